Background: an optimization exercise with open tools, aiming at small area, a short achievable clock period and few clock cycles. Do not read the settings as production practice.
RTL that was checked went through simulation tests only; none was proved equivalent to the original.
Runs are listed by start time; runs that overlapped did not see each other's results, and the first one shown may already differ from the original design.
The series may have gaps, and a smaller design here may also do less where the tests do not look.
Function not checked in runs 3 to 8, 12 and 13: the RTL went through the layout flow alone.

==> flow/design.v <==
`timescale 1ns/10ps
package link_pkg;
    localparam int LINK_W = 16;
    localparam int ADR_W = 24;
    localparam int MEM_DEPTH = 64;
    localparam int MEM_AW = 6;
    localparam logic HDR_MARKER = 1'b1;   
    typedef logic [LINK_W-1:0] link_word_t;
    typedef logic [ADR_W-1:0] link_adr_t;
    typedef logic [2:0] beat_cnt_t;   
    typedef enum logic [3:0] {
        CYC_SINGLE = 4'd0,
        CYC_BURST8 = 4'd1,
        CYC_BURST4 = 4'd2
    } cyc_type_e;
    typedef struct packed {
        logic [ADR_W-LINK_W-1:0] adr_hi;
        cyc_type_e cyc;
        logic we;
        logic [1:0] sel;
        logic marker;
    } link_hdr0_t;
    typedef struct packed {
        link_adr_t adr;
        logic we;
        logic [1:0] sel;
        beat_cnt_t last;
    } link_cmd_t;
    typedef struct packed {
        logic ok;
        logic err;
        link_word_t rdata;
    } link_result_t;
    function automatic beat_cnt_t cyc_last(cyc_type_e cyc);
        case (cyc)
            link_pkg::CYC_BURST8: cyc_last = 3'd7;
            link_pkg::CYC_BURST4: cyc_last = 3'd3;
            default: cyc_last = 3'd0;   
        endcase
    endfunction
endpackage
`timescale 1ns/10ps
package wb_pkg;
    localparam int WB_ADR_W = 24;
    localparam int WB_DAT_W = 16;
    typedef logic [WB_ADR_W-1:0] wb_adr_t;   
    typedef logic [WB_DAT_W-1:0] wb_dat_t;
    typedef struct packed {
        logic cyc;
        logic stb;
        logic we;
        logic [1:0] sel;
        wb_adr_t adr;
        wb_dat_t dat;
        logic burst4;
        logic burst8;   
    } wb_req_t;
endpackage
`timescale 1ns/10ps
module wb_compressor (
    input  logic                 i_clk,
    input  logic                 i_rst,
    input  wb_pkg::wb_req_t      wb_req_i,
    output wb_pkg::wb_dat_t      wb_dat_o,
    output logic                 wb_ack_o,
    output logic                 wb_err_o,
    output link_pkg::link_word_t cw_word_o,
    output logic                 cw_req_o,
    output logic                 cw_dir_o,
    input  link_pkg::link_word_t rw_word_i,
    input  logic                 rw_ack_i,
    input  logic                 rw_err_i
);
    typedef enum logic [2:0] {
        ST_IDLE,
        ST_HDR1,
        ST_WACK,
        ST_RDATA,
        ST_WDATA,
        ST_WWAIT,
        ST_WDOWN
    } state_e;
    state_e state;
    link_pkg::cyc_type_e cyc_type;
    link_pkg::link_hdr0_t hdr0;
    link_pkg::beat_cnt_t cnt;
    link_pkg::beat_cnt_t last_q;
    logic we_q;
    logic beat_done;
    logic last_beat;
    logic req_seen;
    always_comb begin
        if (wb_req_i.burst8) begin
            cyc_type = link_pkg::CYC_BURST8;
        end else if (wb_req_i.burst4) begin
            cyc_type = link_pkg::CYC_BURST4;
        end else begin
            cyc_type = link_pkg::CYC_SINGLE;
        end
        hdr0.adr_hi = wb_req_i.adr[link_pkg::ADR_W-1:link_pkg::LINK_W];
        hdr0.cyc = cyc_type;
        hdr0.we = wb_req_i.we;
        hdr0.sel = wb_req_i.sel;
        hdr0.marker = link_pkg::HDR_MARKER;
    end
    assign req_seen = wb_req_i.cyc & wb_req_i.stb;
    assign beat_done = rw_ack_i | rw_err_i;
    assign last_beat = (cnt == last_q);
    always_ff @(posedge i_clk) begin
        if (i_rst) begin
            state <= ST_IDLE;
            cw_req_o <= 1'b0;
            cw_dir_o <= 1'b0;
            wb_ack_o <= 1'b0;
            wb_err_o <= 1'b0;
            we_q <= 1'b0;
            last_q <= '0;
            cnt <= '0;
        end else begin
            cw_req_o <= 1'b0;   
            wb_ack_o <= 1'b0;
            wb_err_o <= 1'b0;
            case (state)
                ST_IDLE: begin
                    if (req_seen) begin
                        cw_word_o <= link_pkg::link_word_t'(hdr0);
                        cw_req_o <= 1'b1;
                        we_q <= wb_req_i.we;
                        last_q <= link_pkg::cyc_last(cyc_type);
                        cnt <= '0;
                        state <= ST_HDR1;
                    end
                end
                ST_HDR1: begin
                    cw_word_o <= wb_req_i.adr[link_pkg::LINK_W-1:0];   
                    state <= ST_WACK;
                end
                ST_WACK: begin
                    if (rw_ack_i) begin
                        if (we_q) begin
                            cw_word_o <= wb_req_i.dat;
                            cw_req_o <= 1'b1;
                            state <= ST_WDATA;
                        end else begin
                            cw_dir_o <= 1'b1;   
                            state <= ST_RDATA;
                        end
                    end
                end
                ST_RDATA: begin
                    if (beat_done) begin
                        wb_ack_o <= rw_ack_i;
                        wb_err_o <= rw_err_i;
                        wb_dat_o <= rw_word_i;
                        cnt <= cnt + 1'b1;
                        if (last_beat) begin
                            cw_dir_o <= 1'b0;
                            state <= ST_WDOWN;
                        end
                    end
                end
                ST_WDATA: begin
                    if (beat_done) begin
                        wb_ack_o <= rw_ack_i;
                        wb_err_o <= rw_err_i;
                        cnt <= cnt + 1'b1;
                        state <= last_beat ? ST_WDOWN : ST_WWAIT;
                    end
                end
                ST_WWAIT: begin
                    if (req_seen && !wb_ack_o) begin
                        cw_word_o <= wb_req_i.dat;
                        cw_req_o <= 1'b1;
                        state <= ST_WDATA;
                    end
                end
                ST_WDOWN: begin
                    state <= ST_IDLE;   
                end
                default: begin
                    state <= ST_IDLE;
                end
            endcase
        end
    end
endmodule
`timescale 1ns/10ps
module link_decoder (
    input  logic                 i_clk,
    input  logic                 i_rst,
    input  link_pkg::link_word_t cw_word_i,
    input  logic                 cw_req_i,
    output link_pkg::link_cmd_t  cmd_o,
    output logic                 cmd_stb_o,
    output link_pkg::link_word_t beat_word_o,
    output logic                 beat_stb_o
);
    typedef enum logic [1:0] {
        ST_IDLE,
        ST_HDR1,
        ST_WDATA
    } state_e;
    state_e state;
    link_pkg::link_hdr0_t hdr_in;
    link_pkg::link_hdr0_t hdr_q;
    link_pkg::beat_cnt_t cnt;
    assign hdr_in = link_pkg::link_hdr0_t'(cw_word_i);
    always_ff @(posedge i_clk) begin
        if (i_rst) begin
            state <= ST_IDLE;
            cmd_stb_o <= 1'b0;
            beat_stb_o <= 1'b0;
            cnt <= '0;
        end else begin
            cmd_stb_o <= 1'b0;
            beat_stb_o <= 1'b0;
            case (state)
                ST_IDLE: begin
                    if (cw_req_i && hdr_in.marker == link_pkg::HDR_MARKER) begin
                        hdr_q <= hdr_in;
                        state <= ST_HDR1;
                    end
                end
                ST_HDR1: begin
                    cmd_o.adr <= {hdr_q.adr_hi, cw_word_i};
                    cmd_o.we <= hdr_q.we;
                    cmd_o.sel <= hdr_q.sel;
                    cmd_o.last <= link_pkg::cyc_last(hdr_q.cyc);
                    cmd_stb_o <= 1'b1;
                    cnt <= '0;
                    state <= hdr_q.we ? ST_WDATA : ST_IDLE;   
                end
                ST_WDATA: begin
                    if (cw_req_i) begin
                        beat_word_o <= cw_word_i;
                        beat_stb_o <= 1'b1;
                        cnt <= cnt + 1'b1;
                        if (cnt == cmd_o.last) begin
                            state <= ST_IDLE;
                        end
                    end
                end
                default: begin
                    state <= ST_IDLE;
                end
            endcase
        end
    end
endmodule
`timescale 1ns/10ps
module link_target (
    input  logic                   i_clk,
    input  logic                   i_rst,
    input  link_pkg::link_cmd_t    cmd_i,
    input  logic                   cmd_stb_i,
    input  link_pkg::link_word_t   beat_word_i,
    input  logic                   beat_stb_i,
    output link_pkg::link_result_t res_o,
    output logic                   res_stb_o
);
    link_pkg::link_word_t mem [link_pkg::MEM_DEPTH];
    link_pkg::link_cmd_t cmd_q;
    link_pkg::beat_cnt_t cnt;
    logic rd_run;
    logic [link_pkg::ADR_W:0] beat_adr;   
    logic [link_pkg::MEM_AW-1:0] idx;
    logic in_range;
    logic wr_en;
    assign beat_adr = {1'b0, cmd_q.adr} + (link_pkg::ADR_W + 1)'(cnt);
    assign in_range = beat_adr < (link_pkg::ADR_W + 1)'(link_pkg::MEM_DEPTH);
    assign idx = beat_adr[link_pkg::MEM_AW-1:0];
    assign wr_en = beat_stb_i & in_range;
    always_ff @(posedge i_clk) begin
        if (i_rst) begin
            cmd_q <= '0;
            cnt <= '0;
            rd_run <= 1'b0;
            res_stb_o <= 1'b0;
        end else begin
            res_stb_o <= 1'b0;
            if (cmd_stb_i) begin
                cmd_q <= cmd_i;
                cnt <= '0;
                rd_run <= ~cmd_i.we;   
            end else if (rd_run) begin
                res_o.ok <= in_range;
                res_o.err <= ~in_range;
                res_o.rdata <= in_range ? mem[idx] : '0;
                res_stb_o <= 1'b1;
                cnt <= cnt + 1'b1;
                if (cnt == cmd_q.last) begin
                    rd_run <= 1'b0;
                end
            end else if (beat_stb_i) begin
                res_o.ok <= in_range;
                res_o.err <= ~in_range;
                res_o.rdata <= '0;
                res_stb_o <= 1'b1;
                cnt <= cnt + 1'b1;
            end
        end
    end
    always_ff @(posedge i_clk) begin
        if (i_rst) begin
            for (int i = 0; i < link_pkg::MEM_DEPTH; i++) begin
                mem[i] <= '0;
            end
        end else if (wr_en) begin
            if (cmd_q.sel[1]) begin
                mem[idx][15:8] <= beat_word_i[15:8];
            end
            if (cmd_q.sel[0]) begin
                mem[idx][7:0] <= beat_word_i[7:0];
            end
        end
    end
endmodule
`timescale 1ns/10ps
module link_responder (
    input  logic                   i_clk,
    input  logic                   i_rst,
    input  logic                   cmd_stb_i,
    input  link_pkg::link_result_t res_i,
    input  logic                   res_stb_i,
    output link_pkg::link_word_t   rw_word_o,
    output logic                   rw_ack_o,
    output logic                   rw_err_o
);
    logic res_ok;
    logic res_err;
    assign res_ok = res_stb_i & res_i.ok;
    assign res_err = res_stb_i & res_i.err;
    always_ff @(posedge i_clk) begin
        if (i_rst) begin
            rw_ack_o <= 1'b0;
            rw_err_o <= 1'b0;
        end else begin
            rw_ack_o <= cmd_stb_i | res_ok;   
            rw_err_o <= res_err;
        end
    end
    always_ff @(posedge i_clk) begin
        rw_word_o <= res_stb_i ? res_i.rdata : '0;
    end
endmodule
`timescale 1ns/10ps
module link_bridge_top (
    input  logic            i_clk,
    input  logic            i_rst,
    input  wb_pkg::wb_req_t wb_req_i,
    output wb_pkg::wb_dat_t wb_dat_o,
    output logic            wb_ack_o,
    output logic            wb_err_o,
    output logic            link_dir_o
);
    link_pkg::link_word_t cw_word;
    logic cw_req;
    logic cw_dir;
    link_pkg::link_word_t rw_word;
    logic rw_ack;
    logic rw_err;
    link_pkg::link_cmd_t cmd;
    logic cmd_stb;
    link_pkg::link_word_t beat_word;
    logic beat_stb;
    link_pkg::link_result_t res;
    logic res_stb;
    assign link_dir_o = cw_dir;   
    wb_compressor u_compressor (
        .i_clk     (i_clk),
        .i_rst     (i_rst),
        .wb_req_i  (wb_req_i),
        .wb_dat_o  (wb_dat_o),
        .wb_ack_o  (wb_ack_o),
        .wb_err_o  (wb_err_o),
        .cw_word_o (cw_word),
        .cw_req_o  (cw_req),
        .cw_dir_o  (cw_dir),
        .rw_word_i (rw_word),
        .rw_ack_i  (rw_ack),
        .rw_err_i  (rw_err)
    );
    link_decoder u_decoder (
        .i_clk       (i_clk),
        .i_rst       (i_rst),
        .cw_word_i   (cw_word),
        .cw_req_i    (cw_req),
        .cmd_o       (cmd),
        .cmd_stb_o   (cmd_stb),
        .beat_word_o (beat_word),
        .beat_stb_o  (beat_stb)
    );
    link_target u_target (
        .i_clk       (i_clk),
        .i_rst       (i_rst),
        .cmd_i       (cmd),
        .cmd_stb_i   (cmd_stb),
        .beat_word_i (beat_word),
        .beat_stb_i  (beat_stb),
        .res_o       (res),
        .res_stb_o   (res_stb)
    );
    link_responder u_responder (
        .i_clk     (i_clk),
        .i_rst     (i_rst),
        .cmd_stb_i (cmd_stb),
        .res_i     (res),
        .res_stb_i (res_stb),
        .rw_word_o (rw_word),
        .rw_ack_o  (rw_ack),
        .rw_err_o  (rw_err)
    );
endmodule
`timescale 1ns/10ps
module link_bridge (
    input  logic        i_clk,
    input  logic        i_rst,
    input  logic        wb_cyc_i,
    input  logic        wb_stb_i,
    input  logic        wb_we_i,
    input  logic [1:0]  wb_sel_i,
    input  logic [23:0] wb_adr_i,
    input  logic [15:0] wb_dat_i,
    input  logic        wb_burst4_i,
    input  logic        wb_burst8_i,
    output logic [15:0] wb_dat_o,
    output logic        wb_ack_o,
    output logic        wb_err_o,
    output logic        link_dir_o
);
    wb_pkg::wb_req_t req;
    always_comb begin
        req.cyc = wb_cyc_i;
        req.stb = wb_stb_i;
        req.we = wb_we_i;
        req.sel = wb_sel_i;
        req.adr = wb_adr_i;
        req.dat = wb_dat_i;
        req.burst4 = wb_burst4_i;
        req.burst8 = wb_burst8_i;
    end
    link_bridge_top u_top (
        .i_clk      (i_clk),
        .i_rst      (i_rst),
        .wb_req_i   (req),
        .wb_dat_o   (wb_dat_o),
        .wb_ack_o   (wb_ack_o),
        .wb_err_o   (wb_err_o),
        .link_dir_o (link_dir_o)
    );
endmodule
==> flow/run.sh <==
#!/bin/bash
# synth_recipe.tcl (not shown) runs the flow's synth.tcl, then flattens the netlist and writes it again
# the make line also repeats each setting of config.mk as NAME=value (left out here)
make -C /OpenROAD-flow-scripts/flow DESIGN_CONFIG=/design/flow/config.mk WORK_HOME=/design/flow/orfs CLKGATE_MAP_FILE= SYNTH_SCRIPT=/design/flow/synth_recipe.tcl finish
==> flow/config.mk <==
export PLATFORM = sky130hd
export DESIGN_NAME = link_bridge
export DESIGN_NICKNAME = link_bridge
export VERILOG_FILES = /design/flow/design.v
export SDC_FILE = /design/flow/constraint.sdc
export NUM_CORES = 4
export LEC_CHECK = 0
export CAP_MARGIN = 20
export CORE_MARGIN = 2
export CORE_UTILIZATION = 30
export SLEW_MARGIN = 20
==> flow/constraint.sdc <==
create_clock -name core_clock -period 6.5 [get_ports {i_clk}]
set_input_delay 1.3000 -clock core_clock [delete_from_list [all_inputs] [get_ports {i_clk}]]
set_output_delay 1.3000 -clock core_clock [all_outputs]
set_load 0.01 [all_outputs]
==> results of run 1 <==
==> cell families after synthesis <==
group | synth area share
AOI/OAI and AO/OA | 0.125
xor gates and xnor gates | 0.00260
adders and majority gates | 0.00188
buffers and inverters | 0.0289
DFF | 0.702
muxes | 0.0138
and+or+nand+nor | 0.125
==> per-stage QoR <==
stage	worst slack [ns]	utilization
global route	1.20	0.345
global placement	1.47	0.322
CTS	1.54	0.345
detailed placement	1.58	0.322
floorplan	1.70	-
finish	1.46	0.345
==> per-layer routing <==
layer  wire length, microns  GRT usage  vias up  share of wire
met1                  71400      0.287    18214           0.36
li1                       -          -    14999              -
met3                  31700     0.0845      645           0.16
met5                     62          0        -        0.00031
met2                  81400      0.314     3347           0.41
met4                  12800      0.127        6          0.065
==> flip-flops by register name (all words and copies together), names as in the netlist, 2 cells and up <==
signal,cells
u_top.u_compressor.cnt,3
u_top.u_compressor.cw_word_o,16
u_top.u_compressor.last_q,2
u_top.u_compressor.state,3
u_top.u_compressor.wb_dat_o,16
u_top.u_decoder.beat_word_o,16
u_top.u_decoder.cmd_o,29
u_top.u_decoder.cnt,3
u_top.u_decoder.hdr_q,15
u_top.u_decoder.state,2
u_top.u_responder.rw_word_o,16
u_top.u_target.cmd_q,28
u_top.u_target.cnt,3
u_top.u_target.mem,1024
u_top.u_target.res_o,18
==> synth_stat cells, types with 9 or more instances <==
cell       instances  area, sq um
a2111oi_0         10         87.6
a21o_1           131          983
a21oi_1           72          360
a221oi_1          27          236
a222oi_1          14          140
a22o_1            11         96.3
a22oi_1          394         2960
a31oi_1           52          325
a41oi_1           63          552
and2_1            21          131
and3_1             9         56.3
buf_1             37          139
buf_2             16         80.1
buf_6             24          270
clkbuf_1         242          908
dfxtp_1           71         1420
edfxtp_1        1134        34100
inv_1             12         45.0
mux2i_1           55          551
nand2_1          262          983
nand2b_1          10         62.6
nand3_1           31          155
nand4_1           21          131
nor2_1          1127         4230
nor2b_1            9         56.3
nor3_1            19         95.1
nor4_1            15         93.8
o21ai_0           24          120
xnor2_1           10         87.6
==> layout make-up <==
cell class | count | area (sq um)
Clock buffer | 166 | 3300
Timing Repair Buffer | 180 | 1680
Fill cell | 16237 | 110000
Sequential cell | 1205 | 35500
Antenna cell | 7 | 17.5
Inverter | 13 | 48.8
Tap cell | 2204 | 2760
Multi-Input combinational cell | 2503 | 13800
Clock inverter | 58 | 551
==> path summary, 6_finish.rpt <==
kind                                    from                         endpoint  slack, ns  cells after the start
max                    u_top.u_target.cnt[0]       u_top.u_target.mem[21][15]       1.46                     11
min          u_top.u_responder.rw_word_o[13]  u_top.u_compressor.wb_dat_o[13]       0.40                      0
max reg2reg            u_top.u_target.cnt[0]       u_top.u_target.mem[21][15]       1.46                     11
min reg2reg  u_top.u_responder.rw_word_o[13]  u_top.u_compressor.wb_dat_o[13]       0.40                      0
==> results.txt, run 1 <==
* Outcome: complete, no violations
* Period minus WS final at 5.04 ns
* H-tree levels at 3
* F_max at 0.199 GHz
* EDFF count, synth at 1134
* Syn Area/Cell at 12.5 sq um
* Starting Density at 0.302
* Final Setup Violations at 0
* Resized cells post-CTS at 0
* CP top delay family: simple AND/OR/NAND/NOR gates
* Cells after DPL at 6105
* CP max stage delay at around 1.0 ns
* Placed Area at roughly 54000 sq um
* FF+latch count, synth at around 1200
* WP data arrival at 5.62 ns
* WL/cell at 31.1 microns
* Critical path peak fanout at 68
* Measured slew at the worst slew-check pin at approximately 1.2 ns
* Synth warn at 5
* Post-CTS Setup Bufs at 0
* Top Ports at 68
* Cts hold-fix bufs at 0
* Worst-path cell chain: ha_1, inv_1, fa_2, nand2b_1, a211o_1, a2111oi_2, o22ai_1, nor4_4, nand3_4, buf_4, nor2_1
* Total core area at 167000 sq um
* Fin Hold WS at 0.402 ns
* Synthesized area at 50500 sq um
* Max Buffers Root-to-Sink at 3
* First-pass GRT wire length at 268000 microns
* Crit. End Element: flop
* Slew headroom at 0.171
* Clk sink count at 1205
* Non-filler instance count after layout at 6336
* Die X at 414 microns
* Row Count at 150
* Num CTS Buffers at 121
* Most frequent cells in the layout: 1134 x edfxtp_1, 1117 x nor2_1, 394 x a22oi_1
* Global placement routability congestion at 0.984
* 1st-iter DRT viols at about 7500
* Initial antenna violation count at 10
* Die Area at 172000 sq um
* Worst Clk Skew at ~0.037 ns
* RSZ-0062 raised after global routing: false
* Vias in the first global route at 34619
* Root Driver: clkbuf_16
* Max cap viols at 0
* Detail Route Antenna Nets at 0
* Req. time, crit path at 7.08 ns
* Final period utilization at 0.775
* Ys async rst share at 0
* Crit path buffers/inverters at 2
* Synth Flop Type: edfxtp_1
* Vias at 37211
* Final Hold Viols at 0
* Clock Latency Late Sink at 0.79 ns
* Cells after synthesis at about 4000
* CTS tree: built
* Leading cell type in the layout, fill and taps excluded: edfxtp_1
* Number of distinct library cells after synthesis at 67
* Largest net degree at the start of global routing at 84
* CP Class: flop to flop
* Total track usage at 0.221
* Total congestion overflow at 0
* Final wirelength at 197000 microns
* Vias/cell at 5.87
* Final instance area at around 58000 sq um
* Hold crit path type: flop to flop
* Sequential area share after synthesis at 0.702
* Die Span Y at 414 microns
* Nets at 4080
* PortBufs at 67
* Fin. max-slew vios at 0
* Post-synth net total at around 4100
* Fraction of final layout cells with drive strength greater than 1 at 0.0822
* Worst-path clk slew at 0.06 ns
* Drt drc at 0
* Synthesis-to-finish area growth at 14.2%
* CP startpoint kind: flop
* Drt first pass iters at 9
* Crit path max-delay cell type: nor4_4
* Post-DP HPWL at about 120000 microns
* Setup TNS at 0 ns
Testbench counts, summed over its fixed seeds: cycles 67,197.
Power of run 1 is not shown: the default activity estimate is doubtful for this run.
==> run 2: changes to the inputs <==
==> flow/design.v (replaced) <==
`timescale 1ns/10ps
package link_pkg;
    localparam int LINK_W = 16;
    localparam int ADR_W = 24;
    localparam int MEM_DEPTH = 64;
    localparam int MEM_AW = 6;
    localparam logic HDR_MARKER = 1'b1;   
    typedef logic [LINK_W-1:0] link_word_t;
    typedef logic [ADR_W-1:0] link_adr_t;
    typedef logic [2:0] beat_cnt_t;   
    typedef enum logic [3:0] {
        CYC_SINGLE = 4'd0,
        CYC_BURST8 = 4'd1,
        CYC_BURST4 = 4'd2
    } cyc_type_e;
    typedef struct packed {
        logic [ADR_W-LINK_W-1:0] adr_hi;
        cyc_type_e cyc;
        logic we;
        logic [1:0] sel;
        logic marker;
    } link_hdr0_t;
    typedef struct packed {
        link_adr_t adr;
        logic we;
        logic [1:0] sel;
        beat_cnt_t last;
    } link_cmd_t;
    typedef struct packed {
        logic ok;
        logic err;
        link_word_t rdata;
    } link_result_t;
    function automatic beat_cnt_t cyc_last(cyc_type_e cyc);
        case (cyc)
            link_pkg::CYC_BURST8: cyc_last = 3'd7;
            link_pkg::CYC_BURST4: cyc_last = 3'd3;
            default: cyc_last = 3'd0;   
        endcase
    endfunction
endpackage
`timescale 1ns/10ps
package wb_pkg;
    localparam int WB_ADR_W = 24;
    localparam int WB_DAT_W = 16;
    typedef logic [WB_ADR_W-1:0] wb_adr_t;   
    typedef logic [WB_DAT_W-1:0] wb_dat_t;
    typedef struct packed {
        logic cyc;
        logic stb;
        logic we;
        logic [1:0] sel;
        wb_adr_t adr;
        wb_dat_t dat;
        logic burst4;
        logic burst8;   
    } wb_req_t;
endpackage
`timescale 1ns/10ps
`timescale 1ns/10ps
`timescale 1ns/10ps
`timescale 1ns/10ps
`timescale 1ns/10ps
`timescale 1ns/10ps
module link_bridge (
    input  logic        i_clk,
    input  logic        i_rst,
    input  logic        wb_cyc_i,
    input  logic        wb_stb_i,
    input  logic        wb_we_i,
    input  logic [1:0]  wb_sel_i,
    input  logic [23:0] wb_adr_i,
    input  logic [15:0] wb_dat_i,
    input  logic        wb_burst4_i,
    input  logic        wb_burst8_i,
    output logic [15:0] wb_dat_o,
    output logic        wb_ack_o,
    output logic        wb_err_o,
    output logic        link_dir_o
);
    logic [15:0] mem [64];
    logic [2:0] cnt;        
    logic [5:0] nidx_q;     
    logic       novf_q;     
    logic [15:0] rdat_q;
    logic       err_q;
    logic       beat;
    logic       first;
    logic [2:0] last;
    logic       is_last;
    logic [5:0] idx;
    logic       hi_zero;
    logic       in_range;
    logic       wr;
    logic [15:0] wdat;
    assign beat = wb_cyc_i & wb_stb_i;
    assign first = (cnt == 3'd0);
    assign last = wb_burst8_i ? 3'd7 : (wb_burst4_i ? 3'd3 : 3'd0);
    assign is_last = (cnt == last);
    assign idx = first ? wb_adr_i[5:0] : nidx_q;
    assign hi_zero = (wb_adr_i[23:6] == 18'd0);
    assign in_range = hi_zero & (first | ~novf_q);
    assign wr = beat & wb_we_i & in_range;
    always_ff @(posedge i_clk) begin
        if (i_rst) begin
            cnt <= 3'd0;
            nidx_q <= 6'd0;
            novf_q <= 1'b0;
            wb_ack_o <= 1'b0;
            err_q <= 1'b0;
            link_dir_o <= 1'b0;
        end else begin
            wb_ack_o <= beat & in_range;
            err_q <= beat & ~in_range;
            link_dir_o <= beat & ~wb_we_i & ~is_last;
            if (beat) begin
                cnt <= is_last ? 3'd0 : cnt + 3'd1;
                {novf_q, nidx_q} <= {~in_range, 6'd0} | ({1'b0, idx} + 7'd1);
            end
        end
    end
    always_ff @(posedge i_clk) begin
        rdat_q <= mem[idx];
    end
    assign wb_err_o = err_q;
    assign wb_dat_o = err_q ? 16'd0 : rdat_q;
    assign wdat = i_rst ? 16'd0 : wb_dat_i;
    always_ff @(posedge i_clk) begin
        for (int i = 0; i < 64; i++) begin
            if (i_rst || (wr && idx == 6'(i) && wb_sel_i[1])) begin
                mem[i][15:8] <= wdat[15:8];
            end
            if (i_rst || (wr && idx == 6'(i) && wb_sel_i[0])) begin
                mem[i][7:0] <= wdat[7:0];
            end
        end
    end
endmodule
==> results.txt, run 2 <==
* Outcome: complete, no violations
* Post-synth net total at 2432
* Resized cells post-CTS at 0
* Final wirelength at approximately 150000 microns
* WL/cell at 33.6 microns
* Worst-path cell chain: clkdlybuf4s50_1, nand4b_1, o21ai_2, buf_4, nand2_1, nor2_1, nand4b_1, nor4_1, and3_1, a2111o_1
* XOR/XNOR Fraction of Synth Area at 0.000654
* Fin Hold WS at 0.454 ns
* First-pass GRT wire length at 201000 microns
* Crit. End Element: flop
* Synthesized area at about 40000 sq um
* Leading cell type in the layout, fill and taps excluded: edfxtp_1
* Ranking of synthesized cells by area: edfxtp_1 77%, a22oi_1 5.9%, a21o_1 2.1%, dfxtp_1 1.4%, a221oi_1 1.4%
* Detail Route Antenna Nets at 0
* Synth Flop Type: edfxtp_1
* Cts hold-fix bufs at 0
* Fin util at 0.351
* Total track usage at 0.209
* Reg2Reg Depth at 15
* Multi-input gate area at 8440 sq um
* Nets at 2550
* Die X at between 300 and 400 microns
* Crit path max-delay cell type: clkdlybuf4s50_1
* Sequential area share after synthesis at 0.780
* Register area at 31300 sq um
* Vias/cell at between 5 and 6
* CTS tree: built
* CP max stage delay at 0.67 ns
* Period minus WS final at 4.88 ns
* Hold depth at 1
* Most frequent cells in the layout: 1024 x edfxtp_1, 318 x a22oi_1, 114 x a21o_1
* Global placement routability congestion at roughly 0.95
* Hold crit path type: flop to flop
* Total core area at 133000 sq um
* Final Hold Viols at 0
* WP data arrival at 5.43 ns
* F_max at 0.205 GHz
* Die Span Y at 370 microns
* Vias at around 26000
* Num CTS Buffers at 101
* CP Class: input pin to flop
* CP startpoint kind: input pin
* Worst reg2reg path startpoint: cnt[0]
* Drt drc at 0
* Root Driver: clkbuf_16
* Mux contribution to synthesized area at 0.00308
* Req. time, crit path at between 7 and 8 ns
* Die Area at between 100000 and 150000 sq um
* H-tree levels at 3
* Synth top cells by count: 1024 x edfxtp_1, 318 x a22oi_1, 115 x a21o_1, 115 x clkbuf_1
* Worst-path clk slew at around 0.07 ns
* Post-DP HPWL at around 94000 microns
* Row Count at 134
* Synth warn at 2
* Fillers at roughly 13000
* Critical Path Most Common Cell: nand4b_1
* Fraction of final layout cells with drive strength greater than 1 at 0.131
* Measured slew at the worst slew-check pin at ~1.2 ns
* Final Setup Violations at 0
* Slew headroom at 0.181
* Synthesis-to-finish area growth at 16.4%
* Simple-gate share of the synthesized area at 0.0513
* Setup TNS at 0 ns
* Max Buffers Root-to-Sink at 3
* Number of distinct library cells after synthesis at 74
* Hold EP: rdat_q[8]
* Top reg by flops: mem
* EDFF count, synth at 1024
* RSZ-0062 raised after global routing: false
* Most common cell in the netlist: edfxtp_1
* Clk sink count at 1053
* 1st-iter DRT viols at 4932
* Starting Density at 0.302
* Number of flip-flops under the largest register name at 1024
* Worst Clk Skew at between 0.02 and 0.025 ns
* Cells after synthesis at roughly 2400
* Max cap viols at 0
* # diodes at 0
* Reg2reg setup slack at between 1.5 and 2 ns
* Post-CTS Setup Bufs at 0
* Syn Area/Cell at 16.9 sq um
* Compound-Gate Fraction of Synth Area at 0.146
* Critical path peak fanout at 17
* Largest regs: mem: 1024 flops, rdat_q: 16 flops, nidx_q: 6 flops
* Largest net degree at the start of global routing at 65
* FF+latch count, synth at 1053
* Total congestion overflow at 0
* Synth top area share at 0.766
* Vias in the first global route at 24413
* Min-delay src: mem[0][8]
* Largest family of logic cells by synthesized area: compound AO/OA/AOI/OAI gates
* Fin. max-slew vios at 0
* Adder-Cell Fraction of Synth Area at 0.00125
* Reg-to-Reg End: rdat_q[10]
* PortBufs at 67
* Final period utilization at 0.751
* Top Ports at 68
* Ys async rst share at 0
* Yosys top cell by area: edfxtp_1
* Clock Latency Late Sink at 0.69 ns
* Initial antenna violation count at 11
* Drt first pass iters at 6
## run 2: changes by cell type after synthesis, moves of 62 or more
cell and change:
a22oi_1 -76, nand2_1 -189, edfxtp_1 -110, nor2_1 -1054, a41oi_1 -62, clkbuf_1 -127
## run 2: logic make-up after synthesis
family	after synthesis
fa+ha+maj	4
simple gates	384
buf+inv	165
compound gates	760
xor+xnor	3
mux	10
flops	1053
## run 2: per-layer routing
layer	up-vias	global-route usage	part of all wire	wire [microns]
met4	4	0.0707	0.038	5530
met5	-	0	0.00017	25
met1	13302	0.284	0.38	54800
li1	10177	-	-	-
met2	2005	0.328	0.46	66900
met3	339	0.0501	0.13	18700
## run 2: worst max-delay path: cells and delay by family
kind	cells	cell delay, ns
buf+inv	2	1.01
simple gates	6	2.24
compound gates	2	0.85
## run 2: final cells by class
type                       count  share of cell area
clock buffer                 129              0.0592
clock inverter                48             0.00950
inverter                       5            0.000401
multi-input combinational   1161               0.181
sequential                  1053               0.670
tap                         1768              0.0473
timing repair buffer         175              0.0328
## run 2: per-stage QoR
stage          instances  instance area (sq um)  setup WS, ns
3_5_place_dp        4162                  43500          1.08
6_report            4339                  46700          1.62
2_1_floorplan       2379                  40200          2.56
3_3_place_gp        4162                  43500          1.17
5_1_grt             4339                  46700          1.48
4_1_cts             4339                  46700          1.78
## run 2: worst max path at each step
stage               slack [ns]   startpoint  depth (start not counted)    endpoint
global placement          1.17  wb_adr_i[0]                         11   rdat_q[1]
CTS                       1.78  wb_adr_i[4]                         10  rdat_q[10]
floorplan                 2.56       cnt[0]                         18  rdat_q[12]
global route              1.48  wb_adr_i[5]                         10  rdat_q[10]
finish                    1.62  wb_adr_i[5]                         10  rdat_q[10]
detailed placement        1.08  wb_adr_i[4]                         10  rdat_q[10]
Testbench counts for the RTL of run 2, summed over its fixed seeds: cycles 14,055.
Power of run 2 is not shown: the default activity estimate is doubtful for this run.
==> run 3: changes to the inputs <==
--- a/flow/design.v
+++ b/flow/design.v
@@ -80,17 +80,16 @@
 );
     logic [15:0] mem [64];
-    logic [2:0] cnt;        
-    logic [5:0] nidx_q;     
-    logic       novf_q;     
-    logic [15:0] rdat_q;
-    logic       err_q;
-    logic       beat;
-    logic       first;
-    logic [2:0] last;
-    logic       is_last;
-    logic [5:0] idx;
-    logic       hi_zero;
-    logic       in_range;
-    logic       wr;
+    logic [2:0]  cnt;        
+    logic [5:0]  nidx_q;     
+    logic        novf_q;     
+    logic        beat;
+    logic        first;
+    logic [2:0]  last;
+    logic        is_last;
+    logic [5:0]  idx;
+    logic        in_range;
+    logic [63:0] word_oh;    
+    logic [15:0] rdat;
+    logic [1:0]  wsel;
     logic [15:0] wdat;
     assign beat = wb_cyc_i & wb_stb_i;
@@ -99,7 +98,12 @@
     assign is_last = (cnt == last);
     assign idx = first ? wb_adr_i[5:0] : nidx_q;
-    assign hi_zero = (wb_adr_i[23:6] == 18'd0);
-    assign in_range = hi_zero & (first | ~novf_q);
-    assign wr = beat & wb_we_i & in_range;
+    assign in_range = (wb_adr_i[23:6] == 18'd0) & (first | ~novf_q);
+    always_comb begin
+        rdat = 16'd0;
+        for (int i = 0; i < 64; i++) begin
+            word_oh[i] = in_range & (idx == 6'(i));
+            rdat = rdat | (mem[i] & {16{word_oh[i]}});
+        end
+    end
     always_ff @(posedge i_clk) begin
         if (i_rst) begin
@@ -108,9 +112,9 @@
             novf_q <= 1'b0;
             wb_ack_o <= 1'b0;
-            err_q <= 1'b0;
+            wb_err_o <= 1'b0;
             link_dir_o <= 1'b0;
         end else begin
             wb_ack_o <= beat & in_range;
-            err_q <= beat & ~in_range;
+            wb_err_o <= beat & ~in_range;
             link_dir_o <= beat & ~wb_we_i & ~is_last;
             if (beat) begin
@@ -121,15 +125,14 @@
     end
     always_ff @(posedge i_clk) begin
-        rdat_q <= mem[idx];
+        wb_dat_o <= rdat;
     end
-    assign wb_err_o = err_q;
-    assign wb_dat_o = err_q ? 16'd0 : rdat_q;
+    assign wsel = {2{beat & wb_we_i}} & wb_sel_i;
     assign wdat = i_rst ? 16'd0 : wb_dat_i;
     always_ff @(posedge i_clk) begin
         for (int i = 0; i < 64; i++) begin
-            if (i_rst || (wr && idx == 6'(i) && wb_sel_i[1])) begin
+            if (i_rst || (word_oh[i] && wsel[1])) begin
                 mem[i][15:8] <= wdat[15:8];
             end
-            if (i_rst || (wr && idx == 6'(i) && wb_sel_i[0])) begin
+            if (i_rst || (word_oh[i] && wsel[0])) begin
                 mem[i][7:0] <= wdat[7:0];
             end
--- a/flow/config.mk
+++ b/flow/config.mk
@@ -8,4 +8,6 @@
 export CAP_MARGIN = 20
 export CORE_MARGIN = 2
-export CORE_UTILIZATION = 30
+export CORE_UTILIZATION = 50
+export CTS_BUF_LIST = sky130_fd_sc_hd__clkbuf_4 sky130_fd_sc_hd__clkbuf_8
+export CTS_CLUSTER_SIZE = 30
 export SLEW_MARGIN = 20
==> results.txt, run 3 <==
* H-tree levels at 4
* Synth top area share at 0.762
* Initial antenna violation count at 5
* Worst reg2reg path startpoint: cnt[0]
* Number of flip-flops under the largest register name at slightly above 1000
* Detail Route Antenna Nets at 0
* Cells after synthesis at 2374
* Crit. End Element: flop
* Post-CTS Setup Bufs at 0
* Crit path buffers/inverters at 3
* Total congestion overflow at 0
* Drt first pass iters at 8
* Leading cell type in the layout, fill and taps excluded: edfxtp_1
* Final Hold Viols at 0
* WL/cell at 32.7 microns
* Resized cells post-CTS at 0
* Req. time, crit path at 7.20 ns
* Setup TNS at 0 ns
* Vias in the first global route at between 20000 and 25000
* RSZ-0062 raised after global routing: false
* PortBufs at 67
* Reg2Reg Depth at 11
* Yosys top cell by area: edfxtp_1
* Critical Path Most Common Cell: buf_4
* Cts hold-fix bufs at 0
* Post-synth net total at between 2000 and 2500
* Die X at between 200 and 300 microns
* Die Span Y at around 290 microns
* F_max at 0.212 GHz
* Max cap viols at 0
* Ranking of synthesized cells by area: edfxtp_1 76%, a222oi_1 3.3%, a22oi_1 1.8%, a21o_1 1.5%, dfxtp_1 1.4%
* Synthesized area at between 40000 and 50000 sq um
* CP top delay family: simple AND/OR/NAND/NOR gates
* Synth top cells by count: 1024 x edfxtp_1, 140 x clkbuf_1, 132 x a222oi_1, 96 x a22oi_1, 93 x nand2_1
* First-pass GRT wire length at 173000 microns
* Slew headroom at 0.189
* CP endpoint: wb_dat_o[2]
* Syn Area/Cell at approximately 17 sq um
* Final period utilization at 0.725
* Worst setup path start: cnt[0]
* Crit path max-delay cell type: a222oi_1
* Fraction of final layout cells with drive strength greater than 1 at 0.167
* Reg2reg setup slack at 1.79 ns
* Die Area at slightly above 80000 sq um
* Largest net degree at the start of global routing at 87
* Hold crit path type: flop to flop
* Worst Clk Skew at 0.0480 ns
* CTS tree: built
* Nets at 2550
* Synthesis-to-finish area growth at 13.5%
* Top reg by flops: mem
* Number of distinct library cells after synthesis at 75
* Hold depth at 2
* Fillers at 6221
* Final Setup Violations at 0
* Top Ports at 68
* Vias at 24821
* Total track usage at 0.292
* CP startpoint kind: flop
* Max Buffers Root-to-Sink at 3
* Fin Hold WS at approximately 0.52 ns
* Worst-path cell chain: inv_1, ha_1, nor2b_4, buf_4, nor3_1, or2_2, buf_4, a222oi_1, a31o_2, o2111ai_1, or4_1
* Clk sink count at 1053
* FF+latch count, synth at 1053
* CP Class: flop to flop
* Starting Density at 0.503
* Worst-path clk slew at 0.06 ns
* EDFF count, synth at approximately 1000
* Critical path peak fanout at 30
* Sequential area share after synthesis at 0.776
* Vias/cell at 6.71
* Synth warn at 2
* Most frequent cells in the layout: 1024 x edfxtp_1, 170 x clkbuf_8, 132 x a222oi_1
* Num CTS Buffers at approximately 170
* Final wirelength at 121000 microns
* Outcome: complete, no violations
* Post-DP HPWL at 75300 microns
* Global placement routability congestion at 0.908
* Clock Latency Late Sink at 0.83 ns
* 1st-iter DRT viols at 3836
* CP max stage delay at 0.77 ns
* Ys async rst share at 0
* Fin. max-slew vios at 0
* Reg-to-Reg End: wb_dat_o[2]
* Root Driver: clkbuf_8
* Most common cell in the netlist: edfxtp_1
* Drt drc at 0
* Row Count at 104
* Total core area at 80200 sq um
* WP data arrival at approximately 5.4 ns
* Period minus WS final at ~4.7 ns
* Worst path depth at 11
* Measured slew at the worst slew-check pin at 1.22 ns
* Largest regs: mem: 1024 flops, wb_dat_o: 16 flops, nidx_q: 6 flops
* Synth Flop Type: edfxtp_1
run 3: cell types whose count changed after synthesis, moves of 24 or more:
cell / change
a222oi_1: +103
nand4_1: -46
clkbuf_1: +25
a221oi_1: -24
o22ai_1: -31
a21o_1: -33
o21bai_1: +35
a22oi_1: -222
a31oi_1: +33
a221o_1: +28
run 3: metrics by stage:
step	instances	setup slack, ns	cell area, sq um	utilization
after floorplan	2374	2.69	40400	-
after global placement	3389	1.10	42500	0.530
after detailed placement	3391	1.16	42500	0.530
after CTS	3695	1.82	45800	0.571
after global routing	3696	1.62	45800	0.571
final	3697	1.79	45800	0.571
run 3: worst min path at each step:
| stage | startpoint | endpoint | slack, ns |
|---|---|---|---|
| after floorplan | nidx_q[5] | nidx_q[5] | 0.47 |
| after global placement | nidx_q[5] | nidx_q[5] | 0.48 |
| after detailed placement | nidx_q[5] | nidx_q[5] | 0.50 |
| after CTS | nidx_q[5] | nidx_q[5] | 0.50 |
| after global routing | nidx_q[5] | nidx_q[5] | 0.55 |
| final | nidx_q[5] | nidx_q[5] | 0.52 |
run 3: cell families (layout without fill, tap and decap cells):
kind of cell,after synthesis,in the layout,synth area share
XOR/XNOR,2,2,0.000434
multiplexers,9,9,0.00233
flip-flops,1053,1053,0.776
AO/OA/AOI/OAI,753,753,0.154
adder cells (fa/ha/maj),2,2,0.000620
AND/OR/NAND/NOR,356,356,0.0453
buffers and inverters,199,460,0.0205
other,0,2,0
run 3: cell type report:
type	count	area, sq um	area share
multi-input cells	1122	8500	0.186
inverters	8	30.0	0.000656
clock inverters	85	577	0.0126
clock buffers	219	2710	0.0591
flip-flops and latches	1053	31300	0.684
repair buffers	148	1330	0.0289
diodes	2	5.00	0.000109
well taps	1060	1330	0.0290
run 3: metal layers:
layer / track usage / vias to the layer above / share of wire / routed length, microns
li1: - / 10339 / - / -
met1: 0.413 / 12710 / 0.40 / 48400
met2: 0.451 / 1543 / 0.46 / 56100
met3: 0.0599 / 225 / 0.10 / 12300
met4: 0.108 / 4 / 0.033 / 3950
met5: 0 / - / 0.00021 / 25
run 3: worst min-delay path: stages (launching register included):
cell and delay [ns]:
dfxtp_1 0.35, nand2_1 0.07, a21oi_1 0.05
Power of run 3 is not shown: the default activity estimate is doubtful for this run.
==> run 4: changes to the inputs <==
--- a/flow/config.mk
+++ b/flow/config.mk
@@ -9,5 +9,4 @@
 export CORE_MARGIN = 2
 export CORE_UTILIZATION = 50
-export CTS_BUF_LIST = sky130_fd_sc_hd__clkbuf_4 sky130_fd_sc_hd__clkbuf_8
-export CTS_CLUSTER_SIZE = 30
+export SETUP_SLACK_MARGIN = 3.5
 export SLEW_MARGIN = 20
==> results.txt, run 4 <==
* Ys async rst share at 0
* Post-synth net total at roughly 2400
* Synthesized area at 40400 sq um
* Critical path peak fanout at 12
* Die Area at 83000 sq um
* Measured slew at the worst slew-check pin at approximately 1.1 ns
* H-tree levels at 3
* Largest net degree at the start of global routing at 65
* Worst Clk Skew at 0.0303 ns
* Total track usage at 0.329
* Initial antenna violation count at 12
* Root Driver: clkbuf_16
* Die X at 288 microns
* Cells after DPL at 3374
* Req. time, crit path at 7.02 ns
* Vias in the first global route at 25124
* Vias at 26560
* Max cap viols at 0
* Post-DP HPWL at 74400 microns
* CP Class: flop to flop
* Synth warn at 2
* WP data arrival at between 3 and 4 ns
* WL/cell at 36.0 microns
* Outcome: complete, no violations
* Num CTS Buffers at 105
* Final Setup Violations at 0
* Clock Latency Late Sink at 0.67 ns
* Fin. max-slew vios at 0
* Fraction of final layout cells with drive strength greater than 1 at 0.295
* Syn Area/Cell at roughly 17 sq um
* Cts hold-fix bufs at 0
* Worst-path clk slew at ~0.060 ns
* Yosys top cell by area: edfxtp_1
* Row Count at 104
* Most common cell in the netlist: edfxtp_1
* Top reg by flops: mem
* Final Hold Viols at 0
* 1st-iter DRT viols at 4329
* Synth Flop Type: edfxtp_1
* Hold crit path type: flop to flop
* Most frequent cells in the layout: 1024 x edfxtp_1, 172 x buf_4, 132 x a222oi_1
* Top Ports at 68
* Final period utilization at 0.534
* Drt drc at 0
* RSZ-0062 raised after global routing: true
* Slew headroom at 0.290
* Number of flip-flops under the largest register name at approximately 1000
* Global placement routability congestion at 0.896
* Synth top area share at 0.762
* CP startpoint kind: flop
* Non-filler instance count after layout at approximately 3800
* Final wirelength at 138000 microns
* Nets at 2730
* FF+latch count, synth at 1053
* Synthesis-to-finish area growth at 26.4%
* F_max at approximately 0.29 GHz
* First-pass GRT wire length at around 190000 microns
* Leading cell type in the layout, fill and taps excluded: edfxtp_1
* Max Buffers Root-to-Sink at 3
* Synth top cells by count: 1024 x edfxtp_1, 140 x clkbuf_1, 132 x a222oi_1, 96 x a22oi_1, 93 x nand2_1
* Detail Route Antenna Nets at 0
* Sequential area share after synthesis at 0.776
* Total congestion overflow at 0
* Die Span Y at 288 microns
* Setup TNS at 0 ns
* Total core area at about 80000 sq um
* Ranking of synthesized cells by area: edfxtp_1 76%, a222oi_1 3.3%, a22oi_1 1.8%, a21o_1 1.5%, dfxtp_1 1.4%
* Clk sink count at 1053
* Largest regs: mem: 1024 flops, wb_dat_o: 16 flops, nidx_q: 6 flops
* PortBufs at 67
* Drt first pass iters at 9
* CTS tree: built
* Cells after synthesis at between 2000 and 2500
* Number of distinct library cells after synthesis at 75
* Vias/cell at 6.93
* Starting Density at 0.503
* EDFF count, synth at a little over 1000
* Period minus WS final at 3.47 ns
* Crit. End Element: flop
-- run 4: layout make-up --
type | instances | area (sq um)
Clock buffer | 137 | 2890
Timing Repair Buffer | 366 | 4210
Fill cell | 5572 | 29200
Tap cell | 1060 | 1330
Inverter | 8 | 30.0
Sequential cell | 1053 | 31400
Clock inverter | 60 | 574
Antenna cell | 4 | 10.0
Multi-Input combinational cell | 1145 | 10600
-- run 4: layer usage --
layer | part of all wire | track usage | up-vias
met1 | 0.38 | 0.463 | 13521
met2 | 0.44 | 0.492 | 1940
met4 | 0.054 | 0.149 | 10
met3 | 0.12 | 0.0759 | 369
li1 | - | - | 10720
met5 | 0.00049 | 0 | -
-- run 4: cells by family (layout without fill, tap and decap cells) --
kind of cell	Yosys count	count (layout)	share of synthesized area
DFF	1053	1053	0.776
AOI/OAI and AO/OA	753	754	0.154
and+or+nand+nor	356	375	0.0453
buffers and inverters	199	571	0.0205
muxes	9	12	0.00233
adders and majority gates	2	2	0.000620
xor gates and xnor gates	2	2	0.000434
other	0	4	0
-- run 4: worst paths after layout --
kind,slack [ns],depth (start not counted),to,from
min,0.55,3,wb_dat_o[15],mem[47][15]
max reg2reg,3.03,13,wb_dat_o[4],cnt[0]
min reg2reg,0.55,3,wb_dat_o[15],mem[47][15]
max,3.03,13,wb_dat_o[4],cnt[0]
-- run 4: critical path, cell delays in order, from the launching register on --
cell and delay (ns):
dfxtp_4 0.35, inv_2 0.04, ha_4 0.17, nor2b_4 0.14
buf_6 0.15, buf_6 0.12, mux2i_4 0.21, and2_4 0.22
buf_4 0.16, bufbuf_16 0.28, a222oi_1 0.27, a31oi_1 0.24
or4_4 0.56, or4_1 0.41
-- run 4: repair_timing --
item | CTS | global route
resized for setup | 311 | 69
setup buffers | 181 | 37
pin swaps | 120 | 102
gates cloned | 33 | 5
endpoints found under the hold margin | 0 | 0
endpoints found under the setup margin | 1054 | 820
-- run 4: through the flow --
| stage | hold WS, ns | setup WS [ns] | instance area (sq um) | utilization |
|---|---|---|---|---|
| after floorplan | 0.470 | 2.89 | 42100 | - |
| after global placement | 0.480 | 1.22 | 43600 | 0.544 |
| after detailed placement | 0.499 | 1.30 | 43600 | 0.544 |
| after global routing | 0.575 | 2.99 | 51000 | 0.636 |
| final | 0.550 | 3.03 | 51000 | 0.636 |
| after CTS | 0.534 | 3.11 | 50200 | 0.626 |
Power of run 4 is not shown: the default activity estimate is doubtful for this run.
==> run 5: changes to the inputs <==
--- a/flow/design.v
+++ b/flow/design.v
@@ -81,8 +81,8 @@
     logic [15:0] mem [64];
     logic [2:0]  cnt;        
+    logic        first;      
     logic [5:0]  nidx_q;     
     logic        novf_q;     
     logic        beat;
-    logic        first;
     logic [2:0]  last;
     logic        is_last;
@@ -94,5 +94,4 @@
     logic [15:0] wdat;
     assign beat = wb_cyc_i & wb_stb_i;
-    assign first = (cnt == 3'd0);
     assign last = wb_burst8_i ? 3'd7 : (wb_burst4_i ? 3'd3 : 3'd0);
     assign is_last = (cnt == last);
@@ -109,4 +108,5 @@
         if (i_rst) begin
             cnt <= 3'd0;
+            first <= 1'b1;
             nidx_q <= 6'd0;
             novf_q <= 1'b0;
@@ -120,4 +120,5 @@
             if (beat) begin
                 cnt <= is_last ? 3'd0 : cnt + 3'd1;
+                first <= is_last;
                 {novf_q, nidx_q} <= {~in_range, 6'd0} | ({1'b0, idx} + 7'd1);
             end
--- a/flow/config.mk
+++ b/flow/config.mk
@@ -9,4 +9,4 @@
 export CORE_MARGIN = 2
 export CORE_UTILIZATION = 50
-export SETUP_SLACK_MARGIN = 3.5
+export SETUP_SLACK_MARGIN = 3.8
 export SLEW_MARGIN = 20
==> results.txt, run 5 <==
* Reg2reg setup slack at 2.64 ns
* Most common cell in the netlist: edfxtp_1
* RSZ-0062 raised after global routing: true
* Row Count at roughly 110
* Final period utilization at 0.608
* PortBufs at 67
* CP Class: input pin to flop
* Final Setup Violations at 0
* Post-synth net total at 2606
* Synth warn at 2
* Critical path peak fanout at 5
* Synth Flop Type: edfxtp_1
* Ys async rst share at 0
* Final wirelength at 171000 microns
* Max cap viols at 0
* Period minus WS final at 3.95 ns
* Leading cell type in the layout, fill and taps excluded: edfxtp_1
* Vias in the first global route at 28407
* Crit. End Element: flop
* CP startpoint kind: input pin
* Crit path max-delay cell type: a222oi_1
* Placed Area at approximately 45000 sq um
* Most frequent cells in the layout: 1024 x edfxtp_1, 272 x buf_4, 171 x a22oi_1
* Req. time, crit path at between 7 and 8 ns
* Nets at 3105
* WL/cell at 40.5 microns
* Fin. max-slew vios at 0
* Total track usage at 0.388
* Top reg by flops: mem
* Global placement routability congestion at 0.978
* Num CTS Buffers at 107
* Hold crit path type: flop to flop
* Final instance area at 54900 sq um
* Clock Latency Late Sink at 0.70 ns
* F_max at ~0.25 GHz
* WP data arrival at ~4.5 ns
* Synthesis-to-finish area growth at 32.2%
* CP top delay family: compound AO/OA/AOI/OAI gates
* CTS tree: built
* Synth top cells by count: 1024 x edfxtp_1, 184 x a22oi_1, 105 x clkbuf_1, 93 x a22o_1, 82 x o21ai_0
* Root Driver: clkbuf_16
* Initial antenna violation count at 11
* Die Span Y at 292 microns
* Total core area at between 80000 and 90000 sq um
* First-pass GRT wire length at between 200000 and 250000 microns
* Synthesized area at between 40000 and 50000 sq um
* Worst Clk Skew at between 0.03 and 0.04 ns
* Measured slew at the worst slew-check pin at 1.12 ns
* Largest regs: mem: 1024 flops, wb_dat_o: 16 flops, nidx_q: 6 flops
* Number of flip-flops under the largest register name at 1024
* Top Ports at slightly below 70
* CP max stage delay at ~0.97 ns
* H-tree levels at 3
* Synth top area share at 0.741
* Worst-path cell chain: buf_6, mux2i_4, inv_2, ha_4, buf_12, a222oi_1, a21o_1, nand4_1, a22o_1, or4_4, or4_1
* 1st-iter DRT viols at 5320
* Worst-path clk slew at 0.06 ns
* Slew headroom at 0.253
* Starting Density at 0.506
* Clk sink count at 1054
* Drt first pass iters at 8
* Number of distinct library cells after synthesis at 83
* Post-DP HPWL at 93100 microns
* Ranking of synthesized cells by area: edfxtp_1 74%, a22oi_1 3.3%, a22o_1 2.0%, a222oi_1 1.9%, dfxtp_1 1.4%
* Outcome: complete, no violations
* Vias at 30510
* Die Area at ~85000 sq um
* Max Buffers Root-to-Sink at 3
* Crit path buffers/inverters at 3
* Syn Area/Cell at 16.3 sq um
* Total congestion overflow at 0
* EDFF count, synth at between 1000 and 1500
* Yosys top cell by area: edfxtp_1
* Largest net degree at the start of global routing at 112
* Drt drc at 0
* Cells after synthesis at 2552
* Vias/cell at 7.24
* Setup TNS at 0 ns
* Fraction of final layout cells with drive strength greater than 1 at 0.339
* Final Hold Viols at 0
* Detail Route Antenna Nets at 0
* FF+latch count, synth at 1054
* Sequential area share after synthesis at 0.755
* Die X at 292 microns
run 5: cell types whose count changed after synthesis, moves of 40 or more:
cell,before,now
a22oi_1,96,184
o21ai_0,18,82
a222oi_1,132,80
inv_1,8,57
nor4_1,10,59
buf_2,23,64
nor2_1,85,45
run 5: metrics by stage:
| step | setup slack, ns | utilization | std cells | hold WS [ns] |
|---|---|---|---|---|
| floorplan | 2.73 | - | 2552 | 0.451 |
| global placement | 0.929 | 0.549 | 3588 | 0.474 |
| detailed placement | 0.888 | 0.549 | 3588 | 0.499 |
| CTS | 2.74 | 0.651 | 4118 | 0.501 |
| global route | 2.58 | 0.668 | 4215 | 0.540 |
| finish | 2.55 | 0.668 | 4217 | 0.513 |
run 5: worst reg2reg max path: cells and delay by family (launching register included):
family,cells,cell delay [ns]
fa+ha+maj,1,0.22
compound gates,3,1.46
mux,1,0.30
simple gates,3,1.00
buf+inv,2,0.26
flops,1,0.48
run 5: path summary, 6_finish.rpt:
kind,end,startpoint,depth (start not counted)
setup / recovery,wb_dat_o[12],wb_adr_i[1],11
hold / removal,wb_dat_o[3],mem[24][3],2
setup reg to reg,wb_dat_o[12],first,10
hold reg to reg,wb_dat_o[3],mem[24][3],2
run 5: area by class of cell:
class / instances / area [sq um]
antenna: 5 / 12.5
clock buffer: 126 / 2780
clock inverter: 74 / 777
fill: 5403 / 27200
inverter: 57 / 214
multi-input combinational: 1249 / 11600
sequential: 1054 / 31400
tap: 1070 / 1340
timing repair buffer: 582 / 6770
run 5: cell families after synthesis:
family                     Yosys count  synth area share
adders and majority gates            5           0.00151
muxes                                3          0.000723
and+or+nand+nor                    401            0.0581
buffers and inverters              266            0.0282
AOI/OAI and AO/OA                  817             0.155
DFF                               1054             0.755
xor gates and xnor gates             6           0.00127
run 5: layer usage:
| metal | wire (microns) | part of all wire | vias to the layer above | global-route usage |
|---|---|---|---|---|
| met5 | 227 | 0.0013 | - | 0 |
| met4 | 14100 | 0.082 | 14 | 0.242 |
| met3 | 25500 | 0.15 | 703 | 0.132 |
| met2 | 73200 | 0.43 | 2739 | 0.568 |
| met1 | 57900 | 0.34 | 15315 | 0.500 |
| li1 | - | - | 11739 | - |
run 5: what timing repair did:
item,CTS,global route
pin swaps,174,124
resized for setup,441,137
hold buffers,0,0
cloned,21,10
setup buffers,309,84
setup endpoints to repair,1325,1323
Power of run 5 is not shown: the default activity estimate is doubtful for this run.
==> run 6: changes to the inputs <==
--- a/flow/design.v
+++ b/flow/design.v
@@ -82,10 +82,12 @@
     logic [2:0]  cnt;        
     logic        first;      
-    logic [5:0]  nidx_q;     
-    logic        novf_q;     
+    logic [5:0]  idx_q;      
+    logic        ovf_q;      
     logic        beat;
     logic [2:0]  last;
     logic        is_last;
     logic [5:0]  idx;
+    logic [5:0]  nidx;       
+    logic        novf;       
     logic        in_range;
     logic [63:0] word_oh;    
@@ -96,6 +98,7 @@
     assign last = wb_burst8_i ? 3'd7 : (wb_burst4_i ? 3'd3 : 3'd0);
     assign is_last = (cnt == last);
-    assign idx = first ? wb_adr_i[5:0] : nidx_q;
-    assign in_range = (wb_adr_i[23:6] == 18'd0) & (first | ~novf_q);
+    assign {novf, nidx} = {ovf_q, 6'd0} | ({1'b0, idx_q} + 7'd1);
+    assign idx = first ? wb_adr_i[5:0] : nidx;
+    assign in_range = (wb_adr_i[23:6] == 18'd0) & (first | ~novf);
     always_comb begin
         rdat = 16'd0;
@@ -109,6 +112,6 @@
             cnt <= 3'd0;
             first <= 1'b1;
-            nidx_q <= 6'd0;
-            novf_q <= 1'b0;
+            idx_q <= 6'd0;
+            ovf_q <= 1'b0;
             wb_ack_o <= 1'b0;
             wb_err_o <= 1'b0;
@@ -121,5 +124,6 @@
                 cnt <= is_last ? 3'd0 : cnt + 3'd1;
                 first <= is_last;
-                {novf_q, nidx_q} <= {~in_range, 6'd0} | ({1'b0, idx} + 7'd1);
+                idx_q <= idx;
+                ovf_q <= ~in_range;
             end
         end
--- a/flow/config.mk
+++ b/flow/config.mk
@@ -9,4 +9,6 @@
 export CORE_MARGIN = 2
 export CORE_UTILIZATION = 50
-export SETUP_SLACK_MARGIN = 3.8
+export CTS_CLUSTER_DIAMETER = 80
+export CTS_CLUSTER_SIZE = 25
+export SETUP_SLACK_MARGIN = 3.0
 export SLEW_MARGIN = 20
==> results.txt, run 6 <==
* Outcome: complete, no violations
* Critical path peak fanout at 18
* Fraction of final layout cells with drive strength greater than 1 at 0.222
* Vias/cell at 6.83
* Cts hold-fix bufs at 0
* Row Count at ~100
* F_max at around 0.27 GHz
* Ranking of synthesized cells by area: edfxtp_1 75%, a22o_1 2.6%, nand2_1 1.9%, a21o_1 1.6%, a22oi_1 1.6%
* Synthesis-to-finish area growth at 17.0%
* Synth Flop Type: edfxtp_1
* Final period utilization at 0.578
* Root Driver: clkbuf_16
* Post-DP HPWL at 74900 microns
* Worst-path clk slew at 0.09 ns
* RSZ-0062 raised after global routing: true
* Clock Latency Late Sink at 0.66 ns
* Hold crit path type: flop to flop
* Yosys top cell by area: edfxtp_1
* CP max stage delay at 1.03 ns
* Detail Route Antenna Nets at 0
* FF+latch count, synth at 1054
* Critical Path Most Common Cell: nand4_1
* Register area at roughly 31000 sq um
* Req. time, crit path at between 7 and 8 ns
* First-pass GRT wire length at 179000 microns
* Setup TNS at 0 ns
* PortBufs at between 60 and 70
* H-tree levels at 2
* Vias in the first global route at 24569
* Sequential area share after synthesis at 0.769
* Crit path max-delay cell type: a2111oi_0
* Most common cell in the netlist: edfxtp_1
* Total track usage at 0.299
* Most frequent cells in the layout: 1024 x edfxtp_1, 191 x nand2_1, 179 x buf_4
* Final worst slack at 2.74 ns
* Non-filler instance count after layout at 3816
* Total core area at 80500 sq um
* Global placement routability congestion at 0.894
* Number of flip-flops under the largest register name at 1024
* Cells after DPL at 3534
* Measured slew at the worst slew-check pin at 1.34 ns
* Leading cell type in the layout, fill and taps excluded: edfxtp_1
* Ys async rst share at 0
* Cells after synthesis at 2538
* Period minus WS final at 3.76 ns
* Dpl ws at 1.14 ns
* Nets at 2764
* Crit path buffers/inverters at 4
* Total congestion overflow at 0
* Clk sink count at roughly 1100
* Synth top area share at 0.755
* WP data arrival at 4.36 ns
* CTS tree: built
* Synth warn at 2
* Top reg by flops: mem
* Starting Density at 0.506
* Die Span Y at 289 microns
* Syn Area/Cell at 16.1 sq um
* Initial antenna violation count at 13
* Reg2reg setup slack at 2.74 ns
* WL/cell at 33.5 microns
* 1st-iter DRT viols at 3692
* Final Hold Viols at 0
* CP Class: flop to flop
* Post-synth net total at 2589
* CP startpoint kind: flop
* Largest regs: mem: 1024 flops, wb_dat_o: 16 flops, idx_q: 6 flops
* Num CTS Buffers at 51
* Worst-path cell chain: buf_4, a2111oi_0, a41oi_2, nand4_1, buf_6, buf_12, buf_8, and3_1, a22oi_1, nand4_1, or4_4
* Fin util at 0.592
* Multi-input gate area at ~10000 sq um
* Largest net degree at the start of global routing at 75
* EDFF count, synth at between 1000 and 1500
* Synthesized area at 40700 sq um
* Drt drc at 0
* CP top delay family: simple AND/OR/NAND/NOR gates
* Die X at roughly 290 microns
* Worst Clk Skew at 0.0219 ns
* Slew headroom at 0.105
* Top Ports at between 60 and 70
* Vias at 26068
* Max cap viols at 0
* Final Setup Violations at 0
* Synth top cells by count: 1024 x edfxtp_1, 201 x nand2_1, 168 x clkbuf_1, 123 x a22o_1, 88 x a21o_1
* Final wirelength at 128000 microns
* Max Buffers Root-to-Sink at 3
* Fin. max-slew vios at 0
* Die Area at roughly 84000 sq um
* Drt first pass iters at 6
* Fillers at 5932
* Number of distinct library cells after synthesis at between 60 and 70
* Crit. End Element: flop
==> run 6: cell types whose count changed in the layout (fill, tap and decap cells not counted), moves of 37 or more <==
cell / change
a21o_1: +67
a21o_4: -37
a221o_1: +39
a222oi_1: -64
a22oi_1: -86
a31o_4: -42
buf_12: -92
buf_4: -93
buf_6: -73
clkbuf_16: -64
nand2_1: +134
nand4_1: +51
o21ai_0: -40
o22ai_1: +60
==> run 6: layout make-up <==
cell class                      instances  area share
Clock inverter                         13     0.00344
Timing Repair Buffer                  309      0.0617
Antenna cell                            5    0.000262
Sequential cell                      1054       0.658
Clock buffer                           78      0.0289
Tap cell                             1060      0.0278
Multi-Input combinational cell       1261       0.217
Inverter                               36     0.00291
==> run 6: tightest hold or removal path, stage by stage, from the launching register on <==
cell and delay, ns:
dfxtp_1 0.32, nor2_1 0.10, a211oi_1 0.05
==> run 6: path summary, 6_finish.rpt <==
kind,from,end,cells after the start
setup / recovery,idx_q[4],wb_dat_o[0],11
hold / removal,ovf_q,ovf_q,2
setup reg to reg,idx_q[4],wb_dat_o[0],11
hold reg to reg,ovf_q,ovf_q,2
==> run 6: timing repair <==
action	4_1_cts	5_1_grt
setup buffers	105	59
gates cloned	18	4
setup endpoints to repair	937	304
pin swaps	72	59
gates resized for setup	330	106
==> run 6: per-stage QoR <==
stage | hold slack, ns | cell area [sq um]
3_3_place_gp | 0.487 | 43000
2_1_floorplan | 0.475 | 41200
6_report | 0.509 | 47700
5_1_grt | 0.544 | 47700
4_1_cts | 0.510 | 46800
3_5_place_dp | 0.499 | 43000
==> run 6: cells by family after synthesis <==
logic type | share of synthesized area
and+or+nand+nor | 0.0673
DFF | 0.769
buffers and inverters | 0.0232
adders and majority gates | 0.000614
AOI/OAI and AO/OA | 0.138
xor gates and xnor gates | 0.00126
==> run 6: metal layers <==
layer,GRT usage,share of wire,wire [microns],vias to the layer above
met5,0,0.0013,167,-
met3,0.0591,0.10,12700,328
met1,0.414,0.39,49300,13306
li1,-,-,-,10778
met4,0.110,0.047,6060,12
met2,0.472,0.47,59400,1644
Power of run 6 is not shown: the default activity estimate is doubtful for this run.
==> run 7: changes to the inputs <==
--- a/flow/config.mk
+++ b/flow/config.mk
@@ -11,4 +11,4 @@
 export CTS_CLUSTER_DIAMETER = 80
 export CTS_CLUSTER_SIZE = 25
-export SETUP_SLACK_MARGIN = 3.0
+export SETUP_SLACK_MARGIN = 3.5
 export SLEW_MARGIN = 20
==> results.txt, run 7 <==
* Outcome: complete, no violations
* Worst reg2reg path startpoint: idx_q[0]
* Drt first pass iters at 8
* Total track usage at 0.315
* Clk sink count at 1054
* F_max at 0.274 GHz
* Critical path peak fanout at 18
* FF+latch count, synth at 1054
* WL/cell at 35.6 microns
* Post-synth net total at 2589
* Cells after synthesis at 2538
* Most common cell in the netlist: edfxtp_1
* Synth top cells by count: 1024 x edfxtp_1, 201 x nand2_1, 168 x clkbuf_1, 123 x a22o_1, 88 x a21o_1
* Measured slew at the worst slew-check pin at 0.984 ns
* Number of flip-flops under the largest register name at 1024
* Num CTS Buffers at 50
* Ys async rst share at 0
* Vias at 27333
* Fillers at between 5000 and 6000
* Synth Flop Type: edfxtp_1
* Largest regs: mem: 1024 flops, wb_dat_o: 16 flops, idx_q: 6 flops
* Final Hold Viols at 0
* Global placement routability congestion at 0.861
* Total core area at 80500 sq um
* Register area at between 30000 and 40000 sq um
* Fin. max-slew vios at 0
* CTS tree: built
* WP data arrival at 4.18 ns
* Period minus WS final at 3.65 ns
* Root Driver: clkbuf_16
* Nets at 2901
* Final Setup Violations at 0
* Hold crit path type: flop to flop
* Worst-path clk slew at 0.10 ns
* Die X at 289 microns
* Yosys top cell by area: edfxtp_1
* Final wirelength at 140000 microns
* Vias in the first global route at 25250
* Ranking of synthesized cells by area: edfxtp_1 75%, a22o_1 2.6%, nand2_1 1.9%, a21o_1 1.6%, a22oi_1 1.6%
* Die Area at 83800 sq um
* PortBufs at 67
* Synth top area share at 0.755
* CP startpoint kind: flop
* Die Span Y at 289 microns
* Top reg by flops: mem
* Synth warn at 2
* Crit. End Element: flop
* Detail Route Antenna Nets at 0
* Multi-input gate area at 11600 sq um
* Starting Density at 0.506
* Leading cell type in the layout, fill and taps excluded: edfxtp_1
* CP Class: flop to flop
* Vias/cell at 6.92
* Max cap viols at 0
* Min-delay src: cnt[1]
* Worst Clk Skew at 0.0280 ns
* Top Ports at 68
* Row Count at 104
* H-tree levels at 2
* Drt drc at 0
* EDFF count, synth at 1024
* Final period utilization at 0.561
* Sequential area share after synthesis at 0.769
* Most frequent cells in the layout: 1024 x edfxtp_1, 228 x buf_4, 189 x nand2_1
* 1st-iter DRT viols at 4113
* Total congestion overflow at 0
* RSZ-0062 raised after global routing: true
* Largest net degree at the start of global routing at 76
* Initial antenna violation count at 6
* Req. time, crit path at around 7.0 ns
* Clock Latency Late Sink at 0.66 ns
* Syn Area/Cell at between 15 and 20 sq um
* Cts hold-fix bufs at 0
* First-pass GRT wire length at between 150000 and 200000 microns
* Worst setup path start: idx_q[0]
* Setup TNS at 0 ns
* Synthesized area at 40700 sq um
* Post-DP HPWL at 73500 microns
* Synthesis-to-finish area growth at 24.3%
* Number of distinct library cells after synthesis at 69
* Slew headroom at 0.344
* Fraction of final layout cells with drive strength greater than 1 at 0.300
* Max Buffers Root-to-Sink at 3
-- run 7: cell counts after synthesis --
No cell type changed its count.
-- run 7: kinds of logic after synthesis --
family / after synthesis / share of synthesized area
flip-flops: 1054 / 0.769
AO/OA/AOI/OAI: 715 / 0.138
AND/OR/NAND/NOR: 527 / 0.0673
buffers and inverters: 235 / 0.0232
XOR/XNOR: 5 / 0.00126
adder cells (fa/ha/maj): 2 / 0.000614
-- run 7: timing repair --
action / in CTS / in global routing
pin swaps: 107 / 89
setup buffers: 162 / 128
endpoints found under the setup margin: 1043 / 861
cloned: 31 / 19
gates resized for setup: 385 / 145
-- run 7: layout make-up --
cell class / instances / share of cell area
clock buffer: 77 / 0.0275
tap: 1060 / 0.0262
inverter: 36 / 0.00274
multi-input combinational: 1280 / 0.230
clock inverter: 11 / 0.00368
sequential: 1054 / 0.620
timing repair buffer: 428 / 0.0903
antenna: 3 / 0.000148
-- run 7: final timing paths --
kind,end,slack (ns),depth (start not counted)
hold / removal,cnt[1],0.52,2
hold reg to reg,cnt[1],0.52,2
setup reg to reg,wb_dat_o[6],2.85,12
setup / recovery,wb_dat_o[6],2.85,12
-- run 7: worst max-delay path, stage by stage (launching register included) --
cell,delay (ns)
dfxtp_4,0.39
buf_4,0.14
buf_4,0.13
nand3b_1,0.17
buf_4,0.20
a41oi_4,0.21
nand2_4,0.23
o21ai_4,0.15
buf_12,0.21
nor2_4,0.12
a221o_1,0.38
or4_4,0.60
or4_1,0.55
-- run 7: through the flow --
step	utilization	instance area (sq um)	hold WS, ns	worst slack (ns)	cells
finish	0.629	50600	0.520	2.85	3949
global route	0.628	50600	0.547	2.90	3946
CTS	0.604	48700	0.522	2.94	3799
detailed placement	0.544	43800	0.508	0.855	3518
global placement	0.543	43800	0.487	0.889	3517
floorplan	-	42800	0.475	2.89	2538
-- run 7: layer usage --
layer | GRT usage | vias up | wire length, microns
met5 | 0 | - | 222
met4 | 0.121 | 6 | 7050
met3 | 0.0632 | 403 | 16500
met2 | 0.492 | 1896 | 64400
met1 | 0.439 | 13921 | 52400
li1 | - | 11107 | -
Power of run 7 is not shown: the default activity estimate is doubtful for this run.
==> run 8: changes to the inputs <==
--- a/flow/design.v
+++ b/flow/design.v
@@ -81,50 +81,80 @@
     logic [15:0] mem [64];
     logic [2:0]  cnt;        
-    logic        first;      
+    logic        rd_act;     
     logic [5:0]  idx_q;      
-    logic        ovf_q;      
+    logic        rin_q;      
+    logic        wv_q;       
+    logic [1:0]  wsel_q;
+    logic [15:0] wdat_q;
+    logic        clr_q;      
     logic        beat;
+    logic        first;
     logic [2:0]  last;
     logic        is_last;
-    logic [5:0]  idx;
+    logic        hi_zero;
     logic [5:0]  nidx;       
-    logic        novf;       
-    logic        in_range;
-    logic [63:0] word_oh;    
+    logic        nin;        
+    logic [63:0] word_oh;
     logic [15:0] rdat;
-    logic [1:0]  wsel;
-    logic [15:0] wdat;
     assign beat = wb_cyc_i & wb_stb_i;
+    assign first = (cnt == 3'd0);
     assign last = wb_burst8_i ? 3'd7 : (wb_burst4_i ? 3'd3 : 3'd0);
     assign is_last = (cnt == last);
-    assign {novf, nidx} = {ovf_q, 6'd0} | ({1'b0, idx_q} + 7'd1);
-    assign idx = first ? wb_adr_i[5:0] : nidx;
-    assign in_range = (wb_adr_i[23:6] == 18'd0) & (first | ~novf);
-    always_comb begin
-        rdat = 16'd0;
-        for (int i = 0; i < 64; i++) begin
-            word_oh[i] = in_range & (idx == 6'(i));
-            rdat = rdat | (mem[i] & {16{word_oh[i]}});
-        end
-    end
+    assign hi_zero = (wb_adr_i[23:6] == 18'd0);
+    assign nidx = idx_q + 6'd1;
+    assign nin = rin_q & (idx_q != 6'd63);
     always_ff @(posedge i_clk) begin
         if (i_rst) begin
             cnt <= 3'd0;
-            first <= 1'b1;
+            rd_act <= 1'b0;
             idx_q <= 6'd0;
-            ovf_q <= 1'b0;
+            rin_q <= 1'b0;
+            wv_q <= 1'b0;
+            wsel_q <= 2'b00;
+            wdat_q <= 16'd0;
+            clr_q <= 1'b1;
             wb_ack_o <= 1'b0;
             wb_err_o <= 1'b0;
             link_dir_o <= 1'b0;
         end else begin
-            wb_ack_o <= beat & in_range;
-            wb_err_o <= beat & ~in_range;
-            link_dir_o <= beat & ~wb_we_i & ~is_last;
-            if (beat) begin
+            wv_q <= 1'b0;
+            clr_q <= 1'b0;
+            wb_ack_o <= 1'b0;
+            wb_err_o <= 1'b0;
+            link_dir_o <= 1'b0;
+            if (rd_act) begin
+                wb_ack_o <= rin_q;
+                wb_err_o <= ~rin_q;
+                link_dir_o <= ~is_last;
+                idx_q <= nidx;
+                rin_q <= nin;
                 cnt <= is_last ? 3'd0 : cnt + 3'd1;
-                first <= is_last;
-                idx_q <= idx;
-                ovf_q <= ~in_range;
+                rd_act <= ~is_last;
+            end else if (beat) begin
+                if (first) begin
+                    idx_q <= wb_adr_i[5:0];
+                    rin_q <= hi_zero;
+                end else begin
+                    idx_q <= nidx;
+                    rin_q <= nin;
+                end
+                if (wb_we_i) begin
+                    wb_ack_o <= first ? hi_zero : nin;
+                    wb_err_o <= first ? ~hi_zero : ~nin;
+                    wv_q <= 1'b1;
+                    wsel_q <= wb_sel_i;
+                    wdat_q <= wb_dat_i;
+                    cnt <= is_last ? 3'd0 : cnt + 3'd1;
+                end else begin
+                    rd_act <= 1'b1;
+                end
             end
+        end
+    end
+    always_comb begin
+        rdat = 16'd0;
+        for (int i = 0; i < 64; i++) begin
+            word_oh[i] = rin_q & (idx_q == 6'(i));
+            rdat = rdat | (mem[i] & {16{word_oh[i]}});
         end
     end
@@ -132,13 +162,11 @@
         wb_dat_o <= rdat;
     end
-    assign wsel = {2{beat & wb_we_i}} & wb_sel_i;
-    assign wdat = i_rst ? 16'd0 : wb_dat_i;
     always_ff @(posedge i_clk) begin
         for (int i = 0; i < 64; i++) begin
-            if (i_rst || (word_oh[i] && wsel[1])) begin
-                mem[i][15:8] <= wdat[15:8];
+            if (clr_q || (wv_q && word_oh[i] && wsel_q[1])) begin
+                mem[i][15:8] <= wdat_q[15:8];
             end
-            if (i_rst || (word_oh[i] && wsel[0])) begin
-                mem[i][7:0] <= wdat[7:0];
+            if (clr_q || (wv_q && word_oh[i] && wsel_q[0])) begin
+                mem[i][7:0] <= wdat_q[7:0];
             end
         end
--- a/flow/config.mk
+++ b/flow/config.mk
@@ -11,4 +11,4 @@
 export CTS_CLUSTER_DIAMETER = 80
 export CTS_CLUSTER_SIZE = 25
-export SETUP_SLACK_MARGIN = 3.5
+export SETUP_SLACK_MARGIN = 3.9
 export SLEW_MARGIN = 20
==> results.txt, run 8 <==
* Largest regs: mem: 1024 flops, wb_dat_o: 16 flops, wdat_q: 16 flops
* Total track usage at 0.499
* Leading cell type in the layout, fill and taps excluded: edfxtp_1
* Max Buffers Root-to-Sink at 3
* Initial antenna violation count at 18
* Period minus WS final at 3.21 ns
* F_max at 0.311 GHz
* Req. time, crit path at 7.04 ns
* Critical path peak fanout at 13
* Top Ports at between 60 and 70
* Vias/cell at 7.78
* Final instance area at 51100 sq um
* CP Class: flop to flop
* Global placement routability congestion at 1.03
* Most frequent cells in the layout: 1024 x edfxtp_1, 270 x buf_4, 193 x a22oi_1
* Worst reg2reg path startpoint: idx_q[2]
* Measured slew at the worst slew-check pin at around 1.1 ns
* Die Area at 85500 sq um
* Post-DP HPWL at 135000 microns
* FF+latch count, synth at 1074
* Cells after DPL at 3745
* CTS tree: built
* Crit. End Element: flop
* Synth warn at 2
* Worst-path clk slew at 0.10 ns
* Die X at 292 microns
* PortBufs at 67
* Hold EP: cnt[2]
* Worst-path cell chain: buf_12, nand4b_1, nor2_2, buf_6, a22oi_2, nand4_1, nor4_4, nand3_1
* CP max stage delay at between 0.6 and 0.7 ns
* Root Driver: clkbuf_16
* Crit path max-delay cell type: a22oi_2
* Non-filler instance count after layout at 4058
* Synthesized area at 41600 sq um
* Final period utilization at 0.494
* Total congestion overflow at 0
* Fraction of final layout cells with drive strength greater than 1 at 0.289
* Post-synth net total at between 2000 and 3000
* Placed Area at 44700 sq um
* Reg2reg setup slack at 3.29 ns
* Clk sink count at 1074
* Row Count at 105
* Number of distinct library cells after synthesis at 72
* Final wirelength at roughly 210000 microns
* First-pass GRT wire length at 278000 microns
* Fin Hold WS at 0.567 ns
* Drt first pass iters at 9
* Number of flip-flops under the largest register name at 1024
* Largest net degree at the start of global routing at 79
* Min-delay src: cnt[2]
* Vias in the first global route at 29055
* Clock Latency Late Sink at 0.68 ns
* WL/cell at between 50 and 60 microns
* 1st-iter DRT viols at 6504
* Synthesis-to-finish area growth at 22.8%
* Outcome: complete, no violations
* Reg2Reg Depth at 8
* Detail Route Antenna Nets at 0
* Syn Area/Cell at between 15 and 20 sq um
* EDFF count, synth at 1024
* Die Span Y at 292 microns
* Ranking of synthesized cells by area: edfxtp_1 74%, a22oi_1 4.2%, dfxtp_1 2.4%, o21bai_1 2.3%, mux2i_1 1.3%
* Hold crit path type: flop to flop
* Setup TNS at 0 ns
* Final Hold Viols at 0
* Sequential area share after synthesis at 0.763
* Yosys top cell by area: edfxtp_1
* Vias at 31551
* Hold depth at 2
* Total core area at 82200 sq um
* H-tree levels at 2
* Synth top cells by count: 1024 x edfxtp_1, 231 x a22oi_1, 128 x o21bai_1, 119 x nand2_1, 115 x nor2_1
* RSZ-0062 raised after global routing: true
* Nets at roughly 3000
* CP startpoint kind: flop
* Num CTS Buffers at 51
* Most common cell in the netlist: edfxtp_1
* Fin. max-slew vios at 0
* Final Setup Violations at 0
* Reg-to-Reg End: wb_dat_o[1]
* Max cap viols at 0
* Slew headroom at 0.286
* Synth top area share at 0.739
* Ys async rst share at 0
* Top reg by flops: mem
* Synth Flop Type: edfxtp_1
* Cells after synthesis at 2594
* Drt drc at 0
* Worst Clk Skew at 0.0319 ns
* Starting Density at 0.506
* WP data arrival at 3.75 ns
-- run 8: how the worst max path moves through the flow --
stage | startpoint | to | cells past startpoint
2_1_floorplan | idx_q[5] | mem[22][10] | 9
3_3_place_gp | idx_q[5] | mem[43][12] | 6
3_5_place_dp | idx_q[1] | wb_dat_o[5] | 8
4_1_cts | idx_q[0] | wb_dat_o[12] | 9
5_1_grt | idx_q[2] | wb_dat_o[1] | 8
6_report | idx_q[2] | wb_dat_o[1] | 8
-- run 8: area by class of cell --
cell class                      instances  area, sq um
Antenna cell                           13         32.5
Clock buffer                           83         1510
Clock inverter                         12          108
Fill cell                            6017        31200
Inverter                               10         50.0
Multi-Input combinational cell       1339        11400
Sequential cell                      1074        31800
Tap cell                             1070         1340
Timing Repair Buffer                  457         4800
-- run 8: what timing repair did --
action,4_1_cts,5_1_grt
gates resized for setup,464,104
hold buffers,0,0
setup endpoints to repair,1059,159
gates cloned,11,1
setup buffers,154,37
pin swaps,81,50
-- run 8: kinds of logic (layout without fill, tap and decap cells) --
| family | after synthesis | count (layout) | share of synthesized area |
|---|---|---|---|
| muxes | 78 | 78 | 0.0196 |
| AOI/OAI and AO/OA | 745 | 745 | 0.133 |
| adders and majority gates | 6 | 6 | 0.00180 |
| DFF | 1074 | 1074 | 0.763 |
| other | 0 | 13 | 0 |
| buffers and inverters | 182 | 562 | 0.0191 |
| and+or+nand+nor | 509 | 510 | 0.0631 |
-- run 8: critical path, delay by kind of cell (launching register included) --
family | cells | cell delay, ns
buffers and inverters | 2 | 0.42
AND/OR/NAND/NOR | 5 | 1.40
AO/OA/AOI/OAI | 1 | 0.66
flip-flops | 1 | 0.57
-- run 8: per-stage QoR --
stage / utilization / setup slack, ns
4_1_cts: 0.610 / 3.59
2_1_floorplan: - / 3.81
3_5_place_dp: 0.544 / 2.34
3_3_place_gp: 0.541 / 2.20
5_1_grt: 0.621 / 3.42
6_report: 0.621 / 3.29
-- run 8: metal layers --
layer | share of wire | vias up | wire length, microns | GRT usage
li1 | - | 11311 | - | -
met2 | 0.41 | 3508 | 87900 | 0.699
met3 | 0.16 | 1041 | 34800 | 0.217
met4 | 0.11 | 10 | 24400 | 0.426
met1 | 0.31 | 15681 | 67300 | 0.590
met5 | 0.00031 | - | 66 | 0.00113
Power of run 8 is not shown: the default activity estimate is doubtful for this run.
==> run 9: changes to the inputs <==
--- a/flow/design.v
+++ b/flow/design.v
@@ -82,6 +82,6 @@
     logic [2:0]  cnt;        
     logic        rd_act;     
-    logic [5:0]  idx_q;      
-    logic        rin_q;      
+    logic [7:0]  lo_q;
+    logic [7:0]  hi_q;
     logic        wv_q;       
     logic [1:0]  wsel_q;
@@ -93,5 +93,9 @@
     logic        is_last;
     logic        hi_zero;
-    logic [5:0]  nidx;       
+    logic        rin;        
+    logic [7:0]  lo_dec;     
+    logic [7:0]  hi_dec;
+    logic [7:0]  nlo;        
+    logic [7:0]  nhi;
     logic        nin;        
     logic [63:0] word_oh;
@@ -102,12 +106,20 @@
     assign is_last = (cnt == last);
     assign hi_zero = (wb_adr_i[23:6] == 18'd0);
-    assign nidx = idx_q + 6'd1;
-    assign nin = rin_q & (idx_q != 6'd63);
+    assign rin = |hi_q;
+    assign nlo = {lo_q[6:0], lo_q[7]};
+    assign nhi = lo_q[7] ? {hi_q[6:0], 1'b0} : hi_q;
+    assign nin = |nhi;
+    always_comb begin
+        for (int j = 0; j < 8; j++) begin
+            lo_dec[j] = (wb_adr_i[2:0] == 3'(j));
+            hi_dec[j] = hi_zero & (wb_adr_i[5:3] == 3'(j));
+        end
+    end
     always_ff @(posedge i_clk) begin
         if (i_rst) begin
             cnt <= 3'd0;
             rd_act <= 1'b0;
-            idx_q <= 6'd0;
-            rin_q <= 1'b0;
+            lo_q <= 8'd0;
+            hi_q <= 8'd0;
             wv_q <= 1'b0;
             wsel_q <= 2'b00;
@@ -124,18 +136,18 @@
             link_dir_o <= 1'b0;
             if (rd_act) begin
-                wb_ack_o <= rin_q;
-                wb_err_o <= ~rin_q;
+                wb_ack_o <= rin;
+                wb_err_o <= ~rin;
                 link_dir_o <= ~is_last;
-                idx_q <= nidx;
-                rin_q <= nin;
+                lo_q <= nlo;
+                hi_q <= nhi;
                 cnt <= is_last ? 3'd0 : cnt + 3'd1;
                 rd_act <= ~is_last;
             end else if (beat) begin
                 if (first) begin
-                    idx_q <= wb_adr_i[5:0];
-                    rin_q <= hi_zero;
+                    lo_q <= lo_dec;
+                    hi_q <= hi_dec;
                 end else begin
-                    idx_q <= nidx;
-                    rin_q <= nin;
+                    lo_q <= nlo;
+                    hi_q <= nhi;
                 end
                 if (wb_we_i) begin
@@ -155,5 +167,5 @@
         rdat = 16'd0;
         for (int i = 0; i < 64; i++) begin
-            word_oh[i] = rin_q & (idx_q == 6'(i));
+            word_oh[i] = hi_q[i / 8] & lo_q[i % 8];
             rdat = rdat | (mem[i] & {16{word_oh[i]}});
         end
==> results.txt, run 9 <==
* Reg-to-Reg End: wb_dat_o[4]
* Max Buffers Root-to-Sink at 3
* Cells after synthesis at 2491
* Nets at about 2500
* Row Count at 104
* Total core area at about 81000 sq um
* H-tree levels at 2
* Synthesized area at 40900 sq um
* Hold EP: wdat_q[7]
* Number of distinct library cells after synthesis at 53
* Syn Area/Cell at 16.4 sq um
* Worst Clk Skew at 0.0228 ns
* Min-delay src: wdat_q[7]
* Cts hold-fix bufs at 0
* CP startpoint kind: flop
* CP Class: flop to flop
* Num CTS Buffers at around 50
* Synthesis-to-finish area growth at 8.94%
* Setup TNS at 0 ns
* PortBufs at 67
* RSZ-0062 raised after global routing: true
* Reg2Reg Depth at 6
* Detail Route Antenna Nets at 0
* Worst-path clk slew at ~0.1 ns
* F_max at 0.370 GHz
* Leading cell type in the layout, fill and taps excluded: edfxtp_1
* Hold crit path type: flop to flop
* Die Span Y at 290 microns
* Initial antenna violation count at 4
* Post-synth net total at 2542
* Hold depth at 2
* Starting Density at 0.506
* Global placement routability congestion at 0.903
* Vias in the first global route at 24521
* WL/cell at 38.3 microns
* Total track usage at 0.318
* First-pass GRT wire length at 191000 microns
* Post-DP HPWL at 78800 microns
* Die Area at 84100 sq um
* Sequential area share after synthesis at 0.780
* Synth top area share at 0.751
* Max cap viols at 0
* Top Ports at 68
* Req. time, crit path at roughly 7 ns
* Most frequent cells in the layout: 1024 x edfxtp_1, 290 x a22oi_1, 116 x nand3_1
* Drt drc at 0
* Ys async rst share at 0
* EDFF count, synth at 1024
* Number of flip-flops under the largest register name at 1024
* Clock Latency Late Sink at 0.64 ns
* Top reg by flops: mem
* Synth warn at 2
* Synth Flop Type: edfxtp_1
* Slew headroom at 0.271
* Critical path peak fanout at 51
* Die X at 290 microns
* Fraction of final layout cells with drive strength greater than 1 at 0.132
* WP data arrival at 3.21 ns
* Total congestion overflow at 0
* Synth top cells by count: 1024 x edfxtp_1, 291 x a22oi_1, 117 x nand3_1, 114 x a31o_2, 103 x a21oi_1
* Vias/cell at 7.23
* Period minus WS final at 2.70 ns
* Most common cell in the netlist: edfxtp_1
* Root Driver: clkbuf_16
* Clk sink count at 1083
* Fillers at 6326
* Outcome: complete, no violations
* Fin. max-slew vios at 0
* CTS tree: built
* Crit. End Element: flop
* Measured slew at the worst slew-check pin at between 1 and 1.5 ns
* Worst reg2reg path startpoint: lo_q[4]
* Largest regs: mem: 1024 flops, wb_dat_o: 16 flops, wdat_q: 16 flops
* FF+latch count, synth at around 1100
* Final period utilization at 0.416
* 1st-iter DRT viols at 4344
* Final Hold Viols at 0
* Final Setup Violations at 0
* Final wirelength at about 140000 microns
* Largest net degree at the start of global routing at 95
* Reg2reg setup slack at around 3.8 ns
* Ranking of synthesized cells by area: edfxtp_1 75%, a22oi_1 5.3%, dfxtp_1 2.9%, a31o_2 2.4%, a222oi_1 1.8%
* Vias at ~26000
* Drt first pass iters at 6
* Yosys top cell by area: edfxtp_1
[run 9: cell types whose count changed in the layout (fill, tap and decap cells not counted), sizes merged, moves of 23 or more]
| cell | previous run | this run |
|---|---|---|
| a222oi | 15 | 72 |
| a22oi | 231 | 291 |
| a31o | 1 | 114 |
| a32oi | 59 | 28 |
| buf | 378 | 73 |
| mux2 | 26 | 0 |
| mux2i | 52 | 1 |
| nand2 | 120 | 70 |
| nand3 | 51 | 117 |
| nand4 | 54 | 31 |
| nor2 | 115 | 45 |
| o21bai | 128 | 1 |
| o22ai | 31 | 60 |
[run 9: layer usage]
layer  vias up  GRT usage  share of wire
li1      10282          -              -
met1     13125      0.426           0.36
met2      1979      0.506           0.47
met3       357     0.0499           0.11
met4         4      0.171          0.064
met5         -          0        0.00021
[run 9: critical path: stages, from the launching register on]
cell,delay [ns]
dfxtp_4,0.46
buf_6,0.29
a222oi_1,0.92
o22ai_1,0.19
nor2_1,0.15
nand2_1,0.08
or3_1,0.40
[run 9: kinds of logic after synthesis]
family / synth area share
AOI/OAI and AO/OA: 0.149
buffers and inverters: 0.0250
muxes: 0.000245
and+or+nand+nor: 0.0450
adders and majority gates: 0.000611
DFF: 0.780
[run 9: how the worst max path moves through the flow]
stage / cells after the start / to / start / slack (ns)
after floorplan: 5 / cnt[2] / wb_burst4_i / 4.13
after global placement: 5 / hi_q[1] / wb_cyc_i / 3.12
after detailed placement: 5 / hi_q[1] / wb_cyc_i / 3.07
after CTS: 6 / wb_dat_o[2] / lo_q[4] / 3.84
after global routing: 5 / wb_dat_o[14] / hi_q[6] / 3.87
final: 6 / wb_dat_o[4] / lo_q[4] / 3.80
[run 9: final cells by class]
cell class | instances | area (sq um) | area share
inverters | 17 | 88.8 | 0.00199
diodes | 1 | 2.50 | 0.0000561
clock buffers | 83 | 1470 | 0.0329
flip-flops and latches | 1083 | 32000 | 0.718
multi-input cells | 1168 | 8140 | 0.183
well taps | 1060 | 1330 | 0.0298
repair buffers | 141 | 1450 | 0.0325
clock inverters | 7 | 80.1 | 0.00180
[run 9: stage by stage]
| stage | utilization | hold WS (ns) | instances | area [sq um] | setup WS (ns) |
|---|---|---|---|---|---|
| finish | 0.552 | 0.459 | 3560 | 44600 | 3.80 |
| global route | 0.552 | 0.486 | 3559 | 44600 | 3.87 |
| CTS | 0.549 | 0.460 | 3551 | 44400 | 3.84 |
| detailed placement | 0.526 | 0.446 | 3452 | 42500 | 3.07 |
| global placement | 0.526 | 0.441 | 3452 | 42500 | 3.12 |
| floorplan | - | 0.432 | 2491 | 40900 | 4.13 |
[run 9: repair_timing]
item	4_1_cts	5_1_grt
resized for setup	83	26
pin swaps	6	7
cloned	1	1
setup endpoints to repair	107	37
setup buffers	8	7
Testbench counts for the RTL of run 9, summed over its fixed seeds: cycles 15,650.
Power of run 9 is not shown: the default activity estimate is doubtful for this run.
==> run 10: changes to the inputs <==
--- a/flow/config.mk
+++ b/flow/config.mk
@@ -11,4 +11,4 @@
 export CTS_CLUSTER_DIAMETER = 80
 export CTS_CLUSTER_SIZE = 25
-export SETUP_SLACK_MARGIN = 3.9
+export SETUP_SLACK_MARGIN = 4.1
 export SLEW_MARGIN = 20
==> results.txt, run 10 <==
* Synth Flop Type: edfxtp_1
* Synth top area share at 0.751
* Vias at 26448
* Number of flip-flops under the largest register name at roughly 1000
* Die Span Y at around 290 microns
* F_max at 0.404 GHz
* Final period utilization at 0.381
* Ys async rst share at 0
* Dpl ws at 3.07 ns
* Synth warn at 2
* Worst Clk Skew at 0.0220 ns
* Largest net degree at the start of global routing at 66
* Most frequent cells in the layout: 1024 x edfxtp_1, 289 x a22oi_1, 115 x nand3_1
* Setup TNS at 0 ns
* Crit. End Element: primary output
* WL/cell at 40.4 microns
* CTS tree: built
* CP top delay family: flip-flops
* Post-DP HPWL at 78800 microns
* 1st-iter DRT viols at 4930
* Initial antenna violation count at 1
* Root Driver: clkbuf_16
* Most common cell in the netlist: edfxtp_1
* Number of distinct library cells after synthesis at between 50 and 60
* Cells after synthesis at 2491
* Clock Latency Late Sink at 0.65 ns
* Fin util at 0.562
* Yosys top cell by area: edfxtp_1
* Worst-path clk slew at 0.10 ns
* Drt drc at 0
* Synthesized area at 40900 sq um
* Drt first pass iters at 8
* Final worst slack at 4.02 ns
* PortBufs at 67
* Global placement routability congestion at 0.903
* Critical path peak fanout at 1
* FF+latch count, synth at 1083
* Final Setup Violations at 0
* Synthesis-to-finish area growth at 11.0%
* Num CTS Buffers at 51
* Post-synth net total at 2542
* Nets at 2544
* RSZ-0062 raised after global routing: true
* Max cap viols at 0
* Slew headroom at 0.310
* Largest regs: mem: 1024 flops, wb_dat_o: 16 flops, wdat_q: 16 flops
* Outcome: complete, no violations
* CP startpoint kind: flop
* Period minus WS final at 2.48 ns
* Ranking of synthesized cells by area: edfxtp_1 75%, a22oi_1 5.3%, dfxtp_1 2.9%, a31o_2 2.4%, a222oi_1 1.8%
* Starting Density at 0.506
* Crit path max-delay cell type: dfxtp_4
* CP Class: flop to primary output
* H-tree levels at 2
* Top Ports at 68
* Row Count at 104
* Worst-path cell chain: buf_6
* Die Area at about 84000 sq um
* Final Hold Viols at 0
* CP max stage delay at 0.41 ns
* Measured slew at the worst slew-check pin at 1.03 ns
* Hold crit path type: flop to flop
* First-pass GRT wire length at 200000 microns
* Sequential area share after synthesis at 0.780
* Req. time, crit path at 5.20 ns
* Max Buffers Root-to-Sink at 3
* Detail Route Antenna Nets at 0
* Synth top cells by count: 1024 x edfxtp_1, 291 x a22oi_1, 117 x nand3_1, 114 x a31o_2, 103 x a21oi_1
* Total track usage at 0.338
* Crit path buffers/inverters at 1
* Syn Area/Cell at 16.4 sq um
* Total congestion overflow at 0
* Top reg by flops: mem
* Leading cell type in the layout, fill and taps excluded: edfxtp_1
* WP data arrival at 1.18 ns
* Vias in the first global route at about 25000
* EDFF count, synth at 1024
* Final wirelength at 145000 microns
* Die X at 290 microns
* Fraction of final layout cells with drive strength greater than 1 at 0.163
* Fin. max-slew vios at 0
* Total core area at 80800 sq um
* Clk sink count at roughly 1100
* Vias/cell at ~7.4
-- run 10: final timing paths --
check | start | endpoint | slack (ns) | depth (start not counted)
worst max-delay path | wb_dat_o[11] | wb_dat_o[11] | 4.02 | 1
worst min-delay path | wdat_q[7] | wdat_q[7] | 0.46 | 2
worst max register to register | lo_q[4] | wb_dat_o[0] | 4.03 | 6
worst min register to register | wdat_q[7] | wdat_q[7] | 0.46 | 2
-- run 10: stage by stage --
step / std cells / hold slack [ns] / instance area, sq um
2_1_floorplan: 2491 / 0.432 / 40900
3_3_place_gp: 3452 / 0.441 / 42500
3_5_place_dp: 3452 / 0.446 / 42500
4_1_cts: 3575 / 0.460 / 45100
5_1_grt: 3590 / 0.486 / 45400
6_report: 3593 / 0.460 / 45400
-- run 10: repair_timing --
item,4_1_cts,5_1_grt
setup buffers,24,15
gates resized for setup,190,38
hold buffers,0,0
gates cloned,9,0
endpoints found under the setup margin,183,59
pin swaps,11,12
-- run 10: per-layer routing --
layer | part of all wire | track usage | up-vias
met3 | 0.12 | 0.0607 | 423
met5 | 0 | 0.00170 | -
met1 | 0.35 | 0.449 | 13382
met4 | 0.069 | 0.194 | 0
met2 | 0.46 | 0.528 | 2282
li1 | - | - | 10361
-- run 10: final cells by class --
class                           count  area, sq um
Timing Repair Buffer              172         2090
Sequential cell                  1083        32000
Fill cell                        6234        35400
Clock inverter                      7         80.1
Antenna cell                        3         7.51
Tap cell                         1060         1330
Inverter                           17         88.8
Clock buffer                       83         1470
Multi-Input combinational cell   1168         8320
-- run 10: cell families after synthesis --
kind of cell | count (synthesis) | share of synthesized area
adder cells (fa/ha/maj) | 2 | 0.000611
multiplexers | 1 | 0.000245
buffers and inverters | 241 | 0.0250
AO/OA/AOI/OAI | 801 | 0.149
AND/OR/NAND/NOR | 363 | 0.0450
flip-flops | 1083 | 0.780
Power of run 10 is not shown: the default activity estimate is doubtful for this run.
==> run 11: changes to the inputs <==
==> flow/flow/run.sh (new file) <==
#!/bin/bash
# The standard layout, with the port buffers made of plain buffers (which
# timing repair can resize) instead of delay cells.
set -euo pipefail
bash standard.sh synth > synth.log 2>&1
bash standard.sh finish 'BUFFER_PORTS_ARGS=-buffer_cell sky130_fd_sc_hd__buf_2' > layout.log 2>&1
==> flow/standard.sh (new file) <==
#!/bin/bash
# synth_recipe.tcl (not shown) runs the flow's synth.tcl, then flattens the netlist and writes it again
# the make line also repeats each setting of config.mk as NAME=value (left out here)
make -C /OpenROAD-flow-scripts/flow DESIGN_CONFIG=/design/flow/config.mk WORK_HOME=/design/flow/orfs CLKGATE_MAP_FILE= SYNTH_SCRIPT=/design/flow/synth_recipe.tcl "${@:-finish}"
--- a/flow/config.mk
+++ b/flow/config.mk
@@ -11,4 +11,4 @@
 export CTS_CLUSTER_DIAMETER = 80
 export CTS_CLUSTER_SIZE = 25
-export SETUP_SLACK_MARGIN = 4.1
+export SETUP_SLACK_MARGIN = 3.9
 export SLEW_MARGIN = 20
removed: flow/run.sh
==> results.txt, run 11 <==
* Num CTS Buffers at 51
* Crit path max-delay cell type: a222oi_1
* Ranking of synthesized cells by area: edfxtp_1 75%, a22oi_1 5.3%, dfxtp_1 2.9%, a31o_2 2.4%, a222oi_1 1.8%
* WP data arrival at 3.20 ns
* Vias at 25647
* Synthesis-to-finish area growth at 7.55%
* Slew headroom at 0.335
* CTS tree: built
* Synth Flop Type: edfxtp_1
* Vias/cell at 7.22
* Final wirelength at between 100000 and 150000 microns
* Cells after synthesis at 2491
* Worst reg2reg path startpoint: lo_q[3]
* Top reg by flops: mem
* Critical path peak fanout at 62
* Vias in the first global route at 24503
* CP Class: flop to flop
* Drt drc at 0
* Synth top cells by count: 1024 x edfxtp_1, 291 x a22oi_1, 117 x nand3_1, 114 x a31o_2, 103 x a21oi_1
* First-pass GRT wire length at ~190000 microns
* H-tree levels at 2
* Die X at 290 microns
* Fillers at 6341
* Reg2reg setup slack at 3.84 ns
* Number of distinct library cells after synthesis at 53
* PortBufs at 67
* Min-delay src: wdat_q[7]
* Die Area at between 80000 and 90000 sq um
* Worst setup path start: lo_q[3]
* Max cap viols at 0
* Drt first pass iters at 9
* Final period utilization at 0.409
* Root Driver: clkbuf_16
* Number of flip-flops under the largest register name at 1024
* Starting Density at 0.506
* Req. time, crit path at just over 7 ns
* Sequential area share after synthesis at 0.780
* Detail Route Antenna Nets at 0
* CP top delay family: compound AO/OA/AOI/OAI gates
* Worst-path clk slew at approximately 0.1 ns
* Fin. max-slew vios at 0
* Largest net degree at the start of global routing at 82
* Leading cell type in the layout, fill and taps excluded: edfxtp_1
* Final Setup Violations at 0
* Total congestion overflow at 0
* EDFF count, synth at 1024
* Largest regs: mem: 1024 flops, wb_dat_o: 16 flops, wdat_q: 16 flops
* Setup TNS at 0 ns
* Max Buffers Root-to-Sink at 3
* Measured slew at the worst slew-check pin at around 1.0 ns
* Yosys top cell by area: edfxtp_1
* Total track usage at 0.321
* Crit. End Element: flop
* Period minus WS final at 2.66 ns
* RSZ-0062 raised after global routing: false
* Synth top area share at 0.751
* Total core area at 80800 sq um
* CP max stage delay at 0.75 ns
* Worst-path cell chain: buf_12, a222oi_1, o22a_1, o21ai_0, or4_1
* FF+latch count, synth at 1083
* Top Ports at 68
* F_max at between 0.3 and 0.4 GHz
* Post-synth net total at 2542
* Worst Clk Skew at 0.0363 ns
* Clk sink count at 1083
* WL/cell at 38.7 microns
* Syn Area/Cell at around 16 sq um
* Fraction of final layout cells with drive strength greater than 1 at 0.147
* Row Count at 104
* Clock Latency Late Sink at 0.66 ns
* Most common cell in the netlist: edfxtp_1
* Hold crit path type: flop to flop
* 1st-iter DRT viols at approximately 4300
* Synthesized area at 40900 sq um
* Synth warn at 2
* Nets at 2502
* Die Span Y at 290 microns
* Ys async rst share at 0
* CP startpoint kind: flop
* Cts hold-fix bufs at 0
* Crit path buffers/inverters at 1
* Final Hold Viols at 0
* Initial antenna violation count at 1
* Post-DP HPWL at 81800 microns
* Outcome: complete, no violations
* Global placement routability congestion at roughly 0.93
* Most frequent cells in the layout: 1024 x edfxtp_1, 290 x a22oi_1, 116 x nand3_1
[run 11: cell counts after synthesis]
No cell type changed its count.
[run 11: kinds of logic after synthesis]
group	after synthesis	share of synthesized area
DFF	1083	0.780
AOI/OAI and AO/OA	801	0.149
and+or+nand+nor	363	0.0450
buffers and inverters	241	0.0250
adders and majority gates	2	0.000611
muxes	1	0.000245
[run 11: metrics by stage]
step,instances,cell area [sq um],setup slack (ns),utilization,hold WS (ns)
floorplan,2491,40900,4.13,-,0.432
global placement,3452,42200,3.43,0.522,0.445
detailed placement,3452,42200,3.40,0.522,0.446
CTS,3551,44000,3.88,0.544,0.459
global route,3551,44000,3.90,0.545,0.477
finish,3552,44000,3.84,0.545,0.456
[run 11: final cells by class]
cell class / instances / area (sq um) / share of cell area
Clock buffer: 82 / 1450 / 0.0328
Clock inverter: 11 / 136 / 0.00310
Inverter: 17 / 71.3 / 0.00162
Multi-Input combinational cell: 1167 / 8080 / 0.184
Timing Repair Buffer: 131 / 936 / 0.0213
Sequential cell: 1083 / 32000 / 0.727
Antenna cell: 1 / 2.50 / 0.0000569
Tap cell: 1060 / 1330 / 0.0301
[run 11: final timing paths]
kind | to | cells past startpoint
worst max-delay path | wb_dat_o[12] | 5
worst min-delay path | wdat_q[7] | 2
worst max register to register | wb_dat_o[12] | 5
worst min register to register | wdat_q[7] | 2
[run 11: tightest hold or removal path: cells and delay by family, from the launching register on]
| kind | cells | cell delay [ns] |
|---|---|---|
| simple gates | 1 | 0.05 |
| compound gates | 1 | 0.05 |
| flops | 1 | 0.32 |
[run 11: repair_timing]
| action | CTS | global route |
|---|---|---|
| endpoints found under the setup margin | 145 | 12 |
| gates cloned | 0 | 0 |
| resized for setup | 27 | 14 |
| setup buffers | 6 | 0 |
| pin swaps | 2 | 1 |
[run 11: routing by layer]
metal	global-route usage	wire length (microns)	vias to the layer above
met2	0.522	65800	1838
met1	0.432	50200	13251
met5	0	13	-
met4	0.162	8060	2
li1	-	-	10257
met3	0.0401	13400	299
Power of run 11 is not shown: the default activity estimate is doubtful for this run.
==> run 12: changes to the inputs <==
--- a/flow/design.v
+++ b/flow/design.v
@@ -84,8 +84,6 @@
     logic [7:0]  lo_q;
     logic [7:0]  hi_q;
-    logic        wv_q;       
-    logic [1:0]  wsel_q;
+    logic [1:0]  wsel_q;     
     logic [15:0] wdat_q;
-    logic        clr_q;      
     logic        beat;
     logic        first;
@@ -120,16 +118,13 @@
             cnt <= 3'd0;
             rd_act <= 1'b0;
-            lo_q <= 8'd0;
-            hi_q <= 8'd0;
-            wv_q <= 1'b0;
-            wsel_q <= 2'b00;
+            lo_q <= 8'hFF;
+            hi_q <= 8'hFF;
+            wsel_q <= 2'b11;
             wdat_q <= 16'd0;
-            clr_q <= 1'b1;
             wb_ack_o <= 1'b0;
             wb_err_o <= 1'b0;
             link_dir_o <= 1'b0;
         end else begin
-            wv_q <= 1'b0;
-            clr_q <= 1'b0;
+            wsel_q <= 2'b00;
             wb_ack_o <= 1'b0;
             wb_err_o <= 1'b0;
@@ -154,5 +149,4 @@
                     wb_ack_o <= first ? hi_zero : nin;
                     wb_err_o <= first ? ~hi_zero : ~nin;
-                    wv_q <= 1'b1;
                     wsel_q <= wb_sel_i;
                     wdat_q <= wb_dat_i;
@@ -176,8 +170,8 @@
     always_ff @(posedge i_clk) begin
         for (int i = 0; i < 64; i++) begin
-            if (clr_q || (wv_q && word_oh[i] && wsel_q[1])) begin
+            if (word_oh[i] && wsel_q[1]) begin
                 mem[i][15:8] <= wdat_q[15:8];
             end
-            if (clr_q || (wv_q && word_oh[i] && wsel_q[0])) begin
+            if (word_oh[i] && wsel_q[0]) begin
                 mem[i][7:0] <= wdat_q[7:0];
             end
==> flow/run.sh (new file) <==
#!/bin/bash
# synth_recipe.tcl (not shown) runs the flow's synth.tcl, then flattens the netlist and writes it again
# the make line also repeats each setting of config.mk as NAME=value (left out here)
make -C /OpenROAD-flow-scripts/flow DESIGN_CONFIG=/design/flow/config.mk WORK_HOME=/design/flow/orfs CLKGATE_MAP_FILE= SYNTH_SCRIPT=/design/flow/synth_recipe.tcl finish
--- a/flow/config.mk
+++ b/flow/config.mk
@@ -11,4 +11,4 @@
 export CTS_CLUSTER_DIAMETER = 80
 export CTS_CLUSTER_SIZE = 25
-export SETUP_SLACK_MARGIN = 3.9
+export SETUP_SLACK_MARGIN = 4.1
 export SLEW_MARGIN = 20
removed: flow/flow/run.sh
removed: flow/standard.sh
==> results.txt, run 12 <==
* Final wirelength at approximately 150000 microns
* Clk sink count at ~1100
* Clock Latency Late Sink at 0.65 ns
* EDFF count, synth at 1024
* Num CTS Buffers at 49
* Synth top cells by count: 1024 x edfxtp_1, 267 x a22oi_1, 138 x and3_1, 119 x clkbuf_1, 90 x a21oi_1
* PortBufs at 67
* Fraction of final layout cells with drive strength greater than 1 at 0.122
* FF+latch count, synth at 1081
* Root Driver: clkbuf_16
* Synthesized area at 40500 sq um
* Outcome: complete, no violations
* Top Ports at 68
* CP max stage delay at 0.62 ns
* WP data arrival at 3.02 ns
* Fin. max-slew vios at 0
* Final Setup Violations at 0
* Row Count at between 100 and 150
* Most common cell in the netlist: edfxtp_1
* Die X at a little under 300 microns
* Sequential area share after synthesis at 0.788
* Post-synth net total at 2509
* Worst-path cell chain: inv_1, buf_4, o22ai_2, or3_4, or4b_4
* Starting Density at 0.504
* Ranking of synthesized cells by area: edfxtp_1 76%, a22oi_1 5.0%, dfxtp_1 2.8%, and3_1 2.1%, a222oi_1 1.8%
* Slew headroom at 0.337
* Number of distinct library cells after synthesis at 54
* Number of flip-flops under the largest register name at between 1000 and 1500
* Vias in the first global route at between 20000 and 25000
* Top reg by flops: mem
* RSZ-0062 raised after global routing: true
* Global placement routability congestion at 0.884
* Most frequent cells in the layout: 1024 x edfxtp_1, 265 x a22oi_1, 131 x and3_1
* Req. time, crit path at 6.99 ns
* Yosys top cell by area: edfxtp_1
* WL/cell at 40.6 microns
* Cells after synthesis at approximately 2500
* Ys async rst share at 0
* Vias at ~26000
* Synth Flop Type: edfxtp_1
* Reg2reg setup slack at 3.96 ns
* Crit. End Element: flop
* Post-DP HPWL at 81000 microns
* Final Hold Viols at 0
* 1st-iter DRT viols at 5413
* Synth warn at 2
* Critical path peak fanout at 24
* Largest regs: mem: 1024 flops, wb_dat_o: 16 flops, wdat_q: 16 flops
* F_max at 0.394 GHz
* Setup TNS at 0 ns
* Total track usage at 0.339
* Total core area at 80300 sq um
* Max cap viols at 0
* Die Area at 83200 sq um
* Final period utilization at 0.391
* Worst Clk Skew at 0.0305 ns
* Hold crit path type: flop to flop
* Largest net degree at the start of global routing at 66
* Die Span Y at between 200 and 300 microns
* Leading cell type in the layout, fill and taps excluded: edfxtp_1
* Drt first pass iters at 8
* Nets at 2542
* CP top delay family: simple AND/OR/NAND/NOR gates
* CP Class: flop to flop
* Crit path buffers/inverters at 2
* Initial antenna violation count at 3
* Total congestion overflow at 0
* First-pass GRT wire length at 195000 microns
* Fillers at 6157
* CTS tree: built
* Worst-path clk slew at 0.10 ns
* Vias/cell at 7.37
* Max Buffers Root-to-Sink at 3
* Detail Route Antenna Nets at 0
* Drt drc at 0
* Period minus WS final at 2.54 ns
* Syn Area/Cell at approximately 16 sq um
* CP startpoint kind: flop
* Crit path max-delay cell type: or4b_4
* H-tree levels at 2
* Synth top area share at 0.760
* Measured slew at the worst slew-check pin at 0.994 ns
* Synthesis-to-finish area growth at 11.6%
-- run 12: metal layers --
metal,vias to the layer above,track usage,wire (microns)
li1,10238,-,-
met1,13512,0.494,53600
met2,2433,0.487,62800
met3,289,0.117,24600
met4,6,0.0927,4610
met5,-,0,32
-- run 12: logic make-up after synthesis --
family,count (synthesis),synth area share
flip-flops,1081,0.788
AO/OA/AOI/OAI,679,0.125
AND/OR/NAND/NOR,466,0.0626
buffers and inverters,227,0.0226
multiplexers,3,0.000742
adder cells (fa/ha/maj),2,0.000618
-- run 12: layout make-up --
| cell class | count | area [sq um] | area share |
|---|---|---|---|
| clock inverters | 2 | 17.5 | 0.000388 |
| well taps | 1060 | 1330 | 0.0294 |
| repair buffers | 189 | 2330 | 0.0516 |
| multi-input cells | 1150 | 8000 | 0.177 |
| flip-flops and latches | 1081 | 32000 | 0.709 |
| diodes | 3 | 7.51 | 0.000166 |
| inverters | 20 | 91.3 | 0.00202 |
| clock buffers | 86 | 1390 | 0.0307 |
-- run 12: final timing paths --
path | from | endpoint | depth (start not counted)
worst min-delay path | wdat_q[8] | mem[12][8] | 0
worst max-delay path | hi_q[1] | wb_dat_o[2] | 5
worst min register to register | wdat_q[8] | mem[12][8] | 0
worst max register to register | hi_q[1] | wb_dat_o[2] | 5
-- run 12: what timing repair did --
| item | 4_1_cts | 5_1_grt |
|---|---|---|
| gates resized for setup | 190 | 68 |
| hold endpoints to repair | 0 | 0 |
| gates cloned | 4 | 8 |
| pin swaps | 6 | 23 |
| endpoints found under the setup margin | 491 | 59 |
| hold buffers | 0 | 0 |
| setup buffers | 18 | 35 |
-- run 12: worst reg2reg max path, stage by stage, from the launching register on --
cell     delay (ns)
dfxtp_4        0.48
inv_1          0.11
buf_4          0.48
o22ai_2        0.25
or3_4          0.45
or4b_4         0.62
-- run 12: metrics by stage --
step                      instance area, sq um  setup slack [ns]  instances  hold WS (ns)   util
after detailed placement                 42200              2.98       3435         0.428  0.525
after floorplan                          40500              4.11       2458         0.469      -
after CTS                                44300              3.89       3545         0.450  0.552
after global placement                   42200              3.05       3435         0.425  0.525
after global routing                     45100              3.98       3588         0.466  0.562
final                                    45200              3.96       3591         0.446  0.562
Power of run 12 is not shown: the default activity estimate is doubtful for this run.
==> run 13: changes to the inputs <==
==> flow/flow/run.sh (new file) <==
#!/bin/bash
# The standard layout, with the port buffers made of plain buffers (which
# timing repair can resize) instead of delay cells.
set -euo pipefail
bash standard.sh synth > synth.log 2>&1
bash standard.sh finish 'BUFFER_PORTS_ARGS=-buffer_cell sky130_fd_sc_hd__buf_2' > layout.log 2>&1
==> flow/standard.sh (new file) <==
#!/bin/bash
# synth_recipe.tcl (not shown) runs the flow's synth.tcl, then flattens the netlist and writes it again
# the make line also repeats each setting of config.mk as NAME=value (left out here)
make -C /OpenROAD-flow-scripts/flow DESIGN_CONFIG=/design/flow/config.mk WORK_HOME=/design/flow/orfs CLKGATE_MAP_FILE= SYNTH_SCRIPT=/design/flow/synth_recipe.tcl "${@:-finish}"
removed: flow/run.sh
==> results.txt, run 13 <==
* Synth top cells by count: 1024 x edfxtp_1, 267 x a22oi_1, 138 x and3_1, 119 x clkbuf_1, 90 x a21oi_1
* Num CTS Buffers at 49
* Worst-path clk slew at approximately 0.1 ns
* Leading cell type in the layout, fill and taps excluded: edfxtp_1
* Slew headroom at 0.263
* CP startpoint kind: flop
* Drt first pass iters at 7
* Row Count at ~100
* RSZ-0062 raised after global routing: true
* Vias/cell at 7.42
* Placed Area at 41800 sq um
* Initial antenna violation count at 7
* Wire length on met3 at 25200 microns
* FF+latch count, synth at 1081
* Cts hold-fix bufs at 0
* Req. time, crit path at ~7 ns
* Critical Path Most Common Cell: o2111ai_1
* Top Ports at 68
* WL/cell at between 40 and 50 microns
* Fraction of final layout cells with drive strength greater than 1 at 0.131
* Final wirelength at 147000 microns
* PortBufs at 67
* Reg2reg setup slack at 3.93 ns
* Worst reg2reg path startpoint: lo_q[0]
* Syn Area/Cell at 16.5 sq um
* CP Class: flop to flop
* Vias at 26578
* Starting Density at 0.504
* Most frequent cells in the layout: 1024 x edfxtp_1, 260 x a22oi_1, 134 x and3_1
* Die X at 289 microns
* Period minus WS final at between 2 and 3 ns
* Max cap viols at 0
* Post-DP HPWL at 84500 microns
* Worst-path cell chain: buf_12, a222oi_1, o2111ai_1, or3_1, nor4_4, o2111ai_1
* Die Span Y at 289 microns
* First-pass GRT wire length at approximately 200000 microns
* Largest regs: mem: 1024 flops, wb_dat_o: 16 flops, wdat_q: 16 flops
* Clk sink count at 1081
* CP endpoint: wb_dat_o[0]
* Crit path max-delay cell type: a222oi_1
* Sequential area share after synthesis at 0.788
* Final Setup Violations at 0
* Detail Route Antenna Nets at 0
* Crit path buffers/inverters at 1
* Reg-to-Reg End: wb_dat_o[0]
* CP top delay family: compound AO/OA/AOI/OAI gates
* Global placement routability congestion at 0.968
* Worst path depth at 6
* Cells after synthesis at 2458
* Synthesized area at 40500 sq um
* Reg2Reg Depth at 6
* Outcome: complete, no violations
* Clock Latency Late Sink at between 0.6 and 0.7 ns
* Largest net degree at the start of global routing at 66
* 1st-iter DRT viols at 5791
* Hold depth at 2
* Nets at 2529
* Critical path peak fanout at 37
* CTS tree: built
* Total core area at 80300 sq um
* Max Buffers Root-to-Sink at 3
* Final Hold Viols at 0
* F_max at 0.389 GHz
* EDFF count, synth at 1024
* Synth warn at 2
* Root Driver: clkbuf_16
* Synthesis-to-finish area growth at 10.2%
* Crit. End Element: flop
* Synth Flop Type: edfxtp_1
* Number of flip-flops under the largest register name at 1024
* Ranking of synthesized cells by area: edfxtp_1 76%, a22oi_1 5.0%, dfxtp_1 2.8%, and3_1 2.1%, a222oi_1 1.8%
* Ys async rst share at 0
* Top reg by flops: mem
* WP data arrival at 3.06 ns
* Final period utilization at 0.396
* Number of distinct library cells after synthesis at between 50 and 60
* Synth top area share at 0.760
* Worst setup path start: lo_q[0]
* Total congestion overflow at 0
* Die Area at 83200 sq um
* Most common cell in the netlist: edfxtp_1
* Metal2 WL at 62500 microns
* Hold crit path type: flop to flop
* Metal1 wirelength at 53700 microns
* CP max stage delay at 0.65 ns
* Yosys top cell by area: edfxtp_1
* Final instance area at 44600 sq um
* Fin. max-slew vios at 0
* Post-synth net total at 2509
* Worst Clk Skew at 0.0304 ns
* Drt drc at 0
* Vias in the first global route at 24568
* Measured slew at the worst slew-check pin at 1.10 ns
* Setup TNS at 0 ns
* Total track usage at 0.348
* H-tree levels at 2
* Top Layer Used: met5
run 13: final cells by class:
cell class                      instances  area (sq um)
Antenna cell                            2          5.00
Clock buffer                           88          1450
Clock inverter                          4          50.0
Fill cell                            6242         35700
Inverter                               20           104
Multi-Input combinational cell       1150          7910
Sequential cell                      1081         32000
Tap cell                             1060          1330
Timing Repair Buffer                  176          1750
run 13: worst register-to-register path, cell delays in order (launching register included):
cell	delay (ns)
dfxtp_4	0.40
buf_12	0.21
a222oi_1	0.70
o2111ai_1	0.16
or3_1	0.38
nor4_4	0.39
o2111ai_1	0.19
run 13: stage by stage:
step           hold WS [ns]  cells  utilization  worst slack [ns]
2_1_floorplan         0.469   2458            -              4.11
3_3_place_gp          0.440   3437        0.521              3.09
3_5_place_dp          0.445   3437        0.521              3.15
4_1_cts               0.458   3554        0.550              4.01
5_1_grt               0.478   3579        0.555              3.97
6_report              0.457   3581        0.556              3.93
run 13: cell families (layout without fill, tap and decap cells):
logic type / after synthesis / count (layout) / synth area share
multiplexers: 3 / 3 / 0.000742
adder cells (fa/ha/maj): 2 / 2 / 0.000618
buffers and inverters: 227 / 288 / 0.0226
other: 0 / 2 / 0
flip-flops: 1081 / 1081 / 0.788
AO/OA/AOI/OAI: 679 / 679 / 0.125
AND/OR/NAND/NOR: 466 / 466 / 0.0626
run 13: how the worst min path moves through the flow:
stage / startpoint / end / slack (ns)
after floorplan: mem[9][5] / wb_dat_o[5] / 0.47
after global placement: wdat_q[14] / wdat_q[14] / 0.44
after detailed placement: wdat_q[6] / wdat_q[6] / 0.45
after CTS: wdat_q[6] / wdat_q[6] / 0.46
after global routing: wdat_q[14] / wdat_q[14] / 0.48
final: wdat_q[6] / wdat_q[6] / 0.46
run 13: what timing repair did:
action	4_1_cts	5_1_grt
endpoints found under the setup margin	418	69
setup buffers	21	24
pin swaps	12	11
gates cloned	4	1
resized for setup	111	37
run 13: metal layers:
| layer | up-vias | global-route usage |
|---|---|---|
| met5 | - | 0 |
| met2 | 2558 | 0.495 |
| met1 | 13488 | 0.510 |
| met4 | 6 | 0.103 |
| met3 | 331 | 0.119 |
| li1 | 10195 | - |
Power of run 13 is not shown: the default activity estimate is doubtful for this run.
==> run 14: changes to the inputs <==
--- a/flow/design.v
+++ b/flow/design.v
@@ -158,9 +158,16 @@
         end
     end
+    logic [15:0] grp [8];    
     always_comb begin
-        rdat = 16'd0;
         for (int i = 0; i < 64; i++) begin
             word_oh[i] = hi_q[i / 8] & lo_q[i % 8];
-            rdat = rdat | (mem[i] & {16{word_oh[i]}});
+        end
+        rdat = 16'd0;
+        for (int k = 0; k < 8; k++) begin
+            grp[k] = 16'd0;
+            for (int j = 0; j < 8; j++) begin
+                grp[k] = grp[k] | (mem[8 * k + j] & {16{lo_q[j]}});
+            end
+            rdat = rdat | (grp[k] & {16{hi_q[k]}});
         end
     end
==> results.txt, run 14 <==
* Outcome: complete, no violations
* Post-DP HPWL at 53400 microns
* GR Layer Usage met1 at 0.373
* Worst-path cell chain: buf_6
* Crit path max-delay cell type: dfxtp_4
* Max Buffers Root-to-Sink at 3
* Crit. End Element: primary output
* GRT met2 Usage at 0.379
* Number of distinct library cells after synthesis at 40
* Slew headroom at 0.309
* Vias/cell at ~6.6
* Fin util at 0.542
* Global placement routability congestion at 0.806
* Worst Clk Skew at about 0.038 ns
* WP data arrival at 1.14 ns
* Max cap viols at 0
* XOR/XNOR Fraction of Synth Area at 0
* Most frequent cells in the layout: 1024 x edfxtp_1, 573 x a22oi_1, 149 x nand4_1
* CTS tree: built
* Most common cell in the netlist: edfxtp_1
* Detail Route Antenna Nets at 0
* Fin. max-slew vios at 0
* EDFF count, synth at 1024
* Final Hold Viols at 0
* Synth Flop Type: edfxtp_1
* Top reg by flops: mem
* Synth top area share at 0.775
* Sequential area share after synthesis at 0.804
* Syn Area/Cell at between 15 and 20 sq um
* Drt drc at 0
* Final instance area at between 40000 and 50000 sq um
* Measured slew at the worst slew-check pin at 1.04 ns
* Yosys top cell by area: edfxtp_1
* Synthesized area at between 30000 and 40000 sq um
* Fillers at around 6100
* Final period utilization at 0.375
* Placed Area at 41000 sq um
* Largest family of logic cells by synthesized area: compound AO/OA/AOI/OAI gates
* CP max stage delay at 0.38 ns
* Total core area at 78700 sq um
* Synth top cells by count: 1024 x edfxtp_1, 576 x a22oi_1, 171 x clkbuf_1, 149 x nand4_1, 130 x and3_1
* First-pass GRT wire length at 147000 microns
* Drt first pass iters at 6
* Mux contribution to synthesized area at 0.00196
* RSZ-0062 raised after global routing: true
* Initial antenna violation count at 1
* Cells after synthesis at between 2000 and 2500
* Top Ports at between 60 and 70
* FF+latch count, synth at 1081
* Adder-Cell Fraction of Synth Area at 0.000631
* Total track usage at 0.241
* CP startpoint kind: flop
* CP top delay family: flip-flops
* Final wirelength at 99900 microns
* Multi-input gate area at 7070 sq um
* Row Count at 103
* Starting Density at 0.504
* Vias in the first global route at about 21000
* Total congestion overflow at 0
* Vias at 22190
* Critical path peak fanout at 1
* Hold crit path type: flop to flop
* Register area at 32000 sq um
* Synthesis-to-finish area growth at 7.68%
* GRT met3 Usage at 0.0276
* H-tree levels at 2
* Fraction of final layout cells with drive strength greater than 1 at 0.0970
* F_max at 0.410 GHz
* 1st-iter DRT viols at between 2000 and 3000
* Number of flip-flops under the largest register name at 1024
* Req. time, crit path at about 5.2 ns
* Num CTS Buffers at 50
* Worst-path clk slew at 0.10 ns
* Setup TNS at 0 ns
* WL/cell at 29.7 microns
* Leading cell type in the layout, fill and taps excluded: edfxtp_1
* Compound-Gate Fraction of Synth Area at 0.118
* Ys async rst share at 0
* Synth warn at 3
* Final Setup Violations at 0
* Largest net degree at the start of global routing at 155
* Root Driver: clkbuf_16
* Simple-gate share of the synthesized area at 0.0574
* Clk sink count at 1081
* Ranking of synthesized cells by area: edfxtp_1 78%, a22oi_1 11%, dfxtp_1 2.9%, nand4_1 2.3%, and3_1 2.1%
* Crit path buffers/inverters at 1
* Die Span Y at 286 microns
* CP Class: flop to primary output
* Post-synth net total at between 2000 and 2500
* Nets at between 2000 and 2500
* Clock Latency Late Sink at 0.65 ns
* Period minus WS final at 2.44 ns
* PortBufs at 67
* Most used routing layer: met2
* Die X at 286 microns
* Largest regs: mem: 1024 flops, wb_dat_o: 16 flops, wdat_q: 16 flops
* Die Area at 81600 sq um
-- run 14: worst paths after layout --
path | startpoint | end | slack (ns) | cells after the start
worst max-delay path | wb_dat_o[8] | wb_dat_o[8] | 4.06 | 1
worst min-delay path | wdat_q[13] | mem[21][13] | 0.45 | 0
worst max register to register | lo_q[5] | wb_dat_o[6] | 4.13 | 5
worst min register to register | wdat_q[13] | mem[21][13] | 0.45 | 0
-- run 14: cell type report --
type,count,area share
flip-flops and latches,1081,0.749
repair buffers,107,0.0191
multi-input cells,1028,0.165
clock buffers,82,0.0328
inverters,2,0.000176
clock inverters,10,0.00281
diodes,1,0.0000586
well taps,1050,0.0308
-- run 14: metal layers --
metal	part of all wire	wire, microns
met1	0.43	43300
met2	0.47	47300
met3	0.079	7920
met4	0.013	1330
met5	0.000070	7
-- run 14: kinds of logic (layout without fill, tap and decap cells) --
group,after synthesis,count (layout)
other,0,1
adder cells (fa/ha/maj),2,2
buffers and inverters,190,201
AO/OA/AOI/OAI,631,631
AND/OR/NAND/NOR,388,388
multiplexers,7,7
flip-flops,1081,1081
-- run 14: per-stage QoR --
stage / cells / setup slack, ns / hold slack, ns
finish: 3361 / 4.06 / 0.453
global route: 3360 / 4.03 / 0.474
CTS: 3360 / 4.04 / 0.458
detailed placement: 3265 / 3.70 / 0.436
global placement: 3265 / 3.74 / 0.428
floorplan: 2299 / 4.16 / 0.501
-- run 14: repair_timing --
action	CTS	global route
hold buffers	0	0
setup endpoints to repair	287	74
setup buffers	3	0
hold endpoints to repair	0	0
cloned	0	0
resized for setup	34	15
Testbench counts for the RTL of run 14, summed over its fixed seeds: cycles 15,650.
Power of run 14 is not shown: the default activity estimate is doubtful for this run.
==> run 15: changes to the inputs <==
==> flow/run.sh (new file) <==
#!/bin/bash
# synth_recipe.tcl (not shown) runs the flow's synth.tcl, then flattens the netlist and writes it again
# the make line also repeats each setting of config.mk as NAME=value (left out here)
make -C /OpenROAD-flow-scripts/flow DESIGN_CONFIG=/design/flow/config.mk WORK_HOME=/design/flow/orfs CLKGATE_MAP_FILE= SYNTH_SCRIPT=/design/flow/synth_recipe.tcl finish
removed: flow/flow/run.sh
removed: flow/standard.sh
==> results.txt, run 15 <==
* Outcome: complete, no violations
* CP startpoint kind: flop
* Sequential area share after synthesis at 0.804
* Die Area at roughly 80000 sq um
* RSZ-0062 raised after global routing: true
* # diodes at 0
* Total core area at between 70000 and 80000 sq um
* Total congestion overflow at 0
* Synth Flop Type: edfxtp_1
* Vias at between 20000 and 25000
* Vias in the first global route at around 22000
* Global placement routability congestion at between 0.7 and 0.8
* Final Setup Violations at 0
* Post-DP HPWL at 51400 microns
* Worst-path clk slew at 0.10 ns
* CP max stage delay at 0.37 ns
* Largest net degree at the start of global routing at 145
* Fraction of final layout cells with drive strength greater than 1 at 0.0739
* 1st-iter DRT viols at slightly below 3000
* Measured slew at the worst slew-check pin at 0.978 ns
* CP Class: flop to primary output
* Num CTS Buffers at around 50
* Yosys top cell by area: edfxtp_1
* Reg2Reg Depth at 2
* Crit. End Element: primary output
* Synthesized area at 39700 sq um
* Ys async rst share at 0
* Most common cell in the netlist: edfxtp_1
* Fillers at 6075
* Root Driver: clkbuf_16
* Final wirelength at 100000 microns
* Vias/cell at 6.55
* Top reg by flops: mem
* CP top delay family: flip-flops
* Final period utilization at 0.373
* CTS tree: built
* Top Ports at between 60 and 70
* Ranking of synthesized cells by area: edfxtp_1 78%, a22oi_1 11%, dfxtp_1 2.9%, nand4_1 2.3%, and3_1 2.1%
* Worst Clk Skew at roughly 0.024 ns
* Most frequent cells in the layout: 1024 x edfxtp_1, 576 x a22oi_1, 149 x nand4_1
* Hold depth at 2
* H-tree levels at 2
* WP data arrival at 1.13 ns
* Nets at ~2300
* Starting Density at 0.504
* Largest regs: mem: 1024 flops, wb_dat_o: 16 flops, wdat_q: 16 flops
* F_max at 0.412 GHz
* Setup TNS at 0 ns
* First-pass GRT wire length at 147000 microns
* Crit path buffers/inverters at 1
* Clk sink count at 1081
* Detail Route Antenna Nets at 0
* Critical path peak fanout at 1
* Hold crit path type: flop to flop
* PortBufs at 67
* Req. time, crit path at around 5.2 ns
* Slew headroom at 0.347
* Crit path max-delay cell type: dfxtp_4
* Total track usage at 0.244
* Number of distinct library cells after synthesis at 40
* Clock Latency Late Sink at about 0.64 ns
* Worst path depth at 1
* Max cap viols at 0
* FF+latch count, synth at between 1000 and 1500
* Die Span Y at 286 microns
* Row Count at about 100
* Synth top cells by count: 1024 x edfxtp_1, 576 x a22oi_1, 171 x clkbuf_1, 149 x nand4_1, 130 x and3_1
* Post-synth net total at 2350
* Max Buffers Root-to-Sink at 3
* Drt drc at 0
* Period minus WS final at 2.43 ns
* WL/cell at 29.8 microns
* Initial antenna violation count at 0
* Syn Area/Cell at between 15 and 20 sq um
* Final Hold Viols at 0
* Worst-path cell chain: buf_6
* Drt first pass iters at 6
* Cells after synthesis at 2299
* Number of flip-flops under the largest register name at 1024
* Cts hold-fix bufs at 0
* Leading cell type in the layout, fill and taps excluded: edfxtp_1
* Fin. max-slew vios at 0
* Fin util at 0.546
* Synthesis-to-finish area growth at 8.42%
* EDFF count, synth at 1024
* Synth top area share at 0.775
* Die X at 286 microns
* Synth warn at 3
## run 15: cell counts after synthesis
No cell type changed its count.
## run 15: metrics by stage
step | setup WS (ns) | instance area, sq um | hold WS, ns | cells
floorplan | 4.16 | 39700 | 0.501 | 2299
global placement | 3.41 | 41300 | 0.445 | 3261
detailed placement | 3.36 | 41300 | 0.447 | 3262
CTS | 4.02 | 42900 | 0.460 | 3361
global route | 4.04 | 43000 | 0.482 | 3364
finish | 4.07 | 43000 | 0.457 | 3364
## run 15: per-layer routing
layer / routed length [microns] / share of wire / track usage / up-vias
li1: - / - / - / 9508
met3: 8080 / 0.081 / 0.0338 / 116
met5: 0 / 0 / 0 / -
met1: 43300 / 0.43 / 0.366 / 11421
met2: 47000 / 0.47 / 0.386 / 1001
met4: 1710 / 0.017 / 0.0483 / 0
## run 15: logic make-up after synthesis
group	share of synthesized area
and+or+nand+nor	0.0574
DFF	0.804
buffers and inverters	0.0184
muxes	0.00196
adders and majority gates	0.000631
AOI/OAI and AO/OA	0.118
## run 15: path summary, 6_finish.rpt
| path | slack, ns | endpoint | startpoint |
|---|---|---|---|
| max | 4.07 | wb_dat_o[11] | wb_dat_o[11] |
| min | 0.46 | wdat_q[3] | wdat_q[3] |
| max reg2reg | 4.11 | mem[52][5] | lo_q[4] |
| min reg2reg | 0.46 | wdat_q[3] | wdat_q[3] |
## run 15: final cells by class
cell class              count  area [sq um]  area share
clock buffers              88          1430      0.0331
clock inverters             4          31.3    0.000727
inverters                   2          7.51    0.000175
multi-input cells        1028          7060       0.164
flip-flops and latches   1081         32000       0.744
well taps                1050          1310      0.0305
repair buffers            111          1190      0.0276
## run 15: what timing repair did
action                     CTS  global route
setup endpoints to repair  534            84
setup buffers                7             3
gates resized for setup    109            11
pin swaps                    0             2
Power of run 15 is not shown: the default activity estimate is doubtful for this run.
==> run 16: changes to the inputs <==
==> flow/flow/run.sh (new file) <==
#!/bin/bash
# The standard layout, with the port buffers made of plain buffers (which
# timing repair can resize) instead of delay cells.
set -euo pipefail
bash standard.sh synth > synth.log 2>&1
bash standard.sh finish 'BUFFER_PORTS_ARGS=-buffer_cell sky130_fd_sc_hd__buf_2' > layout.log 2>&1
==> flow/standard.sh (new file) <==
#!/bin/bash
# synth_recipe.tcl (not shown) runs the flow's synth.tcl, then flattens the netlist and writes it again
# the make line also repeats each setting of config.mk as NAME=value (left out here)
make -C /OpenROAD-flow-scripts/flow DESIGN_CONFIG=/design/flow/config.mk WORK_HOME=/design/flow/orfs CLKGATE_MAP_FILE= SYNTH_SCRIPT=/design/flow/synth_recipe.tcl "${@:-finish}"
--- a/flow/config.mk
+++ b/flow/config.mk
@@ -8,7 +8,7 @@
 export CAP_MARGIN = 20
 export CORE_MARGIN = 2
-export CORE_UTILIZATION = 50
+export CORE_UTILIZATION = 60
 export CTS_CLUSTER_DIAMETER = 80
 export CTS_CLUSTER_SIZE = 25
-export SETUP_SLACK_MARGIN = 4.1
+export SETUP_SLACK_MARGIN = 4.3
 export SLEW_MARGIN = 20
removed: flow/run.sh
==> results.txt, run 16 <==
* Outcome: complete, no violations
* Worst-path cell chain: buf_6
* WP data arrival at 1.18 ns
* Crit path buffers/inverters at 1
* Top reg by flops: mem
* Number of distinct library cells after synthesis at 40
* Num CTS Buffers at 50
* Clock Latency Late Sink at ~0.64 ns
* Crit. End Element: primary output
* Total core area at roughly 66000 sq um
* Synth top area share at 0.775
* Worst-path clk slew at roughly 0.1 ns
* Reg-to-Reg End: mem[27][5]
* GR Layer Usage met1 at 0.468
* Post-DP HPWL at 54800 microns
* Total track usage at 0.294
* Vias in the first global route at 21213
* Final Setup Violations at 0
* Reg2reg setup slack at 4.35 ns
* Fraction of final layout cells with drive strength greater than 1 at 0.0977
* Hold depth at 2
* EDFF count, synth at about 1000
* RSZ-0062 raised after global routing: true
* Largest regs: mem: 1024 flops, wb_dat_o: 16 flops, wdat_q: 16 flops
* Global placement routability congestion at 0.805
* Die Area at just under 70000 sq um
* Top Ports at 68
* CTS tree: built
* Synthesized area at 39700 sq um
* Max cap viols at 0
* Synthesis-to-finish area growth at 7.17%
* GRT met3 Usage at 0.0407
* Worst Clk Skew at 0.0219 ns
* Multi-input gate area at 7100 sq um
* Leading cell type in the layout, fill and taps excluded: edfxtp_1
* Ys async rst share at 0
* Cells after synthesis at 2299
* Fin util at 0.648
* Most common cell in the netlist: edfxtp_1
* Final Hold Viols at 0
* Clk sink count at between 1000 and 1500
* Synth top cells by count: 1024 x edfxtp_1, 576 x a22oi_1, 171 x clkbuf_1, 149 x nand4_1, 130 x and3_1
* # diodes at 0
* Hold crit path type: flop to flop
* Fillers at 4541
* Root Driver: clkbuf_16
* CP Class: flop to primary output
* F_max at 0.403 GHz
* Nets at 2314
* CP startpoint kind: flop
* H-tree levels at 2
* FF+latch count, synth at 1081
* Largest net degree at the start of global routing at 156
* Die X at 261 microns
* Register area at 32000 sq um
* CP top delay family: flip-flops
* Synth Flop Type: edfxtp_1
* Starting Density at 0.604
* Dpl ws at 3.73 ns
* Final period utilization at 0.382
* Period minus WS final at 2.48 ns
* Cts hold-fix bufs at 0
* Critical path peak fanout at 1
* Crit path max-delay cell type: dfxtp_4
* Post-synth net total at 2350
* Most frequent cells in the layout: 1024 x edfxtp_1, 571 x a22oi_1, 149 x nand4_1
* Ranking of synthesized cells by area: edfxtp_1 78%, a22oi_1 11%, dfxtp_1 2.9%, nand4_1 2.3%, and3_1 2.1%
* PortBufs at 67
* Setup TNS at 0 ns
* Number of flip-flops under the largest register name at around 1000
* 1st-iter DRT viols at 3162
* Detail Route Antenna Nets at 0
* CP max stage delay at 0.42 ns
* Cells after DPL at 3072
* GRT met2 Usage at 0.450
* Yosys top cell by area: edfxtp_1
* Req. time, crit path at 5.20 ns
* Worst reg2reg path startpoint: lo_q[3]
* Drt first pass iters at 6
* Syn Area/Cell at 17.3 sq um
* Drt drc at 0
* Final worst slack at 4.02 ns
* Sequential area share after synthesis at 0.804
* Synth warn at 3
* Max Buffers Root-to-Sink at 3
* Die Span Y at between 200 and 300 microns
* Slew headroom at 0.370
* Reg2Reg Depth at 2
* First-pass GRT wire length at 147000 microns
* Final wirelength at 100000 microns
* Vias at ~22000
* Fin. max-slew vios at 0
* Hold EP: wdat_q[7]
* Initial antenna violation count at 0
* WL/cell at 31.6 microns
* Vias/cell at 7.00
* Measured slew at the worst slew-check pin at between 0.9 and 1 ns
* Most used routing layer: met1
* Non-filler instance count after layout at roughly 3200
* Min-delay src: wdat_q[7]
* Total congestion overflow at 0
* Row Count at 94
[run 16: repair_timing]
action                     CTS  global route
setup buffers                3             0
resized for setup           60            14
setup endpoints to repair  545           198
cloned                       0             0
[run 16: logic make-up (layout without fill, tap and decap cells)]
| kind of cell | after synthesis | count (layout) | share of synthesized area |
|---|---|---|---|
| DFF | 1081 | 1081 | 0.804 |
| AOI/OAI and AO/OA | 631 | 631 | 0.118 |
| and+or+nand+nor | 388 | 388 | 0.0574 |
| buffers and inverters | 190 | 195 | 0.0184 |
| muxes | 7 | 7 | 0.00196 |
| adders and majority gates | 2 | 2 | 0.000631 |
[run 16: routing by layer]
| metal | up-vias | routed length (microns) | share of wire |
|---|---|---|---|
| met5 | - | 0 | 0 |
| li1 | 9484 | - | - |
| met3 | 95 | 8230 | 0.082 |
| met4 | 0 | 1270 | 0.013 |
| met1 | 11545 | 43800 | 0.44 |
| met2 | 1049 | 46800 | 0.47 |
[run 16: layout make-up]
| type | count | area share |
|---|---|---|
| Inverter | 2 | 0.000177 |
| Sequential cell | 1081 | 0.753 |
| Clock inverter | 8 | 0.00150 |
| Tap cell | 864 | 0.0254 |
| Clock buffer | 85 | 0.0340 |
| Timing Repair Buffer | 100 | 0.0190 |
| Multi-Input combinational cell | 1028 | 0.167 |
[run 16: stage by stage]
stage / cell area [sq um] / hold WS [ns]
2_1_floorplan: 39700 / 0.501
3_3_place_gp: 40700 / 0.495
3_5_place_dp: 40700 / 0.492
4_1_cts: 42500 / 0.505
5_1_grt: 42500 / 0.528
6_report: 42500 / 0.501
[run 16: worst max path at each step]
stage	start	to	slack (ns)	cells after the start
2_1_floorplan	wb_adr_i[10]	wb_err_o	4.29	5
3_3_place_gp	lo_q[5]	wb_dat_o[8]	3.74	5
3_5_place_dp	lo_q[5]	mem[53][9]	3.73	2
4_1_cts	wb_dat_o[8]	wb_dat_o[8]	4.00	1
5_1_grt	wb_dat_o[8]	wb_dat_o[8]	3.99	1
6_report	wb_dat_o[8]	wb_dat_o[8]	4.02	1
Power of run 16 is not shown: the default activity estimate is doubtful for this run.
==> run 17: changes to the inputs <==
==> flow/run.sh (new file) <==
#!/bin/bash
# synth_recipe.tcl (not shown) runs the flow's synth.tcl, then flattens the netlist and writes it again
# the make line also repeats each setting of config.mk as NAME=value (left out here)
make -C /OpenROAD-flow-scripts/flow DESIGN_CONFIG=/design/flow/config.mk WORK_HOME=/design/flow/orfs CLKGATE_MAP_FILE= SYNTH_SCRIPT=/design/flow/synth_recipe.tcl finish
--- a/flow/config.mk
+++ b/flow/config.mk
@@ -9,6 +9,6 @@
 export CORE_MARGIN = 2
 export CORE_UTILIZATION = 60
-export CTS_CLUSTER_DIAMETER = 80
-export CTS_CLUSTER_SIZE = 25
+export CTS_CLUSTER_DIAMETER = 50
+export CTS_CLUSTER_SIZE = 16
 export SETUP_SLACK_MARGIN = 4.3
 export SLEW_MARGIN = 20
removed: flow/flow/run.sh
removed: flow/standard.sh
==> results.txt, run 17 <==
* Outcome: complete, no violations
* Detail Route Antenna Nets at 0
* Synth top cells by count: 1024 x edfxtp_1, 576 x a22oi_1, 171 x clkbuf_1, 149 x nand4_1, 130 x and3_1
* Worst Clk Skew at 0.0186 ns
* Clock Latency Late Sink at 0.65 ns
* Global placement routability congestion at slightly below 0.8
* Vias at 22457
* Final wirelength at 99400 microns
* PortBufs at 67
* Syn Area/Cell at 17.3 sq um
* Top reg by flops: mem
* Die Area at 68200 sq um
* Cells after DPL at just over 3000
* Most frequent cells in the layout: 1024 x edfxtp_1, 562 x a22oi_1, 149 x nand4_1
* Reg-to-Reg End: wb_dat_o[13]
* FF+latch count, synth at 1081
* Initial antenna violation count at 2
* Leading cell type in the layout, fill and taps excluded: edfxtp_1
* Crit. End Element: primary output
* Fraction of final layout cells with drive strength greater than 1 at 0.114
* Die Span Y at 261 microns
* Final Setup Violations at 0
* Worst reg2reg path startpoint: lo_q[2]
* Period minus WS final at 2.42 ns
* Post-synth net total at 2350
* CP startpoint kind: flop
* CP top delay family: flip-flops
* Worst setup path start: wb_dat_o[8]
* Ys async rst share at 0
* Vias/cell at 6.91
* Max cap viols at 0
* CP Class: flop to primary output
* Critical path peak fanout at 1
* Number of distinct library cells after synthesis at 40
* Measured slew at the worst slew-check pin at 0.968 ns
* Fin. max-slew vios at 0
* Number of flip-flops under the largest register name at 1024
* Clk sink count at 1081
* Synth Flop Type: edfxtp_1
* Row Count at 94
* WP data arrival at 1.12 ns
* CP max stage delay at approximately 0.37 ns
* Setup TNS at 0 ns
* Top Ports at 68
* WL/cell at approximately 31 microns
* Hold crit path type: flop to flop
* Vias in the first global route at 21889
* Synthesized area at 39700 sq um
* F_max at about 0.41 GHz
* CTS tree: built
* # diodes at 0
* H-tree levels at 3
* Worst-path cell chain: buf_6
* Synth top area share at 0.775
* Total congestion overflow at 0
* Max Buffers Root-to-Sink at 3
* Ranking of synthesized cells by area: edfxtp_1 78%, a22oi_1 11%, dfxtp_1 2.9%, nand4_1 2.3%, and3_1 2.1%
* Synth warn at 3
* Most common cell in the netlist: edfxtp_1
* Die X at roughly 260 microns
* RSZ-0062 raised after global routing: true
* Drt drc at 0
* Total track usage at 0.293
* Largest regs: mem: 1024 flops, wb_dat_o: 16 flops, wdat_q: 16 flops
* Min-delay src: wdat_q[3]
* Hold EP: wdat_q[3]
* First-pass GRT wire length at around 150000 microns
* Num CTS Buffers at 94
* Sequential area share after synthesis at 0.804
* Yosys top cell by area: edfxtp_1
* Hold depth at 2
* EDFF count, synth at 1024
* Reg2Reg Depth at 5
* Reg2reg setup slack at 4.32 ns
* Post-DP HPWL at 49700 microns
* Total core area at ~66000 sq um
* Crit path max-delay cell type: dfxtp_2
* Crit path buffers/inverters at 1
* Fin Hold WS at 0.454 ns
* Nets at 2366
* Synthesis-to-finish area growth at 11.8%
* Slew headroom at 0.355
* Drt first pass iters at 5
* Root Driver: clkbuf_16
* Req. time, crit path at 5.20 ns
* Final period utilization at 0.372
* Non-filler instance count after layout at 3252
* Cells after synthesis at 2299
* 1st-iter DRT viols at 2664
* Starting Density at 0.604
* Worst-path clk slew at 0.07 ns
* Largest net degree at the start of global routing at 147
* Final Hold Viols at 0
-- run 17: cell counts after synthesis --
Identical to the previous run, type by type.
-- run 17: worst register-to-register path: cells and delay by family, from the launching register on --
| family | cells | cell delay [ns] |
|---|---|---|
| buf+inv | 1 | 0.27 |
| flops | 1 | 0.36 |
| compound gates | 2 | 0.98 |
| simple gates | 2 | 0.39 |
-- run 17: per-layer routing --
layer / vias up / share of wire / track usage
met5: - / 0 / 0
met4: 0 / 0.022 / 0.0835
met3: 146 / 0.086 / 0.0562
met2: 1083 / 0.47 / 0.446
met1: 11584 / 0.42 / 0.439
li1: 9644 / - / -
-- run 17: worst max path at each step --
stage	endpoint	slack (ns)	cells after the start
after floorplan	wb_err_o	4.29	5
after global placement	wb_err_o	3.33	3
after detailed placement	wb_err_o	3.19	3
after CTS	wb_dat_o[8]	3.88	1
after global routing	wb_dat_o[8]	4.06	1
final	wb_dat_o[8]	4.08	1
-- run 17: cell families (layout without fill, tap and decap cells) --
logic type | after synthesis | in the layout | share of synthesized area
simple gates | 388 | 388 | 0.0574
buf+inv | 190 | 279 | 0.0184
flops | 1081 | 1081 | 0.804
mux | 7 | 7 | 0.00196
compound gates | 631 | 631 | 0.118
fa+ha+maj | 2 | 2 | 0.000631
-- run 17: what timing repair did --
item / CTS / global route
gates cloned: 2 / 0
resized for setup: 106 / 19
endpoints found under the setup margin: 466 / 67
pin swaps: 2 / 2
hold buffers: 0 / 0
setup buffers: 5 / 3
-- run 17: final cells by class --
class | count | area (sq um)
clock buffers | 124 | 2540
clock inverters | 45 | 467
fillers | 4391 | 21300
inverters | 2 | 7.51
multi-input cells | 1028 | 7160
flip-flops and latches | 1081 | 32000
well taps | 864 | 1080
repair buffers | 108 | 1140
-- run 17: metrics by stage --
| step | utilization | cell area (sq um) | setup WS [ns] |
|---|---|---|---|
| finish | 0.676 | 44400 | 4.08 |
| global route | 0.676 | 44400 | 4.06 |
| CTS | 0.675 | 44300 | 3.88 |
| detailed placement | 0.626 | 41100 | 3.19 |
| global placement | 0.626 | 41100 | 3.33 |
| floorplan | - | 39700 | 4.29 |
Power of run 17 is not shown: the default activity estimate is doubtful for this run.
==> run 18: changes to the inputs <==
--- a/flow/config.mk
+++ b/flow/config.mk
@@ -9,6 +9,6 @@
 export CORE_MARGIN = 2
 export CORE_UTILIZATION = 60
-export CTS_CLUSTER_DIAMETER = 50
-export CTS_CLUSTER_SIZE = 16
+export CTS_CLUSTER_DIAMETER = 80
+export CTS_CLUSTER_SIZE = 25
 export SETUP_SLACK_MARGIN = 4.3
 export SLEW_MARGIN = 20
==> results.txt, run 18 <==
* Dpl ws at about 3.2 ns
* Final worst slack at 4.08 ns
* Sequential area share after synthesis at 0.804
* Cells after synthesis at 2299
* Total core area at 65600 sq um
* Top reg by flops: mem
* WP data arrival at roughly 1.1 ns
* Largest net degree at the start of global routing at roughly 150
* Crit. End Element: primary output
* Vias in the first global route at about 21000
* Final instance area at around 43000 sq um
* Fraction of final layout cells with drive strength greater than 1 at 0.0810
* RSZ-0062 raised after global routing: true
* WL/cell at 31.0 microns
* Die Span Y at approximately 260 microns
* EDFF count, synth at approximately 1000
* Hold depth at 2
* Max cap viols at 0
* Max Buffers Root-to-Sink at 3
* F_max at 0.414 GHz
* Vias/cell at 6.98
* Reg2Reg Depth at 2
* Outcome: complete, no violations
* Ranking of synthesized cells by area: edfxtp_1 78%, a22oi_1 11%, dfxtp_1 2.9%, nand4_1 2.3%, and3_1 2.1%
* Clock Latency Late Sink at 0.64 ns
* Row Count at 94
* Reg-to-Reg End: mem[36][3]
* Synth top cells by count: 1024 x edfxtp_1, 576 x a22oi_1, 171 x clkbuf_1, 149 x nand4_1, 130 x and3_1
* Global placement routability congestion at around 0.8
* FF+latch count, synth at 1081
* Hold EP: wdat_q[3]
* Initial antenna violation count at 2
* Synth warn at 3
* H-tree levels at 2
* Reg2reg setup slack at 4.36 ns
* Starting Density at 0.604
* Yosys top cell by area: edfxtp_1
* Hold crit path type: flop to flop
* Measured slew at the worst slew-check pin at 0.961 ns
* Final wirelength at 98300 microns
* Detail Route Antenna Nets at 0
* 1st-iter DRT viols at 3034
* Most common cell in the netlist: edfxtp_1
* Most frequent cells in the layout: 1024 x edfxtp_1, 562 x a22oi_1, 149 x nand4_1
* Total congestion overflow at 0
* CTS tree: built
* Final Hold Viols at 0
* Cells after DPL at approximately 3000
* CP Class: flop to primary output
* Final Setup Violations at 0
* Drt drc at 0
* First-pass GRT wire length at 143000 microns
* Root Driver: clkbuf_16
* Vias at 22145
* Post-DP HPWL at 49700 microns
* Final period utilization at 0.372
* Worst Clk Skew at 0.0293 ns
* PortBufs at 67
* Num CTS Buffers at just under 50
* Die Area at 68200 sq um
* Post-synth net total at 2350
* Drt first pass iters at 5
* Worst reg2reg path startpoint: lo_q[4]
* Number of flip-flops under the largest register name at 1024
* Non-filler instance count after layout at 3174
* Ys async rst share at 0
* Synth Flop Type: edfxtp_1
* # diodes at 0
* Worst-path cell chain: buf_6
* Placed Area at 41100 sq um
* Crit path buffers/inverters at 1
* Critical path peak fanout at 1
* Setup TNS at 0 ns
* Worst-path clk slew at roughly 0.1 ns
* CP max stage delay at approximately 0.37 ns
* CP startpoint kind: flop
* Clk sink count at 1081
* Number of distinct library cells after synthesis at 40
* Leading cell type in the layout, fill and taps excluded: edfxtp_1
* Total track usage at 0.289
* Slew headroom at 0.360
* Req. time, crit path at 5.20 ns
* Crit path max-delay cell type: dfxtp_2
* Synthesis-to-finish area growth at 7.97%
* Top Ports at 68
* Period minus WS final at 2.42 ns
* CP top delay family: flip-flops
* Syn Area/Cell at 17.3 sq um
* Nets at 2321
* Fin. max-slew vios at 0
* Synth top area share at 0.775
* Largest regs: mem: 1024 flops, wb_dat_o: 16 flops, wdat_q: 16 flops
* Synthesized area at 39700 sq um
* Min-delay src: wdat_q[3]
* Die X at between 200 and 300 microns
run 18: kinds of logic after synthesis:
logic type,Yosys count,synth area share
AOI/OAI and AO/OA,631,0.118
adders and majority gates,2,0.000631
buffers and inverters,190,0.0184
DFF,1081,0.804
muxes,7,0.00196
and+or+nand+nor,388,0.0574
run 18: worst max-delay path by stage:
stage	start	to	slack (ns)	depth (start not counted)
6_report	wb_dat_o[8]	wb_dat_o[8]	4.08	1
5_1_grt	wb_dat_o[8]	wb_dat_o[8]	4.05	1
4_1_cts	wb_dat_o[8]	wb_dat_o[8]	3.87	1
3_5_place_dp	wb_cyc_i	wb_err_o	3.19	3
3_3_place_gp	wb_cyc_i	wb_err_o	3.33	3
2_1_floorplan	wb_adr_i[10]	wb_err_o	4.29	5
run 18: area by class of cell:
cell class / instances / area [sq um]
sequential: 1081 / 32000
multi-input combinational: 1028 / 7160
tap: 864 / 1080
timing repair buffer: 108 / 1140
inverter: 2 / 7.51
clock buffer: 85 / 1410
fill: 4530 / 22800
clock inverter: 6 / 60.1
run 18: stage by stage:
stage	hold slack, ns	utilization
finish	0.459	0.653
detailed placement	0.446	0.626
global route	0.480	0.653
floorplan	0.501	-
CTS	0.460	0.651
global placement	0.449	0.626
run 18: worst min-delay path, cell delays in order, from the launching register on:
cell and delay (ns):
dfxtp_2 0.33, nand2_1 0.05, a21oi_1 0.05
run 18: metal layers:
| metal | vias to the layer above | global-route usage | wire, microns | share of wire |
|---|---|---|---|---|
| met5 | - | 0 | 0 | 0 |
| met4 | 0 | 0.0676 | 2010 | 0.020 |
| met3 | 128 | 0.0511 | 8890 | 0.090 |
| met2 | 1104 | 0.444 | 46000 | 0.47 |
| met1 | 11425 | 0.439 | 41400 | 0.42 |
| li1 | 9488 | - | - | - |
run 18: repair_timing:
| action | in CTS | in global routing |
|---|---|---|
| cloned | 2 | 0 |
| setup buffers | 5 | 3 |
| hold buffers | 0 | 0 |
| setup endpoints to repair | 467 | 123 |
| gates resized for setup | 105 | 19 |
| pin swaps | 2 | 1 |
Power of run 18 is not shown: the default activity estimate is doubtful for this run.
==> run 19: changes to the inputs <==
--- a/flow/config.mk
+++ b/flow/config.mk
@@ -8,7 +8,8 @@
 export CAP_MARGIN = 20
 export CORE_MARGIN = 2
-export CORE_UTILIZATION = 60
+export CORE_UTILIZATION = 75
 export CTS_CLUSTER_DIAMETER = 80
 export CTS_CLUSTER_SIZE = 25
+export PLACE_DENSITY = 0.85
 export SETUP_SLACK_MARGIN = 4.3
 export SLEW_MARGIN = 20
==> results.txt, run 19 <==
* Outcome: complete, no violations
* Fin. max-slew vios at 0
* Measured slew at the worst slew-check pin at about 1.2 ns
* WP data arrival at about 1.1 ns
* Cells after synthesis at 2299
* RSZ-0062 raised after global routing: true
* CP top delay family: flip-flops
* Synth top area share at 0.775
* Synth top cells by count: 1024 x edfxtp_1, 576 x a22oi_1, 171 x clkbuf_1, 149 x nand4_1, 130 x and3_1
* Worst-path cell chain: buf_6
* Most used routing layer: met2
* Vias at 23695
* Final Hold Viols at 0
* Sequential area share after synthesis at 0.804
* CP Class: flop to primary output
* Die Area at 54700 sq um
* Drt drc at 0
* Cts hold-fix bufs at 0
* CTS tree: built
* Fraction of final layout cells with drive strength greater than 1 at 0.0814
* Crit path max-delay cell type: dfxtp_2
* GR Layer Usage met1 at 0.517
* Ranking of synthesized cells by area: edfxtp_1 78%, a22oi_1 11%, dfxtp_1 2.9%, nand4_1 2.3%, and3_1 2.1%
* Largest regs: mem: 1024 flops, wb_dat_o: 16 flops, wdat_q: 16 flops
* Global placement routability congestion at 0.820
* Ys async rst share at 0
* Slew headroom at 0.204
* WL/cell at 33.2 microns
* Final period utilization at 0.374
* Post-synth net total at 2350
* EDFF count, synth at roughly 1000
* Cells after DPL at 2889
* Row Count at 84
* Final instance area at 42600 sq um
* Most common cell in the netlist: edfxtp_1
* PortBufs at 67
* Synthesized area at 39700 sq um
* Clk sink count at 1081
* Crit. End Element: primary output
* 1st-iter DRT viols at 4741
* Initial antenna violation count at 2
* Synth warn at 3
* Starting Density at 0.756
* Final wirelength at around 100000 microns
* Synthesis-to-finish area growth at 7.47%
* Yosys top cell by area: edfxtp_1
* Final Setup Violations at 0
* Nets at 2320
* H-tree levels at 2
* Total congestion overflow at 0
* Root Driver: clkbuf_16
* Clock Latency Late Sink at ~0.64 ns
* GRT met2 Usage at 0.560
* CP startpoint kind: flop
* Num CTS Buffers at 49
* Top reg by flops: mem
* Fin Hold WS at 0.559 ns
* Req. time, crit path at 5.20 ns
* Total track usage at 0.360
* Non-filler instance count after layout at 2999
* Leading cell type in the layout, fill and taps excluded: edfxtp_1
* Die Span Y at 234 microns
* Crit path buffers/inverters at 1
* Max cap viols at 0
* F_max at 0.411 GHz
* Synth Flop Type: edfxtp_1
* Most frequent cells in the layout: 1024 x edfxtp_1, 567 x a22oi_1, 149 x nand4_1
* Vias/cell at 7.90
* Syn Area/Cell at 17.3 sq um
* Detail Route Antenna Nets at 0
* Number of flip-flops under the largest register name at ~1000
* Vias in the first global route at 22451
* FF+latch count, synth at 1081
* Die X at 234 microns
* Hold crit path type: flop to flop
* CP max stage delay at 0.38 ns
* Worst-path clk slew at 0.10 ns
* Period minus WS final at about 2.4 ns
* Placed Area at 40700 sq um
* Largest net degree at the start of global routing at between 100 and 150
* Number of distinct library cells after synthesis at 40
* Setup TNS at 0 ns
* GRT met3 Usage at 0.0792
* First-pass GRT wire length at approximately 140000 microns
* Worst Clk Skew at 0.0225 ns
* Total core area at ~52000 sq um
* Drt first pass iters at 7
* Top Ports at ~70
* Critical path peak fanout at 1
* Max Buffers Root-to-Sink at 3
* Post-DP HPWL at slightly below 50000 microns
==> run 19: changes by cell type in the layout (fill, tap and decap cells not counted), sizes merged <==
cell	before	now
inv	3	4
clkinv	3	0
bufinv	1	0
buf	58	59
diode	0	2
bufbuf	2	0
clkbuf	85	89
clkinvlp	1	0
==> run 19: path summary, 6_finish.rpt <==
path	from	endpoint	slack [ns]	cells past startpoint
worst min register to register	hi_q[0]	hi_q[0]	0.56	2
worst max-delay path	wb_dat_o[11]	wb_dat_o[11]	4.07	1
worst min-delay path	hi_q[0]	hi_q[0]	0.56	2
worst max register to register	lo_q[4]	wb_dat_o[7]	4.25	5
==> run 19: per-layer routing <==
layer  part of all wire  routed length, microns
met1               0.33                   32900
met2               0.47                   47200
met3               0.16                   15500
met4              0.040                    4000
met5            0.00013                      13
==> run 19: per-stage QoR <==
| step | setup slack (ns) | utilization |
|---|---|---|
| 6_report | 4.07 | 0.813 |
| 5_1_grt | 4.07 | 0.813 |
| 4_1_cts | 4.07 | 0.808 |
| 3_5_place_dp | 3.45 | 0.777 |
| 3_3_place_gp | 3.56 | 0.777 |
| 2_1_floorplan | 4.29 | - |
==> run 19: kinds of logic after synthesis <==
logic type / share of synthesized area
fa+ha+maj: 0.000631
simple gates: 0.0574
buf+inv: 0.0184
mux: 0.00196
compound gates: 0.118
flops: 0.804
==> run 19: final cells by class <==
cell class	count	area, sq um
clock inverter	2	28.8
timing repair buffer	107	1150
fill	2279	9810
inverter	2	7.51
sequential	1081	32000
clock buffer	89	1420
antenna	2	5.00
tap	688	861
multi-input combinational	1028	7160
==> run 19: repair_timing <==
item,4_1_cts,5_1_grt
setup endpoints to repair,542,345
setup buffers,10,7
resized for setup,109,32
pin swaps,2,1
==> run 19: tightest hold or removal path: cells and delay by family (launching register included) <==
kind / cells / cell delay [ns]
AND/OR/NAND/NOR: 1 / 0.05
flip-flops: 1 / 0.40
AO/OA/AOI/OAI: 1 / 0.09
Power of run 19 is not shown: the default activity estimate is doubtful for this run.

## port drivers added, routing unchanged
Ports are ideal in the flow. The routed layouts listed here were re-timed in OpenROAD. Step 1: set_driving_cell puts a clkbuf_16 on i_clk and a buf_2 on each other input, an assumption about the parent block. Step 2, shift: input delay + t, output delay - t, t = (earliest + latest rising clock arrival at the registers) / 2. This alone moves slack from input paths to output paths. a / b / c = ideal / step 1 / step 2; a / b = the first two.
run | t (ns) | setup WS [ns] | hold WS [ns]
run 1 | 0.842 | 1.463 / 1.463 / 1.463 | 0.402 / 0.402 / 0.402
run 2 | 0.749 | 1.617 / 1.645 / 0.896 | 0.454 / 0.454 / 0.454
run 3 | 0.871 | 1.788 / 1.788 / 1.072 | 0.520 / 0.520 / 0.520
run 4 | 0.731 | 3.031 / 3.031 / 2.338 | 0.550 / 0.550 / 0.550
run 5 | 0.762 | 2.549 / 2.589 / 1.828 | 0.513 / 0.513 / 0.513
run 6 | 0.708 | 2.742 / 2.742 / 2.234 | 0.509 / 0.509 / 0.509
run 7 | 0.716 | 2.851 / 2.851 / 2.231 | 0.520 / 0.520 / 0.520
run 8 | 0.739 | 3.286 / 3.286 / 3.286 | 0.567 / 0.567 / 0.567
run 9 | 0.705 | 3.797 / 3.797 / 3.364 | 0.459 / 0.459 / 0.459
run 10 | 0.706 | 4.023 / 3.957 / 3.517 | 0.460 / 0.460 / 0.460
run 11 | 0.707 | 3.844 / 3.844 / 3.543 | 0.456 / 0.456 / 0.456
run 12 | 0.702 | 3.962 / 3.962 / 3.487 | 0.446 / 0.446 / 0.446
run 13 | 0.714 | 3.927 / 3.927 / 3.628 | 0.457 / 0.457 / 0.457
run 14 | 0.696 | 4.061 / 3.993 / 3.711 | 0.453 / 0.453 / 0.453
run 15 | 0.694 | 4.075 / 4.008 / 3.537 | 0.457 / 0.457 / 0.457
run 16 | 0.694 | 4.019 / 3.951 / 3.750 | 0.501 / 0.501 / 0.501
run 17 | 0.704 | 4.083 / 4.018 / 3.671 | 0.454 / 0.454 / 0.454
run 18 | 0.695 | 4.082 / 4.015 / 3.673 | 0.459 / 0.459 / 0.459
run 19 | 0.694 | 4.067 / 4.002 / 3.644 | 0.559 / 0.559 / 0.559
After both steps every run listed still meets setup and hold.
